This design comes from an exercise in tuning for small area and a short achievable clock period on the open sky130 flow, not from production work.
RTL that was checked went through simulation tests only; none was proved equivalent to the original.
Order is by start time. A run may have started before the one above it ended, and the first run may already hold edits.
The series may have gaps, and a smaller design here may also do less where the tests do not look.
No functional check of the RTL was part of runs 3 and 4.

==> flow/design.v <==
package softmc_pkg;
  localparam int INSTR_WIDTH     = 32;
  localparam int IMEM_DEPTH      = 64;
  localparam int IMEM_ADDR_WIDTH = 6;
  localparam int ROW_ADDR_WIDTH = 17;
  localparam int BG_WIDTH       = 2;
  localparam int BANK_WIDTH     = 2;
  localparam int COL_WIDTH      = 10;
  localparam int RD_DATA_WIDTH  = 64;
  localparam int BUF_DEPTH      = 16;
  localparam int BUF_ADDR_WIDTH = $clog2(BUF_DEPTH);
  localparam int WAIT_WIDTH = 16;
  localparam int ODT_WR_DEL    = 4;
  localparam int ODT_WR_DUR    = 6;
  localparam int ODT_CNT_WIDTH = $clog2(ODT_WR_DUR);
  localparam logic [2:0] RCW_RD  = 3'b101;
  localparam logic [2:0] RCW_WR  = 3'b100;
  localparam logic [2:0] RCW_PRE = 3'b010;
  localparam logic [2:0] RCW_REF = 3'b001;
  localparam int CMD_SPARE_WIDTH  = INSTR_WIDTH - 3 - BG_WIDTH - BANK_WIDTH - ROW_ADDR_WIDTH;
  localparam int CTRL_SPARE_WIDTH = INSTR_WIDTH - 3 - WAIT_WIDTH;
  typedef enum logic [2:0] {
    OP_NOP  = 3'd0,
    OP_ACT  = 3'd1,
    OP_RD   = 3'd2,
    OP_WR   = 3'd3,
    OP_PRE  = 3'd4,
    OP_REF  = 3'd5,
    OP_WAIT = 3'd6,
    OP_END  = 3'd7
  } opcode_e;
  typedef union packed {
    struct packed {
      opcode_e                      opcode;
      logic [BG_WIDTH-1:0]          bg;
      logic [BANK_WIDTH-1:0]        bank;
      logic [ROW_ADDR_WIDTH-1:0]    addr;
      logic [CMD_SPARE_WIDTH-1:0]   spare;
    } cmd;
    struct packed {
      opcode_e                      opcode;
      logic [WAIT_WIDTH-1:0]        count;
      logic [CTRL_SPARE_WIDTH-1:0]  spare;
    } ctrl;
  } instr_u;
endpackage
`timescale 1ns/1ns
import softmc_pkg::*;
module instr_mem (
  input  logic                                     c0_ddr4_clk,
  input  logic                                     wr_en,
  input  logic [softmc_pkg::IMEM_ADDR_WIDTH-1:0]   wr_addr,
  input  softmc_pkg::instr_u                       wr_data,
  input  logic [softmc_pkg::IMEM_ADDR_WIDTH-1:0]   rd_addr,
  output softmc_pkg::instr_u                       rd_data
);
  logic [INSTR_WIDTH-1:0] mem [0:IMEM_DEPTH-1];
  always_ff @(posedge c0_ddr4_clk) begin
    if (wr_en) begin
      mem[wr_addr] <= wr_data;
    end
  end
  always_ff @(posedge c0_ddr4_clk) begin
    rd_data <= mem[rd_addr];
  end
endmodule
`timescale 1ns/1ns
import softmc_pkg::*;
module cmd_encoder (
  input  logic                                    c0_ddr4_clk,
  input  logic                                    rst_n,
  input  logic                                    issue_valid,
  input  softmc_pkg::instr_u                      issue_instr,
  output logic                                    ddr_act_n,
  output logic                                    ddr_cs_n,
  output logic [softmc_pkg::ROW_ADDR_WIDTH-1:0]   ddr_adr,
  output logic [softmc_pkg::BG_WIDTH-1:0]         ddr_bg,
  output logic [softmc_pkg::BANK_WIDTH-1:0]       ddr_ba,
  output logic                                    wr_cmd
);
  softmc_pkg::opcode_e                   op;
  logic [ROW_ADDR_WIDTH-1:0] adr_nxt;
  assign op = issue_instr.cmd.opcode;
  always_comb begin
    adr_nxt = '0;
    case (op)
      OP_ACT: adr_nxt = issue_instr.cmd.addr;
      OP_RD: begin
        adr_nxt[ROW_ADDR_WIDTH-1 -: 3] = RCW_RD;
        adr_nxt[COL_WIDTH-1:0]         = issue_instr.cmd.addr[COL_WIDTH-1:0];
      end
      OP_WR: begin
        adr_nxt[ROW_ADDR_WIDTH-1 -: 3] = RCW_WR;
        adr_nxt[COL_WIDTH-1:0]         = issue_instr.cmd.addr[COL_WIDTH-1:0];
      end
      OP_PRE:  adr_nxt[ROW_ADDR_WIDTH-1 -: 3] = RCW_PRE;
      OP_REF:  adr_nxt[ROW_ADDR_WIDTH-1 -: 3] = RCW_REF;
      default: adr_nxt = '0;
    endcase
  end
  always_ff @(posedge c0_ddr4_clk) begin
    if (!rst_n) begin
      ddr_cs_n  <= 1'b1;
      ddr_act_n <= 1'b1;
      wr_cmd    <= 1'b0;
    end else begin
      ddr_cs_n  <= !issue_valid;
      ddr_act_n <= !(issue_valid && (op == OP_ACT));
      wr_cmd    <= issue_valid && (op == OP_WR);
    end
  end
  always_ff @(posedge c0_ddr4_clk) begin
    if (issue_valid) begin
      ddr_adr <= adr_nxt;
      ddr_bg  <= issue_instr.cmd.bg;
      ddr_ba  <= issue_instr.cmd.bank;
    end
  end
endmodule
`timescale 1ns/1ns
import softmc_pkg::*;
module odt_gen (
  input  logic c0_ddr4_clk,
  input  logic rst_n,
  input  logic wr_cmd,
  output logic ddr_odt
);
  logic [ODT_WR_DEL-2:0]    wr_dly;
  logic [ODT_CNT_WIDTH-1:0] dur_cnt;
  logic                     odt_start;
  assign odt_start = wr_dly[ODT_WR_DEL-2];
  always_ff @(posedge c0_ddr4_clk) begin
    if (!rst_n) begin
      wr_dly  <= '0;
      dur_cnt <= '0;
      ddr_odt <= 1'b0;
    end else begin
      wr_dly <= {wr_dly[ODT_WR_DEL-3:0], wr_cmd};
      if (odt_start) begin
        dur_cnt <= ODT_CNT_WIDTH'(ODT_WR_DUR - 1);
        ddr_odt <= 1'b1;
      end else if (dur_cnt != '0) begin
        dur_cnt <= dur_cnt - 1'b1;
        ddr_odt <= 1'b1;
      end else begin
        ddr_odt <= 1'b0;
      end
    end
  end
endmodule
`timescale 1ns/1ns
import softmc_pkg::*;
module readback_buf (
  input  logic                                   c0_ddr4_clk,
  input  logic                                   rst_n,
  input  logic                                   rd_valid,
  input  logic [softmc_pkg::RD_DATA_WIDTH-1:0]   rd_data,
  input  logic                                   flush,
  output logic                                   c2h_valid,
  output logic [softmc_pkg::RD_DATA_WIDTH-1:0]   c2h_data,
  output logic                                   c2h_last
);
  logic [RD_DATA_WIDTH-1:0]  mem [0:BUF_DEPTH-1];
  logic [BUF_ADDR_WIDTH-1:0] wr_ptr;
  logic [BUF_ADDR_WIDTH-1:0] rd_ptr;
  logic [BUF_ADDR_WIDTH:0]   count;
  logic                      draining;
  logic                      pop;
  logic                      pop_last;
  assign pop      = (flush || draining) && (count != '0);
  assign pop_last = pop && (count == (BUF_ADDR_WIDTH+1)'(1));
  always_ff @(posedge c0_ddr4_clk) begin
    if (rd_valid) begin
      mem[wr_ptr] <= rd_data;
    end
    if (pop) begin
      c2h_data <= mem[rd_ptr];
    end
  end
  always_ff @(posedge c0_ddr4_clk) begin
    if (!rst_n) begin
      wr_ptr    <= '0;
      rd_ptr    <= '0;
      count     <= '0;
      draining  <= 1'b0;
      c2h_valid <= 1'b0;
      c2h_last  <= 1'b0;
    end else begin
      wr_ptr    <= wr_ptr + BUF_ADDR_WIDTH'(rd_valid);
      rd_ptr    <= rd_ptr + BUF_ADDR_WIDTH'(pop);
      count     <= count + (BUF_ADDR_WIDTH+1)'(rd_valid) - (BUF_ADDR_WIDTH+1)'(pop);
      draining  <= pop && !pop_last;
      c2h_valid <= pop;
      c2h_last  <= pop_last;
    end
  end
endmodule
`timescale 1ns/1ns
import softmc_pkg::*;
module seq_control (
  input  logic                                     c0_ddr4_clk,
  input  logic                                     rst_n,
  input  logic                                     instr_valid,
  input  logic                                     instr_last,
  input  softmc_pkg::instr_u                       instr_data,
  input  softmc_pkg::instr_u                       fetch_data,
  output logic                                     wr_en,
  output logic [softmc_pkg::IMEM_ADDR_WIDTH-1:0]   wr_addr,
  output softmc_pkg::instr_u                       wr_data,
  output logic [softmc_pkg::IMEM_ADDR_WIDTH-1:0]   rd_addr,
  output logic                                     issue_valid,
  output softmc_pkg::instr_u                       issue_instr,
  output logic                                     flush,
  output logic                                     seq_done
);
  logic                       running;
  logic                       fetch_valid;
  logic [IMEM_ADDR_WIDTH-1:0] load_addr;
  logic [IMEM_ADDR_WIDTH-1:0] pc;
  logic [WAIT_WIDTH-1:0]      wait_cnt;
  softmc_pkg::opcode_e                    op;
  logic                       exec;
  logic                       wait_exec;
  logic                       end_exec;
  logic                       pc_hold;
  assign wr_en   = instr_valid && !running;
  assign wr_addr = load_addr;
  assign wr_data = instr_data;
  assign rd_addr = pc;
  assign op = fetch_data.ctrl.opcode;
  assign exec      = fetch_valid && (wait_cnt == '0);
  assign wait_exec = exec && (op == OP_WAIT);
  assign end_exec  = exec && (op == OP_END);
  assign pc_hold = (wait_exec && (fetch_data.ctrl.count != '0)) ||
                   (wait_cnt > WAIT_WIDTH'(1));
  assign issue_valid = exec && !((op == OP_NOP) || (op == OP_WAIT) || (op == OP_END));
  assign issue_instr = fetch_data;
  assign flush = seq_done;
  always_ff @(posedge c0_ddr4_clk) begin
    if (!rst_n) begin
      running     <= 1'b0;
      fetch_valid <= 1'b0;
      load_addr   <= '0;
      pc          <= '0;
      wait_cnt    <= '0;
      seq_done    <= 1'b0;
    end else begin
      seq_done    <= end_exec;
      fetch_valid <= running && !end_exec;
      if (wr_en) begin
        if (instr_last) begin
          load_addr <= '0;
          pc        <= '0;
          running   <= 1'b1;
        end else begin
          load_addr <= load_addr + 1'b1;
        end
      end
      if (running) begin
        if (end_exec) begin
          running <= 1'b0;
        end
        if (!pc_hold) begin
          pc <= pc + 1'b1;
        end
        if (wait_exec) begin
          wait_cnt <= fetch_data.ctrl.count;
        end else if (wait_cnt != '0) begin
          wait_cnt <= wait_cnt - 1'b1;
        end
      end
    end
  end
endmodule
`timescale 1ns/1ns
import softmc_pkg::*;
module softmc_core (
  input  logic                                    c0_ddr4_clk,
  input  logic                                    rst_n,
  input  logic                                    instr_valid,
  input  logic                                    instr_last,
  input  logic [softmc_pkg::INSTR_WIDTH-1:0]       instr_data,
  input  logic                                    rd_valid,
  input  logic [softmc_pkg::RD_DATA_WIDTH-1:0]    rd_data,
  output logic                                    ddr_act_n,
  output logic                                    ddr_cs_n,
  output logic [softmc_pkg::ROW_ADDR_WIDTH-1:0]   ddr_adr,
  output logic [softmc_pkg::BG_WIDTH-1:0]         ddr_bg,
  output logic [softmc_pkg::BANK_WIDTH-1:0]       ddr_ba,
  output logic                                    ddr_odt,
  output logic                                    c2h_valid,
  output logic [softmc_pkg::RD_DATA_WIDTH-1:0]    c2h_data,
  output logic                                    c2h_last,
  output logic                                    seq_done
);
  logic                       wr_en;
  logic [IMEM_ADDR_WIDTH-1:0] wr_addr;
  softmc_pkg::instr_u                     wr_data;
  logic [IMEM_ADDR_WIDTH-1:0] rd_addr;
  softmc_pkg::instr_u                     fetch_data;
  logic   issue_valid;
  softmc_pkg::instr_u issue_instr;
  logic   wr_cmd;
  logic   flush;
  seq_control u_seq_control (
    .c0_ddr4_clk (c0_ddr4_clk),
    .rst_n       (rst_n),
    .instr_valid (instr_valid),
    .instr_last  (instr_last),
    .instr_data  (instr_data),
    .fetch_data  (fetch_data),
    .wr_en       (wr_en),
    .wr_addr     (wr_addr),
    .wr_data     (wr_data),
    .rd_addr     (rd_addr),
    .issue_valid (issue_valid),
    .issue_instr (issue_instr),
    .flush       (flush),
    .seq_done    (seq_done)
  );
  instr_mem u_instr_mem (
    .c0_ddr4_clk (c0_ddr4_clk),
    .wr_en       (wr_en),
    .wr_addr     (wr_addr),
    .wr_data     (wr_data),
    .rd_addr     (rd_addr),
    .rd_data     (fetch_data)
  );
  cmd_encoder u_cmd_encoder (
    .c0_ddr4_clk (c0_ddr4_clk),
    .rst_n       (rst_n),
    .issue_valid (issue_valid),
    .issue_instr (issue_instr),
    .ddr_act_n   (ddr_act_n),
    .ddr_cs_n    (ddr_cs_n),
    .ddr_adr     (ddr_adr),
    .ddr_bg      (ddr_bg),
    .ddr_ba      (ddr_ba),
    .wr_cmd      (wr_cmd)
  );
  odt_gen u_odt_gen (
    .c0_ddr4_clk (c0_ddr4_clk),
    .rst_n       (rst_n),
    .wr_cmd      (wr_cmd),
    .ddr_odt     (ddr_odt)
  );
  readback_buf u_readback_buf (
    .c0_ddr4_clk (c0_ddr4_clk),
    .rst_n       (rst_n),
    .rd_valid    (rd_valid),
    .rd_data     (rd_data),
    .flush       (flush),
    .c2h_valid   (c2h_valid),
    .c2h_data    (c2h_data),
    .c2h_last    (c2h_last)
  );
endmodule
==> flow/run.sh <==
#!/bin/bash
# synth_recipe.tcl (not shown) runs the flow's synth.tcl, then flattens the netlist and writes it again
# the make line also repeats each setting of config.mk as NAME=value (left out here)
make -C /OpenROAD-flow-scripts/flow DESIGN_CONFIG=/design/flow/config.mk WORK_HOME=/design/flow/orfs CLKGATE_MAP_FILE= SYNTH_SCRIPT=/design/flow/synth_recipe.tcl finish
==> flow/config.mk <==
export PLATFORM = sky130hd
export DESIGN_NAME = softmc_core
export DESIGN_NICKNAME = softmc_core
export VERILOG_FILES = /design/flow/design.v
export SDC_FILE = /design/flow/constraint.sdc
export NUM_CORES = 4
export LEC_CHECK = 0
export CAP_MARGIN = 20
export CORE_MARGIN = 2
export CORE_UTILIZATION = 40
export SLEW_MARGIN = 20
==> flow/constraint.sdc <==
create_clock -name core_clock -period 3.3 [get_ports {c0_ddr4_clk}]
set_input_delay 0.6600 -clock core_clock [delete_from_list [all_inputs] [get_ports {c0_ddr4_clk}]]
set_output_delay 0.6600 -clock core_clock [all_outputs]
set_load 0.01 [all_outputs]
==> flow_metrics.env, run 1 <==
export IMPL_dp_hpwl_um=142000
export IMPL_status="no timing/DRC/antenna violations"
export IMPL_syn_nets=4796
export IMPL_required_ns=4.05
export IMPL_area_growth_pct=18.2
export IMPL_antenna_found_initial=23
export IMPL_vias=49200
export IMPL_synth_ff_type="edfxtp_1"
export IMPL_setup_violations=0
export IMPL_layout_worst_path_cycle_share=0.908
export IMPL_layout_drive_gt1_share=0.270
export IMPL_critPathKind="register to register"
export IMPL_grt_overflow=0
export IMPL_whs_ns=0.126
export IMPL_fin_nets=5358
export IMPL_synth_enable_flop_cells=2645
export IMPL_dp_cells=8323
export IMPL_synthTopCellsByArea="edfxtp_1, mux4_2, mux2i_1"
export IMPL_hold_viol_final=0
export IMPL_rsz0062_at_grt="no"
export IMPL_synth_cell_types=70
export IMPL_drtIter0Drc=4776
export IMPL_cts_root_buffer="clkbuf_16"
export IMPL_synth_yosys_seq_area_share=0.783
export IMPL_period_minus_slack_ns=3.00
export IMPL_grt_max_degree=94
export IMPL_row_count=186
export IMPL_final_antenna_net_count=0
export IMPL_grt_use_total=0.182
export IMPL_finalSetupTns_ns=0
export IMPL_grt_pass1_wl_um=350000
export IMPL_cts_resized=0
export IMPL_finalMaxSlewViolations=0
export IMPL_cts_hold_buf=1
export IMPL_cp_slowest_cell="dfxtp_4"
export IMPL_core_area_um2=257000
export IMPL_cts_buffers=296
export IMPL_start_kind="register"
export IMPL_synth_cells=4676
export IMPL_wirelength_um=242000
export IMPL_fp_dieH_um=513
export IMPL_final_instance_count_excl_fill=8849
export IMPL_start_util=0.402
export IMPL_cts_setup_buffers=0
export IMPL_avgViaCountPerCell=5.56
export IMPL_async_reset_ff_frac=0
export IMPL_crit_cells=6
export IMPL_worstRegToRegCells=6
export IMPL_min_path_cells=1
export IMPL_min_delay_path_class="input port to register"
export IMPL_yosysWarnings=5
export IMPL_post_route_util=0.476
export IMPL_path_cells="buf_12 -> mux4_2 -> a2111oi_0 -> buf_4 -> a22o_1 -> a221oi_1"
export IMPL_dr_pass1_iters=5
export IMPL_cts_tree="done"
export IMPL_fmax_ghz=0.334
export IMPL_drv_cap=0
export IMPL_io_pins=192
export IMPL_skew_ns=0.0782
export IMPL_worstMarginPinSlew_ns=1.10
export IMPL_synth_area_per_cell_um2=22.1
export IMPL_synth_seq_cells=2726
export IMPL_clockBufferDepth=4
export IMPL_clock_latency_ns=0.91
export IMPL_die_x_um=513
export IMPL_clkSinkCount=2726
export IMPL_cpLargestDelayFamily="compound AO/OA/AOI/OAI gates"
export IMPL_cp_max_fo=31
export IMPL_critPathMaxStageDelay_ns=0.67
export IMPL_cts_clk_slew_worst_paths_ns=0.06
export IMPL_io_buffers=183
export IMPL_synth_area_um2=103000
export IMPL_die_area_um2=263000
export IMPL_synth_area_leader_cell="edfxtp_1"
export IMPL_drc=0
export IMPL_mostFrequentLayoutCells="edfxtp_1, mux4_2, clkbuf_16"
export IMPL_setup_worst_path_end_class="register"
export IMPL_arrival_ns=3.75
export IMPL_path_buf_inv=2
export IMPL_wl_per_cell_um=27.3
export IMPL_yosys_area_top_type_share=0.767
export IMPL_grt_pass1_vias=49800
export IMPL_htreeDepth=5
export IMPL_gp_congestion=0.814
export IMPL_relSlewSlack=0.266
export IMPL_final_common_cell="edfxtp_1"
-- layer usage --
metal / track usage / wire [um] / vias to the layer above
met1: 0.261 / 106000 / 26300
met4: 0.0523 / 6770 / 14
met3: 0.0303 / 15000 / 395
li1: - / - / 20900
met2: 0.286 / 114000 / 1582
met5: 0 / 88 / -
-- final timing paths --
| kind | from | endpoint | slack [ns] |
|---|---|---|---|
| setup / recovery | u_seq_control.pc[0] | u_instr_mem.rd_data[22] | 0.30 |
| setup reg to reg | u_seq_control.pc[0] | u_instr_mem.rd_data[22] | 0.30 |
| hold reg to reg | u_cmd_encoder.wr_cmd | u_odt_gen.wr_dly[0] | 0.44 |
| hold / removal | instr_data[10] | u_instr_mem.mem[52][10] | 0.13 |
-- flip-flops by register name, summed over array words and instances (netlist names), 2 cells and up --
register	flops
u_readback_buf.mem	1024
u_seq_control.load_addr	6
u_readback_buf.c2h_data	64
u_cmd_encoder.ddr_adr	17
u_cmd_encoder.ddr_ba	2
u_readback_buf.wr_ptr	4
u_instr_mem.rd_data	24
u_readback_buf.count	5
u_cmd_encoder.ddr_bg	2
u_instr_mem.mem	1536
u_readback_buf.rd_ptr	4
u_seq_control.wait_cnt	16
u_odt_gen.wr_dly	3
u_odt_gen.dur_cnt	3
u_seq_control.pc	6
-- cell usage after synthesis, types with 4 or more instances --
library cell,count
edfxtp_1,2645
mux4_2,575
mux2i_1,283
nor2_1,155
clkbuf_1,118
o22ai_1,82
dfxtp_1,81
buf_2,76
nand2_1,66
a221oi_1,50
o21ai_0,49
a21oi_1,45
a211o_1,34
mux2_2,34
buf_4,26
a2111oi_0,24
inv_1,20
nor2b_1,20
o221ai_1,20
a211oi_1,19
nand2b_1,19
ha_1,18
a22o_1,17
nand3_1,17
and2_1,16
buf_6,16
buf_1,15
a22oi_1,14
o211ai_1,13
and3_1,9
nor3_1,9
nor4_1,8
xor2_1,8
or3_1,7
nand3b_1,6
a21o_1,5
a32o_1,5
xnor2_1,5
a31oi_1,4
-- stage by stage --
step                      area [um^2]  setup slack (ns)
after global routing           122000             0.113
after global placement         113000             0.179
after detailed placement       113000             0.155
after floorplan                104000             -1.04
after CTS                      122000             0.224
final                          122000             0.302
-- area by class of cell --
type / instances / area, um^2
Sequential cell: 2726 / 81100
Antenna cell: 7 / 17.5
Multi-Input combinational cell: 1678 / 21400
Inverter: 21 / 78.8
Fill cell: 20700 / 135000
Clock inverter: 150 / 1320
Timing Repair Buffer: 515 / 6330
Tap cell: 3384 / 4230
Clock buffer: 368 / 7880
-- logic make-up after synthesis --
family,Yosys count,synth area share
buffers and inverters,272,0.0129
AO/OA/AOI/OAI,398,0.0277
AND/OR/NAND/NOR,356,0.0166
XOR/XNOR,13,0.00110
flip-flops,2726,0.783
multiplexers,892,0.156
adder cells (fa/ha/maj),19,0.00237
-- worst register-to-register path: cells and delay by family (launching register included) --
family | cells | cell delay, ns
multiplexers | 1 | 0.59
flip-flops | 1 | 0.67
buffers and inverters | 2 | 0.57
AO/OA/AOI/OAI | 3 | 1.02
Power of run 1 is not shown: the default activity estimate is doubtful for this run.
==> run 2: changes to the inputs <==
==> flow/design.v (replaced) <==
package softmc_pkg;
  localparam int INSTR_WIDTH     = 32;
  localparam int IMEM_DEPTH      = 64;
  localparam int IMEM_ADDR_WIDTH = 6;
  localparam int ROW_ADDR_WIDTH = 17;
  localparam int BG_WIDTH       = 2;
  localparam int BANK_WIDTH     = 2;
  localparam int COL_WIDTH      = 10;
  localparam int RD_DATA_WIDTH  = 64;
  localparam int BUF_DEPTH      = 16;
  localparam int BUF_ADDR_WIDTH = $clog2(BUF_DEPTH);
  localparam int WAIT_WIDTH = 16;
  localparam int ODT_WR_DEL    = 4;
  localparam int ODT_WR_DUR    = 6;
  localparam int ODT_CNT_WIDTH = $clog2(ODT_WR_DUR);
  localparam logic [2:0] RCW_RD  = 3'b101;
  localparam logic [2:0] RCW_WR  = 3'b100;
  localparam logic [2:0] RCW_PRE = 3'b010;
  localparam logic [2:0] RCW_REF = 3'b001;
  localparam int CMD_SPARE_WIDTH  = INSTR_WIDTH - 3 - BG_WIDTH - BANK_WIDTH - ROW_ADDR_WIDTH;
  localparam int CTRL_SPARE_WIDTH = INSTR_WIDTH - 3 - WAIT_WIDTH;
  typedef enum logic [2:0] {
    OP_NOP  = 3'd0,
    OP_ACT  = 3'd1,
    OP_RD   = 3'd2,
    OP_WR   = 3'd3,
    OP_PRE  = 3'd4,
    OP_REF  = 3'd5,
    OP_WAIT = 3'd6,
    OP_END  = 3'd7
  } opcode_e;
  typedef union packed {
    struct packed {
      opcode_e                      opcode;
      logic [BG_WIDTH-1:0]          bg;
      logic [BANK_WIDTH-1:0]        bank;
      logic [ROW_ADDR_WIDTH-1:0]    addr;
      logic [CMD_SPARE_WIDTH-1:0]   spare;
    } cmd;
    struct packed {
      opcode_e                      opcode;
      logic [WAIT_WIDTH-1:0]        count;
      logic [CTRL_SPARE_WIDTH-1:0]  spare;
    } ctrl;
  } instr_u;
endpackage
`timescale 1ns/1ns
module softmc_core (
  input  logic        c0_ddr4_clk,
  input  logic        rst_n,
  input  logic        instr_valid,
  input  logic        instr_last,
  input  logic [31:0] instr_data,
  input  logic        rd_valid,
  input  logic [63:0] rd_data,
  output logic        ddr_act_n,
  output logic        ddr_cs_n,
  output logic [16:0] ddr_adr,
  output logic [1:0]  ddr_bg,
  output logic [1:0]  ddr_ba,
  output logic        ddr_odt,
  output logic        c2h_valid,
  output logic [63:0] c2h_data,
  output logic        c2h_last,
  output logic        seq_done
);
  localparam int NW = 63;    
  localparam int SW = 22;    
  logic [SW-1:0] imem [0:NW-1];
  logic [5:0]    ptr;         
  logic          running;     
  logic          start;       
  logic          go;          
  logic [SW-1:0] w;           
  logic [15:0]   wcnt;        
  logic [63:0]   sel;
  logic [SW-1:0] enc;
  logic [SW-1:0] fetch;
  logic          load;
  always_comb begin
    sel = '0;
    sel[ptr] = 1'b1;
  end
  always_comb begin
    logic is_act, is_wait;
    is_act  = instr_data[31:29] == 3'd1;
    is_wait = instr_data[31:29] == 3'd6;
    enc[21]    = is_act;
    enc[20:17] = instr_data[28:25];
    enc[16:14] = is_act ? instr_data[24:22] : instr_data[31:29];
    enc[13:12] = instr_data[21:20];
    enc[11:0]  = is_wait ? instr_data[24:13] : instr_data[19:8];
  end
  assign load = instr_valid && !running;
  always_ff @(posedge c0_ddr4_clk) begin
    for (int i = 0; i < NW; i++) begin
      if (load && sel[i]) imem[i] <= enc;
    end
  end
  always_comb begin
    fetch = '0;
    for (int i = 0; i < NW; i++) begin
      fetch = fetch | (imem[i] & {SW{sel[i]}});
    end
    fetch = fetch | ({1'b0, 4'b0, 3'd7, 14'b0} & {SW{sel[63]}});
  end
  logic        w_act, w_rd, w_wr, w_pre, w_ref, w_wait, w_end, w_cmd, w_cnt_nz;
  logic [2:0]  w_op;
  logic [15:0] w_cnt;
  assign w_act    = w[21];
  assign w_op     = w[16:14];
  assign w_rd     = !w_act && (w_op == 3'd2);
  assign w_wr     = !w_act && (w_op == 3'd3);
  assign w_pre    = !w_act && (w_op == 3'd4);
  assign w_ref    = !w_act && (w_op == 3'd5);
  assign w_wait   = !w_act && (w_op == 3'd6);
  assign w_end    = !w_act && (w_op == 3'd7);
  assign w_cmd    = w_act || w_rd || w_wr || w_pre || w_ref;
  assign w_cnt    = {w[20:17], w[11:0]};
  assign w_cnt_nz = |w_cnt;
  always_ff @(posedge c0_ddr4_clk) begin
    if (!rst_n) begin
      ptr     <= '0;
      running <= 1'b0;
      start   <= 1'b0;
      go      <= 1'b0;
    end else begin
      start <= 1'b0;
      if (load) begin
        if (instr_last) begin
          ptr     <= '0;
          running <= 1'b1;
          start   <= 1'b1;
        end else begin
          ptr <= ptr + 1'b1;
        end
      end
      if (start) begin
        ptr <= ptr + 1'b1;
        go  <= 1'b1;
      end else if (go) begin
        if (w_end) begin
          ptr     <= '0;
          running <= 1'b0;
          go      <= 1'b0;
        end else begin
          ptr <= ptr + 1'b1;
          go  <= !(w_wait && w_cnt_nz);
        end
      end else begin
        go <= running && (wcnt == 16'd1);
      end
    end
  end
  always_ff @(posedge c0_ddr4_clk) begin
    if (start || go) w <= fetch;
    if (go) wcnt <= w_cnt;
    else if (wcnt != '0) wcnt <= wcnt - 1'b1;
  end
  logic wr_pin;
  always_ff @(posedge c0_ddr4_clk) begin
    if (!rst_n) begin
      ddr_cs_n  <= 1'b1;
      ddr_act_n <= 1'b1;
      seq_done  <= 1'b0;
      wr_pin    <= 1'b0;
    end else begin
      ddr_cs_n  <= !(go && w_cmd);
      ddr_act_n <= !(go && w_act);
      seq_done  <= go && w_end;
      wr_pin    <= go && w_wr;
    end
  end
  always_ff @(posedge c0_ddr4_clk) begin
    ddr_bg  <= w[20:19];
    ddr_ba  <= w[18:17];
    if (w_act) begin
      ddr_adr <= w[16:0];
    end else begin
      ddr_adr[16:14] <= w_rd  ? 3'b101 :
                        w_wr  ? 3'b100 :
                        w_pre ? 3'b010 : 3'b001;
      ddr_adr[13:10] <= 4'b0;
      ddr_adr[9:0]   <= (w_rd || w_wr) ? w[9:0] : 10'b0;
    end
  end
  logic [2:0] wr_dly;      
  logic [2:0] dur_cnt;     
  always_ff @(posedge c0_ddr4_clk) begin
    if (!rst_n) begin
      wr_dly  <= '0;
      dur_cnt <= '0;
      ddr_odt <= 1'b0;
    end else begin
      wr_dly <= {wr_dly[1:0], wr_pin};
      if (wr_dly[2]) begin
        dur_cnt <= 3'd5;
        ddr_odt <= 1'b1;
      end else if (dur_cnt != '0) begin
        dur_cnt <= dur_cnt - 1'b1;
        ddr_odt <= 1'b1;
      end else begin
        ddr_odt <= 1'b0;
      end
    end
  end
  logic [63:0] rbuf [0:15];
  logic [3:0]  wr_ptr, rd_ptr;
  logic [4:0]  count;
  logic        draining, pop, pop_last;
  logic [15:0] wsel, rsel;
  logic [63:0] rword;
  always_comb begin
    wsel = '0;
    wsel[wr_ptr] = 1'b1;
    rsel = '0;
    rsel[rd_ptr] = 1'b1;
  end
  assign pop      = (seq_done || draining) && (count != '0);
  assign pop_last = pop && (count == 5'd1);
  always_ff @(posedge c0_ddr4_clk) begin
    for (int i = 0; i < 16; i++) begin
      if (rd_valid && wsel[i]) rbuf[i] <= rd_data;
    end
  end
  always_comb begin
    rword = '0;
    for (int i = 0; i < 16; i++) rword = rword | (rbuf[i] & {64{rsel[i]}});
  end
  always_ff @(posedge c0_ddr4_clk) c2h_data <= rword;
  always_ff @(posedge c0_ddr4_clk) begin
    if (!rst_n) begin
      wr_ptr    <= '0;
      rd_ptr    <= '0;
      count     <= '0;
      draining  <= 1'b0;
      c2h_valid <= 1'b0;
      c2h_last  <= 1'b0;
    end else begin
      wr_ptr    <= wr_ptr + 4'(rd_valid);
      rd_ptr    <= rd_ptr + 4'(pop);
      count     <= count + 5'(rd_valid) - 5'(pop);
      draining  <= pop && !pop_last;
      c2h_valid <= pop;
      c2h_last  <= pop_last;
    end
  end
endmodule
==> run 2 against run 1 <==
Compared with the run above: now fails the layout checks on setup timing; final area is 0.51% lower; global-route usage is 11 points higher; area after synthesis is 9.0% lower; first-iteration DRC count is 130% higher; largest cell class unchanged; via count is 26% higher; cell count is 11% higher; die area is 8.9% lower; worst hold slack worse by 0.076 ns; sequential cell count is 157 lower; critical path type unchanged; wire length is 47% higher.
==> flow_metrics.env, run 2 <==
export IMPL_status="failed layout checks"
export IMPL_so_violations="setup timing"
export IMPL_required_ns=3.95
export IMPL_fmax_ghz=0.270
export IMPL_cts_buffers=278
export IMPL_mostFrequentLayoutCells="edfxtp_1, buf_4, a22oi_1"
export IMPL_rr_endpoint="w[5]"
export IMPL_die_x_um=489
export IMPL_synth_cell_types=96
export IMPL_top_register="imem"
export IMPL_fin_nets=6602
export IMPL_place_ws_ns=-1.11
export IMPL_synth_seq_cells=2569
export IMPL_io_pins=192
export IMPL_antenna_found_initial=28
export IMPL_setup_worst_path_end_class="register"
export IMPL_setup_violations=57
export IMPL_cts_root_buffer="clkbuf_16"
export IMPL_finalSetupTns_ns=-5.16
export IMPL_synth_enable_flop_cells=2448
export IMPL_crit_top_cell="buf_4"
export IMPL_reg_largest_list="imem: 1386 flops, rbuf: 1024 flops, c2h_data: 64 flops"
export IMPL_synth_area_per_cell_um2=18.1
export IMPL_relSlewSlack=0.285
export IMPL_synth_cells=5195
export IMPL_syn_nets=5324
export IMPL_period_minus_slack_ns=3.70
export IMPL_cts_tree="done"
export IMPL_drv_cap=0
export IMPL_grt_max_degree=65
export IMPL_cpLargestDelayFamily="simple AND/OR/NAND/NOR gates"
export IMPL_wl_per_cell_um=36.1
export IMPL_clkSinkCount=2569
export IMPL_cp_slowest_cell="or4_1"
export IMPL_synthTopCellsByArea="edfxtp_1, a22oi_1, dfxtp_1"
export IMPL_wirelength_um=355000
export IMPL_worstRegToRegCells=14
export IMPL_dr_pass1_iters=9
export IMPL_synth_area_leader_cell="edfxtp_1"
export IMPL_rsz0062_at_grt="yes"
export IMPL_min_delay_path_class="input port to register"
export IMPL_largest_reg_flops=1386
export IMPL_multi_input_area_um2=19500
export IMPL_async_reset_ff_frac=0
export IMPL_setup_ws_ns=-0.405
export IMPL_yosys_area_top_type_share=0.781
export IMPL_crit_start="ptr[1]"
export IMPL_critPathKind="register to register"
export IMPL_crit_end="w[5]"
export IMPL_yosysWarnings=3
export IMPL_cts_clk_slew_worst_paths_ns=0.06
export IMPL_cp_max_fo=13
export IMPL_path_cells="inv_4 -> ha_4 -> buf_6 -> buf_4 -> nor2b_2 -> a31oi_4 -> buf_4 -> buf_4 -> nor2_4 -> buf_6 -> a222oi_1 -> buf_4 -> nand4b_1 -> or4_1"
export IMPL_skew_ns=0.0764
export IMPL_layout_worst_path_cycle_share=1.12
export IMPL_grt_pass1_wl_um=477000
export IMPL_hold_viol_final=0
export IMPL_die_area_um2=239000
export IMPL_synth_ff_type="edfxtp_1"
export IMPL_worstMarginPinSlew_ns=1.07
export IMPL_gp_congestion=0.999
export IMPL_drc=0
export IMPL_synth_top_cells_by_count="edfxtp_1, a22oi_1, clkbuf_1"
export IMPL_start_util=0.401
export IMPL_post_synth_top_count_cell="edfxtp_1"
export IMPL_clockBufferDepth=4
export IMPL_rrSetupSlack_ns=-0.40
export IMPL_crit_cells=14
export IMPL_grt_use_total=0.288
export IMPL_nFillCells=18800
export IMPL_drtIter0Drc=10800
export IMPL_post_route_util=0.519
export IMPL_grt_pass1_vias=58100
export IMPL_dp_cells=9184
export IMPL_dp_hpwl_um=226000
export IMPL_row_count=178
export IMPL_io_buffers=183
export IMPL_layout_drive_gt1_share=0.286
export IMPL_path_buf_inv=7
export IMPL_final_common_cell="edfxtp_1"
export IMPL_start_kind="register"
export IMPL_grt_overflow=0
export IMPL_final_antenna_net_count=0
export IMPL_finalMaxSlewViolations=0
export IMPL_synth_yosys_seq_area_share=0.806
export IMPL_critPathMaxStageDelay_ns=0.64
export IMPL_avgViaCountPerCell=6.32
export IMPL_arrival_ns=4.36
export IMPL_fp_dieH_um=489
export IMPL_vias=62200
export IMPL_area_growth_pct=29.3
export IMPL_core_area_um2=235000
export IMPL_clock_latency_ns=0.95
export IMPL_synth_area_um2=94200
export IMPL_regArea_um2=75900
export IMPL_final_instance_count_excl_fill=9835
export IMPL_reg2reg_from="ptr[1]"
export IMPL_htreeDepth=5
run 2: final cells by class:
cell class	instances	share of cell area
Clock buffer	350	0.0612
Timing Repair Buffer	1307	0.113
Clock inverter	123	0.00769
Multi-Input combinational cell	2280	0.160
Inverter	37	0.00121
Sequential cell	2569	0.624
Tap cell	3150	0.0324
Antenna cell	19	0.000391
run 2: worst min-delay path by stage:
stage,end,slack (ns),start,depth (start not counted)
5_1_grt,imem[8][18],0.04,instr_data[26],1
4_1_cts,imem[8][18],0.02,instr_data[26],1
2_1_floorplan,ddr_bg[0],0.37,w[19],0
3_3_place_gp,wr_dly[1],0.42,wr_dly[0],1
6_report,imem[8][18],0.05,instr_data[26],1
3_5_place_dp,wr_dly[1],0.42,wr_dly[0],1
run 2: cells by family after synthesis:
| logic type | after synthesis | share of synthesized area |
|---|---|---|
| DFF | 2569 | 0.806 |
| AOI/OAI and AO/OA | 1395 | 0.122 |
| and+or+nand+nor | 791 | 0.0463 |
| buffers and inverters | 346 | 0.0148 |
| muxes | 37 | 0.00415 |
| xor gates and xnor gates | 29 | 0.00270 |
| adders and majority gates | 28 | 0.00380 |
run 2: repair_timing:
| item | 4_1_cts | 5_1_grt |
|---|---|---|
| cloned | 6 | 10 |
| pin swaps | 62 | 106 |
| setup endpoints to repair | 143 | 150 |
| resized for setup | 190 | 233 |
| hold buffers | 0 | 0 |
| setup buffers | 62 | 95 |
run 2: per-stage QoR:
step                area (um^2)  hold slack [ns]
floorplan                 95200            0.371
global placement         110000            0.421
detailed placement       110000            0.422
CTS                      120000           0.0220
global route             122000           0.0403
finish                   122000           0.0504
run 2: per-layer routing:
metal / up-vias / GRT usage / share of wire
li1: 24700 / - / -
met1: 31800 / 0.380 / 0.36
met2: 4714 / 0.436 / 0.44
met3: 910 / 0.0779 / 0.13
met4: 14 / 0.153 / 0.063
met5: - / 0 / 0.00023
Power of run 2 is not shown: the default activity estimate is doubtful for this run.
==> run 3: changes to the inputs <==
--- a/flow/design.v
+++ b/flow/design.v
@@ -69,3 +69,3 @@
   logic [SW-1:0] imem [0:NW-1];
-  logic [5:0]    ptr;         
+  logic [63:0]   sel;         
   logic          running;     
@@ -75,3 +75,2 @@
   logic [15:0]   wcnt;        
-  logic [63:0]   sel;
   logic [SW-1:0] enc;
@@ -79,6 +78,2 @@
   logic          load;
-  always_comb begin
-    sel = '0;
-    sel[ptr] = 1'b1;
-  end
   always_comb begin
@@ -122,3 +117,3 @@
     if (!rst_n) begin
-      ptr     <= '0;
+      sel     <= 64'd1;
       running <= 1'b0;
@@ -130,3 +125,3 @@
         if (instr_last) begin
-          ptr     <= '0;
+          sel     <= 64'd1;
           running <= 1'b1;
@@ -134,3 +129,3 @@
         end else begin
-          ptr <= ptr + 1'b1;
+          sel <= {sel[62:0], sel[63]};
         end
@@ -138,3 +133,3 @@
       if (start) begin
-        ptr <= ptr + 1'b1;
+        sel <= {sel[62:0], sel[63]};
         go  <= 1'b1;
@@ -142,3 +137,3 @@
         if (w_end) begin
-          ptr     <= '0;
+          sel     <= 64'd1;
           running <= 1'b0;
@@ -146,3 +141,3 @@
         end else begin
-          ptr <= ptr + 1'b1;
+          sel <= {sel[62:0], sel[63]};
           go  <= !(w_wait && w_cnt_nz);
@@ -207,3 +202,3 @@
   logic [63:0] rbuf [0:15];
-  logic [3:0]  wr_ptr, rd_ptr;
+  logic [3:0]  wr_ptr;
   logic [4:0]  count;
@@ -215,4 +210,2 @@
     wsel[wr_ptr] = 1'b1;
-    rsel = '0;
-    rsel[rd_ptr] = 1'b1;
   end
@@ -233,3 +226,3 @@
       wr_ptr    <= '0;
-      rd_ptr    <= '0;
+      rsel      <= 16'd1;
       count     <= '0;
@@ -240,3 +233,3 @@
       wr_ptr    <= wr_ptr + 4'(rd_valid);
-      rd_ptr    <= rd_ptr + 4'(pop);
+      if (pop) rsel <= {rsel[14:0], rsel[15]};
       count     <= count + 5'(rd_valid) - 5'(pop);
--- a/flow/config.mk
+++ b/flow/config.mk
@@ -7,2 +7,3 @@
 export LEC_CHECK = 0
+export ABC_CLOCK_PERIOD_IN_PS = 2000
 export CAP_MARGIN = 20
@@ -10,2 +11,3 @@
 export CORE_UTILIZATION = 40
+export SETUP_SLACK_MARGIN = 1.1
 export SLEW_MARGIN = 20
==> run 3 against run 2 <==
Compared with the run above: now clean on timing, DRC and antenna; worst hold slack improved by 0.074 ns; sequential share of layout area increased by 5.8 points; first-iteration DRC count decreased by 9.8%; setup slack improved by 1.0 ns; sequential cell count increased by 70; count of clock-buffer cells in the layout increased by 22; synthesized cell count decreased by 7.1%; critical endpoint unchanged.
==> flow_metrics.env, run 3 <==
export IMPL_yosys_area_top_type_share=0.789
export IMPL_final_common_cell="edfxtp_1"
export IMPL_largest_reg_flops=1386
export IMPL_synth_seq_cells=2639
export IMPL_status="no timing/DRC/antenna violations"
export IMPL_crit_top_cell="or4_4"
export IMPL_critPathKind="register to register"
export IMPL_synth_area_um2=93200
export IMPL_mostFrequentLayoutCells="edfxtp_1, a22o_1, a221oi_1"
export IMPL_htreeDepth=5
export IMPL_die_area_um2=237000
export IMPL_area_growth_pct=22.3
export IMPL_fp_dieH_um=487
export IMPL_synth_area_leader_cell="edfxtp_1"
export IMPL_cts_root_buffer="clkbuf_16"
export IMPL_cpLargestDelayFamily="simple AND/OR/NAND/NOR gates"
export IMPL_synth_ff_type="edfxtp_1"
export IMPL_skew_ns=0.0980
export IMPL_dr_pass1_iters=8
export IMPL_die_x_um=487
export IMPL_arrival_ns=3.34
export IMPL_grt_pass1_wl_um=449000
export IMPL_synthTopCellsByArea="edfxtp_1, a22o_1, a221oi_1"
export IMPL_fin_nets=5649
export IMPL_synth_yosys_seq_area_share=0.830
export IMPL_drtIter0Drc=9764
export IMPL_grt_use_total=0.275
export IMPL_regArea_um2=77700
export IMPL_critPathMaxStageDelay_ns=0.54
export IMPL_period_minus_slack_ns=2.67
export IMPL_cts_clk_slew_worst_paths_ns=0.06
export IMPL_gp_congestion=0.901
export IMPL_dp_hpwl_um=192000
export IMPL_row_count=177
export IMPL_multi_input_area_um2=15600
export IMPL_core_area_um2=232000
export IMPL_cp_slowest_cell="or4_4"
export IMPL_synth_cell_types=52
export IMPL_drv_cap=0
export IMPL_start_util=0.401
export IMPL_place_ws_ns=0.280
export IMPL_reg_largest_list="imem: 1386 flops, rbuf: 1024 flops"
export IMPL_dpl_cell_area_um2=102000
export IMPL_fmax_ghz=0.375
export IMPL_layout_worst_path_cycle_share=0.808
export IMPL_io_pins=192
export IMPL_grt_pass1_vias=53300
export IMPL_synth_top_cells_by_count="edfxtp_1, a22o_1, a221oi_1"
export IMPL_antenna_found_initial=28
export IMPL_worstMarginPinSlew_ns=1.14
export IMPL_finalSetupTns_ns=0
export IMPL_finalMaxSlewViolations=0
export IMPL_synth_area_per_cell_um2=19.3
export IMPL_yosysWarnings=3
export IMPL_drc=0
export IMPL_top_register="imem"
export IMPL_relSlewSlack=0.242
export IMPL_path_cells="a22oi_2 -> nand4_1 -> buf_4 -> or4_4 -> or4_4 -> buf_6"
export IMPL_final_antenna_net_count=0
export IMPL_clkSinkCount=2639
export IMPL_cp_max_fo=6
export IMPL_clock_latency_ns=0.98
export IMPL_grt_max_degree=65
export IMPL_nFillCells=18700
export IMPL_synth_cells=4827
export IMPL_start_kind="register"
export IMPL_layout_drive_gt1_share=0.243
export IMPL_grt_overflow=0
export IMPL_syn_nets=4945
export IMPL_hold_viol_final=0
export IMPL_cts_tree="done"
export IMPL_cts_buffers=286
export IMPL_required_ns=3.97
export IMPL_async_reset_ff_frac=0
export IMPL_wl_per_cell_um=38.1
export IMPL_synth_enable_flop_cells=2448
export IMPL_avgViaCountPerCell=6.53
export IMPL_clockBufferDepth=4
export IMPL_vias=57500
export IMPL_setup_violations=0
export IMPL_setup_ws_ns=0.633
export IMPL_design_area_um2=114000
export IMPL_post_route_util=0.491
export IMPL_rsz0062_at_grt="yes"
export IMPL_min_delay_path_class="input port to register"
export IMPL_wirelength_um=335000
export IMPL_path_buf_inv=2
export IMPL_setup_worst_path_end_class="register"
export IMPL_io_buffers=183
export IMPL_post_synth_top_count_cell="edfxtp_1"
## run 3: area by class of cell
| class | instances | area share |
|---|---|---|
| tap | 3043 | 0.0334 |
| clock inverter | 126 | 0.00899 |
| antenna | 18 | 0.000395 |
| multi-input combinational | 1834 | 0.137 |
| sequential | 2639 | 0.682 |
| inverter | 22 | 0.000813 |
| timing repair buffer | 748 | 0.0701 |
| clock buffer | 372 | 0.0675 |
## run 3: metrics by stage
stage,instances,hold WS (ns)
2_1_floorplan,4827,0.356
3_3_place_gp,8096,0.418
3_5_place_dp,8096,0.419
4_1_cts,8741,0.0921
5_1_grt,8786,0.107
6_report,8802,0.124
## run 3: logic make-up (layout without fill, tap and decap cells)
group | after synthesis | count (layout) | synth area share
adder cells (fa/ha/maj) | 17 | 17 | 0.00236
buffers and inverters | 355 | 1268 | 0.0161
XOR/XNOR | 22 | 22 | 0.00207
AND/OR/NAND/NOR | 470 | 471 | 0.0298
AO/OA/AOI/OAI | 1308 | 1308 | 0.118
other | 0 | 18 | 0
multiplexers | 16 | 16 | 0.00192
flip-flops | 2639 | 2639 | 0.830
## run 3: final timing paths
path / startpoint / endpoint / slack, ns / depth (start not counted)
min: instr_data[20] / imem[60][12] / 0.12 / 1
max reg2reg: sel[62] / w[5] / 0.63 / 6
max: sel[62] / w[5] / 0.63 / 6
min reg2reg: wr_dly[1] / wr_dly[2] / 0.43 / 1
## run 3: layer usage
| layer | up-vias | global-route usage | part of all wire | routed length, um |
|---|---|---|---|---|
| met2 | 4798 | 0.407 | 0.44 | 146000 |
| li1 | 22000 | - | - | - |
| met1 | 29600 | 0.367 | 0.36 | 120000 |
| met4 | 20 | 0.151 | 0.064 | 21500 |
| met5 | - | 0 | 0.00034 | 115 |
| met3 | 1021 | 0.0776 | 0.14 | 47500 |
## run 3: repair_timing
action	in CTS	in global routing
endpoints found under the setup margin	740	239
pin swaps	81	67
setup buffers	146	39
gates cloned	1	4
hold buffers	0	0
gates resized for setup	536	96
## run 3: worst reg2reg max path: cells and delay by family (launching register included)
| kind | cells | cell delay, ns |
|---|---|---|
| DFF | 1 | 0.43 |
| AOI/OAI and AO/OA | 1 | 0.32 |
| and+or+nand+nor | 3 | 1.28 |
| buffers and inverters | 2 | 0.40 |
Power of run 3 is not shown: the default activity estimate is doubtful for this run.
==> run 4: changes to the inputs <==
--- a/flow/config.mk
+++ b/flow/config.mk
@@ -7,3 +7,2 @@
 export LEC_CHECK = 0
-export ABC_CLOCK_PERIOD_IN_PS = 2000
 export CAP_MARGIN = 20
@@ -11,3 +10,2 @@
 export CORE_UTILIZATION = 40
-export SETUP_SLACK_MARGIN = 1.1
 export SLEW_MARGIN = 20
==> run 4 against run 3 <==
Compared with the run above: still clean; synthesized cell count is the same; critical path depth shrank 1; sequential share of layout area grew 1.9 points; highest routed layer unchanged.
==> flow_metrics.env, run 4 <==
export IMPL_grt_pass1_wl_um=440000
export IMPL_fin_nets=5446
export IMPL_gp_congestion=0.884
export IMPL_synth_area_leader_cell="edfxtp_1"
export IMPL_grt_pass1_vias=52300
export IMPL_worstMarginPinSlew_ns=1.19
export IMPL_die_area_um2=237000
export IMPL_setup_violations=0
export IMPL_final_common_cell="edfxtp_1"
export IMPL_setup_worst_path_end_class="register"
export IMPL_core_area_um2=232000
export IMPL_post_synth_top_count_cell="edfxtp_1"
export IMPL_clockBufferDepth=4
export IMPL_period_minus_slack_ns=3.04
export IMPL_required_ns=3.91
export IMPL_drv_cap=0
export IMPL_dp_cells=8082
export IMPL_status="no timing/DRC/antenna violations"
export IMPL_antenna_found_initial=26
export IMPL_hold_viol_final=0
export IMPL_synth_ff_type="edfxtp_1"
export IMPL_fp_dieH_um=487
export IMPL_synthTopCellsByArea="edfxtp_1, a22o_1, a221oi_1"
export IMPL_row_count=177
export IMPL_nFillCells=19000
export IMPL_finalMaxSlewViolations=0
export IMPL_cts_resized=0
export IMPL_synth_top_cells_by_count="edfxtp_1, a22o_1, a221oi_1"
export IMPL_async_reset_ff_frac=0
export IMPL_vias=56200
export IMPL_synth_cell_types=52
export IMPL_layout_worst_path_cycle_share=0.922
export IMPL_top_register="imem"
export IMPL_fmax_ghz=0.329
export IMPL_final_instance_count_excl_fill=8596
export IMPL_drtIter0Drc=9057
export IMPL_synth_yosys_seq_area_share=0.830
export IMPL_htreeDepth=5
export IMPL_cts_hold_buf=0
export IMPL_syn_nets=4945
export IMPL_io_buffers=183
export IMPL_yosysWarnings=3
export IMPL_reg_largest_list="imem: 1386 flops, rbuf: 1024 flops"
export IMPL_yosys_area_top_type_share=0.789
export IMPL_synth_area_um2=93200
export IMPL_clkSinkCount=2639
export IMPL_synth_area_per_cell_um2=19.3
export IMPL_final_antenna_net_count=0
export IMPL_cp_max_fo=12
export IMPL_cts_setup_buffers=0
export IMPL_whs_ns=0.247
export IMPL_finalSetupTns_ns=0
export IMPL_synth_seq_cells=2639
export IMPL_grt_use_total=0.270
export IMPL_critPathKind="register to register"
export IMPL_start_kind="register"
export IMPL_mostFrequentLayoutCells="edfxtp_1, a22o_1, a221oi_1"
export IMPL_min_delay_path_class="input port to register"
export IMPL_wirelength_um=328000
export IMPL_wl_per_cell_um=38.1
export IMPL_arrival_ns=3.65
export IMPL_die_x_um=487
export IMPL_grt_max_degree=66
export IMPL_area_growth_pct=18.6
export IMPL_dp_hpwl_um=189000
export IMPL_start_util=0.401
export IMPL_grt_overflow=0
export IMPL_dr_pass1_iters=5
export IMPL_cts_buffers=287
export IMPL_cts_clk_slew_worst_paths_ns=0.06
export IMPL_rsz0062_at_grt="no"
export IMPL_layout_drive_gt1_share=0.168
export IMPL_largest_reg_flops=1386
export IMPL_cts_root_buffer="clkbuf_16"
export IMPL_drc=0
export IMPL_avgViaCountPerCell=6.54
export IMPL_synth_enable_flop_cells=2448
export IMPL_clock_latency_ns=0.94
export IMPL_synth_cells=4827
export IMPL_relSlewSlack=0.206
export IMPL_cts_tree="done"
export IMPL_io_pins=192
export IMPL_skew_ns=0.0729
-- run 4: cell count changes in the layout (fill, tap and decap cells not counted), moves of 43 or more --
cell and change:
clkdlybuf4s50_1 +91, buf_6 -50, buf_12 -43, a221oi_1 +74, a221oi_2 -63, buf_4 -90, dfxtp_4 -68
-- run 4: worst paths after layout --
| check | start | to | slack (ns) | depth (start not counted) |
|---|---|---|---|---|
| worst min register to register | wr_dly[1] | wr_dly[2] | 0.43 | 1 |
| worst min-delay path | instr_data[20] | imem[3][12] | 0.25 | 1 |
| worst max-delay path | sel[27] | w[6] | 0.26 | 5 |
| worst max register to register | sel[27] | w[6] | 0.26 | 5 |
-- run 4: layer usage --
layer | track usage | part of all wire | routed length (um) | up-vias
li1 | - | - | - | 21600
met1 | 0.357 | 0.36 | 119000 | 29200
met2 | 0.409 | 0.44 | 146000 | 4478
met3 | 0.0789 | 0.14 | 44700 | 984
met4 | 0.127 | 0.056 | 18300 | 32
met5 | 0 | 0.00067 | 218 | -
-- run 4: cells by family (layout without fill, tap and decap cells) --
family	after synthesis	in the layout	share of synthesized area
fa+ha+maj	17	17	0.00236
mux	16	16	0.00192
simple gates	470	470	0.0298
buf+inv	355	1063	0.0161
compound gates	1308	1308	0.118
xor+xnor	22	22	0.00207
flops	2639	2639	0.830
other cells	0	18	0
-- run 4: cell type report --
type / instances / area (um^2) / area share
Sequential cell: 2639 / 77500 / 0.701
Multi-Input combinational cell: 1833 / 14500 / 0.132
Clock buffer: 372 / 7790 / 0.0705
Timing Repair Buffer: 545 / 5700 / 0.0516
Tap cell: 3043 / 3810 / 0.0345
Clock inverter: 124 / 1080 / 0.00975
Inverter: 22 / 82.6 / 0.000747
Antenna cell: 18 / 45.0 / 0.000408
-- run 4: per-stage QoR --
stage	setup WS, ns	area (um^2)	util
after floorplan	-0.993	93200	-
after global placement	0.201	102000	0.438
after detailed placement	0.171	102000	0.438
after CTS	0.339	110000	0.476
after global routing	0.139	110000	0.476
final	0.258	111000	0.476
-- run 4: critical path: stages (launching register included) --
cell	delay (ns)
dfxtp_2	0.59
buf_4	0.34
a22oi_1	0.21
nand4_1	0.18
or4_1	0.62
or4_1	0.76
Power of run 4 is not shown: the default activity estimate is doubtful for this run.
==> run 5: changes to the inputs <==
--- a/flow/design.v
+++ b/flow/design.v
@@ -66,14 +66,16 @@
 );
-  localparam int NW = 63;    
-  localparam int SW = 22;    
-  logic [SW-1:0] imem [0:NW-1];
-  logic [63:0]   sel;         
-  logic          running;     
-  logic          start;       
-  logic          go;          
-  logic [SW-1:0] w;           
-  logic [15:0]   wcnt;        
+  localparam int SW = 22;                                    
+  localparam logic [SW-1:0] END_WORD = {1'b0, 4'b0, 3'd7, 14'b0};
+  logic [SW-1:0] bank_e [0:31];    
+  logic [SW-1:0] bank_o [0:30];    
+  logic [31:0]   sel_e, sel_o;     
+  logic          par;              
+  logic          running;          
+  logic          start;            
+  logic          go;               
+  logic [15:0]   wcnt;             
+  logic [SW-1:0] fe, fo;           
+  logic [SW-1:0] x;                
   logic [SW-1:0] enc;
-  logic [SW-1:0] fetch;
-  logic          load;
+  logic          load, adv;
   always_comb begin
@@ -90,30 +92,39 @@
   always_ff @(posedge c0_ddr4_clk) begin
-    for (int i = 0; i < NW; i++) begin
-      if (load && sel[i]) imem[i] <= enc;
-    end
-  end
-  always_comb begin
-    fetch = '0;
-    for (int i = 0; i < NW; i++) begin
-      fetch = fetch | (imem[i] & {SW{sel[i]}});
-    end
-    fetch = fetch | ({1'b0, 4'b0, 3'd7, 14'b0} & {SW{sel[63]}});
-  end
-  logic        w_act, w_rd, w_wr, w_pre, w_ref, w_wait, w_end, w_cmd, w_cnt_nz;
-  logic [2:0]  w_op;
-  logic [15:0] w_cnt;
-  assign w_act    = w[21];
-  assign w_op     = w[16:14];
-  assign w_rd     = !w_act && (w_op == 3'd2);
-  assign w_wr     = !w_act && (w_op == 3'd3);
-  assign w_pre    = !w_act && (w_op == 3'd4);
-  assign w_ref    = !w_act && (w_op == 3'd5);
-  assign w_wait   = !w_act && (w_op == 3'd6);
-  assign w_end    = !w_act && (w_op == 3'd7);
-  assign w_cmd    = w_act || w_rd || w_wr || w_pre || w_ref;
-  assign w_cnt    = {w[20:17], w[11:0]};
-  assign w_cnt_nz = |w_cnt;
-  always_ff @(posedge c0_ddr4_clk) begin
-    if (!rst_n) begin
-      sel     <= 64'd1;
+    for (int i = 0; i < 32; i++) begin
+      if (load && !par && sel_e[i]) bank_e[i] <= enc;
+    end
+    for (int i = 0; i < 31; i++) begin
+      if (load && par && sel_o[i]) bank_o[i] <= enc;
+    end
+  end
+  always_ff @(posedge c0_ddr4_clk) begin
+    logic [SW-1:0] re, ro;
+    re = '0;
+    ro = END_WORD & {SW{sel_o[31]}};
+    for (int i = 0; i < 32; i++) re = re | (bank_e[i] & {SW{sel_e[i]}});
+    for (int i = 0; i < 31; i++) ro = ro | (bank_o[i] & {SW{sel_o[i]}});
+    fe <= re;
+    fo <= ro;
+  end
+  assign x = par ? fo : fe;
+  logic        x_act, x_rd, x_wr, x_pre, x_ref, x_wait, x_end, x_cmd, x_cnt_nz;
+  logic [2:0]  x_op;
+  logic [15:0] x_cnt;
+  assign x_act    = x[21];
+  assign x_op     = x[16:14];
+  assign x_rd     = !x_act && (x_op == 3'd2);
+  assign x_wr     = !x_act && (x_op == 3'd3);
+  assign x_pre    = !x_act && (x_op == 3'd4);
+  assign x_ref    = !x_act && (x_op == 3'd5);
+  assign x_wait   = !x_act && (x_op == 3'd6);
+  assign x_end    = !x_act && (x_op == 3'd7);
+  assign x_cmd    = x_act || x_rd || x_wr || x_pre || x_ref;
+  assign x_cnt    = {x[20:17], x[11:0]};
+  assign x_cnt_nz = |x_cnt;
+  assign adv = load || go;
+  always_ff @(posedge c0_ddr4_clk) begin
+    if (!rst_n) begin
+      sel_e   <= 32'd1;
+      sel_o   <= 32'd1;
+      par     <= 1'b0;
       running <= 1'b0;
@@ -122,32 +133,21 @@
     end else begin
-      start <= 1'b0;
-      if (load) begin
-        if (instr_last) begin
-          sel     <= 64'd1;
-          running <= 1'b1;
-          start   <= 1'b1;
-        end else begin
-          sel <= {sel[62:0], sel[63]};
-        end
+      start <= load && instr_last;
+      if ((load && instr_last) || (go && x_end)) begin
+        sel_e <= 32'd1;
+        sel_o <= 32'd1;
+        par   <= 1'b0;
+      end else if (adv) begin
+        if (par) sel_o <= {sel_o[30:0], sel_o[31]};
+        else     sel_e <= {sel_e[30:0], sel_e[31]};
+        par <= !par;
       end
-      if (start) begin
-        sel <= {sel[62:0], sel[63]};
-        go  <= 1'b1;
-      end else if (go) begin
-        if (w_end) begin
-          sel     <= 64'd1;
-          running <= 1'b0;
-          go      <= 1'b0;
-        end else begin
-          sel <= {sel[62:0], sel[63]};
-          go  <= !(w_wait && w_cnt_nz);
-        end
-      end else begin
-        go <= running && (wcnt == 16'd1);
-      end
-    end
-  end
-  always_ff @(posedge c0_ddr4_clk) begin
-    if (start || go) w <= fetch;
-    if (go) wcnt <= w_cnt;
+      if (load && instr_last) running <= 1'b1;
+      else if (go && x_end)   running <= 1'b0;
+      if (start)   go <= 1'b1;
+      else if (go) go <= !x_end && !(x_wait && x_cnt_nz);
+      else         go <= running && (wcnt == 16'd1);
+    end
+  end
+  always_ff @(posedge c0_ddr4_clk) begin
+    if (go) wcnt <= x_cnt;
     else if (wcnt != '0) wcnt <= wcnt - 1'b1;
@@ -162,19 +162,19 @@
     end else begin
-      ddr_cs_n  <= !(go && w_cmd);
-      ddr_act_n <= !(go && w_act);
-      seq_done  <= go && w_end;
-      wr_pin    <= go && w_wr;
-    end
-  end
-  always_ff @(posedge c0_ddr4_clk) begin
-    ddr_bg  <= w[20:19];
-    ddr_ba  <= w[18:17];
-    if (w_act) begin
-      ddr_adr <= w[16:0];
-    end else begin
-      ddr_adr[16:14] <= w_rd  ? 3'b101 :
-                        w_wr  ? 3'b100 :
-                        w_pre ? 3'b010 : 3'b001;
+      ddr_cs_n  <= !(go && x_cmd);
+      ddr_act_n <= !(go && x_act);
+      seq_done  <= go && x_end;
+      wr_pin    <= go && x_wr;
+    end
+  end
+  always_ff @(posedge c0_ddr4_clk) begin
+    ddr_bg  <= x[20:19];
+    ddr_ba  <= x[18:17];
+    if (x_act) begin
+      ddr_adr <= x[16:0];
+    end else begin
+      ddr_adr[16:14] <= x_rd  ? 3'b101 :
+                        x_wr  ? 3'b100 :
+                        x_pre ? 3'b010 : 3'b001;
       ddr_adr[13:10] <= 4'b0;
-      ddr_adr[9:0]   <= (w_rd || w_wr) ? w[9:0] : 10'b0;
+      ddr_adr[9:0]   <= (x_rd || x_wr) ? x[9:0] : 10'b0;
     end
@@ -203,5 +203,6 @@
   logic [3:0]  wr_ptr;
-  logic [4:0]  count;
-  logic        draining, pop, pop_last;
-  logic [15:0] wsel, rsel;
+  logic [15:0] rsel;         
+  logic [15:0] fill;         
+  logic        draining, pop, pop_last, inc, dec;
+  logic [15:0] wsel;
   logic [63:0] rword;
@@ -211,4 +212,6 @@
   end
-  assign pop      = (seq_done || draining) && (count != '0);
-  assign pop_last = pop && (count == 5'd1);
+  assign pop      = (seq_done || draining) && fill[0];
+  assign pop_last = pop && !fill[1];
+  assign inc      = rd_valid && !pop;
+  assign dec      = pop && !rd_valid;
   always_ff @(posedge c0_ddr4_clk) begin
@@ -227,3 +230,3 @@
       rsel      <= 16'd1;
-      count     <= '0;
+      fill      <= '0;
       draining  <= 1'b0;
@@ -234,3 +237,4 @@
       if (pop) rsel <= {rsel[14:0], rsel[15]};
-      count     <= count + 5'(rd_valid) - 5'(pop);
+      if (inc)      fill <= {fill[14:0], 1'b1};
+      else if (dec) fill <= {1'b0, fill[15:1]};
       draining  <= pop && !pop_last;
--- a/flow/config.mk
+++ b/flow/config.mk
@@ -7,2 +7,3 @@
 export LEC_CHECK = 0
+export ABC_CLOCK_PERIOD_IN_PS = 2000
 export CAP_MARGIN = 20
@@ -10,2 +11,3 @@
 export CORE_UTILIZATION = 40
+export SETUP_SLACK_MARGIN = 1.1
 export SLEW_MARGIN = 20
==> run 5 against run 4 <==
Compared with the run above: sequential share of layout area barely moved; die area increased by 1.3%; setup slack improved by 0.80 ns; count of clock-buffer cells in the layout rose by 14; wire length is 12% lower; worst hold slack got worse by 0.061 ns; sequential cell count rose by 34; final area grew 0.62%; critical path depth is 1 lower.
==> flow_metrics.env, run 5 <==
export IMPL_synth_adder_area_share=0.00146
export IMPL_area_growth_pct=17.8
export IMPL_row_count=178
export IMPL_cts_buffers=277
export IMPL_fmax_ghz=0.446
export IMPL_dp_hpwl_um=167000
export IMPL_drtIter0Drc=7218
export IMPL_cts_tree="done"
export IMPL_antenna_found_initial=29
export IMPL_htreeDepth=5
export IMPL_fin_nets=5707
export IMPL_regArea_um2=77900
export IMPL_yosys_area_top_type_share=0.772
export IMPL_start_kind="register"
export IMPL_mostFrequentLayoutCells="edfxtp_1, a22oi_1, clkbuf_16"
export IMPL_syn_nets=5245
export IMPL_layout_drive_gt1_share=0.161
export IMPL_yosys_area_share_simple=0.0396
export IMPL_nFillCells=19600
export IMPL_worstRegToRegCells=4
export IMPL_worstMarginPinSlew_ns=1.11
export IMPL_final_common_cell="edfxtp_1"
export IMPL_period_minus_slack_ns=2.24
export IMPL_fp_dieH_um=490
export IMPL_gp_congestion=0.849
export IMPL_synth_seq_cells=2673
export IMPL_status="no timing/DRC/antenna violations"
export IMPL_drc=0
export IMPL_largest_reg_flops=1024
export IMPL_die_x_um=490
export IMPL_min_path_cells=1
export IMPL_synth_xor_area_frac=0.00148
export IMPL_synth_area_um2=94400
export IMPL_hold_viol_final=0
export IMPL_setup_violations=0
export IMPL_arrival_ns=2.91
export IMPL_start_util=0.402
export IMPL_wl_per_cell_um=32.2
export IMPL_relSlewSlack=0.257
export IMPL_cts_root_buffer="clkbuf_16"
export IMPL_finalMaxSlewViolations=0
export IMPL_drt_met1_wl_um=111000
export IMPL_post_synth_top_count_cell="edfxtp_1"
export IMPL_final_antenna_net_count=0
export IMPL_core_area_um2=235000
export IMPL_synth_area_leader_cell="edfxtp_1"
export IMPL_dr_pass1_iters=6
export IMPL_reg_largest_list="rbuf: 1024 flops, bank_e: 704 flops, bank_o: 682 flops"
export IMPL_synth_area_per_cell_um2=18.4
export IMPL_grt_pass1_vias=52700
export IMPL_synth_cells=5133
export IMPL_grt_pass1_wl_um=403000
export IMPL_yosysWarnings=4
export IMPL_die_area_um2=240000
export IMPL_min_delay_path_class="input port to register"
export IMPL_grt_max_degree=66
export IMPL_rsz0062_at_grt="yes"
export IMPL_synth_compound_area_frac=0.112
export IMPL_finalSetupTns_ns=0
export IMPL_vias=54500
export IMPL_synth_enable_flop_cells=2426
export IMPL_cp_max_fo=11
export IMPL_io_buffers=183
export IMPL_clockBufferDepth=4
export IMPL_wirelength_um=289000
export IMPL_muxShareOfSynthArea=0.00606
export IMPL_drv_cap=0
export IMPL_cts_hold_buf=0
export IMPL_top_register="rbuf"
export IMPL_avgViaCountPerCell=6.08
export IMPL_clkSinkCount=2673
export IMPL_multi_input_area_um2=15500
export IMPL_clock_latency_ns=0.91
export IMPL_io_pins=192
export IMPL_synth_ff_type="edfxtp_1"
export IMPL_wl_met3_um=28300
export IMPL_layout_worst_path_cycle_share=0.680
export IMPL_async_reset_ff_frac=0
export IMPL_synth_top_cells_by_count="edfxtp_1, a22oi_1, clkbuf_1"
export IMPL_synth_comb_area_leader="compound AO/OA/AOI/OAI gates"
export IMPL_grt_use_total=0.236
export IMPL_grt_overflow=0
export IMPL_wl_met2_um=140000
export IMPL_required_ns=3.96
export IMPL_setup_worst_path_end_class="register"
export IMPL_synth_yosys_seq_area_share=0.824
export IMPL_skew_ns=0.0533
export IMPL_synthTopCellsByArea="edfxtp_1, dfxtp_1, a22oi_1"
export IMPL_synth_cell_types=66
export IMPL_critPathKind="register to register"
export IMPL_cts_clk_slew_worst_paths_ns=0.06
export IMPL_top_layer="met5"
==> run 5: cell count changes after synthesis, moves of 16 or more <==
cell	previous run	this run
buf_1	51	30
mux2i_1	1	25
edfxtp_1	2448	2426
a22o_1	501	284
and3_1	1	33
dfxtp_1	191	247
a221oi_1	438	284
nand3_1	22	56
a21boi_0	0	16
clkbuf_1	234	303
nand2_1	55	198
a21oi_1	25	68
a22oi_1	301	607
==> run 5: cell families (layout without fill, tap and decap cells) <==
group,Yosys count,after routing
adder cells (fa/ha/maj),11,11
XOR/XNOR,16,16
buffers and inverters,368,1022
flip-flops,2673,2673
other,0,15
AO/OA/AOI/OAI,1334,1334
multiplexers,53,53
AND/OR/NAND/NOR,678,682
==> run 5: layout make-up <==
class | instances | area share
Clock buffer | 386 | 0.0692
Sequential cell | 2673 | 0.701
Antenna cell | 15 | 0.000338
Clock inverter | 89 | 0.00581
Timing Repair Buffer | 536 | 0.0488
Tap cell | 3150 | 0.0354
Inverter | 11 | 0.000428
Multi-Input combinational cell | 2096 | 0.139
==> run 5: stage by stage <==
| stage | cell area [um^2] | setup slack (ns) | hold slack (ns) | instances | utilization |
|---|---|---|---|---|---|
| global placement | 102000 | 0.287 | 0.420 | 8430 | 0.435 |
| global route | 111000 | 1.07 | 0.170 | 8943 | 0.473 |
| detailed placement | 102000 | 0.210 | 0.421 | 8432 | 0.435 |
| floorplan | 94500 | 0.274 | 0.412 | 5133 | - |
| CTS | 111000 | 0.979 | 0.145 | 8930 | 0.472 |
| finish | 111000 | 1.06 | 0.186 | 8956 | 0.473 |
==> run 5: worst max-delay path: stages (launching register included) <==
cell and delay (ns):
dfxtp_2 0.49, mux2i_2 0.44, nor2_2 0.17, nor2_1 0.59, nor2_1 0.34
==> run 5: worst paths after layout <==
check	startpoint	slack, ns	endpoint
setup / recovery	par	1.06	ddr_adr[0]
hold / removal	instr_data[25]	0.19	bank_e[11][17]
setup reg to reg	par	1.06	ddr_adr[0]
hold reg to reg	wr_dly[1]	0.43	wr_dly[2]
==> run 5: timing repair <==
| item | 4_1_cts | 5_1_grt |
|---|---|---|
| endpoints found under the setup margin | 467 | 449 |
| pin swaps | 9 | 5 |
| setup buffers | 20 | 9 |
| resized for setup | 222 | 51 |
| gates cloned | 3 | 2 |
==> run 5: metal layers <==
| metal | global-route usage | up-vias |
|---|---|---|
| li1 | - | 22300 |
| met1 | 0.313 | 28500 |
| met2 | 0.392 | 3072 |
| met3 | 0.0472 | 579 |
| met4 | 0.0720 | 26 |
| met5 | 0 | - |
Power of run 5 is not shown: the default activity estimate is doubtful for this run.
==> run 6: changes to the inputs <==
--- a/flow/config.mk
+++ b/flow/config.mk
@@ -10,4 +10,4 @@
 export CORE_MARGIN = 2
-export CORE_UTILIZATION = 40
-export SETUP_SLACK_MARGIN = 1.1
+export CORE_UTILIZATION = 55
+export SETUP_SLACK_MARGIN = 1.3
 export SLEW_MARGIN = 20
==> run 6 against run 5 <==
Compared with the run above: area after synthesis did not move; cell count down 9.3%; sequential cell count is the same; first-iteration DRC count up 12%; register-to-register slack better by 0.16 ns; sequential share of layout area fell by 0.88 points; largest cell class unchanged; via count up 2.4%; worst hold slack worse by 0.047 ns; clock skew fell by 0.012 ns; still clean on timing, DRC and antenna; wire length is 4.5% higher; critical path depth decreased by 3.
==> flow_metrics.env, run 6 <==
export IMPL_status="no timing/DRC/antenna violations"
export IMPL_syn_nets=5245
export IMPL_grt_max_degree=64
export IMPL_whs_ns=0.139
export IMPL_yosys_area_share_simple=0.0396
export IMPL_start_util=0.552
export IMPL_path_cells="buf_6"
export IMPL_grt_overflow=0
export IMPL_cts_hold_buf=0
export IMPL_clkSinkCount=2673
export IMPL_synth_xor_area_frac=0.00148
export IMPL_min_delay_path_class="input port to register"
export IMPL_post_synth_top_count_cell="edfxtp_1"
export IMPL_relSlewSlack=0.305
export IMPL_final_antenna_net_count=0
export IMPL_cts_tree="done"
export IMPL_fp_dieH_um=418
export IMPL_clockBufferDepth=4
export IMPL_io_pins=192
export IMPL_cp_slowest_cell="dfxtp_4"
export IMPL_rr_endpoint="rbuf[10][34]"
export IMPL_synth_seq_cells=2673
export IMPL_final_common_cell="edfxtp_1"
export IMPL_hold_viol_final=0
export IMPL_cts_clk_slew_worst_paths_ns=0.06
export IMPL_skew_ns=0.0416
export IMPL_grt_pass1_vias=53100
export IMPL_synth_cell_types=66
export IMPL_avgViaCountPerCell=6.87
export IMPL_muxShareOfSynthArea=0.00606
export IMPL_synth_adder_area_share=0.00146
export IMPL_drv_cap=0
export IMPL_dr_pass1_iters=6
export IMPL_path_buf_inv=1
export IMPL_clock_latency_ns=0.94
export IMPL_critPathKind="register to primary output"
export IMPL_synth_enable_flop_cells=2426
export IMPL_synth_top_cells_by_count="edfxtp_1, a22oi_1, clkbuf_1"
export IMPL_synth_comb_area_leader="compound AO/OA/AOI/OAI gates"
export IMPL_dp_cells=7520
export IMPL_synth_area_per_cell_um2=18.4
export IMPL_htreeDepth=5
export IMPL_finalMaxSlewViolations=0
export IMPL_finalSetupTns_ns=0
export IMPL_async_reset_ff_frac=0
export IMPL_arrival_ns=1.44
export IMPL_core_area_um2=171000
export IMPL_row_count=152
export IMPL_rsz0062_at_grt="yes"
export IMPL_yosys_area_top_type_share=0.772
export IMPL_drc=0
export IMPL_grt_pass1_wl_um=409000
export IMPL_period_minus_slack_ns=2.10
export IMPL_synth_area_leader_cell="edfxtp_1"
export IMPL_nFillCells=11500
export IMPL_drtIter0Drc=8082
export IMPL_dp_hpwl_um=163000
export IMPL_antenna_found_initial=18
export IMPL_layout_worst_path_cycle_share=0.636
export IMPL_io_buffers=183
export IMPL_cpLargestDelayFamily="flip-flops"
export IMPL_start_kind="register"
export IMPL_critPathMaxStageDelay_ns=0.41
export IMPL_synth_ff_type="edfxtp_1"
export IMPL_yosysWarnings=4
export IMPL_reg_largest_list="rbuf: 1024 flops, bank_e: 704 flops, bank_o: 682 flops"
export IMPL_synth_area_um2=94400
export IMPL_mostFrequentLayoutCells="edfxtp_1, a22oi_1, clkbuf_16"
export IMPL_layout_drive_gt1_share=0.206
export IMPL_wirelength_um=302000
export IMPL_rrSetupSlack_ns=1.22
export IMPL_synth_compound_area_frac=0.112
export IMPL_synthTopCellsByArea="edfxtp_1, dfxtp_1, a22oi_1"
export IMPL_cp_max_fo=1
export IMPL_crit_cells=1
export IMPL_crit_end="ddr_adr[8]"
export IMPL_gp_congestion=0.879
export IMPL_vias=55800
export IMPL_grt_use_total=0.336
export IMPL_worstMarginPinSlew_ns=1.04
export IMPL_fmax_ghz=0.477
export IMPL_hp_start="instr_data[21]"
export IMPL_reg2reg_from="wr_ptr[1]"
export IMPL_synth_cells=5133
export IMPL_die_x_um=418
export IMPL_crit_start="ddr_adr[8]"
export IMPL_cts_root_buffer="clkbuf_16"
export IMPL_area_growth_pct=19.5
export IMPL_cts_buffers=283
export IMPL_worstRegToRegCells=8
export IMPL_largest_reg_flops=1024
export IMPL_min_path_cells=1
export IMPL_synth_yosys_seq_area_share=0.824
export IMPL_top_register="rbuf"
export IMPL_final_instance_count_excl_fill=8127
export IMPL_die_area_um2=175000
export IMPL_setup_worst_path_end_class="primary output"
export IMPL_wl_per_cell_um=37.2
export IMPL_required_ns=2.64
export IMPL_setup_violations=0
export IMPL_fin_nets=5805
run 6: metal layers:
| metal | vias up | wire [um] | global-route usage |
|---|---|---|---|
| met5 | - | 73 | 0 |
| met4 | 12 | 14900 | 0.147 |
| met3 | 669 | 32500 | 0.0640 |
| met2 | 3558 | 140000 | 0.525 |
| met1 | 29000 | 114000 | 0.467 |
| li1 | 22600 | - | - |
run 6: area by class of cell:
| type | instances | area [um^2] | share of cell area |
|---|---|---|---|
| clock buffers | 391 | 7840 | 0.0695 |
| flip-flops and latches | 2673 | 78100 | 0.692 |
| multi-input cells | 2094 | 15800 | 0.140 |
| inverters | 11 | 51.3 | 0.000455 |
| well taps | 2233 | 2790 | 0.0248 |
| repair buffers | 630 | 7490 | 0.0664 |
| diodes | 4 | 10.0 | 0.0000887 |
| clock inverters | 91 | 709 | 0.00629 |
run 6: cell families (layout without fill, tap and decap cells):
family                     Yosys count  count (layout)
DFF                               2673            2673
muxes                               53              53
other                                0               4
adders and majority gates           11              11
and+or+nand+nor                    678             679
xor gates and xnor gates            16              16
AOI/OAI and AO/OA                 1334            1335
buffers and inverters              368            1123
run 6: worst min path at each step:
| stage | endpoint |
|---|---|
| 6_report | bank_o[11][13] |
| 4_1_cts | bank_o[11][13] |
| 3_3_place_gp | wr_dly[1] |
| 5_1_grt | bank_o[11][13] |
| 3_5_place_dp | wr_dly[0] |
| 2_1_floorplan | wr_dly[0] |
run 6: repair_timing:
| item | in CTS | in global routing |
|---|---|---|
| setup buffers | 42 | 39 |
| resized for setup | 591 | 139 |
| pin swaps | 26 | 29 |
| cloned | 14 | 26 |
| setup endpoints to repair | 1983 | 1108 |
run 6: per-stage QoR:
| step | worst slack [ns] | instance area, um^2 | utilization |
|---|---|---|---|
| 6_report | 1.20 | 113000 | 0.660 |
| 5_1_grt | 1.17 | 113000 | 0.660 |
| 4_1_cts | 1.14 | 111000 | 0.650 |
| 3_5_place_dp | 0.392 | 101000 | 0.594 |
| 3_3_place_gp | 0.405 | 101000 | 0.593 |
| 2_1_floorplan | 0.274 | 94500 | - |
Power of run 6 is not shown: the default activity estimate is doubtful for this run.
==> run 7: changes to the inputs <==
--- a/flow/design.v
+++ b/flow/design.v
@@ -202,3 +202,3 @@
   logic [63:0] rbuf [0:15];
-  logic [3:0]  wr_ptr;
+  logic [15:0] wsel;         
   logic [15:0] rsel;         
@@ -206,8 +206,3 @@
   logic        draining, pop, pop_last, inc, dec;
-  logic [15:0] wsel;
   logic [63:0] rword;
-  always_comb begin
-    wsel = '0;
-    wsel[wr_ptr] = 1'b1;
-  end
   assign pop      = (seq_done || draining) && fill[0];
@@ -228,3 +223,3 @@
     if (!rst_n) begin
-      wr_ptr    <= '0;
+      wsel      <= 16'd1;
       rsel      <= 16'd1;
@@ -235,3 +230,3 @@
     end else begin
-      wr_ptr    <= wr_ptr + 4'(rd_valid);
+      if (rd_valid) wsel <= {wsel[14:0], wsel[15]};
       if (pop) rsel <= {rsel[14:0], rsel[15]};
--- a/flow/config.mk
+++ b/flow/config.mk
@@ -10,3 +10,5 @@
 export CORE_MARGIN = 2
-export CORE_UTILIZATION = 55
+export CORE_UTILIZATION = 72
+export CTS_CLUSTER_DIAMETER = 100
+export CTS_CLUSTER_SIZE = 25
 export SETUP_SLACK_MARGIN = 1.3
==> run 7 against run 6 <==
Compared with the run above: wire length down 11%; clock skew decreased by 0.011 ns; die area is 23% lower; non-clock buffer count shrank 120; count of clock-buffer cells in the layout shrank 175; register-to-register slack gained 0.06 ns; still clean; first-iteration DRC count up 15%; via count decreased by 1.7%; critical endpoint is now fe[0].
==> flow_metrics.env, run 7 <==
export IMPL_die_x_um=366
export IMPL_relSlewSlack=0.257
export IMPL_top_register="rbuf"
export IMPL_htreeDepth=3
export IMPL_synth_enable_flop_cells=2426
export IMPL_hold_viol_final=0
export IMPL_synth_cell_types=51
export IMPL_clkSinkCount=2685
export IMPL_final_common_cell="edfxtp_1"
export IMPL_design_area_um2=104000
export IMPL_wirelength_um=267000
export IMPL_post_route_util=0.801
export IMPL_die_area_um2=134000
export IMPL_cts_clk_slew_worst_paths_ns=0.10
export IMPL_regArea_um2=78300
export IMPL_synth_area_um2=94500
export IMPL_row_count=132
export IMPL_clockBufferDepth=3
export IMPL_reg_largest_list="rbuf: 1024 flops, bank_e: 704 flops, bank_o: 682 flops"
export IMPL_yosysWarnings=4
export IMPL_setup_violations=0
export IMPL_fp_dieH_um=366
export IMPL_period_minus_slack_ns=2.02
export IMPL_fmax_ghz=0.494
export IMPL_worstRegToRegCells=4
export IMPL_antenna_found_initial=17
export IMPL_synth_area_per_cell_um2=18.4
export IMPL_cts_tree="done"
export IMPL_clock_latency_ns=0.78
export IMPL_synth_ff_type="edfxtp_1"
export IMPL_min_delay_worst_endpoint="ddr_act_n"
export IMPL_nFillCells=6682
export IMPL_worstMarginPinSlew_ns=1.12
export IMPL_synth_seq_cells=2685
export IMPL_core_area_um2=130000
export IMPL_synth_yosys_seq_area_share=0.826
export IMPL_rrSetupSlack_ns=1.28
export IMPL_vias=54900
export IMPL_synth_area_leader_cell="edfxtp_1"
export IMPL_multi_input_area_um2=15400
export IMPL_fin_nets=5527
export IMPL_min_path_cells=2
export IMPL_rsz0062_at_grt="yes"
export IMPL_rr_endpoint="fe[0]"
export IMPL_hp_start="rst_n"
export IMPL_drc=0
export IMPL_finalMaxSlewViolations=0
export IMPL_synthTopCellsByArea="edfxtp_1, dfxtp_1, a22oi_1"
export IMPL_grt_pass1_vias=52300
export IMPL_synth_top_cells_by_count="edfxtp_1, a22oi_1, clkbuf_1"
export IMPL_cp_max_fo=10
export IMPL_gp_congestion=0.860
export IMPL_layout_worst_path_cycle_share=0.613
export IMPL_grt_overflow=0
export IMPL_start_kind="register"
export IMPL_io_buffers=183
export IMPL_cts_hold_buf=0
export IMPL_grt_max_degree=64
export IMPL_layout_drive_gt1_share=0.136
export IMPL_skew_ns=0.0308
export IMPL_final_antenna_net_count=0
export IMPL_setup_worst_path_end_class="register"
export IMPL_post_synth_top_count_cell="edfxtp_1"
export IMPL_drtIter0Drc=9331
export IMPL_arrival_ns=2.63
export IMPL_status="no timing/DRC/antenna violations"
export IMPL_critPathKind="register to register"
export IMPL_start_util=0.727
export IMPL_dp_hpwl_um=152000
export IMPL_cts_root_buffer="clkbuf_16"
export IMPL_dr_pass1_iters=7
export IMPL_grt_use_total=0.397
export IMPL_synth_cells=5150
export IMPL_avgViaCountPerCell=7.54
export IMPL_area_growth_pct=10.1
export IMPL_syn_nets=5256
export IMPL_mostFrequentLayoutCells="edfxtp_1, a22oi_1, a22o_1"
export IMPL_async_reset_ff_frac=0
export IMPL_wl_per_cell_um=36.8
export IMPL_finalSetupTns_ns=0
export IMPL_min_delay_path_class="input port to register"
export IMPL_yosys_area_top_type_share=0.771
export IMPL_drv_cap=0
export IMPL_grt_pass1_wl_um=375000
export IMPL_io_pins=192
export IMPL_cts_buffers=117
export IMPL_required_ns=3.90
export IMPL_largest_reg_flops=1024
export IMPL_reg2reg_from="sel_e[9]"
export IMPL_dpl_cell_area_um2=100000
-- run 7: changes by cell type in the layout (fill, tap and decap cells not counted), sizes merged, moves of 5 or more --
cell           previous run  this run
nor2b                     2        15
o21a                      9        22
clkdlybuf4s15             0        11
clkinv                   72         2
clkbuf                  415       220
inv                      14         9
ha                       11         5
dfxtp                   247       259
bufinv                   11         0
diode                     4        11
buf                     521       410
xnor2                    10         4
-- run 7: worst max path at each step --
stage / from / end / slack, ns / cells after the start
5_1_grt: seq_done / seq_done / 1.28 / 1
2_1_floorplan: instr_data[31] / bank_e[0][16] / 0.99 / 3
3_5_place_dp: instr_data[29] / bank_o[25][2] / 0.27 / 4
3_3_place_gp: instr_data[29] / bank_e[4][1] / 0.32 / 4
4_1_cts: seq_done / seq_done / 1.08 / 1
6_report: sel_e[9] / fe[0] / 1.28 / 4
-- run 7: cells by family (layout without fill, tap and decap cells) --
family                     after synthesis  in the layout  share of synthesized area
adders and majority gates                5              5                   0.000662
xor gates and xnor gates                14             14                    0.00130
AOI/OAI and AO/OA                     1345           1345                      0.112
other                                    0             11                          0
buffers and inverters                  368            738                     0.0150
muxes                                   53             53                    0.00597
DFF                                   2685           2685                      0.826
and+or+nand+nor                        680            680                     0.0393
-- run 7: layer usage --
layer	global-route usage	vias to the layer above	routed length [um]
li1	-	21900	-
met1	0.559	27600	90700
met2	0.618	4581	125000
met3	0.0907	761	38800
met4	0.155	20	13000
met5	0	-	146
-- run 7: worst max-delay path, stage by stage, from the launching register on --
cell and delay (ns):
dfxtp_2 0.48, buf_4 0.26, a22oi_1 0.22, nand4_1 0.18, or4_1 0.70
-- run 7: metrics by stage --
stage / worst slack, ns / hold slack [ns] / instances
2_1_floorplan: 0.992 / 0.412 / 5150
3_3_place_gp: 0.316 / 0.418 / 7019
3_5_place_dp: 0.271 / 0.420 / 7020
4_1_cts: 1.08 / 0.158 / 7258
5_1_grt: 1.28 / 0.184 / 7265
6_report: 1.28 / 0.210 / 7273
-- run 7: area by class of cell --
cell class / count / area share
flip-flops and latches: 2685 / 0.752
repair buffers: 510 / 0.0462
well taps: 1742 / 0.0209
clock buffers: 216 / 0.0321
inverters: 10 / 0.000397
diodes: 11 / 0.000265
clock inverters: 2 / 0.000240
multi-input cells: 2097 / 0.148
-- run 7: what timing repair did --
item	4_1_cts	5_1_grt
setup endpoints to repair	1156	503
pin swaps	2	6
gates cloned	1	0
resized for setup	466	73
setup buffers	19	4
Power of run 7 is not shown: the default activity estimate is doubtful for this run.
==> run 8: changes to the inputs <==
==> flow/flow/run.sh (new file) <==
#!/bin/bash
# The standard layout (standard.sh, unchanged synthesis and steps) with two
# changes: every port is buffered with buf_4 instead of the default delay-cell
# buffer, and CTS adds no dummy loads. ORFS writes each step's log under
# orfs/logs; standard.sh's own output goes to standard.log here.
set -euo pipefail
export BUFFER_PORTS_ARGS="-buffer_cell sky130_fd_sc_hd__buf_4"
export CTS_ARGS="-sink_clustering_enable -repair_clock_nets -sink_clustering_size 25 -sink_clustering_max_diameter 100 -dont_use_dummy_load"
bash standard.sh > standard.log 2>&1
==> flow/standard.sh (new file) <==
#!/bin/bash
# synth_recipe.tcl (not shown) runs the flow's synth.tcl, then flattens the netlist and writes it again
# the make line also repeats each setting of config.mk as NAME=value (left out here)
make -C /OpenROAD-flow-scripts/flow DESIGN_CONFIG=/design/flow/config.mk WORK_HOME=/design/flow/orfs CLKGATE_MAP_FILE= SYNTH_SCRIPT=/design/flow/synth_recipe.tcl "${@:-finish}"
removed: flow/run.sh
==> run 8 against run 7 <==
Compared with the run above: largest cell class unchanged; final area is 0.73% lower; critical path type unchanged; critical path depth unchanged; still clean on timing, DRC and antenna; sequential cell count did not move.
==> flow_metrics.env, run 8 <==
export IMPL_post_synth_top_count_cell="edfxtp_1"
export IMPL_cts_clk_slew_worst_paths_ns=0.09
export IMPL_start_kind="register"
export IMPL_grt_use_total=0.394
export IMPL_hold_viol_final=0
export IMPL_row_count=132
export IMPL_vias=54700
export IMPL_setup_violations=0
export IMPL_synth_area_um2=94500
export IMPL_die_area_um2=134000
export IMPL_mostFrequentLayoutCells="edfxtp_1, a22oi_1, buf_4"
export IMPL_final_common_cell="edfxtp_1"
export IMPL_htreeDepth=3
export IMPL_io_pins=192
export IMPL_synth_yosys_seq_area_share=0.826
export IMPL_grt_overflow=0
export IMPL_top_register="rbuf"
export IMPL_setup_worst_path_end_class="register"
export IMPL_gp_congestion=0.902
export IMPL_final_instance_count_excl_fill=7159
export IMPL_largest_reg_flops=1024
export IMPL_critPathMaxStageDelay_ns=0.56
export IMPL_synth_cells=5150
export IMPL_synth_top_cells_by_count="edfxtp_1, a22oi_1, clkbuf_1"
export IMPL_area_growth_pct=9.29
export IMPL_fin_nets=5518
export IMPL_worstMarginPinSlew_ns=1.18
export IMPL_nFillCells=6766
export IMPL_skew_ns=0.0364
export IMPL_synth_seq_cells=2685
export IMPL_wirelength_um=267000
export IMPL_synth_area_per_cell_um2=18.4
export IMPL_cts_tree="done"
export IMPL_top_layer="met5"
export IMPL_synth_enable_flop_cells=2426
export IMPL_dp_hpwl_um=151000
export IMPL_clockBufferDepth=3
export IMPL_dp_cells=7018
export IMPL_clock_latency_ns=0.77
export IMPL_antenna_found_initial=16
export IMPL_status="no timing/DRC/antenna violations"
export IMPL_path_cells="buf_4 -> a22oi_1 -> nand4_1 -> or4_1"
export IMPL_grt_max_degree=64
export IMPL_cts_root_buffer="clkbuf_16"
export IMPL_synthTopCellsByArea="edfxtp_1, dfxtp_1, a22oi_1"
export IMPL_cts_hold_buf=0
export IMPL_required_ns=3.91
export IMPL_fmax_ghz=0.492
export IMPL_start_util=0.727
export IMPL_cpLargestDelayFamily="simple AND/OR/NAND/NOR gates"
export IMPL_rsz0062_at_grt="yes"
export IMPL_avgViaCountPerCell=7.64
export IMPL_cp_max_fo=14
export IMPL_drt_met1_wl_um=91500
export IMPL_grt_pass1_vias=52100
export IMPL_layout_drive_gt1_share=0.149
export IMPL_wl_per_cell_um=37.3
export IMPL_path_buf_inv=1
export IMPL_synth_area_leader_cell="edfxtp_1"
export IMPL_reg_largest_list="rbuf: 1024 flops, bank_e: 704 flops, bank_o: 682 flops"
export IMPL_finalSetupTns_ns=0
export IMPL_synth_cell_types=51
export IMPL_drtIter0Drc=9389
export IMPL_io_buffers=183
export IMPL_grt_pass1_wl_um=373000
export IMPL_whs_ns=0.168
export IMPL_clkSinkCount=2685
export IMPL_layout_worst_path_cycle_share=0.616
export IMPL_syn_nets=5256
export IMPL_min_delay_path_class="input port to register"
export IMPL_synth_ff_type="edfxtp_1"
export IMPL_relSlewSlack=0.212
export IMPL_final_antenna_net_count=0
export IMPL_async_reset_ff_frac=0
export IMPL_post_route_util=0.795
export IMPL_dr_pass1_iters=8
export IMPL_critPathKind="register to register"
export IMPL_core_area_um2=130000
export IMPL_yosys_area_top_type_share=0.771
export IMPL_cp_slowest_cell="or4_1"
export IMPL_finalMaxSlewViolations=0
export IMPL_wl_met3_um=39900
export IMPL_fp_dieH_um=366
export IMPL_drc=0
export IMPL_arrival_ns=2.65
export IMPL_wl_met2_um=122000
export IMPL_period_minus_slack_ns=2.03
export IMPL_die_x_um=366
export IMPL_yosysWarnings=4
export IMPL_drv_cap=0
export IMPL_cts_buffers=117
## run 8: cell counts after synthesis
No cell type changed its count.
## run 8: layer usage
layer | GRT usage | vias to the layer above
li1 | - | 21700
met1 | 0.560 | 27400
met2 | 0.604 | 4740
met3 | 0.0911 | 783
met4 | 0.160 | 18
met5 | 0 | -
## run 8: repair_timing
| item | in CTS | in global routing |
|---|---|---|
| setup buffers | 4 | 11 |
| resized for setup | 123 | 72 |
| gates cloned | 2 | 0 |
| pin swaps | 2 | 7 |
| endpoints found under the setup margin | 888 | 712 |
## run 8: worst min-delay path: cells and delay by family
kind / cells / cell delay, ns
simple gates: 1 / 0.06
buf+inv: 2 / 0.17
## run 8: path summary, 6_finish.rpt
kind	startpoint	endpoint	slack (ns)	cells past startpoint
worst min register to register	wr_dly[0]	wr_dly[1]	0.45	1
worst max register to register	sel_e[6]	fe[13]	1.27	4
worst max-delay path	sel_e[6]	fe[13]	1.27	4
worst min-delay path	instr_last	start	0.17	3
## run 8: logic make-up after synthesis
family | synth area share
xor gates and xnor gates | 0.00130
and+or+nand+nor | 0.0393
muxes | 0.00597
DFF | 0.826
AOI/OAI and AO/OA | 0.112
buffers and inverters | 0.0150
adders and majority gates | 0.000662
## run 8: stage by stage
step / instance area (um^2) / setup slack, ns
finish: 103000 / 1.27
floorplan: 94600 / 0.992
global placement: 99600 / 0.480
global route: 103000 / 1.27
CTS: 103000 / 1.29
detailed placement: 99600 / 0.464
## run 8: layout make-up
class | count | area [um^2] | area share
clock buffers | 117 | 2930 | 0.0283
multi-input cells | 2098 | 15400 | 0.149
inverters | 10 | 38.8 | 0.000375
repair buffers | 500 | 4540 | 0.0440
diodes | 7 | 17.5 | 0.000170
flip-flops and latches | 2685 | 78200 | 0.757
well taps | 1742 | 2180 | 0.0211
Power of run 8 is not shown: the default activity estimate is doubtful for this run.
==> run 9: changes to the inputs <==
--- a/flow/design.v
+++ b/flow/design.v
@@ -68,2 +68,4 @@
   localparam logic [SW-1:0] END_WORD = {1'b0, 4'b0, 3'd7, 14'b0};
+  logic [15:0] fill;         
+  logic        draining, pop, pop_last, inc, dec, fill_nx0;
   logic [SW-1:0] bank_e [0:31];    
@@ -72,2 +74,5 @@
   logic          par;              
+  logic          fresh;            
+  logic [31:0]   eff_e, eff_o;     
+  logic          eff_par;
   logic          running;          
@@ -91,8 +96,11 @@
   assign load = instr_valid && !running;
+  assign eff_e   = fresh ? 32'd1 : sel_e;
+  assign eff_o   = fresh ? 32'd1 : sel_o;
+  assign eff_par = fresh ? 1'b0 : par;
   always_ff @(posedge c0_ddr4_clk) begin
     for (int i = 0; i < 32; i++) begin
-      if (load && !par && sel_e[i]) bank_e[i] <= enc;
+      if (!running && !eff_par && eff_e[i]) bank_e[i] <= enc;
     end
     for (int i = 0; i < 31; i++) begin
-      if (load && par && sel_o[i]) bank_o[i] <= enc;
+      if (!running && eff_par && eff_o[i]) bank_o[i] <= enc;
     end
@@ -129,2 +137,3 @@
       par     <= 1'b0;
+      fresh   <= 1'b0;
       running <= 1'b0;
@@ -134,3 +143,4 @@
       start <= load && instr_last;
-      if ((load && instr_last) || (go && x_end)) begin
+      fresh <= (go && x_end) || (fresh && !instr_valid);
+      if (load && instr_last) begin
         sel_e <= 32'd1;
@@ -139,5 +149,9 @@
       end else if (adv) begin
-        if (par) sel_o <= {sel_o[30:0], sel_o[31]};
-        else     sel_e <= {sel_e[30:0], sel_e[31]};
-        par <= !par;
+        sel_e <= eff_par ? eff_e : {eff_e[30:0], eff_e[31]};
+        sel_o <= eff_par ? {eff_o[30:0], eff_o[31]} : eff_o;
+        par   <= !eff_par;
+      end else begin
+        sel_e <= eff_e;
+        sel_o <= eff_o;
+        par   <= eff_par;
       end
@@ -155,2 +169,3 @@
   logic wr_pin;
+  logic done_r;            
   always_ff @(posedge c0_ddr4_clk) begin
@@ -160,2 +175,3 @@
       seq_done  <= 1'b0;
+      done_r    <= 1'b0;
       wr_pin    <= 1'b0;
@@ -165,2 +181,3 @@
       seq_done  <= go && x_end;
+      done_r    <= go && x_end && fill_nx0;
       wr_pin    <= go && x_wr;
@@ -204,6 +221,5 @@
   logic [15:0] rsel;         
-  logic [15:0] fill;         
-  logic        draining, pop, pop_last, inc, dec;
   logic [63:0] rword;
-  assign pop      = (seq_done || draining) && fill[0];
+  assign pop      = done_r || (draining && fill[0]);
+  assign fill_nx0 = inc || (dec ? fill[1] : fill[0]);
   assign pop_last = pop && !fill[1];
@@ -213,3 +229,3 @@
     for (int i = 0; i < 16; i++) begin
-      if (rd_valid && wsel[i]) rbuf[i] <= rd_data;
+      if (!fill[15] && wsel[i]) rbuf[i] <= rd_data;
     end
--- a/flow/config.mk
+++ b/flow/config.mk
@@ -13,3 +13,3 @@
 export CTS_CLUSTER_SIZE = 25
-export SETUP_SLACK_MARGIN = 1.3
+export SETUP_SLACK_MARGIN = 1.45
 export SLEW_MARGIN = 20
==> run 9 against run 8 <==
Compared with the run above: still clean on timing, DRC and antenna; wire length up 4.3%; worst hold slack better by 0.017 ns; non-clock buffer count up 145; synthesized cell count up 0.27%; register-to-register slack better by 0.06 ns; maximum frequency up 2.9%; core utilization up 1.7 points; count of clock-buffer cells in the layout unchanged; die area up 0.28%; critical endpoint is now go; highest routed layer unchanged.
==> flow_metrics.env, run 9 <==
export IMPL_min_delay_path_class="input port to register"
export IMPL_post_route_util=0.812
export IMPL_nFillCells=6565
export IMPL_final_antenna_net_count=0
export IMPL_synth_top_cells_by_count="edfxtp_1, a22oi_1, clkbuf_1"
export IMPL_min_delay_worst_endpoint="fresh"
export IMPL_grt_pass1_vias=53300
export IMPL_start_kind="register"
export IMPL_cp_max_fo=4
export IMPL_hp_start="instr_valid"
export IMPL_rrSetupSlack_ns=1.32
export IMPL_wl_per_cell_um=38.0
export IMPL_synth_area_per_cell_um2=18.4
export IMPL_post_synth_top_count_cell="edfxtp_1"
export IMPL_synthTopCellsByArea="edfxtp_1, dfxtp_1, a22oi_1"
export IMPL_critPathKind="register to register"
export IMPL_antenna_found_initial=14
export IMPL_reg_largest_list="rbuf: 1024 flops, bank_e: 704 flops, bank_o: 682 flops"
export IMPL_yosys_area_top_type_share=0.769
export IMPL_cts_buffers=117
export IMPL_syn_nets=5271
export IMPL_dr_pass1_iters=8
export IMPL_fp_dieH_um=367
export IMPL_gp_congestion=0.910
export IMPL_clockBufferDepth=3
export IMPL_final_common_cell="edfxtp_1"
export IMPL_relSlewSlack=0.358
export IMPL_die_area_um2=135000
export IMPL_grt_max_degree=65
export IMPL_rr_endpoint="go"
export IMPL_start_util=0.723
export IMPL_wirelength_um=278000
export IMPL_hold_viol_final=0
export IMPL_finalSetupTns_ns=0
export IMPL_grt_overflow=0
export IMPL_layout_drive_gt1_share=0.197
export IMPL_skew_ns=0.0543
export IMPL_drtIter0Drc=9767
export IMPL_clkSinkCount=2687
export IMPL_status="no timing/DRC/antenna violations"
export IMPL_drv_cap=0
export IMPL_core_area_um2=131000
export IMPL_dp_hpwl_um=153000
export IMPL_min_path_cells=3
export IMPL_htreeDepth=3
export IMPL_drc=0
export IMPL_clock_latency_ns=0.80
export IMPL_rsz0062_at_grt="yes"
export IMPL_worstRegToRegCells=7
export IMPL_finalMaxSlewViolations=0
export IMPL_reg2reg_from="wcnt[8]"
export IMPL_grt_pass1_wl_um=386000
export IMPL_synth_yosys_seq_area_share=0.824
export IMPL_synth_seq_cells=2687
export IMPL_grt_use_total=0.409
export IMPL_layout_worst_path_cycle_share=0.599
export IMPL_cts_root_buffer="clkbuf_16"
export IMPL_required_ns=4.02
export IMPL_synth_cells=5164
export IMPL_period_minus_slack_ns=1.98
export IMPL_avgViaCountPerCell=7.63
export IMPL_cts_clk_slew_worst_paths_ns=0.10
export IMPL_mostFrequentLayoutCells="edfxtp_1, a22oi_1, buf_4"
export IMPL_area_growth_pct=12.3
export IMPL_async_reset_ff_frac=0
export IMPL_fmax_ghz=0.506
export IMPL_die_x_um=367
export IMPL_synth_cell_types=57
export IMPL_synth_area_leader_cell="edfxtp_1"
export IMPL_row_count=133
export IMPL_synth_ff_type="edfxtp_1"
export IMPL_synth_enable_flop_cells=2426
export IMPL_fin_nets=5677
export IMPL_largest_reg_flops=1024
export IMPL_arrival_ns=2.70
export IMPL_cts_tree="done"
export IMPL_setup_worst_path_end_class="register"
export IMPL_cts_hold_buf=0
export IMPL_vias=55900
export IMPL_setup_violations=0
export IMPL_io_buffers=183
export IMPL_worstMarginPinSlew_ns=0.963
export IMPL_yosysWarnings=4
export IMPL_io_pins=192
export IMPL_top_register="rbuf"
export IMPL_synth_area_um2=94800
## run 9: cell types whose count changed after synthesis, moves of 5 or more
cell / delta
inv_1: +5
nand2_1: -37
nor2b_1: +19
clkbuf_1: -8
o21ai_1: +7
o21a_1: -16
and2_1: +13
nor2_1: +5
buf_2: +8
nand3b_1: +28
mux2i_1: +17
and3_1: -31
o21ai_0: -5
## run 9: how the worst max path moves through the flow
stage | from | slack [ns] | endpoint
2_1_floorplan | fill[15] | 0.81 | rbuf[10][0]
3_3_place_gp | instr_data[29] | 0.68 | bank_e[12][11]
3_5_place_dp | instr_data[29] | 0.67 | bank_e[15][11]
4_1_cts | ddr_adr[16] | 1.32 | ddr_adr[16]
5_1_grt | wcnt[8] | 1.29 | go
6_report | wcnt[8] | 1.32 | go
## run 9: layout make-up
class	instances	area, um^2	share of cell area
multi-input combinational	2106	16000	0.150
clock buffer	117	2930	0.0275
tap	1755	2200	0.0206
timing repair buffer	645	6820	0.0640
antenna	9	22.5	0.000212
sequential	2687	78500	0.737
inverter	13	57.6	0.000541
## run 9: critical path, cell delays in order, from the launching register on
cell and delay [ns]:
edfxtp_1 0.49, or4_4 0.58, nor3_4 0.25, buf_4 0.16, buf_6 0.08, buf_6 0.08, a311o_1 0.17, a32o_1 0.12
## run 9: kinds of logic (layout without fill, tap and decap cells)
family | after synthesis | in the layout | share of synthesized area
adder cells (fa/ha/maj) | 6 | 6 | 0.000792
AO/OA/AOI/OAI | 1337 | 1337 | 0.111
AND/OR/NAND/NOR | 683 | 683 | 0.0404
buffers and inverters | 371 | 775 | 0.0152
other | 0 | 9 | 0
multiplexers | 68 | 68 | 0.00755
XOR/XNOR | 12 | 12 | 0.00111
flip-flops | 2687 | 2687 | 0.824
## run 9: stage by stage
stage | hold WS (ns) | cells | instance area (um^2) | setup WS, ns
finish | 0.185 | 7332 | 106000 | 1.32
global route | 0.189 | 7329 | 106000 | 1.29
CTS | 0.143 | 7262 | 105000 | 1.32
detailed placement | 0.431 | 7062 | 100000 | 0.667
global placement | 0.427 | 7062 | 100000 | 0.682
floorplan | 0.412 | 5164 | 94900 | 0.812
## run 9: repair_timing
action                                  4_1_cts  5_1_grt
setup buffers                                74       58
resized for setup                           481      147
endpoints found under the setup margin     1660      998
gates cloned                                  9        3
pin swaps                                    22       48
## run 9: routing by layer
layer	GRT usage	part of all wire
met1	0.563	0.33
met2	0.637	0.47
met3	0.0931	0.15
met4	0.187	0.051
met5	0	0.00019
Power of run 9 is not shown: the default activity estimate is doubtful for this run.
==> run 10: changes to the inputs <==
==> flow/run.sh (new file) <==
#!/bin/bash
# synth_recipe.tcl (not shown) runs the flow's synth.tcl, then flattens the netlist and writes it again
# the make line also repeats each setting of config.mk as NAME=value (left out here)
make -C /OpenROAD-flow-scripts/flow DESIGN_CONFIG=/design/flow/config.mk WORK_HOME=/design/flow/orfs CLKGATE_MAP_FILE= SYNTH_SCRIPT=/design/flow/synth_recipe.tcl finish
removed: flow/flow/run.sh
removed: flow/standard.sh
==> run 10 against run 9 <==
Compared with the run above: still clean on timing, DRC and antenna; area after synthesis unchanged; first-iteration DRC count rose by 1.1%; critical path depth down 1; setup slack better by 0.031 ns; sequential share of layout area shrank 0.63 points; maximum frequency increased by 1.6%; non-clock buffer count rose by 1; count of clock-buffer cells in the layout up 102; register-to-register slack improved by 0.03 ns; final area up 0.81%; critical endpoint is now fo[3]; largest cell class unchanged.
==> flow_metrics.env, run 10 <==
export IMPL_cts_hold_buf=0
export IMPL_largest_reg_flops=1024
export IMPL_grt_pass1_wl_um=384000
export IMPL_post_synth_top_count_cell="edfxtp_1"
export IMPL_setup_violations=0
export IMPL_rsz0062_at_grt="yes"
export IMPL_hold_viol_final=0
export IMPL_synth_area_leader_cell="edfxtp_1"
export IMPL_core_area_um2=131000
export IMPL_dpl_cell_area_um2=100000
export IMPL_muxShareOfSynthArea=0.00755
export IMPL_fp_dieH_um=367
export IMPL_wl_per_cell_um=37.8
export IMPL_yosys_area_share_simple=0.0404
export IMPL_synth_cells=5164
export IMPL_synth_area_um2=94800
export IMPL_min_delay_path_class="input port to register"
export IMPL_path_buf_inv=2
export IMPL_status="no timing/DRC/antenna violations"
export IMPL_dp_cells=7039
export IMPL_cts_buffers=117
export IMPL_finalSetupTns_ns=0
export IMPL_nFillCells=6430
export IMPL_cp_slowest_cell="or4_4"
export IMPL_period_minus_slack_ns=1.94
export IMPL_yosys_area_top_type_share=0.769
export IMPL_htreeDepth=3
export IMPL_path_cells="buf_12 -> buf_8 -> a22o_1 -> a221oi_2 -> nand3_1 -> or4_4"
export IMPL_mostFrequentLayoutCells="edfxtp_1, a22oi_1, a22o_1"
export IMPL_worstMarginPinSlew_ns=0.998
export IMPL_grt_overflow=0
export IMPL_grt_max_degree=65
export IMPL_synth_top_cells_by_count="edfxtp_1, a22oi_1, clkbuf_1"
export IMPL_synth_area_per_cell_um2=18.4
export IMPL_whs_ns=0.292
export IMPL_cpLargestDelayFamily="simple AND/OR/NAND/NOR gates"
export IMPL_syn_nets=5271
export IMPL_synthTopCellsByArea="edfxtp_1, dfxtp_1, a22oi_1"
export IMPL_fmax_ghz=0.514
export IMPL_final_antenna_net_count=0
export IMPL_final_common_cell="edfxtp_1"
export IMPL_arrival_ns=2.57
export IMPL_drtIter0Drc=9878
export IMPL_design_area_um2=107000
export IMPL_grt_use_total=0.406
export IMPL_synth_seq_cells=2687
export IMPL_synth_ff_type="edfxtp_1"
export IMPL_vias=56600
export IMPL_synth_compound_area_frac=0.111
export IMPL_skew_ns=0.0347
export IMPL_area_growth_pct=13.2
export IMPL_drc=0
export IMPL_clkSinkCount=2687
export IMPL_synth_adder_area_share=0.000792
export IMPL_drv_cap=0
export IMPL_avgViaCountPerCell=7.61
export IMPL_synth_cell_types=57
export IMPL_final_instance_count_excl_fill=7434
export IMPL_antenna_found_initial=18
export IMPL_clockBufferDepth=3
export IMPL_clock_latency_ns=0.78
export IMPL_critPathMaxStageDelay_ns=0.57
export IMPL_start_kind="register"
export IMPL_start_util=0.723
export IMPL_critPathKind="register to register"
export IMPL_synth_xor_area_frac=0.00111
export IMPL_io_pins=192
export IMPL_wirelength_um=281000
export IMPL_dr_pass1_iters=7
export IMPL_grt_pass1_vias=53100
export IMPL_relSlewSlack=0.334
export IMPL_setup_worst_path_end_class="register"
export IMPL_row_count=133
export IMPL_cts_root_buffer="clkbuf_16"
export IMPL_die_x_um=367
export IMPL_cts_tree="done"
export IMPL_io_buffers=183
export IMPL_finalMaxSlewViolations=0
export IMPL_reg_largest_list="rbuf: 1024 flops, bank_e: 704 flops, bank_o: 682 flops"
export IMPL_synth_enable_flop_cells=2426
export IMPL_yosysWarnings=4
export IMPL_gp_congestion=0.888
export IMPL_dp_hpwl_um=150000
export IMPL_layout_worst_path_cycle_share=0.589
export IMPL_fin_nets=5679
export IMPL_synth_comb_area_leader="compound AO/OA/AOI/OAI gates"
export IMPL_layout_drive_gt1_share=0.174
export IMPL_async_reset_ff_frac=0
export IMPL_top_register="rbuf"
export IMPL_synth_yosys_seq_area_share=0.824
export IMPL_required_ns=3.93
export IMPL_cts_clk_slew_worst_paths_ns=0.10
export IMPL_die_area_um2=135000
export IMPL_cp_max_fo=5
run 10: cell counts after synthesis:
Identical to the previous run, type by type.
run 10: worst reg2reg max path: cells and delay by family, from the launching register on:
family	cells	cell delay (ns)
AO/OA/AOI/OAI	2	0.43
flip-flops	1	0.38
AND/OR/NAND/NOR	2	0.71
buffers and inverters	2	0.27
run 10: per-layer routing:
layer	share of wire	vias up	track usage
met5	0.00037	-	0
met4	0.060	18	0.194
met3	0.15	968	0.0817
met2	0.46	4988	0.635
met1	0.33	28400	0.560
li1	-	22200	-
run 10: path summary, 6_finish.rpt:
| check | start | end | slack, ns | depth (start not counted) |
|---|---|---|---|---|
| max reg2reg | sel_o[4] | fo[3] | 1.36 | 6 |
| max | sel_o[4] | fo[3] | 1.36 | 6 |
| min reg2reg | wr_pin | wr_dly[0] | 0.45 | 1 |
| min | instr_data[21] | bank_o[28][13] | 0.29 | 1 |
run 10: cells by family after synthesis:
group           count (synthesis)
flops                        2687
mux                            68
buf+inv                       371
simple gates                  683
fa+ha+maj                       6
xor+xnor                       12
compound gates               1337
run 10: repair_timing:
item	CTS	global route
cloned	8	11
gates resized for setup	773	185
pin swaps	27	50
setup buffers	101	47
endpoints found under the setup margin	2343	1850
run 10: final cells by class:
| cell class | count | area (um^2) | share of cell area |
|---|---|---|---|
| Clock buffer | 219 | 3400 | 0.0316 |
| Sequential cell | 2687 | 78400 | 0.731 |
| Tap cell | 1755 | 2200 | 0.0205 |
| Multi-Input combinational cell | 2107 | 16100 | 0.150 |
| Clock inverter | 1 | 16.3 | 0.000152 |
| Inverter | 13 | 61.3 | 0.000571 |
| Timing Repair Buffer | 646 | 7180 | 0.0669 |
| Antenna cell | 6 | 15.0 | 0.000140 |
run 10: stage by stage:
step	worst slack (ns)	util
floorplan	0.812	-
global placement	0.332	0.765
detailed placement	0.251	0.765
CTS	1.32	0.807
global route	1.33	0.819
finish	1.36	0.819
Power of run 10 is not shown: the default activity estimate is doubtful for this run.
==> run 11: changes to the inputs <==
--- a/flow/config.mk
+++ b/flow/config.mk
@@ -13,3 +13,3 @@
 export CTS_CLUSTER_SIZE = 25
-export SETUP_SLACK_MARGIN = 1.45
+export SETUP_SLACK_MARGIN = 1.4
 export SLEW_MARGIN = 20
==> run 11 against run 10 <==
Compared with the run above: sequential share of layout area up 0.88 points; setup slack worse by 0.026 ns; synthesized cell count unchanged; area after synthesis unchanged; clock skew down 0.0024 ns; worst hold slack better by 0.0022 ns; count of clock-buffer cells in the layout unchanged; register-to-register slack worse by 0.03 ns; cell count down 0.87%; core utilization down 1.0 points; via count down 2.1%.
==> flow_metrics.env, run 11 <==
export IMPL_synth_area_per_cell_um2=18.4
export IMPL_status="no timing/DRC/antenna violations"
export IMPL_die_x_um=367
export IMPL_wirelength_um=273000
export IMPL_gr_usage_met1=0.554
export IMPL_cts_root_buffer="clkbuf_16"
export IMPL_reg_largest_list="rbuf: 1024 flops, bank_e: 704 flops, bank_o: 682 flops"
export IMPL_rsz0062_at_grt="yes"
export IMPL_hp_start="instr_data[27]"
export IMPL_largest_reg_flops=1024
export IMPL_layout_drive_gt1_share=0.161
export IMPL_cts_clk_slew_worst_paths_ns=0.10
export IMPL_top_register="rbuf"
export IMPL_io_buffers=183
export IMPL_required_ns=3.93
export IMPL_min_delay_worst_endpoint="bank_o[14][19]"
export IMPL_synth_cells=5164
export IMPL_drv_cap=0
export IMPL_clockBufferDepth=3
export IMPL_reg2reg_from="sel_o[17]"
export IMPL_fmax_ghz=0.507
export IMPL_grt_max_degree=65
export IMPL_hold_viol_final=0
export IMPL_cpLargestDelayFamily="simple AND/OR/NAND/NOR gates"
export IMPL_row_count=133
export IMPL_syn_nets=5271
export IMPL_fin_nets=5614
export IMPL_cp_slowest_cell="or4_4"
export IMPL_final_antenna_net_count=0
export IMPL_synth_top_cells_by_count="edfxtp_1, a22oi_1, clkbuf_1"
export IMPL_dr_pass1_iters=6
export IMPL_cp_max_fo=13
export IMPL_clkSinkCount=2687
export IMPL_synth_cell_types=57
export IMPL_cts_buffers=117
export IMPL_cts_tree="done"
export IMPL_avgViaCountPerCell=7.52
export IMPL_worstMarginPinSlew_ns=1.04
export IMPL_synthTopCellsByArea="edfxtp_1, dfxtp_1, a22oi_1"
export IMPL_min_delay_path_class="input port to register"
export IMPL_period_minus_slack_ns=1.97
export IMPL_yosysWarnings=4
export IMPL_worstRegToRegCells=4
export IMPL_path_cells="buf_4 -> a222oi_1 -> nand3_1 -> or4_4"
export IMPL_grtUsageMet2=0.626
export IMPL_finalSetupTns_ns=0
export IMPL_antenna_found_initial=14
export IMPL_clock_latency_ns=0.78
export IMPL_finalMaxSlewViolations=0
export IMPL_wl_per_cell_um=37.1
export IMPL_synth_enable_flop_cells=2426
export IMPL_path_buf_inv=1
export IMPL_min_path_cells=1
export IMPL_synth_area_leader_cell="edfxtp_1"
export IMPL_synth_area_um2=94800
export IMPL_grt_overflow=0
export IMPL_cts_hold_buf=0
export IMPL_io_pins=192
export IMPL_layout_worst_path_cycle_share=0.597
export IMPL_setup_worst_path_end_class="register"
export IMPL_grt_util_met3=0.0826
export IMPL_post_synth_top_count_cell="edfxtp_1"
export IMPL_synth_seq_cells=2687
export IMPL_final_common_cell="edfxtp_1"
export IMPL_synth_ff_type="edfxtp_1"
export IMPL_critPathMaxStageDelay_ns=0.58
export IMPL_arrival_ns=2.60
export IMPL_vias=55400
export IMPL_skew_ns=0.0323
export IMPL_grt_use_total=0.399
export IMPL_relSlewSlack=0.308
export IMPL_critPathKind="register to register"
export IMPL_fp_dieH_um=367
export IMPL_dp_hpwl_um=150000
export IMPL_synth_yosys_seq_area_share=0.824
export IMPL_start_util=0.723
export IMPL_drtIter0Drc=9188
export IMPL_rr_endpoint="fo[3]"
export IMPL_setup_violations=0
export IMPL_area_growth_pct=11.8
export IMPL_busiest_layer="met2"
export IMPL_gp_congestion=0.888
export IMPL_drc=0
export IMPL_rrSetupSlack_ns=1.33
export IMPL_grt_pass1_vias=52600
export IMPL_yosys_area_top_type_share=0.769
export IMPL_htreeDepth=3
export IMPL_start_kind="register"
export IMPL_die_area_um2=135000
export IMPL_async_reset_ff_frac=0
export IMPL_grt_pass1_wl_um=379000
export IMPL_core_area_um2=131000
export IMPL_mostFrequentLayoutCells="edfxtp_1, a22oi_1, a22o_1"
run 11: cell counts after synthesis:
No cell type changed its count.
run 11: how the worst max path moves through the flow:
stage	startpoint	end	slack (ns)	depth (start not counted)
final	sel_o[17]	fo[3]	1.33	4
after global routing	sel_o[4]	fo[3]	1.32	6
after CTS	c2h_data[53]	c2h_data[53]	1.32	1
after detailed placement	instr_data[30]	bank_e[24][9]	0.25	4
after global placement	instr_data[30]	bank_e[24][9]	0.33	4
after floorplan	fill[15]	rbuf[10][0]	0.81	1
run 11: per-stage QoR:
step,util,cells,hold slack [ns],worst slack [ns],area (um^2)
detailed placement,0.765,7039,0.426,0.251,100000
global placement,0.765,7039,0.414,0.332,100000
floorplan,-,5164,0.412,0.812,94900
finish,0.809,7369,0.294,1.33,106000
global route,0.809,7368,0.263,1.32,106000
CTS,0.800,7322,0.254,1.32,105000
run 11: routing by layer:
metal / part of all wire / wire (um)
met1: 0.34 / 92300
met3: 0.14 / 38000
met5: 0.00023 / 63
met2: 0.47 / 128000
met4: 0.053 / 14400
run 11: worst reg2reg max path, cell delays in order, from the launching register on:
cell and delay [ns]:
dfxtp_4 0.44, buf_4 0.23, a222oi_1 0.42, nand3_1 0.15
or4_4 0.58
run 11: timing repair:
item / 4_1_cts / 5_1_grt
cloned: 3 / 4
setup endpoints to repair: 2065 / 1492
pin swaps: 21 / 25
gates resized for setup: 665 / 173
setup buffers: 60 / 36
run 11: cells by family (layout without fill, tap and decap cells):
| group | after synthesis | in the layout | share of synthesized area |
|---|---|---|---|
| adder cells (fa/ha/maj) | 6 | 6 | 0.000792 |
| other | 0 | 6 | 0 |
| XOR/XNOR | 12 | 12 | 0.00111 |
| multiplexers | 68 | 68 | 0.00755 |
| flip-flops | 2687 | 2687 | 0.824 |
| AO/OA/AOI/OAI | 1337 | 1337 | 0.111 |
| buffers and inverters | 371 | 814 | 0.0152 |
| AND/OR/NAND/NOR | 683 | 684 | 0.0404 |
run 11: area by class of cell:
cell class / instances / area (um^2)
Antenna cell: 6 / 15.0
Clock buffer: 219 / 3400
Clock inverter: 1 / 16.3
Fill cell: 6677 / 25100
Inverter: 13 / 61.3
Multi-Input combinational cell: 2107 / 15900
Sequential cell: 2687 / 78400
Tap cell: 1755 / 2200
Timing Repair Buffer: 581 / 6000
Power of run 11 is not shown: the default activity estimate is doubtful for this run.
==> run 12: changes to the inputs <==
==> flow/flow/run.sh (new file) <==
#!/bin/bash
# The standard layout (standard.sh, unchanged synthesis and steps) with two
# changes: every port is buffered with buf_4 instead of the default delay-cell
# buffer, and CTS adds no dummy loads. ORFS writes each step's log under
# orfs/logs; standard.sh's own output goes to standard.log here.
set -euo pipefail
export BUFFER_PORTS_ARGS="-buffer_cell sky130_fd_sc_hd__buf_4"
export CTS_ARGS="-sink_clustering_enable -repair_clock_nets -sink_clustering_size 25 -sink_clustering_max_diameter 100 -dont_use_dummy_load"
bash standard.sh > standard.log 2>&1
==> flow/standard.sh (new file) <==
#!/bin/bash
# synth_recipe.tcl (not shown) runs the flow's synth.tcl, then flattens the netlist and writes it again
# the make line also repeats each setting of config.mk as NAME=value (left out here)
make -C /OpenROAD-flow-scripts/flow DESIGN_CONFIG=/design/flow/config.mk WORK_HOME=/design/flow/orfs CLKGATE_MAP_FILE= SYNTH_SCRIPT=/design/flow/synth_recipe.tcl "${@:-finish}"
removed: flow/run.sh
==> run 12 against run 11 <==
Compared with the run above: first-iteration DRC count up 2.6%; final area down 1.0%; cell count down 1.5%; critical path type unchanged; largest cell class unchanged.
==> flow_metrics.env, run 12 <==
export IMPL_status="no timing/DRC/antenna violations"
export IMPL_synth_ff_type="edfxtp_1"
export IMPL_row_count=133
export IMPL_gp_congestion=0.910
export IMPL_top_register="rbuf"
export IMPL_hold_viol_final=0
export IMPL_setup_worst_path_end_class="register"
export IMPL_cts_root_buffer="clkbuf_16"
export IMPL_period_minus_slack_ns=1.97
export IMPL_synth_seq_cells=2687
export IMPL_drv_cap=0
export IMPL_path_buf_inv=3
export IMPL_yosys_area_top_type_share=0.769
export IMPL_fmax_ghz=0.507
export IMPL_layout_drive_gt1_share=0.171
export IMPL_grt_util_met3=0.0902
export IMPL_largest_reg_flops=1024
export IMPL_path_cells="clkbuf_4 -> nor3_2 -> buf_12 -> and2_1 -> buf_8"
export IMPL_antenna_found_initial=13
export IMPL_grtUsageMet2=0.627
export IMPL_post_synth_top_count_cell="edfxtp_1"
export IMPL_synth_xor_area_frac=0.00111
export IMPL_busiest_layer="met2"
export IMPL_synth_yosys_seq_area_share=0.824
export IMPL_cpLargestDelayFamily="buffers and inverters"
export IMPL_fp_dieH_um=367
export IMPL_finalSetupTns_ns=0
export IMPL_cp_max_fo=31
export IMPL_die_area_um2=135000
export IMPL_critPathKind="register to register"
export IMPL_synthTopCellsByArea="edfxtp_1, dfxtp_1, a22oi_1"
export IMPL_drc=0
export IMPL_grt_use_total=0.401
export IMPL_synth_compound_area_frac=0.111
export IMPL_arrival_ns=2.42
export IMPL_clockBufferDepth=3
export IMPL_setup_violations=0
export IMPL_vias=55100
export IMPL_final_common_cell="edfxtp_1"
export IMPL_rsz0062_at_grt="yes"
export IMPL_synth_top_cells_by_count="edfxtp_1, a22oi_1, clkbuf_1"
export IMPL_fin_nets=5603
export IMPL_start_util=0.723
export IMPL_synth_area_per_cell_um2=18.4
export IMPL_yosys_area_share_simple=0.0404
export IMPL_final_antenna_net_count=0
export IMPL_cts_clk_slew_worst_paths_ns=0.10
export IMPL_reg_largest_list="rbuf: 1024 flops, bank_e: 704 flops, bank_o: 682 flops"
export IMPL_skew_ns=0.0567
export IMPL_synth_adder_area_share=0.000792
export IMPL_dp_hpwl_um=153000
export IMPL_finalMaxSlewViolations=0
export IMPL_synth_cells=5164
export IMPL_io_buffers=183
export IMPL_cts_tree="done"
export IMPL_die_x_um=367
export IMPL_min_delay_path_class="input port to register"
export IMPL_nFillCells=6872
export IMPL_cp_slowest_cell="dfxtp_4"
export IMPL_layout_worst_path_cycle_share=0.598
export IMPL_syn_nets=5271
export IMPL_start_kind="register"
export IMPL_synth_area_um2=94800
export IMPL_cts_buffers=117
export IMPL_synth_enable_flop_cells=2426
export IMPL_wirelength_um=272000
export IMPL_worstMarginPinSlew_ns=0.940
export IMPL_grt_overflow=0
export IMPL_dr_pass1_iters=6
export IMPL_cts_hold_buf=0
export IMPL_core_area_um2=131000
export IMPL_synth_cell_types=57
export IMPL_wl_per_cell_um=37.5
export IMPL_io_pins=192
export IMPL_grt_max_degree=65
export IMPL_gr_usage_met1=0.555
export IMPL_synth_area_leader_cell="edfxtp_1"
export IMPL_avgViaCountPerCell=7.59
export IMPL_clkSinkCount=2687
export IMPL_grt_pass1_vias=52700
export IMPL_grt_pass1_wl_um=380000
export IMPL_relSlewSlack=0.373
export IMPL_drtIter0Drc=9426
export IMPL_async_reset_ff_frac=0
export IMPL_critPathMaxStageDelay_ns=0.42
export IMPL_muxShareOfSynthArea=0.00755
export IMPL_mostFrequentLayoutCells="edfxtp_1, a22oi_1, buf_4"
export IMPL_synth_comb_area_leader="compound AO/OA/AOI/OAI gates"
export IMPL_area_growth_pct=10.7
export IMPL_htreeDepth=3
export IMPL_required_ns=3.75
export IMPL_yosysWarnings=4
export IMPL_clock_latency_ns=0.80
## run 12: cell counts after synthesis
Identical to the previous run, type by type.
## run 12: stage by stage
step | util | hold slack, ns | cells | instance area (um^2) | setup WS (ns)
after floorplan | - | 0.412 | 5164 | 94900 | 0.812
after global placement | 0.763 | 0.427 | 7062 | 100000 | 0.682
after detailed placement | 0.763 | 0.431 | 7062 | 100000 | 0.667
after CTS | 0.794 | 0.143 | 7205 | 104000 | 1.32
after global routing | 0.800 | 0.189 | 7254 | 105000 | 1.29
final | 0.800 | 0.184 | 7257 | 105000 | 1.33
## run 12: kinds of logic (layout without fill, tap and decap cells)
kind of cell | after synthesis | in the layout
AOI/OAI and AO/OA | 1337 | 1337
xor gates and xnor gates | 12 | 12
adders and majority gates | 6 | 6
buffers and inverters | 371 | 701
DFF | 2687 | 2687
muxes | 68 | 68
other | 0 | 8
and+or+nand+nor | 683 | 683
## run 12: worst min-delay path, stage by stage
cell and delay [ns]:
buf_4 0.10, nand3b_1 0.11, nand2_1 0.06
## run 12: metal layers
metal	share of wire	wire [um]
met5	0.00022	59
met2	0.47	127000
met1	0.33	91200
met4	0.052	14200
met3	0.14	39500
## run 12: layout make-up
type,instances,area (um^2),area share
well taps,1755,2200,0.0209
flip-flops and latches,2687,78400,0.747
clock buffers,117,2930,0.0279
diodes,8,20.0,0.000191
inverters,13,53.8,0.000513
repair buffers,571,5580,0.0532
multi-input cells,2106,15800,0.150
## run 12: final timing paths
kind              slack [ns]             to   startpoint  depth (start not counted)
hold / removal          0.18          fresh  instr_valid                          3
setup reg to reg        1.33  bank_e[30][6]          par                          5
setup / recovery        1.33  bank_e[30][6]          par                          5
hold reg to reg         0.46      wr_dly[1]    wr_dly[0]                          1
## run 12: what timing repair did
item,4_1_cts,5_1_grt
setup buffers,26,40
setup endpoints to repair,1447,1001
cloned,0,4
endpoints found under the hold margin,0,0
pin swaps,13,17
resized for setup,312,94
Power of run 12 is not shown: the default activity estimate is doubtful for this run.
==> run 13: changes to the inputs <==
==> flow/flow/run.sh (replaced) <==
#!/bin/bash
# The standard layout (standard.sh, unchanged synthesis and steps) with two
# changes: every port is buffered with buf_2 instead of the default delay-cell
# buffer, and CTS adds no dummy loads. ORFS writes each step's log under
# orfs/logs; standard.sh's own output goes to standard.log here.
set -euo pipefail
export BUFFER_PORTS_ARGS="-buffer_cell sky130_fd_sc_hd__buf_2"
export CTS_ARGS="-sink_clustering_enable -repair_clock_nets -sink_clustering_size 25 -sink_clustering_max_diameter 100 -dont_use_dummy_load"
bash standard.sh > standard.log 2>&1
==> run 13 against run 12 <==
Compared with the run above: via count up 0.68%; die area unchanged; first-iteration DRC count down 2.3%; sequential share of layout area is 0.058 points higher; count of clock-buffer cells in the layout unchanged; critical path depth is 1 lower; core utilization is 0.092 points lower; largest cell class unchanged.
==> flow_metrics.env, run 13 <==
export IMPL_status="no timing/DRC/antenna violations"
export IMPL_area_growth_pct=10.6
export IMPL_synthTopCellsByArea="edfxtp_1, dfxtp_1, a22oi_1"
export IMPL_hold_viol_final=0
export IMPL_dpl_cell_area_um2=99700
export IMPL_synth_cells=5164
export IMPL_post_synth_top_count_cell="edfxtp_1"
export IMPL_core_area_um2=131000
export IMPL_cts_hold_buf=0
export IMPL_critPathKind="register to register"
export IMPL_vias=55500
export IMPL_row_count=133
export IMPL_io_pins=192
export IMPL_rsz0062_at_grt="yes"
export IMPL_largest_reg_flops=1024
export IMPL_worstMarginPinSlew_ns=1.15
export IMPL_start_util=0.723
export IMPL_cp_max_fo=15
export IMPL_drtIter0Drc=9208
export IMPL_drv_cap=0
export IMPL_synth_seq_cells=2687
export IMPL_async_reset_ff_frac=0
export IMPL_syn_nets=5271
export IMPL_whs_ns=0.216
export IMPL_finalSetupTns_ns=0
export IMPL_finalMaxSlewViolations=0
export IMPL_synth_top_cells_by_count="edfxtp_1, a22oi_1, clkbuf_1"
export IMPL_avgViaCountPerCell=7.65
export IMPL_arrival_ns=2.59
export IMPL_clockBufferDepth=3
export IMPL_synth_ff_type="edfxtp_1"
export IMPL_final_antenna_net_count=0
export IMPL_skew_ns=0.0441
export IMPL_yosysWarnings=4
export IMPL_htreeDepth=3
export IMPL_layout_drive_gt1_share=0.175
export IMPL_fin_nets=5596
export IMPL_design_area_um2=105000
export IMPL_grt_overflow=0
export IMPL_synth_area_leader_cell="edfxtp_1"
export IMPL_yosys_area_top_type_share=0.769
export IMPL_wirelength_um=275000
export IMPL_cts_root_buffer="clkbuf_16"
export IMPL_die_x_um=367
export IMPL_cts_clk_slew_worst_paths_ns=0.10
export IMPL_gp_congestion=0.868
export IMPL_synth_enable_flop_cells=2426
export IMPL_clkSinkCount=2687
export IMPL_die_area_um2=135000
export IMPL_io_buffers=183
export IMPL_grt_use_total=0.406
export IMPL_fp_dieH_um=367
export IMPL_reg_largest_list="rbuf: 1024 flops, bank_e: 704 flops, bank_o: 682 flops"
export IMPL_nFillCells=6808
export IMPL_setup_worst_path_end_class="register"
export IMPL_dr_pass1_iters=6
export IMPL_grt_pass1_wl_um=384000
export IMPL_mostFrequentLayoutCells="edfxtp_1, a22oi_1, a22o_1"
export IMPL_drc=0
export IMPL_synth_yosys_seq_area_share=0.824
export IMPL_synth_area_um2=94800
export IMPL_cts_buffers=117
export IMPL_synth_cell_types=57
export IMPL_grt_pass1_vias=53200
export IMPL_clock_latency_ns=0.78
export IMPL_required_ns=3.94
export IMPL_wl_per_cell_um=37.9
export IMPL_antenna_found_initial=20
export IMPL_min_delay_path_class="input port to register"
export IMPL_grt_max_degree=65
export IMPL_final_common_cell="edfxtp_1"
export IMPL_synth_area_per_cell_um2=18.4
export IMPL_dp_hpwl_um=154000
export IMPL_setup_violations=0
export IMPL_fmax_ghz=0.512
export IMPL_start_kind="register"
export IMPL_relSlewSlack=0.232
export IMPL_period_minus_slack_ns=1.95
export IMPL_layout_worst_path_cycle_share=0.592
export IMPL_top_register="rbuf"
export IMPL_cts_tree="done"
==> run 13: cell count changes in the layout (fill, tap and decap cells not counted), moves of 11 or more <==
cell,before,now
buf_12,58,72
and2_4,14,30
and2_1,66,45
dfxtp_4,64,53
buf_4,395,246
buf_2,0,130
==> run 13: path summary, 6_finish.rpt <==
kind / startpoint / end / slack, ns / depth (start not counted)
min reg2reg: wr_dly[0] / wr_dly[1] / 0.44 / 1
min: instr_valid / fresh / 0.22 / 3
max: sel_e[19] / fe[13] / 1.35 / 4
max reg2reg: sel_e[19] / fe[13] / 1.35 / 4
==> run 13: worst max-delay path: stages, from the launching register on <==
cell	delay (ns)
dfxtp_2	0.48
buf_6	0.26
a22oi_1	0.29
nand4_1	0.17
or4_4	0.61
==> run 13: repair_timing <==
action	4_1_cts	5_1_grt
pin swaps	17	23
gates cloned	3	1
gates resized for setup	340	97
setup endpoints to repair	1451	968
setup buffers	34	38
==> run 13: final cells by class <==
class,count,area [um^2],share of cell area
diodes,16,40.0,0.000382
clock buffers,117,2930,0.0279
inverters,13,52.6,0.000501
multi-input cells,2108,15900,0.152
flip-flops and latches,2687,78400,0.747
well taps,1755,2200,0.0209
repair buffers,562,5330,0.0508
==> run 13: routing by layer <==
metal	wire length, um	track usage	share of wire	vias up
li1	-	-	-	21900
met1	93100	0.569	0.34	28100
met2	128000	0.629	0.47	4667
met3	40200	0.0921	0.15	800
met4	13700	0.173	0.050	14
met5	83	0	0.00030	-
==> run 13: logic make-up after synthesis <==
| logic type | Yosys count | synth area share |
|---|---|---|
| and+or+nand+nor | 683 | 0.0404 |
| xor gates and xnor gates | 12 | 0.00111 |
| adders and majority gates | 6 | 0.000792 |
| buffers and inverters | 371 | 0.0152 |
| muxes | 68 | 0.00755 |
| DFF | 2687 | 0.824 |
| AOI/OAI and AO/OA | 1337 | 0.111 |
==> run 13: stage by stage <==
stage / worst slack [ns] / util / std cells
after global routing: 1.35 / 0.799 / 7249
after CTS: 1.31 / 0.793 / 7202
after floorplan: 0.812 / - / 5164
after detailed placement: 0.613 / 0.760 / 7048
after global placement: 0.684 / 0.760 / 7048
final: 1.35 / 0.800 / 7258
Power of run 13 is not shown: the default activity estimate is doubtful for this run.
==> run 14: changes to the inputs <==
==> flow/flow/run.sh (replaced) <==
#!/bin/bash
# The standard layout (standard.sh, unchanged synthesis and steps) with two
# changes: every port is buffered with buf_4 instead of the default delay-cell
# buffer, and CTS adds no dummy loads. ORFS writes each step's log under
# orfs/logs; standard.sh's own output goes to standard.log here.
set -euo pipefail
export BUFFER_PORTS_ARGS="-buffer_cell sky130_fd_sc_hd__buf_4"
export CTS_ARGS="-sink_clustering_enable -repair_clock_nets -sink_clustering_size 22 -sink_clustering_max_diameter 90 -dont_use_dummy_load"
bash standard.sh > standard.log 2>&1
--- a/flow/config.mk
+++ b/flow/config.mk
@@ -10,5 +10,5 @@
 export CORE_MARGIN = 2
-export CORE_UTILIZATION = 72
-export CTS_CLUSTER_DIAMETER = 100
-export CTS_CLUSTER_SIZE = 25
+export CORE_UTILIZATION = 75
+export CTS_CLUSTER_DIAMETER = 90
+export CTS_CLUSTER_SIZE = 22
 export SETUP_SLACK_MARGIN = 1.4
==> run 14 against run 13 <==
Compared with the run above: worst hold slack got worse by 0.068 ns; still clean; maximum frequency decreased by 2.2%; wire length down 0.69%; core utilization grew 4.1 points; sequential share of layout area down 0.38 points; critical path type unchanged; first-iteration DRC count grew 11%.
==> flow_metrics.env, run 14 <==
export IMPL_dr_pass1_iters=8
export IMPL_io_pins=192
export IMPL_cts_clk_slew_worst_paths_ns=0.09
export IMPL_hp_start="rd_data[26]"
export IMPL_place_ws_ns=0.646
export IMPL_row_count=130
export IMPL_setup_ws_ns=1.30
export IMPL_die_x_um=360
export IMPL_synth_seq_cells=2687
export IMPL_synth_cells=5164
export IMPL_fp_dieH_um=360
export IMPL_async_reset_ff_frac=0
export IMPL_drc=0
export IMPL_finalSetupTns_ns=0
export IMPL_area_growth_pct=11.3
export IMPL_worstMarginPinSlew_ns=1.11
export IMPL_dp_hpwl_um=149000
export IMPL_synth_area_leader_cell="edfxtp_1"
export IMPL_cts_hold_buf=0
export IMPL_antenna_found_initial=15
export IMPL_critPathKind="register to register"
export IMPL_synth_yosys_seq_area_share=0.824
export IMPL_largest_reg_flops=1024
export IMPL_reg2reg_from="par"
export IMPL_rsz0062_at_grt="yes"
export IMPL_layout_worst_path_cycle_share=0.605
export IMPL_final_antenna_net_count=0
export IMPL_period_minus_slack_ns=2.00
export IMPL_synthTopCellsByArea="edfxtp_1, dfxtp_1, a22oi_1"
export IMPL_cp_slowest_cell="dfxtp_4"
export IMPL_synth_top_cells_by_count="edfxtp_1, a22oi_1, clkbuf_1"
export IMPL_hold_viol_final=0
export IMPL_crit_start="par"
export IMPL_yosys_area_top_type_share=0.769
export IMPL_start_util=0.755
export IMPL_core_area_um2=126000
export IMPL_setup_worst_path_end_class="register"
export IMPL_clockBufferDepth=3
export IMPL_status="no timing/DRC/antenna violations"
export IMPL_setup_violations=0
export IMPL_avgViaCountPerCell=7.82
export IMPL_finalMaxSlewViolations=0
export IMPL_path_cells="buf_4 -> nand2b_2 -> nor2_4 -> clkbuf_16 -> and2_1 -> buf_6"
export IMPL_wirelength_um=273000
export IMPL_grt_pass1_wl_um=382000
export IMPL_grt_max_degree=65
export IMPL_final_common_cell="edfxtp_1"
export IMPL_top_register="rbuf"
export IMPL_reg_largest_list="rbuf: 1024 flops, bank_e: 704 flops, bank_o: 682 flops"
export IMPL_die_area_um2=129000
export IMPL_relSlewSlack=0.257
export IMPL_htreeDepth=4
export IMPL_start_kind="register"
export IMPL_clkSinkCount=2687
export IMPL_vias=55900
export IMPL_grt_use_total=0.420
export IMPL_mostFrequentLayoutCells="edfxtp_1, a22oi_1, buf_4"
export IMPL_layout_drive_gt1_share=0.180
export IMPL_gp_congestion=0.887
export IMPL_synth_area_per_cell_um2=18.4
export IMPL_cts_tree="done"
export IMPL_min_delay_path_class="input port to register"
export IMPL_skew_ns=0.0439
export IMPL_synth_ff_type="edfxtp_1"
export IMPL_drtIter0Drc=10200
export IMPL_cts_root_buffer="clkbuf_16"
export IMPL_critPathMaxStageDelay_ns=0.44
export IMPL_cts_buffers=140
export IMPL_synth_enable_flop_cells=2426
export IMPL_fmax_ghz=0.501
export IMPL_rrSetupSlack_ns=1.30
export IMPL_synth_area_um2=94800
export IMPL_synth_cell_types=57
export IMPL_io_buffers=183
export IMPL_wl_per_cell_um=38.2
export IMPL_arrival_ns=2.46
export IMPL_syn_nets=5271
export IMPL_grt_pass1_vias=54000
export IMPL_cp_max_fo=16
export IMPL_post_synth_top_count_cell="edfxtp_1"
export IMPL_fin_nets=5602
export IMPL_required_ns=3.77
export IMPL_grt_overflow=0
export IMPL_yosysWarnings=4
export IMPL_drv_cap=0
export IMPL_clock_latency_ns=0.80
run 14: cell types whose count changed in the layout (fill, tap and decap cells not counted), moves of 12 or more:
cell and delta:
buf_6 +38, clkbuf_16 +25, buf_2 -130, dfxtp_1 -48, and2_4 -12, buf_4 +86
and2_1 +13, dfxtp_2 +37
run 14: critical path: cells and delay by family (launching register included):
| family | cells | cell delay [ns] |
|---|---|---|
| and+or+nand+nor | 3 | 0.57 |
| buffers and inverters | 3 | 0.64 |
| DFF | 1 | 0.44 |
run 14: worst paths after layout:
path                        end  cells after the start
setup / recovery  bank_o[14][9]                      6
hold / removal     rbuf[11][26]                      1
setup reg to reg  bank_o[14][9]                      6
hold reg to reg       wr_dly[2]                      1
run 14: cell families after synthesis:
logic type / count (synthesis) / share of synthesized area
XOR/XNOR: 12 / 0.00111
AO/OA/AOI/OAI: 1337 / 0.111
buffers and inverters: 371 / 0.0152
multiplexers: 68 / 0.00755
flip-flops: 2687 / 0.824
AND/OR/NAND/NOR: 683 / 0.0404
adder cells (fa/ha/maj): 6 / 0.000792
run 14: area by class of cell:
type / instances / area, um^2
Multi-Input combinational cell: 2107 / 15800
Inverter: 13 / 48.8
Antenna cell: 11 / 27.5
Tap cell: 1650 / 2060
Sequential cell: 2687 / 78400
Fill cell: 5668 / 20100
Clock buffer: 140 / 3500
Timing Repair Buffer: 546 / 5550
run 14: layer usage:
layer | vias to the layer above | global-route usage | wire, um
li1 | 21900 | - | -
met3 | 973 | 0.105 | 42100
met5 | - | 0 | 77
met1 | 27700 | 0.572 | 88100
met2 | 5305 | 0.651 | 127000
met4 | 10 | 0.205 | 16100
run 14: what timing repair did:
action,CTS,global route
hold endpoints to repair,0,0
gates cloned,1,3
resized for setup,370,111
setup endpoints to repair,1566,1080
setup buffers,36,37
pin swaps,17,21
run 14: per-stage QoR:
step	cells	util	area, um^2	hold WS (ns)
final	7154	0.840	105000	0.148
after global routing	7150	0.840	105000	0.144
after CTS	7103	0.833	105000	0.117
after detailed placement	6926	0.795	99800	0.427
after global placement	6926	0.795	99800	0.422
after floorplan	5164	-	94900	0.412
Power of run 14 is not shown: the default activity estimate is doubtful for this run.
==> run 15: changes to the inputs <==
==> flow/flow/run.sh (replaced) <==
#!/bin/bash
# The standard layout (standard.sh, unchanged synthesis and steps) with two
# changes: every port is buffered with buf_2 instead of the default delay-cell
# buffer, and CTS adds no dummy loads. ORFS writes each step's log under
# orfs/logs; standard.sh's own output goes to standard.log here.
set -euo pipefail
export BUFFER_PORTS_ARGS="-buffer_cell sky130_fd_sc_hd__buf_2"
export CTS_ARGS="-sink_clustering_enable -repair_clock_nets -sink_clustering_size 25 -sink_clustering_max_diameter 100 -dont_use_dummy_load"
bash standard.sh > standard.log 2>&1
--- a/flow/config.mk
+++ b/flow/config.mk
@@ -10,6 +10,6 @@
 export CORE_MARGIN = 2
-export CORE_UTILIZATION = 75
-export CTS_CLUSTER_DIAMETER = 90
-export CTS_CLUSTER_SIZE = 22
-export SETUP_SLACK_MARGIN = 1.4
+export CORE_UTILIZATION = 72
+export CTS_CLUSTER_DIAMETER = 100
+export CTS_CLUSTER_SIZE = 25
+export SETUP_SLACK_MARGIN = 1.45
 export SLEW_MARGIN = 20
==> run 15 against run 14 <==
Compared with the run above: still clean on timing, DRC and antenna; sequential cell count unchanged; die area is 4.1% higher; maximum frequency up 2.5%; register-to-register slack better by 0.07 ns; sequential share of layout area fell by 0.18 points; critical path type is now register to primary output; critical endpoint is now ddr_adr[4]; highest routed layer unchanged.
==> flow_metrics.env, run 15 <==
export IMPL_fin_nets=5646
export IMPL_area_growth_pct=11.5
export IMPL_grt_pass1_vias=53300
export IMPL_hp_start="instr_valid"
export IMPL_grt_use_total=0.408
export IMPL_path_cells="buf_6"
export IMPL_synth_ff_type="edfxtp_1"
export IMPL_die_area_um2=135000
export IMPL_dr_pass1_iters=6
export IMPL_cp_max_fo=1
export IMPL_clock_latency_ns=0.78
export IMPL_crit_start="ddr_adr[4]"
export IMPL_grt_pass1_wl_um=386000
export IMPL_setup_violations=0
export IMPL_required_ns=2.64
export IMPL_rsz0062_at_grt="yes"
export IMPL_drc=0
export IMPL_nFillCells=6672
export IMPL_top_register="rbuf"
export IMPL_synth_area_leader_cell="edfxtp_1"
export IMPL_grt_overflow=0
export IMPL_worstMarginPinSlew_ns=1.12
export IMPL_synth_cell_types=57
export IMPL_path_buf_inv=1
export IMPL_period_minus_slack_ns=1.95
export IMPL_clockBufferDepth=3
export IMPL_post_synth_top_count_cell="edfxtp_1"
export IMPL_wirelength_um=278000
export IMPL_skew_ns=0.0497
export IMPL_critPathKind="register to primary output"
export IMPL_layout_worst_path_cycle_share=0.590
export IMPL_dp_hpwl_um=154000
export IMPL_drtIter0Drc=9421
export IMPL_synth_cells=5164
export IMPL_cts_tree="done"
export IMPL_start_kind="register"
export IMPL_min_delay_path_class="input port to register"
export IMPL_final_common_cell="edfxtp_1"
export IMPL_row_count=133
export IMPL_yosys_area_top_type_share=0.769
export IMPL_gp_congestion=0.868
export IMPL_vias=55900
export IMPL_mostFrequentLayoutCells="edfxtp_1, a22oi_1, a22o_1"
export IMPL_final_antenna_net_count=0
export IMPL_status="no timing/DRC/antenna violations"
export IMPL_cp_slowest_cell="dfxtp_4"
export IMPL_wl_per_cell_um=38.0
export IMPL_layout_drive_gt1_share=0.188
export IMPL_htreeDepth=3
export IMPL_synth_area_per_cell_um2=18.4
export IMPL_synth_seq_cells=2687
export IMPL_setup_worst_path_end_class="primary output"
export IMPL_drv_cap=0
export IMPL_reg2reg_from="wcnt[2]"
export IMPL_clkSinkCount=2687
export IMPL_cts_buffers=117
export IMPL_cts_root_buffer="clkbuf_16"
export IMPL_io_pins=192
export IMPL_io_buffers=183
export IMPL_synth_yosys_seq_area_share=0.824
export IMPL_critPathMaxStageDelay_ns=0.41
export IMPL_synth_area_um2=94800
export IMPL_core_area_um2=131000
export IMPL_finalSetupTns_ns=0
export IMPL_synth_top_cells_by_count="edfxtp_1, a22oi_1, clkbuf_1"
export IMPL_hold_viol_final=0
export IMPL_finalMaxSlewViolations=0
export IMPL_start_util=0.723
export IMPL_fp_dieH_um=367
export IMPL_cts_hold_buf=0
export IMPL_async_reset_ff_frac=0
export IMPL_antenna_found_initial=20
export IMPL_yosysWarnings=4
export IMPL_synthTopCellsByArea="edfxtp_1, dfxtp_1, a22oi_1"
export IMPL_relSlewSlack=0.255
export IMPL_largest_reg_flops=1024
export IMPL_cts_clk_slew_worst_paths_ns=0.10
export IMPL_avgViaCountPerCell=7.65
export IMPL_die_x_um=367
export IMPL_fmax_ghz=0.514
export IMPL_syn_nets=5271
export IMPL_synth_enable_flop_cells=2426
export IMPL_arrival_ns=1.29
export IMPL_reg_largest_list="rbuf: 1024 flops, bank_e: 704 flops, bank_o: 682 flops"
export IMPL_cpLargestDelayFamily="flip-flops"
export IMPL_grt_max_degree=65
run 15: cell types whose count changed in the layout (fill, tap and decap cells not counted), moves of 11 or more:
cell / change
buf_4: -64
buf_12: +23
buf_6: -11
clkbuf_16: -23
dfxtp_2: -37
and2_1: -13
buf_2: +117
dfxtp_1: +27
and2_4: +13
run 15: timing repair:
item,CTS,global route
endpoints found under the hold margin,0,0
setup endpoints to repair,1677,1303
gates resized for setup,394,155
setup buffers,52,69
pin swaps,27,34
cloned,2,3
run 15: cell type report:
cell class	instances	area [um^2]	area share
clock buffer	117	2930	0.0277
multi-input combinational	2108	16000	0.152
sequential	2687	78400	0.742
timing repair buffer	612	6050	0.0572
antenna	14	35.0	0.000331
inverter	13	52.6	0.000497
tap	1755	2200	0.0208
run 15: cells by family after synthesis:
group                    Yosys count  share of synthesized area
multiplexers                      68                    0.00755
buffers and inverters            371                     0.0152
XOR/XNOR                          12                    0.00111
flip-flops                      2687                      0.824
adder cells (fa/ha/maj)            6                   0.000792
AND/OR/NAND/NOR                  683                     0.0404
AO/OA/AOI/OAI                   1337                      0.111
run 15: metal layers:
layer	wire length [um]	share of wire	global-route usage	vias up
met5	71	0.00026	0	-
met1	92900	0.33	0.572	28200
met3	41700	0.15	0.0922	776
li1	-	-	-	22000
met4	13800	0.050	0.174	12
met2	129000	0.47	0.634	4860
run 15: per-stage QoR:
step | hold slack, ns | setup slack, ns | std cells | util | area (um^2)
floorplan | 0.412 | 0.812 | 5164 | - | 94900
global placement | 0.418 | 0.684 | 7048 | 0.760 | 99700
detailed placement | 0.420 | 0.613 | 7048 | 0.760 | 99700
CTS | 0.165 | 1.33 | 7219 | 0.796 | 104000
global route | 0.223 | 1.35 | 7299 | 0.806 | 106000
finish | 0.204 | 1.35 | 7306 | 0.806 | 106000
run 15: worst paths after layout:
check                to  slack (ns)  depth (start not counted)
min reg2reg   wr_dly[1]        0.44                          1
max reg2reg     wcnt[7]        1.37                          4
min               fresh        0.20                          3
max          ddr_adr[4]        1.35                          1
Power of run 15 is not shown: the default activity estimate is doubtful for this run.
==> run 16: changes to the inputs <==
--- a/flow/config.mk
+++ b/flow/config.mk
@@ -13,3 +13,3 @@
 export CTS_CLUSTER_SIZE = 25
-export SETUP_SLACK_MARGIN = 1.45
+export SETUP_SLACK_MARGIN = 1.35
 export SLEW_MARGIN = 20
==> run 16 against run 15 <==
Compared with the run above: highest routed layer unchanged; first-iteration DRC count shrank 2.1%; critical path type is now register to register; setup slack lost 0.10 ns; largest cell class unchanged; global-route usage shrank 0.58 points; core utilization shrank 1.3 points; register-to-register slack lost 0.12 ns.
==> flow_metrics.env, run 16 <==
export IMPL_yosys_area_top_type_share=0.769
export IMPL_yosysWarnings=4
export IMPL_yosys_area_share_simple=0.0404
export IMPL_synthTopCellsByArea="edfxtp_1, dfxtp_1, a22oi_1"
export IMPL_final_antenna_net_count=0
export IMPL_reg_largest_list="rbuf: 1024 flops, bank_e: 704 flops, bank_o: 682 flops"
export IMPL_regArea_um2=78300
export IMPL_grt_pass1_wl_um=381000
export IMPL_critPathKind="register to register"
export IMPL_post_synth_top_count_cell="edfxtp_1"
export IMPL_drv_cap=0
export IMPL_path_buf_inv=2
export IMPL_fmax_ghz=0.488
export IMPL_synth_area_per_cell_um2=18.4
export IMPL_synth_area_leader_cell="edfxtp_1"
export IMPL_layout_drive_gt1_share=0.161
export IMPL_muxShareOfSynthArea=0.00755
export IMPL_wirelength_um=274000
export IMPL_required_ns=3.96
export IMPL_io_buffers=183
export IMPL_mostFrequentLayoutCells="edfxtp_1, a22oi_1, a22o_1"
export IMPL_async_reset_ff_frac=0
export IMPL_synth_area_um2=94800
export IMPL_cp_max_fo=11
export IMPL_worstMarginPinSlew_ns=1.15
export IMPL_fin_nets=5569
export IMPL_critPathMaxStageDelay_ns=0.71
export IMPL_path_cells="buf_4 -> mux2i_1 -> nor2_1 -> buf_4 -> a22oi_1"
export IMPL_avgViaCountPerCell=7.62
export IMPL_nFillCells=6926
export IMPL_reg2reg_from="par"
export IMPL_row_count=133
export IMPL_finalMaxSlewViolations=0
export IMPL_relSlewSlack=0.231
export IMPL_clockBufferDepth=3
export IMPL_cts_tree="done"
export IMPL_grt_max_degree=65
export IMPL_grt_pass1_vias=52900
export IMPL_synth_top_cells_by_count="edfxtp_1, a22oi_1, clkbuf_1"
export IMPL_die_area_um2=135000
export IMPL_fp_dieH_um=367
export IMPL_synth_yosys_seq_area_share=0.824
export IMPL_grt_use_total=0.403
export IMPL_drtIter0Drc=9224
export IMPL_crit_start="par"
export IMPL_area_growth_pct=9.78
export IMPL_vias=55100
export IMPL_crit_top_cell="buf_4"
export IMPL_synth_cells=5164
export IMPL_syn_nets=5271
export IMPL_cts_clk_slew_worst_paths_ns=0.10
export IMPL_dp_hpwl_um=154000
export IMPL_synth_ff_type="edfxtp_1"
export IMPL_clock_latency_ns=0.77
export IMPL_min_delay_path_class="input port to register"
export IMPL_cp_slowest_cell="mux2i_1"
export IMPL_start_util=0.723
export IMPL_grt_overflow=0
export IMPL_synth_enable_flop_cells=2426
export IMPL_cts_buffers=117
export IMPL_largest_reg_flops=1024
export IMPL_arrival_ns=2.71
export IMPL_htreeDepth=3
export IMPL_setup_worst_path_end_class="register"
export IMPL_top_register="rbuf"
export IMPL_finalSetupTns_ns=0
export IMPL_status="no timing/DRC/antenna violations"
export IMPL_layout_worst_path_cycle_share=0.621
export IMPL_hp_start="instr_valid"
export IMPL_gp_congestion=0.868
export IMPL_multi_input_area_um2=15800
export IMPL_cpLargestDelayFamily="multiplexers"
export IMPL_synth_compound_area_frac=0.111
export IMPL_final_common_cell="edfxtp_1"
export IMPL_synth_adder_area_share=0.000792
export IMPL_skew_ns=0.0447
export IMPL_die_x_um=367
export IMPL_rsz0062_at_grt="yes"
export IMPL_io_pins=192
export IMPL_core_area_um2=131000
export IMPL_synth_comb_area_leader="compound AO/OA/AOI/OAI gates"
export IMPL_dr_pass1_iters=6
export IMPL_synth_cell_types=57
export IMPL_drc=0
export IMPL_wl_per_cell_um=37.8
export IMPL_start_kind="register"
export IMPL_cts_root_buffer="clkbuf_16"
export IMPL_clkSinkCount=2687
export IMPL_hold_viol_final=0
export IMPL_synth_xor_area_frac=0.00111
export IMPL_synth_seq_cells=2687
export IMPL_period_minus_slack_ns=2.05
export IMPL_antenna_found_initial=20
export IMPL_setup_violations=0
## run 16: path summary, 6_finish.rpt
path,endpoint,slack [ns],cells past startpoint
setup / recovery,ddr_adr[14],1.25,5
hold / removal,fresh,0.20,3
setup reg to reg,ddr_adr[14],1.25,5
hold reg to reg,wr_dly[1],0.44,1
## run 16: worst reg2reg max path, cell delays in order (launching register included)
cell and delay [ns]:
dfxtp_4 0.39, buf_4 0.22, mux2i_1 0.71, nor2_1 0.15, buf_4 0.20, a22oi_1 0.27
## run 16: stage by stage
| step | util | hold WS (ns) | worst slack [ns] | area (um^2) | cells |
|---|---|---|---|---|---|
| finish | 0.794 | 0.200 | 1.25 | 104000 | 7229 |
| global route | 0.793 | 0.220 | 1.21 | 104000 | 7222 |
| CTS | 0.788 | 0.165 | 1.26 | 103000 | 7175 |
| detailed placement | 0.760 | 0.420 | 0.613 | 99700 | 7048 |
| global placement | 0.760 | 0.418 | 0.684 | 99700 | 7048 |
| floorplan | - | 0.412 | 0.812 | 94900 | 5164 |
## run 16: area by class of cell
cell class | count | area share
flip-flops and latches | 2687 | 0.752
well taps | 1755 | 0.0211
inverters | 13 | 0.000469
clock buffers | 117 | 0.0281
repair buffers | 536 | 0.0458
multi-input cells | 2107 | 0.152
diodes | 14 | 0.000337
## run 16: repair_timing
item                       in CTS  in global routing
setup buffers                   9                 36
pin swaps                       5                 13
gates cloned                    1                  3
setup endpoints to repair    1197                653
hold buffers                    0                  0
resized for setup             230                 78
## run 16: kinds of logic (layout without fill, tap and decap cells)
family | Yosys count | after routing
DFF | 2687 | 2687
AOI/OAI and AO/OA | 1337 | 1338
and+or+nand+nor | 683 | 683
buffers and inverters | 371 | 666
muxes | 68 | 68
xor gates and xnor gates | 12 | 12
adders and majority gates | 6 | 6
other | 0 | 14
## run 16: routing by layer
metal,GRT usage,share of wire,up-vias
li1,-,-,21900
met1,0.566,0.34,27700
met2,0.627,0.47,4654
met3,0.0865,0.15,778
met4,0.166,0.049,10
met5,0,0.00020,-
Power of run 16 is not shown: the default activity estimate is doubtful for this run.

-- static timing again, ports no longer ideal --
The flow's constraints put no driver on any port. The routed layouts listed below were extracted and timed again, unchanged, in two steps.
Step 1: set_driving_cell puts a clkbuf_16 on c0_ddr4_clk and a buf_2 on each other input, an assumption about the parent block.
Step 2 adds t to the input delays and takes it off the output delays; t is the mean of the earliest and latest rising clock arrival at the registers after step 1. Input paths then give back, and output paths get back, about the clock's delay inside the block.
a / b / c = no drivers / after step 1 / after step 2; a / b = the first two.
run | shift t [ns] | setup slack, ns | worst hold slack (ns)
run 1 | 0.959 | 0.302 / 0.302 / 0.229 | 0.126 / 0.062 / 0.441
run 2 | 0.997 | -0.405 / -0.405 / -0.405 | 0.050 / 0.006 / 0.435
run 3 | 1.021 | 0.633 / 0.633 / 0.254 | 0.124 / 0.108 / 0.429
run 4 | 0.986 | 0.258 / 0.258 / 0.258 | 0.247 / 0.193 / 0.427
run 5 | 0.981 | 1.057 / 1.056 / 0.375 | 0.186 / 0.107 / 0.432
run 6 | 1.004 | 1.202 / 1.114 / 0.429 | 0.139 / 0.070 / 0.432
run 7 | 0.849 | 1.276 / 1.238 / 0.431 | 0.210 / 0.226 / 0.442
run 8 | 0.841 | 1.266 / 1.240 / 0.598 | 0.168 / 0.135 / 0.448
run 9 | 0.853 | 1.324 / 1.259 / 0.640 | 0.185 / 0.134 / 0.456
run 10 | 0.853 | 1.355 / 1.275 / 0.695 | 0.292 / 0.223 / 0.445
run 11 | 0.853 | 1.329 / 1.275 / 0.686 | 0.294 / 0.228 / 0.445
run 12 | 0.856 | 1.326 / 1.253 / 0.627 | 0.184 / 0.128 / 0.456
run 13 | 0.843 | 1.348 / 1.282 / 0.972 | 0.216 / 0.175 / 0.439
run 14 | 0.863 | 1.304 / 1.240 / 0.633 | 0.148 / 0.101 / 0.444
run 15 | 0.841 | 1.353 / 1.268 / 0.980 | 0.204 / 0.178 / 0.439
run 16 | 0.840 | 1.251 / 1.251 / 0.517 | 0.200 / 0.176 / 0.439
The setup slack of run 7, which loses most, moves by -0.038 ns with the drivers and by -0.845 ns with both steps.
